Source: an optimization exercise on an open RTL-to-GDS flow (aim: small area, a short achievable clock period and few clock cycles per item). Production flows keep margins and buffers that such runs may drop. Where RTL was checked, it was by simulation tests only, not by an equivalence proof against the original. Order is by start time. A run may have started before the one above it ended, and the first run may already hold edits. The series may have gaps, and a smaller design here may also do less where the tests do not look. Only the layout flow was run in runs 2, 3, 5 and 6; the RTL was not checked for function there. Power and IR drop assume default switching activity.

<file path="flow/design.v">
`timescale 1ns / 1ps
`default_nettype none
package etd_pkg;
    localparam int TABLE_DEPTH = 16;
    localparam int IDX_W       = (TABLE_DEPTH > 1) ? $clog2(TABLE_DEPTH) : 1;
    localparam int TIME_BIT    = 0;
    localparam int ACT_W   = 2;
    localparam int ID_W    = 8;
    localparam int MASK_W  = 8;
    localparam int TICK_W  = 32;
    localparam int TAG_W   = 8;
    localparam int STAT_W  = 3;
    localparam int SLOT_W  = 4;
    localparam int THR_W   = 31;
    localparam logic [THR_W-1:0]  THR_RESET = THR_W'(1000);
    localparam logic [MASK_W-1:0] TIME_MASK = MASK_W'(1) << TIME_BIT;
    localparam logic [IDX_W-1:0]  IDX_LAST  = IDX_W'(TABLE_DEPTH - 1);
    typedef enum logic [ACT_W-1:0] {
        ACT_ADD    = 2'd0,
        ACT_REMOVE = 2'd1,
        ACT_SCAN   = 2'd2,
        ACT_NONE   = 2'd3
    } act_t;
    localparam logic [STAT_W-1:0] ST_OK        = 3'd0;
    localparam logic [STAT_W-1:0] ST_FULL      = 3'd1;
    localparam logic [STAT_W-1:0] ST_NOT_FOUND = 3'd2;
    localparam logic [STAT_W-1:0] ST_NO_MATCH  = 3'd3;
    localparam logic [STAT_W-1:0] ST_BAD_ID    = 3'd4;
    typedef enum logic [2:0] {
        EM_NONE,
        EM_FAIL,
        EM_SLOT,
        EM_PEND,
        EM_PEND_LAST
    } emit_t;
    typedef struct packed {
        act_t                action;
        logic [ID_W-1:0]     task_id;
        logic [MASK_W-1:0]   trigger_mask;
        logic                use_delay;
        logic [TICK_W-1:0]   delay_ticks;
        logic [TAG_W-1:0]    handler_tag;
        logic [TICK_W-1:0]   now_ticks;
        logic [MASK_W-1:0]   event_mask;
    } req_t;
    typedef struct packed {
        logic [STAT_W-1:0] status;
        logic [SLOT_W-1:0] slot_index;
        logic [ID_W-1:0]   matched_id;
        logic [TAG_W-1:0]  matched_handler;
        logic              last_result;
    } rsp_t;
    typedef struct packed {
        logic  load;
        logic  step;
        logic  wr;
        logic  pend_load;
        emit_t emit;
    } ctl_cmd_t;
    typedef struct packed {
        act_t action;
        logic bad_id;
        logic hit;
        logic last_slot;
        logic pend_valid;
        logic out_free;
    } ctl_stat_t;
endpackage
`default_nettype wire
`timescale 1ns / 1ps
`default_nettype none
import etd_pkg::*;
module etd_ctrl (
    input  wire logic               clk,
    input  wire logic               rst_n,
    input  wire logic               req_valid,
    output logic                    req_ready,
    input  wire etd_pkg::ctl_stat_t st,
    output etd_pkg::ctl_cmd_t       cmd
);
    typedef enum logic [2:0] {
        S_IDLE   = 3'b001,
        S_WALK   = 3'b010,
        S_FINISH = 3'b100
    } state_t;
    state_t state_reg;
    state_t state_next;
    always_ff @(posedge clk or negedge rst_n)
    begin
        if (!rst_n)
        begin
            state_reg <= S_IDLE;
        end
        else
        begin
            state_reg <= state_next;
        end
    end
    always_comb
    begin
        state_next    = state_reg;
        req_ready     = 1'b0;
        cmd.load      = 1'b0;
        cmd.step      = 1'b0;
        cmd.wr        = 1'b0;
        cmd.pend_load = 1'b0;
        cmd.emit      = EM_NONE;
        unique case (state_reg)
            S_IDLE:
            begin
                req_ready = 1'b1;
                if (req_valid)
                begin
                    cmd.load   = 1'b1;
                    state_next = S_WALK;
                end
            end
            S_WALK:
            begin
                if (st.action == ACT_NONE)
                begin
                    state_next = S_IDLE;
                end
                else if (st.action != ACT_SCAN)
                begin
                    if (st.bad_id || st.hit || st.last_slot)
                    begin
                        if (st.out_free)
                        begin
                            if (!st.bad_id && st.hit)
                            begin
                                cmd.wr   = 1'b1;
                                cmd.emit = EM_SLOT;
                            end
                            else
                            begin
                                cmd.emit = EM_FAIL;
                            end
                            state_next = S_IDLE;
                        end
                    end
                    else
                    begin
                        cmd.step = 1'b1;
                    end
                end
                else if (!(st.hit && st.pend_valid && !st.out_free))
                begin
                    if (st.hit)
                    begin
                        cmd.pend_load = 1'b1;
                        if (st.pend_valid)
                        begin
                            cmd.emit = EM_PEND;
                        end
                    end
                    if (st.last_slot)
                    begin
                        state_next = S_FINISH;
                    end
                    else
                    begin
                        cmd.step = 1'b1;
                    end
                end
            end
            S_FINISH:
            begin
                if (st.out_free)
                begin
                    cmd.emit   = st.pend_valid ? EM_PEND_LAST : EM_FAIL;
                    state_next = S_IDLE;
                end
            end
            default:
            begin
                state_next = S_IDLE;
            end
        endcase
    end
endmodule
`default_nettype wire
`timescale 1ns / 1ps
`default_nettype none
import etd_pkg::*;
module etd_dp (
    input  wire logic                      clk,
    input  wire logic                      rst_n,
    input  wire etd_pkg::req_t             req_data,
    input  wire logic                      cfg_we,
    input  wire logic [etd_pkg::THR_W-1:0] cfg_wdata,
    input  wire etd_pkg::ctl_cmd_t         cmd,
    output etd_pkg::ctl_stat_t             st,
    output logic                           rsp_valid,
    input  wire logic                      rsp_ready,
    output etd_pkg::rsp_t                  rsp_data
);
    logic [ID_W-1:0]   ident_reg   [TABLE_DEPTH];
    logic [MASK_W-1:0] events_reg  [TABLE_DEPTH];
    logic [TICK_W-1:0] due_reg     [TABLE_DEPTH];
    logic [TAG_W-1:0]  handler_reg [TABLE_DEPTH];
    logic [THR_W-1:0]  thr_reg;
    etd_pkg::req_t              cmd_reg;
    logic [TICK_W-1:0] cmd_due_reg;
    logic [IDX_W-1:0]  idx_reg;
    logic              pend_valid_reg;
    logic [IDX_W-1:0]  pend_idx_reg;
    logic [ID_W-1:0]   pend_id_reg;
    logic [TAG_W-1:0]  pend_tag_reg;
    logic              out_valid_reg;
    etd_pkg::rsp_t              out_reg;
    etd_pkg::rsp_t              out_next;
    logic [ID_W-1:0]   cur_ident;
    logic [MASK_W-1:0] cur_events;
    logic [TICK_W-1:0] cur_due;
    logic [TICK_W-1:0] age;
    logic              timely;
    logic              add_hit;
    logic              rem_hit;
    logic              scan_hit;
    logic              sel_hit;
    logic [MASK_W-1:0] add_events;
    logic [STAT_W-1:0] fail_code;
    assign cur_ident  = ident_reg[idx_reg];
    assign cur_events = events_reg[idx_reg];
    assign cur_due    = due_reg[idx_reg];
    assign age      = cmd_reg.now_ticks - cur_due;
    assign timely   = !age[TICK_W-1] && (age[THR_W-1:0] < thr_reg);
    assign add_hit  = (cur_ident == '0);
    assign rem_hit  = (cur_events != '0) && (cur_ident == cmd_reg.task_id);
    assign scan_hit = ((cur_events & cmd_reg.event_mask) != '0)
                      && (!cur_events[TIME_BIT] || timely);
    assign add_events = cmd_reg.use_delay ? (cmd_reg.trigger_mask | TIME_MASK)
                                          : cmd_reg.trigger_mask;
    always_comb
    begin
        case (cmd_reg.action)
            ACT_ADD:    sel_hit = add_hit;
            ACT_REMOVE: sel_hit = rem_hit;
            ACT_SCAN:   sel_hit = scan_hit;
            default:    sel_hit = 1'b0;
        endcase
    end
    assign st.hit        = sel_hit;
    assign st.action     = cmd_reg.action;
    assign st.bad_id     = (cmd_reg.task_id == '0);
    assign st.last_slot  = (idx_reg == IDX_LAST);
    assign st.pend_valid = pend_valid_reg;
    assign st.out_free   = !out_valid_reg || rsp_ready;
    always_comb
    begin
        if (cmd_reg.action == ACT_SCAN)
        begin
            fail_code = ST_NO_MATCH;
        end
        else if (st.bad_id)
        begin
            fail_code = ST_BAD_ID;
        end
        else if (cmd_reg.action == ACT_ADD)
        begin
            fail_code = ST_FULL;
        end
        else
        begin
            fail_code = ST_NOT_FOUND;
        end
    end
    always_comb
    begin
        out_next = '0;
        case (cmd.emit)
            EM_FAIL:
            begin
                out_next.status      = fail_code;
                out_next.last_result = 1'b1;
            end
            EM_SLOT:
            begin
                out_next.status      = ST_OK;
                out_next.slot_index  = SLOT_W'(idx_reg);
                out_next.last_result = 1'b1;
            end
            EM_PEND, EM_PEND_LAST:
            begin
                out_next.status          = ST_OK;
                out_next.slot_index      = SLOT_W'(pend_idx_reg);
                out_next.matched_id      = pend_id_reg;
                out_next.matched_handler = pend_tag_reg;
                out_next.last_result     = (cmd.emit == EM_PEND_LAST);
            end
            default:
            begin
                out_next = out_reg;
            end
        endcase
    end
    always_ff @(posedge clk or negedge rst_n)
    begin
        if (!rst_n)
        begin
            thr_reg        <= THR_RESET;
            idx_reg        <= '0;
            pend_valid_reg <= 1'b0;
            out_valid_reg  <= 1'b0;
            for (int i = 0; i < TABLE_DEPTH; i++)
            begin
                ident_reg[i]  <= '0;
                events_reg[i] <= '0;
            end
        end
        else
        begin
            if (cfg_we)
            begin
                thr_reg <= cfg_wdata;
            end
            if (cmd.load)
            begin
                idx_reg        <= '0;
                pend_valid_reg <= 1'b0;
            end
            else if (cmd.step)
            begin
                idx_reg <= idx_reg + IDX_W'(1);
            end
            if (cmd.pend_load)
            begin
                pend_valid_reg <= 1'b1;
            end
            else if (cmd.emit == EM_PEND_LAST)
            begin
                pend_valid_reg <= 1'b0;
            end
            if (cmd.emit != EM_NONE)
            begin
                out_valid_reg <= 1'b1;
            end
            else if (rsp_ready)
            begin
                out_valid_reg <= 1'b0;
            end
            if (cmd.wr)
            begin
                if (cmd_reg.action == ACT_ADD)
                begin
                    ident_reg[idx_reg]  <= cmd_reg.task_id;
                    events_reg[idx_reg] <= add_events;
                end
                else
                begin
                    ident_reg[idx_reg]  <= '0;
                    events_reg[idx_reg] <= '0;
                end
            end
        end
    end
    always_ff @(posedge clk)
    begin
        if (cmd.load)
        begin
            cmd_reg     <= req_data;
            cmd_due_reg <= req_data.use_delay ? (req_data.now_ticks + req_data.delay_ticks)
                                              : '0;
        end
        if (cmd.wr && (cmd_reg.action == ACT_ADD))
        begin
            due_reg[idx_reg]     <= cmd_due_reg;
            handler_reg[idx_reg] <= cmd_reg.handler_tag;
        end
        if (cmd.pend_load)
        begin
            pend_idx_reg <= idx_reg;
            pend_id_reg  <= cur_ident;
            pend_tag_reg <= handler_reg[idx_reg];
        end
        out_reg <= out_next;
    end
    assign rsp_valid = out_valid_reg;
    assign rsp_data  = out_reg;
endmodule
`default_nettype wire
`timescale 1ns / 1ps
`default_nettype none
import etd_pkg::*;
module event_timed_task_dispatch_table_core (
    input  wire logic                       clk,
    input  wire logic                       rst_n,
    input  wire logic                       req_valid,
    output logic                            req_ready,
    input  wire logic [etd_pkg::ACT_W-1:0]  req_action,
    input  wire logic [etd_pkg::ID_W-1:0]   req_task_id,
    input  wire logic [etd_pkg::MASK_W-1:0] req_trigger_mask,
    input  wire logic                       req_use_delay,
    input  wire logic [etd_pkg::TICK_W-1:0] req_delay_ticks,
    input  wire logic [etd_pkg::TAG_W-1:0]  req_handler_tag,
    input  wire logic [etd_pkg::TICK_W-1:0] req_now_ticks,
    input  wire logic [etd_pkg::MASK_W-1:0] req_event_mask,
    output logic                            rsp_valid,
    input  wire logic                       rsp_ready,
    output logic [etd_pkg::STAT_W-1:0]      rsp_status,
    output logic [etd_pkg::SLOT_W-1:0]      rsp_slot_index,
    output logic [etd_pkg::ID_W-1:0]        rsp_matched_id,
    output logic [etd_pkg::TAG_W-1:0]       rsp_matched_handler,
    output logic                            rsp_last_result,
    input  wire logic                       cfg_we,
    input  wire logic [etd_pkg::THR_W-1:0]  cfg_wdata
);
    etd_pkg::req_t      req_data;
    etd_pkg::rsp_t      rsp_data;
    etd_pkg::ctl_cmd_t  ctl_cmd;
    etd_pkg::ctl_stat_t ctl_st;
    assign req_data.action       = etd_pkg::act_t'(req_action);
    assign req_data.task_id      = req_task_id;
    assign req_data.trigger_mask = req_trigger_mask;
    assign req_data.use_delay    = req_use_delay;
    assign req_data.delay_ticks  = req_delay_ticks;
    assign req_data.handler_tag  = req_handler_tag;
    assign req_data.now_ticks    = req_now_ticks;
    assign req_data.event_mask   = req_event_mask;
    etd_ctrl u_ctrl (
        .clk       (clk),
        .rst_n     (rst_n),
        .req_valid (req_valid),
        .req_ready (req_ready),
        .st        (ctl_st),
        .cmd       (ctl_cmd)
    );
    etd_dp u_dp (
        .clk       (clk),
        .rst_n     (rst_n),
        .req_data  (req_data),
        .cfg_we    (cfg_we),
        .cfg_wdata (cfg_wdata),
        .cmd       (ctl_cmd),
        .st        (ctl_st),
        .rsp_valid (rsp_valid),
        .rsp_ready (rsp_ready),
        .rsp_data  (rsp_data)
    );
    assign rsp_status          = rsp_data.status;
    assign rsp_slot_index      = rsp_data.slot_index;
    assign rsp_matched_id      = rsp_data.matched_id;
    assign rsp_matched_handler = rsp_data.matched_handler;
    assign rsp_last_result     = rsp_data.last_result;
endmodule
`default_nettype wire
</file>
<file path="flow/run.sh">
#!/bin/bash
# synth_recipe.tcl (not shown) runs the flow's synth.tcl, then flattens the netlist and writes it again
# the make line also repeats each setting of config.mk as NAME=value (left out here)
make -C /OpenROAD-flow-scripts/flow DESIGN_CONFIG=/design/flow/config.mk WORK_HOME=/design/flow/orfs CLKGATE_MAP_FILE= SYNTH_SCRIPT=/design/flow/synth_recipe.tcl finish
</file>
<file path="flow/config.mk">
export PLATFORM = sky130hd
export DESIGN_NAME = event_timed_task_dispatch_table_core
export DESIGN_NICKNAME = event_timed_task_dispatch_table_core
export VERILOG_FILES = /design/flow/design.v
export SDC_FILE = /design/flow/constraint.sdc
export NUM_CORES = 4
export LEC_CHECK = 0
export CAP_MARGIN = 20
export CORE_MARGIN = 2
export CORE_UTILIZATION = 40
export SLEW_MARGIN = 20
</file>
<file path="flow/constraint.sdc">
create_clock -name core_clock -period 8.5 [get_ports {clk}]
set_input_delay 1.7000 -clock core_clock [delete_from_list [all_inputs] [get_ports {clk}]]
set_output_delay 1.7000 -clock core_clock [all_outputs]
set_load 0.01 [all_outputs]
</file>
==> impl_metrics.csv, run 1 <==
group,metric,value,unit
run_status,outcome,"complete, no violations",
routing,drc_errors,0,
critical_path,worstSetupPathType,"reg2reg",
synth,yosysUniqueCellTypes,77,
clock_network,clockBufferDepth,3,
grt,grt_pass1_vias,27590,
synth,netlist_top_cells_area,"edfxtp_1 (51%), dfrtp_1 (16%), mux4_2 (9.7%)",
timing,drv_slew,0,
synth,ys_ff_latch,1079,
timing,setup_viol,0,
critical_path,ff2ff_path_depth,29,
synth,synth-edff-count,783,
placed_design,gpl.final_weighted_congestion,0.8768,
synth,synthArstFlopShare,27.43,%
floorplanning,core_area,114700,µm²
clock_network,cts_buffers,112,
critical_path,cpPeakStageDelay,0.55,ns
clock_network,cts-root-buf,"clkbuf_16",
routing,viasPerCell,5.679,
timing,tightest_slew,1.037,ns
grt,grt_pass1_wl,177600,µm
critical_path,path_buf_inv,5,
synth,yosysMostFrequentCell,"edfxtp_1",
timing,rsz0062_at_grt,"no",
finish,layout-drive-gt1-share,26.00,%
grt,grt_overflow_total,0,
timing,hold_viol_final,0,
clock_network,cts_tree,"done",
synth,synth_area,46400,µm²
synth,ys_seq_area_share,66.65,%
routing,wl,119200,µm
critical_path,slowest_stage,"dfrtp_4",
critical_path,worstSetupEndpointType,"flop",
min_path,min_from,"u_dp.events_reg[10][2]$_DFFE_PN0P_",
critical_path,crit_path_start_kind,"flop",
routing,antenna_left,0,
routing,first_iter_violations,2218,
timing,fin_crit,8.176,ns
pwr,power_density,280.0,nW/µm²
timing,relSlewSlack,30.30,%
floorplanning,start_util,40.47,%
grt,antenna_found_initial,0,
synth,syn-num-nets,3008,
routing,top_layer,"met4",
routing,wl_met1,49450,µm
pwr,p_leak,19.96,nW
floorplanning,num_rows,124,
critical_path,r2r_setup_slack,0.32,ns
timing,skew,0.02591,ns
min_path,whs_endpoint,"u_dp.events_reg[10][2]$_DFFE_PN0P_",
critical_path,worstPathRequired,9.07,ns
critical_path,crit_top_cell,"buf_4",
clock_network,clkTransAtPathRegs,0.06,ns
job,cap_violations,0,
synth,ys_warn_count,4,
grt,grt_max_degree,89,
placed_design,dp.final_hpwl,75070,µm
finish,instances_no_fill,4623,
timing,period_share,96.19,%
critical_path,crit_fanout,16,
routing,drtPass1Iterations,8,
placed_design,io_buffer_count,160,
routing,dr_wl_met2,60870,µm
grt,gr-usage-all-layers,20.15,%
synth,synth_top_area_cell,"edfxtp_1",
placed_design,dpl.cell_count,4397,
synth,syn_inst,2772,
critical_path,cp.arrival,8.74,ns
routing,wl_per_cell,25.78,µm
finish,nets,3248,
critical_path,critical-path-top-delay-family,"compound AO/OA/AOI/OAI gates",
synth,yosysTopAreaCellShare,50.67,%
critical_path,worstReg2RegEnd,"u_dp.events_reg[11][2]$_DFFE_PN0P_",
critical_path,regToRegStartpoint,"u_dp.idx_reg[0]$_DFFE_PN0P_",
floorplanning,die-area,118700,µm²
clock_network,clk_latency,0.70,ns
floorplanning,io_pins,161,
min_path,min_path_type,"reg2reg",
min_path,hold_depth,1,
synth,avgSynthCellArea,16.74,µm²
routing,dr_total_vias,26250,
finish,syn_to_final_growth,17.28,%
synth,ys.flop_type,"edfxtp_1",
pwr,peakVddDrop,0.1945,mV
synth,netlist_top_cells_count,"edfxtp_1 (783), dfrtp_1 (289), mux2_2 (240), mux4_2 (199), nand2_1 (103)",
timing,finalSetupTns,0,ns
timing,fmax,122.3,MHz
routing,wl_met3,5582,µm
floorplanning,chipWidth,344.6,µm
clock_network,numClockSinks,1079,
clock_network,htreeDepth,3,
finish,antenna_cells,0,
floorplanning,die_y,344.6,µm
finish,largest_reg_flops,512,
through the flow:
stage / power, W / worst slack (ns) / instance area (µm²) / util, % / hold WS (ns)
after global placement: 0.01025 / 0.04927 / 50490 / 44.04 / 0.4802
after floorplan: 0.008957 / 0.2283 / 46520 / - / 0.4711
after CTS: 0.01533 / 0.2639 / 54270 / 47.34 / 0.5060
after global routing: 0.01593 / 0.04349 / 54420 / 47.47 / 0.5148
after detailed placement: 0.01034 / 0.008327 / 50490 / 44.04 / 0.4931
final: 0.01524 / 0.3238 / 54420 / 47.47 / 0.5052
cell families after synthesis:
group,count (synthesis),synth area share [%]
buf+inv,242,2.289
simple gates,397,4.573
mux,486,16.69
xor+xnor,53,1.000
flops,1079,66.65
compound gates,414,6.037
fa+ha+maj,101,2.756
where the power goes:
group	switching (W)	internal, W
Combinational	0.00227	0.00167
Clock	0.00207	0.00287
Sequential	0.000280	0.00606
cell type report:
cell class,count,area (µm²)
fill,9595,60230
sequential,1079,30940
multi-input combinational,1451,14570
clock buffer,145,3038
timing repair buffer,274,2882
tap,1512,1892
clock inverter,68,740.7
inverter,94,356.6
cell usage in the layout, fill, tap and decap left out, drive strengths merged, types with 8 or more instances in the layout:
cell | synthesis | routed
nor3 | 21 | 21
o21ai | 75 | 75
clkbuf | 63 | 145
a221oi | 17 | 17
inv | 93 | 95
bufinv | 0 | 11
a222oi | 13 | 13
xnor2 | 34 | 34
nor4 | 9 | 9
nor2 | 96 | 96
a311oi | 9 | 9
o22ai | 10 | 10
mux2 | 258 | 258
nor3b | 10 | 10
and3 | 12 | 12
nor2b | 19 | 19
nand2 | 103 | 103
buf | 85 | 116
mux4 | 199 | 199
nand2b | 16 | 16
a22o | 13 | 13
a21o | 33 | 33
o21a | 11 | 11
xor2 | 19 | 19
clkdlybuf4s50 | 0 | 158
a21oi | 94 | 94
nand3 | 41 | 41
clkinv | 1 | 46
dfrtp | 289 | 289
clkinvlp | 0 | 10
nand4 | 8 | 8
a22oi | 43 | 43
edfxtp | 783 | 783
mux2i | 29 | 29
ha | 99 | 99
and2 | 37 | 37
a211oi | 22 | 22
a31oi | 19 | 19
worst reg2reg max path: cells and delay by family (launching register included):
| family | cells | cell delay (ns) |
|---|---|---|
| compound gates | 10 | 2.88 |
| xor+xnor | 1 | 0.09 |
| fa+ha+maj | 2 | 0.57 |
| buf+inv | 5 | 1.06 |
| flops | 1 | 0.55 |
| mux | 3 | 1.43 |
| simple gates | 8 | 1.47 |
timing repair:
action	in CTS	in global routing
setup buffers	0	12
hold buffers	0	0
endpoints found under the setup margin	7	895
gates resized for setup	1	3
layer usage:
metal,vias to the layer above,global-route usage (%)
met2,823,34.95
met5,-,0
li1,11380,-
met3,208,2.891
met1,13850,26.31
met4,0,5.987
worst max-delay path by stage:
| stage | startpoint | to | slack [ns] | cells past startpoint |
|---|---|---|---|---|
| 5_1_grt | u_dp.idx_reg[0]$_DFFE_PN0P_ | u_dp.events_reg[11][2]$_DFFE_PN0P_ | 0.04 | 29 |
| 6_report | u_dp.idx_reg[0]$_DFFE_PN0P_ | u_dp.events_reg[11][2]$_DFFE_PN0P_ | 0.32 | 29 |
| 3_3_place_gp | u_dp.idx_reg[0]$_DFFE_PN0P_ | u_dp.due_reg[3][12]$_DFFE_PP_ | 0.05 | 29 |
| 4_1_cts | u_dp.idx_reg[0]$_DFFE_PN0P_ | u_dp.due_reg[9][9]$_DFFE_PP_ | 0.26 | 29 |
| 3_5_place_dp | u_dp.idx_reg[0]$_DFFE_PN0P_ | u_dp.due_reg[9][12]$_DFFE_PP_ | 0.008 | 29 |
| 2_1_floorplan | u_dp.idx_reg[0]$_DFFE_PN0P_ | u_dp.out_reg[0]$_SDFFCE_PP1P_ | 0.23 | 28 |
Testbench counts, summed over its fixed seeds: cycles 47,701, items 3,200.
==> run 2, diff against run 1 <==
==> flow/design.v (replaced) <==
`timescale 1ns / 1ps
`default_nettype none
module event_timed_task_dispatch_table_core (
    input  wire logic        clk,
    input  wire logic        rst_n,
    input  wire logic        req_valid,
    output logic             req_ready,
    input  wire logic [1:0]  req_action,
    input  wire logic [7:0]  req_task_id,
    input  wire logic [7:0]  req_trigger_mask,
    input  wire logic        req_use_delay,
    input  wire logic [31:0] req_delay_ticks,
    input  wire logic [7:0]  req_handler_tag,
    input  wire logic [31:0] req_now_ticks,
    input  wire logic [7:0]  req_event_mask,
    output logic             rsp_valid,
    input  wire logic        rsp_ready,
    output logic [2:0]       rsp_status,
    output logic [3:0]       rsp_slot_index,
    output logic [7:0]       rsp_matched_id,
    output logic [7:0]       rsp_matched_handler,
    output logic             rsp_last_result,
    input  wire logic        cfg_we,
    input  wire logic [30:0] cfg_wdata
);
    localparam int N = 16;
    localparam logic [1:0] ACT_ADD    = 2'd0;
    localparam logic [1:0] ACT_REMOVE = 2'd1;
    localparam logic [1:0] ACT_SCAN   = 2'd2;
    localparam logic [1:0] ACT_NONE   = 2'd3;
    localparam logic [2:0] ST_OK        = 3'd0;
    localparam logic [2:0] ST_FULL      = 3'd1;
    localparam logic [2:0] ST_NOT_FOUND = 3'd2;
    localparam logic [2:0] ST_NO_MATCH  = 3'd3;
    localparam logic [2:0] ST_BAD_ID    = 3'd4;
    logic [N-1:0] taken_q;               
    logic [N-1:0] live_q;                
    logic [7:0]   id_q   [N];
    logic [7:0]   mask_q [N];
    logic [31:0]  due_q  [N];
    logic [7:0]   tag_q  [N];
    logic [30:0]  thr_q;
    logic        r_valid;
    logic [1:0]  r_act;
    logic [7:0]  r_id;
    logic [7:0]  r_tm;
    logic        r_ud;
    logic [31:0] r_dl;
    logic [7:0]  r_tag;
    logic [31:0] r_now;
    logic [7:0]  r_em;
    logic         s2_valid;
    logic         s2_scan;       
    logic [2:0]   s2_status;
    logic [3:0]   s2_slot;
    logic [N-1:0] s2_m;
    logic         q0_valid, q1_valid;
    logic [23:0]  q0, q1;        
    logic s2_last;
    logic s2_push;
    logic r_go;
    function automatic logic [N-1:0] lowest(input logic [N-1:0] v);
        lowest = v & (~v + 1'b1);
    endfunction
    function automatic logic [3:0] enc(input logic [N-1:0] oh);
        logic [3:0] e;
        e = '0;
        for (int i = 0; i < N; i++)
            if (oh[i]) e = e | 4'(i);
        enc = e;
    endfunction
    assign s2_last   = !s2_scan || ((s2_m & (s2_m - 1'b1)) == '0);
    assign s2_push   = s2_valid && !q1_valid;
    assign r_go      = r_valid && (!s2_valid || (s2_last && !q1_valid));
    assign req_ready = !r_valid || r_go;
    logic [N-1:0] free_v, rem_v, scan_v;
    logic [N-1:0] free_oh, rem_oh;
    logic [31:0]  lo_bound;
    logic         wrap;
    logic [7:0]   add_mask;
    logic [31:0]  add_due;
    logic         bad_id;
    assign bad_id   = (r_id == 8'd0);
    assign add_mask = r_ud ? (r_tm | 8'd1) : r_tm;
    assign add_due  = r_ud ? (r_now + r_dl) : 32'd0;
    assign {wrap, lo_bound} = {1'b0, r_now} - {2'b00, thr_q};
    logic [N-1:0] le_v, gt_v, timely_v;
    always_comb
    begin
        for (int i = 0; i < N; i++)
        begin
            free_v[i]   = !taken_q[i];
            rem_v[i]    = live_q[i] && (id_q[i] == r_id);
            le_v[i]     = (due_q[i] <= r_now);
            gt_v[i]     = (due_q[i] > lo_bound);
            timely_v[i] = wrap ? (le_v[i] || gt_v[i]) : (le_v[i] && gt_v[i]);
            scan_v[i]   = live_q[i] && ((mask_q[i] & r_em) != 8'd0)
                          && (!mask_q[i][0] || timely_v[i]);
        end
    end
    assign free_oh = lowest(free_v);
    assign rem_oh  = lowest(rem_v);
    logic [2:0] x_status;
    logic [3:0] x_slot;
    logic       x_scan;
    always_comb
    begin
        x_status = ST_OK;
        x_slot   = '0;
        x_scan   = 1'b0;
        case (r_act)
            ACT_ADD:
                if (bad_id)            x_status = ST_BAD_ID;
                else if (free_v == '0) x_status = ST_FULL;
                else                   x_slot   = enc(free_oh);
            ACT_REMOVE:
                if (bad_id)            x_status = ST_BAD_ID;
                else if (rem_v == '0)  x_status = ST_NOT_FOUND;
                else                   x_slot   = enc(rem_oh);
            default:
                if (scan_v == '0)      x_status = ST_NO_MATCH;
                else                   x_scan   = 1'b1;
        endcase
    end
    logic do_add, do_rem;
    assign do_add = r_go && (r_act == ACT_ADD) && !bad_id;
    assign do_rem = r_go && (r_act == ACT_REMOVE) && !bad_id;
    logic [N-1:0] s2_oh;
    logic [7:0]   s2_id, s2_tag;
    logic [23:0]  s2_word;
    assign s2_oh = lowest(s2_m);
    always_comb
    begin
        s2_id  = '0;
        s2_tag = '0;
        for (int i = 0; i < N; i++)
        begin
            s2_id  = s2_id  | (id_q[i]  & {8{s2_oh[i]}});
            s2_tag = s2_tag | (tag_q[i] & {8{s2_oh[i]}});
        end
        if (s2_scan)
            s2_word = {ST_OK, enc(s2_oh), s2_id, s2_tag, s2_last};
        else
            s2_word = {s2_status, s2_slot, 8'd0, 8'd0, 1'b1};
    end
    always_ff @(posedge clk or negedge rst_n)
    begin
        if (!rst_n)
        begin
            taken_q  <= '0;
            live_q   <= '0;
            thr_q    <= 31'd1000;
            r_valid  <= 1'b0;
            s2_valid <= 1'b0;
            q0_valid <= 1'b0;
            q1_valid <= 1'b0;
        end
        else
        begin
            if (cfg_we)
                thr_q <= cfg_wdata;
            if (req_ready)
                r_valid <= req_valid && (req_action != ACT_NONE);
            for (int i = 0; i < N; i++)
            begin
                if (do_add && free_oh[i])
                begin
                    taken_q[i] <= 1'b1;
                    live_q[i]  <= (add_mask != 8'd0);
                end
                if (do_rem && rem_oh[i])
                begin
                    taken_q[i] <= 1'b0;
                    live_q[i]  <= 1'b0;
                end
            end
            if (r_go)
                s2_valid <= 1'b1;
            else if (s2_push && s2_last)
                s2_valid <= 1'b0;
            if (q0_valid && rsp_ready)
            begin
                if (q1_valid)
                begin
                    q1_valid <= 1'b0;
                end
                else if (!s2_push)
                begin
                    q0_valid <= 1'b0;
                end
            end
            else if (s2_push)
            begin
                if (!q0_valid) q0_valid <= 1'b1;
                else           q1_valid <= 1'b1;
            end
        end
    end
    always_ff @(posedge clk)
    begin
        if (req_ready)
        begin
            r_act <= req_action;
            r_id  <= req_task_id;
            r_tm  <= req_trigger_mask;
            r_ud  <= req_use_delay;
            r_dl  <= req_delay_ticks;
            r_tag <= req_handler_tag;
            r_now <= req_now_ticks;
            r_em  <= req_event_mask;
        end
        for (int i = 0; i < N; i++)
        begin
            if (do_add && free_oh[i])
            begin
                id_q[i]   <= r_id;
                mask_q[i] <= add_mask;
                due_q[i]  <= add_due;
                tag_q[i]  <= r_tag;
            end
        end
        if (r_go)
        begin
            s2_scan   <= x_scan;
            s2_status <= x_status;
            s2_slot   <= x_slot;
            s2_m      <= scan_v;
        end
        else if (s2_push)
        begin
            s2_m <= s2_m & ~s2_oh;
        end
        if (q0_valid && rsp_ready)
        begin
            if (q1_valid) q0 <= q1;
            else if (s2_push) q0 <= s2_word;
        end
        else if (s2_push)
        begin
            if (!q0_valid) q0 <= s2_word;
            else           q1 <= s2_word;
        end
    end
    assign rsp_valid = q0_valid;
    assign {rsp_status, rsp_slot_index, rsp_matched_id, rsp_matched_handler, rsp_last_result} = q0;
endmodule
`default_nettype wire
==> run 2 against run 1 <==
Fmax rose by 5.6%. Cell count increased by 73%. Final area grew 40%. Total power rose by 110%. Via count rose by 84%. Core utilization down 0.77 points. Register-to-register slack gained 0.43 ns. Still clean. Largest power group is now combinational cells. Global-route usage increased by 5.7 points. Count of clock-buffer cells in the layout increased by 11. Non-clock buffer count up 53.
==> impl_metrics.csv, run 2 <==
group,metric,value,unit
run_status,outcome,"complete, no violations",
critical_path,worstReg2RegEnd,"s2_scan$_SDFFCE_PN0P_",
grt,grt_pass1_wl,320100,µm
synth,synth_top_area_cell,"edfxtp_1",
routing,first_iter_violations,5391,
synth,ys_ff_latch,1134,
timing,hold_viol_final,0,
critical_path,worstPathRequired,9.06,ns
timing,drv_slew,0,
grt,grt_overflow_total,0,
min_path,min_from,"r_valid$_DFFE_PN0P_",
pwr,p_leak,29.81,nW
critical_path,cp.arrival,8.31,ns
clock_network,post_cts_resized,0,
timing,relSlewSlack,16.26,%
timing,skew,0.05910,ns
pwr,switchingPower,0.01450,W
synth,synth_area,65920,µm²
pwr,seqPwrFrac,26.5,%
timing,fin_crit,7.745,ns
routing,drtPass1Iterations,7,
timing,rsz0062_at_grt,"no",
floorplanning,start_util,40.40,%
pwr,combPwrFrac,54.9,%
floorplanning,die-area,168100,µm²
critical_path,regToRegStartpoint,"r_now[0]$_DFFE_PP_",
placed_design,dp.final_hpwl,155300,µm
synth,ys_warn_count,5,
clock_network,cts_setup_buffers,0,
pwr,peakVddDrop,0.3939,mV
finish,largest_reg_flops,512,
finish,syn_to_final_growth,15.56,%
floorplanning,io_pins,161,
synth,synth-edff-count,1067,
min_path,min_path_type,"reg2reg",
grt,gr-usage-all-layers,25.83,%
critical_path,worstSetupPathType,"reg2reg",
finish,nets,6915,
floorplanning,core_area,163100,µm²
timing,whs,0.4928,ns
routing,wl,220200,µm
synth,netlist_top_cells_area,"edfxtp_1 (49%), ha_1 (20%), a21oi_1 (2.9%)",
timing,finalSetupTns,0,ns
timing,setup_viol,0,
synth,yosysUniqueCellTypes,89,
clock_network,clk_latency,0.81,ns
clock_network,clkTransAtPathRegs,0.07,ns
routing,viasPerCell,6.032,
pwr,p_clk_share,18.7,%
synth,avgSynthCellArea,12.31,µm²
finish,ff_latch_area,33720,µm²
finish,fill_cells,14380,
floorplanning,chipWidth,409.9,µm
synth,syn-num-nets,6547,
critical_path,worstSetupEndpointType,"flop",
min_path,hold_depth,2,
min_path,whs_endpoint,"s2_valid$_DFFE_PN0P_",
synth,synthArstFlopShare,5.908,%
routing,drc_errors,0,
routing,wl_per_cell,27.52,µm
synth,netlist_top_cells_count,"edfxtp_1 (1,067), ha_1 (1,054), a21oi_1 (377), nand2_1 (310), o21ai_0 (259)",
clock_network,clockBufferDepth,3,
clock_network,cts_buffers,131,
critical_path,ff2ff_path_depth,27,
placed_design,dpl.cell_count,7766,
timing,tightest_slew,1.240,ns
critical_path,r2r_setup_slack,0.75,ns
synth,yosysMostFrequentCell,"edfxtp_1",
clock_network,numClockSinks,1134,
grt,grt_max_degree,64,
critical_path,crit_path_start_kind,"flop",
clock_network,hold_buffers,0,
pwr,swShare,45.44,%
critical_path,crit_fanout,8,
finish,layout_commonest_cell,"edfxtp_1",
clock_network,cts_tree,"done",
finish,layout-drive-gt1-share,8.581,%
synth,ys_seq_area_share,51.16,%
grt,grt_pass1_vias,47280,
floorplanning,num_rows,148,
floorplanning,die_y,409.9,µm
synth,syn_inst,5356,
placed_design,gpl.final_weighted_congestion,0.9403,
clock_network,cts-root-buf,"clkbuf_16",
pwr,power_density,419.0,nW/µm²
finish,mostFrequentLayoutCells,"edfxtp_1 (1,067), ha_1 (1,054), a21oi_1 (377)",
job,cap_violations,0,
synth,ys.flop_type,"edfxtp_1",
synth,yosysTopAreaCellShare,48.61,%
grt,antenna_found_initial,8,
timing,period_share,91.12,%
clock_network,htreeDepth,4,
routing,antenna_left,0,
finish,multiInputGateArea,31720,µm²
timing,fmax,129.1,MHz
pwr,internal-power,0.01742,W
placed_design,io_buffer_count,160,
routing,dr_total_vias,48280,
finish,instances_no_fill,8003,
-- run 2: changes by cell type after synthesis, sizes merged, moves of 162 or more --
cell | before | now
o21ai | 75 | 262
nor2 | 96 | 258
nand2 | 103 | 310
ha | 99 | 1054
nand4 | 8 | 237
a21oi | 94 | 377
mux4 | 199 | 0
dfrtp | 289 | 61
mux2 | 258 | 24
edfxtp | 783 | 1067
a21o | 33 | 214
-- run 2: power by group through the flow --
stage / logic [W] / clock network, W / registers, W
after floorplan: 0.00992 / 0 / 0.00843
after global placement: 0.0168 / 0 / 0.00855
after detailed placement: 0.0171 / 0 / 0.00856
after CTS: 0.0173 / 0.00604 / 0.00845
after global routing: 0.0191 / 0.00624 / 0.00852
final: 0.0175 / 0.00595 / 0.00845
-- run 2: area by class of cell --
type	instances	area share [%]
antenna	1	0.003285
clock buffer	156	4.507
clock inverter	80	1.404
inverter	151	0.7441
multi-input combinational	3979	41.64
sequential	1134	44.27
tap	2175	3.572
timing repair buffer	327	3.858
-- run 2: per-stage QoR --
stage	util, %	total power, W	area (µm²)	setup slack [ns]
after floorplan	-	0.01835	65920	-0.5906
after global placement	43.89	0.02535	71610	1.028
after detailed placement	43.90	0.02569	71620	1.025
after CTS	46.66	0.03174	76130	0.9827
after global routing	46.69	0.03384	76170	0.3864
final	46.69	0.03192	76180	0.7546
-- run 2: how the worst max path moves through the flow --
| stage | from | to | slack [ns] | depth (start not counted) |
|---|---|---|---|---|
| floorplan | s2_m[3]$_DFFE_PP_ | live_q[11]$_DFFE_PN0P_ | -0.59 | 13 |
| global placement | r_now[0]$_DFFE_PP_ | s2_scan$_SDFFCE_PN0P_ | 1.03 | 27 |
| detailed placement | thr_q[6]$_DFFE_PN1P_ | s2_scan$_SDFFCE_PN0P_ | 1.02 | 29 |
| CTS | thr_q[6]$_DFFE_PN1P_ | s2_scan$_SDFFCE_PN0P_ | 0.98 | 29 |
| global route | thr_q[8]$_DFFE_PN1P_ | s2_status[1]$_DFFE_PP_ | 0.39 | 27 |
| finish | r_now[0]$_DFFE_PP_ | s2_scan$_SDFFCE_PN0P_ | 0.75 | 27 |
-- run 2: metal layers --
metal / wire [µm] / track usage [%] / vias to the layer above
met5: 13 / 0 / -
met4: 7667 / 8.754 / 2
met3: 17970 / 5.103 / 379
met2: 97370 / 40.20 / 1955
met1: 97190 / 35.94 / 23990
li1: - / - / 21950
-- run 2: kinds of logic after synthesis --
kind of cell,after synthesis,share of synthesized area (%)
simple gates,1293,10.04
fa+ha+maj,1073,20.33
compound gates,1367,13.57
xor+xnor,206,2.840
mux,40,0.6530
buf+inv,243,1.410
flops,1134,51.16
-- run 2: critical path, stage by stage, from the launching register on --
cell and delay, ns:
edfxtp_1 0.38, inv_1 0.07, ha_1 0.17, inv_1 0.06, fa_1 0.43, a21o_1 0.22
a311oi_1 0.34, o211a_1 0.33, nor3_1 0.13, o31ai_1 0.64, nand2b_1 0.11, a21o_1 0.24
a21o_1 0.18, a21oi_1 0.22, xnor2_2 0.26, ha_1 0.39, nand4_1 0.12, nor2_1 0.39
nand4_1 0.43, nor3_1 0.67, and3_1 0.25, o22ai_1 0.06, o21ai_0 0.19, buf_4 0.19
a21oi_1 0.09, or2_2 0.30, a2111o_1 0.44, o21a_1 0.20
==> run 3, diff against run 2 <==
==> flow/design.v (replaced) <==
`timescale 1ns / 1ps
`default_nettype none
module event_timed_task_dispatch_table_core (
    input  wire logic        clk,
    input  wire logic        rst_n,
    input  wire logic        req_valid,
    output logic             req_ready,
    input  wire logic [1:0]  req_action,
    input  wire logic [7:0]  req_task_id,
    input  wire logic [7:0]  req_trigger_mask,
    input  wire logic        req_use_delay,
    input  wire logic [31:0] req_delay_ticks,
    input  wire logic [7:0]  req_handler_tag,
    input  wire logic [31:0] req_now_ticks,
    input  wire logic [7:0]  req_event_mask,
    output logic             rsp_valid,
    input  wire logic        rsp_ready,
    output logic [2:0]       rsp_status,
    output logic [3:0]       rsp_slot_index,
    output logic [7:0]       rsp_matched_id,
    output logic [7:0]       rsp_matched_handler,
    output logic             rsp_last_result,
    input  wire logic        cfg_we,
    input  wire logic [30:0] cfg_wdata
);
    localparam int N = 16;
    localparam logic [1:0] ACT_ADD    = 2'd0;
    localparam logic [1:0] ACT_REMOVE = 2'd1;
    localparam logic [1:0] ACT_SCAN   = 2'd2;
    localparam logic [1:0] ACT_NONE   = 2'd3;
    localparam logic [2:0] ST_OK        = 3'd0;
    localparam logic [2:0] ST_FULL      = 3'd1;
    localparam logic [2:0] ST_NOT_FOUND = 3'd2;
    localparam logic [2:0] ST_NO_MATCH  = 3'd3;
    localparam logic [2:0] ST_BAD_ID    = 3'd4;
    function automatic logic [N-1:0] lowest(input logic [N-1:0] v);
        logic [N-1:0] below;
        logic [N-1:0] pre;
        pre = v;
        for (int k = 0; k < 4; k++)
            for (int i = N - 1; i >= 0; i--)
                if ((i >> k) & 1)
                    pre[i] = pre[i] | pre[((i >> k) << k) - 1];
        below = {pre[N-2:0], 1'b0};
        lowest = v & ~below;
    endfunction
    function automatic logic [3:0] enc(input logic [N-1:0] oh);
        logic [3:0] e;
        e = '0;
        for (int i = 0; i < N; i++)
            if (oh[i]) e = e | 4'(i);
        enc = e;
    endfunction
    function automatic logic atmost1(input logic [N-1:0] v);
        logic [N-1:0] any, many;
        any  = v;
        many = '0;
        for (int w = N / 2; w >= 1; w = w / 2)
            for (int j = 0; j < w; j++)
            begin
                many[j] = many[2*j+1] | many[2*j] | (any[2*j+1] & any[2*j]);
                any[j]  = any[2*j+1] | any[2*j];
            end
        atmost1 = !many[0];
    endfunction
    function automatic logic lt32(input logic [31:0] a, input logic [31:0] b);
        logic [31:0] l, g;
        l = ~a & b;
        g = a & ~b;
        for (int w = 16; w >= 1; w = w / 2)
            for (int j = 0; j < w; j++)
            begin
                l[j] = l[2*j+1] | (~g[2*j+1] & l[2*j]);
                g[j] = g[2*j+1] | (~l[2*j+1] & g[2*j]);
            end
        lt32 = l[0];
    endfunction
    function automatic logic [32:0] add32(input logic [31:0] a, input logic [31:0] b,
                                          input logic ci);
        logic [31:0] p, g, pp, gg;
        logic [32:0] c;
        p  = a ^ b;
        g  = a & b;
        gg = g;
        pp = p;
        for (int k = 0; k < 5; k++)
            for (int i = 31; i >= 0; i--)
                if ((i >> k) & 1)
                begin
                    gg[i] = gg[i] | (pp[i] & gg[((i >> k) << k) - 1]);
                    pp[i] = pp[i] & pp[((i >> k) << k) - 1];
                end
        c[0] = ci;
        for (int i = 0; i < 32; i++)
            c[i+1] = gg[i] | (pp[i] & ci);
        add32 = {c[32], p ^ c[31:0]};
    endfunction
    logic [N-1:0] taken_q;               
    logic [N-1:0] live_q;                
    logic [7:0]   id_q   [N];
    logic [7:0]   mask_q [N];
    logic [31:0]  due_q  [N];
    logic [7:0]   tag_q  [N];
    logic [30:0]  thr_q;
    logic        r_valid;
    logic        r_add;
    logic        r_rem;
    logic        r_bad;      
    logic [7:0]  r_id;
    logic [7:0]  r_mask;     
    logic        r_live;     
    logic [7:0]  r_tag;
    logic [31:0] r_t;        
    logic [31:0] r_lo;       
    logic        r_wrap;     
    logic         s2b_valid;
    logic         s2b_add, s2b_rem, s2b_bad;
    logic [N-1:0] s2b_v;
    logic         s2a_valid;
    logic         s2a_add, s2a_rem, s2a_bad;
    logic         s2a_single;    
    logic [N-1:0] s2a_m;
    logic         q0_valid, q1_valid;
    logic [23:0]  q0, q1;        
    logic s2a_push;
    logic s2a_take;
    logic s2b_move;
    logic r_go;
    assign s2a_push  = s2a_valid && !q1_valid;
    assign s2a_take  = !s2a_valid || (s2a_single && !q1_valid);
    assign s2b_move  = s2b_valid && s2a_take;
    assign r_go      = r_valid && (!s2b_valid || s2a_take);
    assign req_ready = !r_valid || !s2b_valid || s2a_take;
    logic [32:0] in_sum;
    logic [32:0] in_diff;
    logic        in_add;
    logic [31:0] in_t;
    logic [7:0]  in_mask;
    assign in_add  = (req_action == ACT_ADD);
    assign in_sum  = add32(req_now_ticks, req_delay_ticks, 1'b0);
    assign in_diff = add32(req_now_ticks, ~{1'b0, thr_q}, 1'b1);
    always_comb
    begin
        if (in_add)
        begin
            in_t    = req_use_delay ? in_sum[31:0] : 32'd0;
            in_mask = req_use_delay ? (req_trigger_mask | 8'd1) : req_trigger_mask;
        end
        else
        begin
            in_t    = req_now_ticks;
            in_mask = req_event_mask;
        end
    end
    logic [N-1:0] free_v, rem_v, scan_v, x_v;
    logic [N-1:0] free_oh, rem_oh;
    logic [N-1:0] le_v, gt_v, timely_v;
    always_comb
    begin
        for (int i = 0; i < N; i++)
        begin
            free_v[i]   = !taken_q[i];
            rem_v[i]    = live_q[i] && (id_q[i] == r_id);
            le_v[i]     = !lt32(r_t, due_q[i]);
            gt_v[i]     = lt32(r_lo, due_q[i]);
            timely_v[i] = r_wrap ? (le_v[i] || gt_v[i]) : (le_v[i] && gt_v[i]);
            scan_v[i]   = live_q[i] && ((mask_q[i] & r_mask) != 8'd0)
                          && (!mask_q[i][0] || timely_v[i]);
        end
    end
    assign free_oh = lowest(free_v);
    assign rem_oh  = lowest(rem_v);
    assign x_v     = r_add ? free_v : (r_rem ? rem_v : scan_v);
    logic do_add, do_rem;
    assign do_add = r_go && r_add && !r_bad;
    assign do_rem = r_go && r_rem && !r_bad;
    logic [N-1:0] s2a_oh;
    logic [N-1:0] s2a_rest;
    logic [3:0]   s2a_idx;
    logic         s2a_any;
    logic [7:0]   s2a_id, s2a_tag;
    logic [23:0]  s2a_word;
    assign s2a_oh   = lowest(s2a_m);
    assign s2a_rest = s2a_m & ~s2a_oh;
    assign s2a_idx  = enc(s2a_oh);
    assign s2a_any  = (s2a_m != '0);
    always_comb
    begin
        s2a_id  = '0;
        s2a_tag = '0;
        for (int i = 0; i < N; i++)
        begin
            s2a_id  = s2a_id  | (id_q[i]  & {8{s2a_oh[i]}});
            s2a_tag = s2a_tag | (tag_q[i] & {8{s2a_oh[i]}});
        end
        if (!s2a_add && !s2a_rem)
        begin
            if (s2a_any) s2a_word = {ST_OK, s2a_idx, s2a_id, s2a_tag, s2a_single};
            else         s2a_word = {ST_NO_MATCH, 4'd0, 8'd0, 8'd0, 1'b1};
        end
        else if (s2a_bad)
            s2a_word = {ST_BAD_ID, 4'd0, 8'd0, 8'd0, 1'b1};
        else if (!s2a_any)
            s2a_word = {(s2a_add ? ST_FULL : ST_NOT_FOUND), 4'd0, 8'd0, 8'd0, 1'b1};
        else
            s2a_word = {ST_OK, s2a_idx, 8'd0, 8'd0, 1'b1};
    end
    always_ff @(posedge clk or negedge rst_n)
    begin
        if (!rst_n)
        begin
            taken_q   <= '0;
            live_q    <= '0;
            thr_q     <= 31'd1000;
            r_valid   <= 1'b0;
            s2b_valid <= 1'b0;
            s2a_valid <= 1'b0;
            q0_valid  <= 1'b0;
            q1_valid  <= 1'b0;
        end
        else
        begin
            if (cfg_we)
                thr_q <= cfg_wdata;
            if (req_ready)
                r_valid <= req_valid && (req_action != ACT_NONE);
            for (int i = 0; i < N; i++)
            begin
                if (do_add && free_oh[i])
                begin
                    taken_q[i] <= 1'b1;
                    live_q[i]  <= r_live;
                end
                if (do_rem && rem_oh[i])
                begin
                    taken_q[i] <= 1'b0;
                    live_q[i]  <= 1'b0;
                end
            end
            if (r_go)
                s2b_valid <= 1'b1;
            else if (s2b_move)
                s2b_valid <= 1'b0;
            if (s2b_move)
                s2a_valid <= 1'b1;
            else if (s2a_push && s2a_single)
                s2a_valid <= 1'b0;
            if (q0_valid && rsp_ready)
            begin
                if (q1_valid)
                begin
                    q1_valid <= 1'b0;
                end
                else if (!s2a_push)
                begin
                    q0_valid <= 1'b0;
                end
            end
            else if (s2a_push)
            begin
                if (!q0_valid) q0_valid <= 1'b1;
                else           q1_valid <= 1'b1;
            end
        end
    end
    always_ff @(posedge clk)
    begin
        if (req_ready)
        begin
            r_add  <= in_add;
            r_rem  <= (req_action == ACT_REMOVE);
            r_bad  <= (req_task_id == 8'd0);
            r_id   <= req_task_id;
            r_mask <= in_mask;
            r_live <= (in_mask != 8'd0);
            r_tag  <= req_handler_tag;
            r_t    <= in_t;
            r_lo   <= in_diff[31:0];
            r_wrap <= !in_diff[32];
        end
        for (int i = 0; i < N; i++)
        begin
            if (do_add && free_oh[i])
            begin
                id_q[i]   <= r_id;
                mask_q[i] <= r_mask;
                due_q[i]  <= r_t;
                tag_q[i]  <= r_tag;
            end
        end
        if (r_go)
        begin
            s2b_add <= r_add;
            s2b_rem <= r_rem;
            s2b_bad <= r_bad;
            s2b_v   <= x_v;
        end
        if (s2b_move)
        begin
            s2a_add    <= s2b_add;
            s2a_rem    <= s2b_rem;
            s2a_bad    <= s2b_bad;
            s2a_m      <= s2b_v;
            s2a_single <= s2b_add || s2b_rem || atmost1(s2b_v);
        end
        else if (s2a_push)
        begin
            s2a_m      <= s2a_rest;
            s2a_single <= atmost1(s2a_rest);
        end
        if (q0_valid && rsp_ready)
        begin
            if (q1_valid) q0 <= q1;
            else if (s2a_push) q0 <= s2a_word;
        end
        else if (s2a_push)
        begin
            if (!q0_valid) q0 <= s2a_word;
            else           q1 <= s2a_word;
        end
    end
    assign rsp_valid = q0_valid;
    assign {rsp_status, rsp_slot_index, rsp_matched_id, rsp_matched_handler, rsp_last_result} = q0;
endmodule
`default_nettype wire
--- a/flow/config.mk
+++ b/flow/config.mk
@@ -5,7 +5,9 @@
 export SDC_FILE = /design/flow/constraint.sdc
 export NUM_CORES = 4
 export LEC_CHECK = 0
+export ABC_CLOCK_PERIOD_IN_PS = 3500
 export CAP_MARGIN = 20
 export CORE_MARGIN = 2
 export CORE_UTILIZATION = 40
+export SETUP_SLACK_MARGIN = 4.5
 export SLEW_MARGIN = 20
==> run 3 against run 2 <==
Total power fell by 21%. Synthesized cell count up 5.6%. Core utilization grew 1.6 points. Clock skew fell by 0.013 ns. Cell count grew 1.6%. Register-to-register slack gained 3.5 ns. Combinational power is 34% lower. Sequential share of layout area is 1.3 points higher. Via count increased by 1.9%. Global-route usage rose by 0.35 points. Fmax increased by 82%. Final area down 1.9%.
==> impl_metrics.csv, run 3 <==
group,metric,value,unit
finish,layout-drive-gt1-share,14.57,%
grt,grt_max_degree,67,
synth,synthSimpleGateAreaFrac,11.86,%
timing,finalSetupTns,0,ns
floorplanning,io_pins,161,
routing,drtPass1Iterations,8,
clock_network,numClockSinks,1144,
finish,mostFrequentLayoutCells,"edfxtp_1 (1,076), maj3_1 (566), nand2_1 (503)",
clock_network,clockBufferDepth,3,
synth,syn-num-nets,5857,
routing,dr_total_vias,49190,
finish,nets,6186,
run_status,outcome,"complete, no violations",
timing,relSlewSlack,23.26,%
clock_network,htreeDepth,4,
synth,yosysMostFrequentCell,"edfxtp_1",
critical_path,crit_path_start_kind,"input port",
timing,rsz0062_at_grt,"yes",
finish,fill_cells,13770,
placed_design,dp.final_hpwl,141800,µm
timing,drv_slew,0,
finish,fin_area,74700,µm²
finish,syn_to_final_growth,19.66,%
grt,grt_pass1_wl,309400,µm
pwr,power_density,338.8,nW/µm²
synth,avgSynthCellArea,11.04,µm²
timing,hold_viol_final,0,
timing,setup_viol,0,
synth,synth_xor_area_share,2.399,%
clock_network,cts_tree,"done",
timing,skew,0.04604,ns
critical_path,worstPathRequired,9.03,ns
placed_design,placed_area,66920,µm²
grt,antenna_found_initial,4,
clock_network,clkTransAtPathRegs,0.07,ns
routing,drc_errors,0,
pwr,peakVddDrop,0.2308,mV
synth,synth_top_area_cell,"edfxtp_1",
pwr,p_leak,25.35,nW
floorplanning,chipWidth,399.1,µm
floorplanning,core_area,154600,µm²
timing,tightest_slew,1.150,ns
routing,antenna_left,0,
min_path,min_path_type,"reg2reg",
routing,wl_per_cell,26.50,µm
job,cap_violations,0,
critical_path,worstSetupEndpointType,"flop",
placed_design,io_buffer_count,160,
floorplanning,start_util,40.38,%
floorplanning,num_rows,144,
synth,ys_ff_latch,1144,
floorplanning,die_y,399.1,µm
timing,setup_slack,4.241,ns
routing,viasPerCell,6.048,
synth,synth-edff-count,1076,
synth,syn_inst,5655,
synth,netlist_top_cells_area,"edfxtp_1 (52%), maj3_1 (10%), nand2_1 (3.1%)",
timing,fin_crit,4.259,ns
synth,ys.flop_type,"edfxtp_1",
clock_network,cts_buffers,130,
timing,fmax,234.8,MHz
synth,synth_area,62430,µm²
synth,netlist_top_cells_count,"edfxtp_1 (1,076), maj3_1 (632), nand2_1 (510), o21ai_0 (369), nor2_1 (353)",
placed_design,pre_cts_slack,2.753,ns
critical_path,worstSetupPathType,"in2reg",
clock_network,clk_latency,0.80,ns
clock_network,cts-root-buf,"clkbuf_16",
routing,first_iter_violations,6163,
placed_design,gpl.final_weighted_congestion,0.9286,
synth,synthArstFlopShare,5.944,%
timing,period_share,50.11,%
grt,grt_pass1_vias,46220,
synth,synthAdderAreaFrac,11.90,%
grt,gr-usage-all-layers,26.18,%
timing,whs,0.4631,ns
finish,layout_commonest_cell,"edfxtp_1",
synth,synth.mux.area_fraction,0.2786,%
critical_path,crit_fanout,7,
critical_path,cp.arrival,4.79,ns
floorplanning,die-area,159200,µm²
synth,ys_warn_count,5,
synth,ys_seq_area_share,54.49,%
finish,largest_reg_flops,512,
synth,synth_comb_area_leader,"compound AO/OA/AOI/OAI gates",
synth,yosysTopAreaCellShare,51.76,%
synth,yosysUniqueCellTypes,90,
grt,grt_overflow_total,0,
synth,synth_compound_area_share,15.58,%
routing,wl,215500,µm
-- run 3: metrics by stage --
step	util, %	power (W)	instances
2_1_floorplan	-	0.01400	5655
3_3_place_gp	43.28	0.01774	7714
3_5_place_dp	43.29	0.01785	7714
4_1_cts	47.40	0.02453	8051
5_1_grt	48.32	0.02627	8130
6_report	48.32	0.02531	8133
-- run 3: final cells by class --
class	count	area [µm²]	share of cell area [%]
repair inverters	2	12.51	0.01675
well taps	2044	2557	3.423
repair buffers	479	4676	6.259
clock buffers	161	3441	4.606
clock inverters	73	874.6	1.171
inverters	288	1259	1.685
flip-flops and latches	1144	34020	45.54
multi-input cells	3939	27850	37.29
diodes	3	7.507	0.01005
-- run 3: repair_timing --
action	CTS	global route
setup buffers	94	72
setup endpoints to repair	338	311
gates resized for setup	325	189
pin swaps	131	140
hold buffers	0	0
gates cloned	9	5
-- run 3: worst paths after layout --
check / from / to / slack [ns] / cells after the start
min reg2reg: s2b_bad$_DFFE_PP_ / s2a_bad$_DFFE_PP_ / 0.46 / 0
max in group asynchronous: rst_n / thr_q[23]$_DFFE_PN0P_ / 6.59 / 2
max: req_now_ticks[0] / r_t[26]$_DFFE_PP_ / 4.24 / 17
max reg2reg: r_lo[12]$_DFFE_PP_ / s2b_v[6]$_DFFE_PP_ / 4.26 / 17
min in group asynchronous: rst_n / live_q[4]$_DFFE_PN0P_ / 0.78 / 1
min: s2b_bad$_DFFE_PP_ / s2a_bad$_DFFE_PP_ / 0.46 / 0
-- run 3: critical path, stage by stage --
cell	delay (ns)
buf_12	0.11
buf_4	0.13
ha_4	0.15
fa_2	0.36
a21o_1	0.19
a21o_1	0.19
a21o_1	0.19
a21oi_4	0.20
o21bai_4	0.11
a31oi_4	0.18
o21ai_4	0.09
a31o_4	0.26
a31oi_4	0.23
o21bai_4	0.16
a221oi_2	0.29
xor2_1	0.17
o21ai_1	0.07
-- run 3: logic make-up after synthesis --
group                    after synthesis
AO/OA/AOI/OAI                       1481
XOR/XNOR                             171
adder cells (fa/ha/maj)              719
buffers and inverters                576
flip-flops                          1144
multiplexers                          17
AND/OR/NAND/NOR                     1547
-- run 3: layer usage --
layer	GRT usage [%]	vias up	part of all wire, %	wire length (µm)
met5	0	-	0.0060	13
met4	10.37	2	4.1	8730
met2	37.94	2598	42	91040
met1	38.10	24220	43	92170
met3	5.477	396	11	23580
li1	-	21980	-	-
-- run 3: power breakdown --
part | switching, W | internal [W] | total (W)
Combinational | 0.00754 | 0.00410 | 0.0116
Sequential | 0.000484 | 0.00748 | 0.00797
Clock | 0.00248 | 0.00323 | 0.00571
==> run 4, diff against run 3 <==
==> flow/design.v (replaced) <==
`timescale 1ns / 1ps
`default_nettype none
module event_timed_task_dispatch_table_core (
    input  wire logic        clk,
    input  wire logic        rst_n,
    input  wire logic        req_valid,
    output logic             req_ready,
    input  wire logic [1:0]  req_action,
    input  wire logic [7:0]  req_task_id,
    input  wire logic [7:0]  req_trigger_mask,
    input  wire logic        req_use_delay,
    input  wire logic [31:0] req_delay_ticks,
    input  wire logic [7:0]  req_handler_tag,
    input  wire logic [31:0] req_now_ticks,
    input  wire logic [7:0]  req_event_mask,
    output logic             rsp_valid,
    input  wire logic        rsp_ready,
    output logic [2:0]       rsp_status,
    output logic [3:0]       rsp_slot_index,
    output logic [7:0]       rsp_matched_id,
    output logic [7:0]       rsp_matched_handler,
    output logic             rsp_last_result,
    input  wire logic        cfg_we,
    input  wire logic [30:0] cfg_wdata
);
    localparam int N = 16;
    localparam logic [1:0] ACT_ADD    = 2'd0;
    localparam logic [1:0] ACT_REMOVE = 2'd1;
    localparam logic [1:0] ACT_SCAN   = 2'd2;
    localparam logic [1:0] ACT_NONE   = 2'd3;
    localparam logic [2:0] ST_OK        = 3'd0;
    localparam logic [2:0] ST_FULL      = 3'd1;
    localparam logic [2:0] ST_NOT_FOUND = 3'd2;
    localparam logic [2:0] ST_NO_MATCH  = 3'd3;
    localparam logic [2:0] ST_BAD_ID    = 3'd4;
    function automatic logic [N-1:0] lowest(input logic [N-1:0] v);
        logic [N-1:0] below;
        below[0] = 1'b0;
        for (int i = 1; i < N; i++)
            below[i] = below[i-1] | v[i-1];
        lowest = v & ~below;
    endfunction
    function automatic logic [3:0] enc(input logic [N-1:0] oh);
        logic [3:0] e;
        e = '0;
        for (int i = 0; i < N; i++)
            if (oh[i]) e = e | 4'(i);
        enc = e;
    endfunction
    function automatic logic lt32(input logic [31:0] a, input logic [31:0] b);
        logic [31:0] l, g;
        l = ~a & b;
        g = a & ~b;
        for (int w = 16; w >= 1; w = w / 2)
            for (int j = 0; j < w; j++)
            begin
                l[j] = l[2*j+1] | (~g[2*j+1] & l[2*j]);
                g[j] = g[2*j+1] | (~l[2*j+1] & g[2*j]);
            end
        lt32 = l[0];
    endfunction
    function automatic logic atmost1(input logic [N-1:0] v);
        logic any, many;
        any  = 1'b0;
        many = 1'b0;
        for (int i = 0; i < N; i++)
        begin
            many = many | (any & v[i]);
            any  = any | v[i];
        end
        atmost1 = !many;
    endfunction
    logic [N-1:0] taken_q;               
    logic [N-1:0] live_q;                
    logic [7:0]   id_q   [N];
    logic [7:0]   mask_q [N];
    logic [31:0]  due_q  [N];
    logic [7:0]   tag_q  [N];
    logic [30:0]  thr_q;
    logic        r_valid;
    logic [1:0]  r_act;
    logic [7:0]  r_id;
    logic [7:0]  r_mask;     
    logic [7:0]  r_tag;
    logic [31:0] r_t;        
    logic [31:0] r_lo;       
    logic        r_wrap;     
    logic         s2_valid;
    logic         s2_scan;       
    logic         s2_single;     
    logic [2:0]   s2_status;
    logic [3:0]   s2_slot;
    logic [N-1:0] s2_m;
    logic         q0_valid, q1_valid;
    logic [23:0]  q0, q1;        
    logic s2_push;
    logic r_go;
    assign s2_push   = s2_valid && !q1_valid;
    assign r_go      = r_valid && (!s2_valid || (s2_single && !q1_valid));
    assign req_ready = !r_valid || r_go;
    logic [31:0] in_t;
    logic [31:0] in_lo;
    logic        in_wrap;
    logic [7:0]  in_mask;
    always_comb
    begin
        if (req_action == ACT_ADD)
        begin
            in_t    = req_use_delay ? (req_now_ticks + req_delay_ticks) : 32'd0;
            in_mask = req_use_delay ? (req_trigger_mask | 8'd1) : req_trigger_mask;
        end
        else
        begin
            in_t    = req_now_ticks;
            in_mask = req_event_mask;
        end
    end
    assign {in_wrap, in_lo} = {1'b0, req_now_ticks} - {2'b00, thr_q};
    logic [N-1:0] free_v, rem_v, scan_v;
    logic [N-1:0] free_oh, rem_oh;
    logic [N-1:0] le_v, gt_v, timely_v;
    logic         bad_id;
    assign bad_id = (r_id == 8'd0);
    always_comb
    begin
        for (int i = 0; i < N; i++)
        begin
            free_v[i]   = !taken_q[i];
            rem_v[i]    = live_q[i] && (id_q[i] == r_id);
            le_v[i]     = !lt32(r_t, due_q[i]);
            gt_v[i]     = lt32(r_lo, due_q[i]);
            timely_v[i] = r_wrap ? (le_v[i] || gt_v[i]) : (le_v[i] && gt_v[i]);
            scan_v[i]   = live_q[i] && ((mask_q[i] & r_mask) != 8'd0)
                          && (!mask_q[i][0] || timely_v[i]);
        end
    end
    assign free_oh = lowest(free_v);
    assign rem_oh  = lowest(rem_v);
    logic [2:0] x_status;
    logic [3:0] x_slot;
    logic       x_scan;
    logic       x_single;
    always_comb
    begin
        x_status = ST_OK;
        x_slot   = '0;
        x_scan   = 1'b0;
        x_single = 1'b1;
        case (r_act)
            ACT_ADD:
                if (bad_id)            x_status = ST_BAD_ID;
                else if (free_v == '0) x_status = ST_FULL;
                else                   x_slot   = enc(free_oh);
            ACT_REMOVE:
                if (bad_id)            x_status = ST_BAD_ID;
                else if (rem_v == '0)  x_status = ST_NOT_FOUND;
                else                   x_slot   = enc(rem_oh);
            default:
                if (scan_v == '0)      x_status = ST_NO_MATCH;
                else
                begin
                    x_scan   = 1'b1;
                    x_single = atmost1(scan_v);
                end
        endcase
    end
    logic do_add, do_rem;
    assign do_add = r_go && (r_act == ACT_ADD) && !bad_id;
    assign do_rem = r_go && (r_act == ACT_REMOVE) && !bad_id;
    logic [N-1:0] s2_oh;
    logic [N-1:0] s2_rest;
    logic [7:0]   s2_id, s2_tag;
    logic [23:0]  s2_word;
    assign s2_oh   = lowest(s2_m);
    assign s2_rest = s2_m & ~s2_oh;
    always_comb
    begin
        s2_id  = '0;
        s2_tag = '0;
        for (int i = 0; i < N; i++)
        begin
            s2_id  = s2_id  | (id_q[i]  & {8{s2_oh[i]}});
            s2_tag = s2_tag | (tag_q[i] & {8{s2_oh[i]}});
        end
        if (s2_scan)
            s2_word = {ST_OK, enc(s2_oh), s2_id, s2_tag, s2_single};
        else
            s2_word = {s2_status, s2_slot, 8'd0, 8'd0, 1'b1};
    end
    always_ff @(posedge clk or negedge rst_n)
    begin
        if (!rst_n)
        begin
            taken_q  <= '0;
            live_q   <= '0;
            thr_q    <= 31'd1000;
            r_valid  <= 1'b0;
            s2_valid <= 1'b0;
            q0_valid <= 1'b0;
            q1_valid <= 1'b0;
        end
        else
        begin
            if (cfg_we)
                thr_q <= cfg_wdata;
            if (req_ready)
                r_valid <= req_valid && (req_action != ACT_NONE);
            for (int i = 0; i < N; i++)
            begin
                if (do_add && free_oh[i])
                begin
                    taken_q[i] <= 1'b1;
                    live_q[i]  <= (r_mask != 8'd0);
                end
                if (do_rem && rem_oh[i])
                begin
                    taken_q[i] <= 1'b0;
                    live_q[i]  <= 1'b0;
                end
            end
            if (r_go)
                s2_valid <= 1'b1;
            else if (s2_push && s2_single)
                s2_valid <= 1'b0;
            if (q0_valid && rsp_ready)
            begin
                if (q1_valid)
                begin
                    q1_valid <= 1'b0;
                end
                else if (!s2_push)
                begin
                    q0_valid <= 1'b0;
                end
            end
            else if (s2_push)
            begin
                if (!q0_valid) q0_valid <= 1'b1;
                else           q1_valid <= 1'b1;
            end
        end
    end
    always_ff @(posedge clk)
    begin
        if (req_ready)
        begin
            r_act  <= req_action;
            r_id   <= req_task_id;
            r_mask <= in_mask;
            r_tag  <= req_handler_tag;
            r_t    <= in_t;
            r_lo   <= in_lo;
            r_wrap <= in_wrap;
        end
        for (int i = 0; i < N; i++)
        begin
            if (do_add && free_oh[i])
            begin
                id_q[i]   <= r_id;
                mask_q[i] <= r_mask;
                due_q[i]  <= r_t;
                tag_q[i]  <= r_tag;
            end
        end
        if (r_go)
        begin
            s2_scan   <= x_scan;
            s2_single <= x_single;
            s2_status <= x_status;
            s2_slot   <= x_slot;
            s2_m      <= scan_v;
        end
        else if (s2_push)
        begin
            s2_m      <= s2_rest;
            s2_single <= atmost1(s2_rest);
        end
        if (q0_valid && rsp_ready)
        begin
            if (q1_valid) q0 <= q1;
            else if (s2_push) q0 <= s2_word;
        end
        else if (s2_push)
        begin
            if (!q0_valid) q0 <= s2_word;
            else           q1 <= s2_word;
        end
    end
    assign rsp_valid = q0_valid;
    assign {rsp_status, rsp_slot_index, rsp_matched_id, rsp_matched_handler, rsp_last_result} = q0;
endmodule
`default_nettype wire
==> run 4 against run 3 <==
Synthesized cell count rose by 3.4%. Total power grew 3.6%. Non-clock buffer count increased by 34. Clock skew grew 0.034 ns. Die area is 2.3% higher. Critical path type is now reg2reg.
==> impl_metrics.csv, run 4 <==
group,metric,value,unit
run_status,outcome,"complete, no violations",
timing,fmax,224.2,MHz
routing,dr_total_vias,51640,
finish,instances_no_fill,8371,
floorplanning,chipWidth,403.7,µm
routing,wl_per_cell,27.90,µm
routing,first_iter_violations,7123,
grt,grt_pass1_wl,328000,µm
pwr,combPwrFrac,48.7,%
synth,synth_area,63900,µm²
grt,antenna_found_initial,11,
synth,synth_top_area_cell,"edfxtp_1",
clock_network,clockBufferDepth,3,
pwr,p_leak,26.19,nW
placed_design,dpl.cell_count,7930,
min_path,min_path_type,"reg2reg",
critical_path,path_cells,"buf_4 -> nor2b_1 -> maj3_1 -> nor2b_1 -> nand4_1 -> nor4b_1 -> buf_4 -> o31ai_1 -> maj3_2 -> o221ai_2 -> a31o_2 -> nand2_1 -> nor2_2 -> buf_4 -> nand2b_4 -> and2_4 -> o221ai_2",
clock_network,cts_tree,"done",
grt,grt_pass1_vias,46740,
clock_network,cts-root-buf,"clkbuf_16",
critical_path,cpPeakStageDelay,0.46,ns
pwr,p_clk_share,21.5,%
pwr,switchingPower,0.01105,W
timing,tightest_slew,1.181,ns
synth,syn_inst,5847,
routing,viasPerCell,6.168,
pwr,power_density,342.3,nW/µm²
critical_path,worstSetupEndpointType,"flop",
critical_path,crit_fanout,23,
finish,layout_commonest_cell,"edfxtp_1",
grt,grt_max_degree,68,
clock_network,hold_buffers,0,
grt,grt_overflow_total,0,
critical_path,crit_top_cell,"buf_4",
timing,period_share,52.48,%
floorplanning,core_area,158600,µm²
floorplanning,die_y,403.7,µm
finish,nets,6390,
pwr,swShare,42.14,%
critical_path,path_buf_inv,3,
clock_network,numClockSinks,1127,
clock_network,htreeDepth,3,
routing,antenna_left,0,
clock_network,cts_buffers,120,
synth,syn-num-nets,6046,
synth,netlist_top_cells_area,"edfxtp_1 (50%), maj3_1 (8.9%), a21oi_1 (2.8%)",
finish,fill_cells,14150,
timing,skew,0.07957,ns
critical_path,crit_path_start_kind,"flop",
placed_design,dp.final_hpwl,155300,µm
critical_path,critical-path-top-delay-family,"simple AND/OR/NAND/NOR gates",
floorplanning,start_util,40.30,%
routing,wl,233600,µm
timing,drv_slew,0,
pwr,seqPwrFrac,29.8,%
timing,hold_viol_final,0,
synth,yosysUniqueCellTypes,112,
synth,ys_ff_latch,1127,
timing,relSlewSlack,21.28,%
finish,syn_to_final_growth,19.94,%
synth,ys_warn_count,5,
placed_design,gpl.final_weighted_congestion,0.9757,
synth,netlist_top_cells_count,"edfxtp_1 (1,060), maj3_1 (565), nand2_1 (424), nor2_1 (357), a21oi_1 (356)",
finish,layout-drive-gt1-share,15.98,%
critical_path,worstPathRequired,9.03,ns
timing,finalSetupTns,0,ns
pwr,internal-power,0.01518,W
grt,gr-usage-all-layers,27.26,%
floorplanning,die-area,163000,µm²
timing,rsz0062_at_grt,"yes",
synth,ys_seq_area_share,52.45,%
synth,yosysMostFrequentCell,"edfxtp_1",
critical_path,worstSetupPathType,"reg2reg",
clock_network,clk_latency,0.80,ns
synth,ys.flop_type,"edfxtp_1",
synth,avgSynthCellArea,10.93,µm²
routing,drtPass1Iterations,9,
clock_network,clkTransAtPathRegs,0.06,ns
placed_design,io_buffer_count,160,
timing,fin_crit,4.460,ns
synth,yosysTopAreaCellShare,49.81,%
critical_path,slowest_stage,"nor2b_1",
critical_path,cp.arrival,4.99,ns
job,cap_violations,0,
floorplanning,num_rows,146,
floorplanning,io_pins,161,
timing,setup_viol,0,
finish,largest_reg_flops,512,
finish,mostFrequentLayoutCells,"edfxtp_1 (1,060), maj3_1 (550), nand2_1 (421)",
synth,synthArstFlopShare,5.945,%
synth,synth-edff-count,1060,
routing,drc_errors,0,
pwr,peakVddDrop,0.2451,mV
-- run 4: power groups by stage --
stage                     Combinational, W  Sequential (W)  Clock (W)
after CTS                           0.0118         0.00779    0.00571
final                               0.0128         0.00782    0.00565
after global routing                0.0133         0.00786    0.00592
after global placement              0.0105         0.00790          0
after detailed placement            0.0106         0.00792          0
after floorplan                    0.00642         0.00805          0
-- run 4: final cells by class --
class / instances / area [µm²] / share of cell area [%]
Clock inverter: 89 / 1136 / 1.482
Timing Repair inverter: 3 / 22.52 / 0.02939
Sequential cell: 1127 / 33510 / 43.73
Multi-Input combinational cell: 4089 / 29730 / 38.79
Timing Repair Buffer: 513 / 5152 / 6.723
Antenna cell: 2 / 5.005 / 0.006530
Inverter: 337 / 1414 / 1.845
Clock buffer: 139 / 3074 / 4.011
Tap cell: 2072 / 2592 / 3.383
-- run 4: final timing paths --
check / startpoint / to / slack (ns) / cells past startpoint
min reg2reg: thr_q[5]$_DFFE_PN1P_ / thr_q[5]$_DFFE_PN1P_ / 0.54 / 2
min in group asynchronous: rst_n / thr_q[20]$_DFFE_PN0P_ / 1.11 / 1
max in group asynchronous: rst_n / s2_valid$_DFFE_PN0P_ / 6.74 / 1
max: r_lo[14]$_DFFE_PP_ / s2_single$_DFFE_PP_ / 4.04 / 17
max reg2reg: r_lo[14]$_DFFE_PP_ / s2_single$_DFFE_PP_ / 4.04 / 17
min: thr_q[5]$_DFFE_PN1P_ / thr_q[5]$_DFFE_PN1P_ / 0.54 / 2
-- run 4: what timing repair did --
item	CTS	global route
pin swaps	98	101
setup endpoints to repair	225	217
gates resized for setup	332	178
cloned	10	12
setup buffers	114	74
hold endpoints to repair	0	0
-- run 4: kinds of logic (layout without fill, tap and decap cells) --
group	count (synthesis)	after routing	synth area share, %
AO/OA/AOI/OAI	1602	1602	17.11
AND/OR/NAND/NOR	1592	1595	12.45
flip-flops	1127	1127	52.45
adder cells (fa/ha/maj)	677	677	10.97
buffers and inverters	634	1081	3.959
XOR/XNOR	181	181	2.481
multiplexers	34	34	0.5796
other	0	2	0
-- run 4: worst register-to-register path, stage by stage (launching register included) --
cell      delay, ns
edfxtp_1       0.38
buf_4          0.26
nor2b_1        0.20
maj3_1         0.39
nor2b_1        0.46
nand4_1        0.38
nor4b_1        0.26
buf_4          0.18
o31ai_1        0.27
maj3_2         0.34
o221ai_2       0.18
a31o_2         0.36
nand2_1        0.08
nor2_2         0.05
buf_4          0.14
nand2b_4       0.07
and2_4         0.15
o221ai_2       0.09
-- run 4: routing by layer --
layer  wire, µm  up-vias  track usage (%)
met3      26010      377            5.954
li1           -    22850                -
met5         57        -                0
met4       9083        8            10.28
met1     100100    25610            40.11
met2      98280     2799            39.04
-- run 4: metrics by stage --
stage	utilization [%]	setup slack [ns]	total power (W)	hold slack [ns]	cell area, µm²
2_1_floorplan	-	3.826	0.01448	0.4436	64490
5_1_grt	48.33	3.994	0.02713	0.5665	76640
3_3_place_gp	43.11	2.567	0.01842	0.4688	68360
6_report	48.33	4.040	0.02623	0.5427	76640
4_1_cts	47.34	4.153	0.02530	0.5471	75060
3_5_place_dp	43.11	2.591	0.01853	0.4712	68360
Testbench counts for the RTL of run 4, summed over its fixed seeds: cycles 7,434, items 3,200.
==> run 5, diff against run 4 <==
==> flow/design.v (replaced) <==
`timescale 1ns / 1ps
`default_nettype none
module event_timed_task_dispatch_table_core (
    input  wire logic        clk,
    input  wire logic        rst_n,
    input  wire logic        req_valid,
    output logic             req_ready,
    input  wire logic [1:0]  req_action,
    input  wire logic [7:0]  req_task_id,
    input  wire logic [7:0]  req_trigger_mask,
    input  wire logic        req_use_delay,
    input  wire logic [31:0] req_delay_ticks,
    input  wire logic [7:0]  req_handler_tag,
    input  wire logic [31:0] req_now_ticks,
    input  wire logic [7:0]  req_event_mask,
    output logic             rsp_valid,
    input  wire logic        rsp_ready,
    output logic [2:0]       rsp_status,
    output logic [3:0]       rsp_slot_index,
    output logic [7:0]       rsp_matched_id,
    output logic [7:0]       rsp_matched_handler,
    output logic             rsp_last_result,
    input  wire logic        cfg_we,
    input  wire logic [30:0] cfg_wdata
);
    localparam int N = 16;
    localparam logic [1:0] ACT_ADD    = 2'd0;
    localparam logic [1:0] ACT_REMOVE = 2'd1;
    localparam logic [1:0] ACT_SCAN   = 2'd2;
    localparam logic [1:0] ACT_NONE   = 2'd3;
    localparam logic [2:0] ST_OK        = 3'd0;
    localparam logic [2:0] ST_FULL      = 3'd1;
    localparam logic [2:0] ST_NOT_FOUND = 3'd2;
    localparam logic [2:0] ST_NO_MATCH  = 3'd3;
    localparam logic [2:0] ST_BAD_ID    = 3'd4;
    function automatic logic [N-1:0] lowest(input logic [N-1:0] v);
        logic [N-1:0] below;
        logic [N-1:0] pre;
        pre = v;
        for (int k = 0; k < 4; k++)
            for (int i = N - 1; i >= 0; i--)
                if ((i >> k) & 1)
                    pre[i] = pre[i] | pre[((i >> k) << k) - 1];
        below = {pre[N-2:0], 1'b0};
        lowest = v & ~below;
    endfunction
    function automatic logic [3:0] enc(input logic [N-1:0] oh);
        logic [3:0] e;
        e = '0;
        for (int i = 0; i < N; i++)
            if (oh[i]) e = e | 4'(i);
        enc = e;
    endfunction
    function automatic logic atmost1(input logic [N-1:0] v);
        logic [N-1:0] any, many;
        any  = v;
        many = '0;
        for (int w = N / 2; w >= 1; w = w / 2)
            for (int j = 0; j < w; j++)
            begin
                many[j] = many[2*j+1] | many[2*j] | (any[2*j+1] & any[2*j]);
                any[j]  = any[2*j+1] | any[2*j];
            end
        atmost1 = !many[0];
    endfunction
    function automatic logic lt32(input logic [31:0] a, input logic [31:0] b);
        logic [31:0] l, g;
        l = ~a & b;
        g = a & ~b;
        for (int w = 16; w >= 1; w = w / 2)
            for (int j = 0; j < w; j++)
            begin
                l[j] = l[2*j+1] | (~g[2*j+1] & l[2*j]);
                g[j] = g[2*j+1] | (~l[2*j+1] & g[2*j]);
            end
        lt32 = l[0];
    endfunction
    function automatic logic [32:0] add32(input logic [31:0] a, input logic [31:0] b,
                                          input logic ci);
        logic [31:0] p, g, pp, gg;
        logic [32:0] c;
        p  = a ^ b;
        g  = a & b;
        gg = g;
        pp = p;
        for (int k = 0; k < 5; k++)
            for (int i = 31; i >= 0; i--)
                if ((i >> k) & 1)
                begin
                    gg[i] = gg[i] | (pp[i] & gg[((i >> k) << k) - 1]);
                    pp[i] = pp[i] & pp[((i >> k) << k) - 1];
                end
        c[0] = ci;
        for (int i = 0; i < 32; i++)
            c[i+1] = gg[i] | (pp[i] & ci);
        add32 = {c[32], p ^ c[31:0]};
    endfunction
    logic [N-1:0] taken_q;               
    logic [N-1:0] live_q;                
    logic [7:0]   id_q   [N];
    logic [7:0]   mask_q [N];
    logic [31:0]  due_q  [N];
    logic [7:0]   tag_q  [N];
    logic [30:0]  thr_q;
    logic        r_valid;
    logic        r_add;
    logic        r_rem;
    logic        r_scan;
    logic        r_bad;      
    logic        r_addok;    
    logic        r_remok;    
    logic [7:0]  r_id;
    logic [7:0]  r_mask;     
    logic        r_live;     
    logic [7:0]  r_tag;
    logic [31:0] r_x;        
    logic        r_wrap;     
    logic         r_ph;            
    logic [31:0]  r_c;             
    logic [N-1:0] ge_q;            
    logic         s2b_valid;
    logic         s2b_add, s2b_rem, s2b_bad;
    logic [N-1:0] s2b_v;
    logic         s2a_valid;
    logic         s2a_add, s2a_rem, s2a_bad;
    logic         s2a_single;    
    logic [N-1:0] s2a_m;         
    logic [N-1:0] s2a_oh;        
    logic         q0_valid, q1_valid;
    logic [23:0]  q0, q1;        
    logic         rdy_q;         
    logic s2a_push;
    logic s2a_take;
    logic s2b_move;
    logic r_go;
    logic q_pop;
    assign s2a_push  = s2a_valid && !q1_valid;
    assign s2a_take  = !s2a_valid || (s2a_single && !q1_valid);
    assign s2b_move  = s2b_valid && s2a_take;
    assign r_go      = r_valid && (!r_scan || r_ph) && (!s2b_valid || s2a_take);
    assign q_pop     = q0_valid && rsp_ready;
    assign req_ready = rdy_q;
    logic        in_add;
    logic        in_rem;
    logic        in_bad;
    logic [31:0] in_c;
    logic [31:0] in_x;
    logic [7:0]  in_mask;
    assign in_add = (req_action == ACT_ADD);
    assign in_rem = (req_action == ACT_REMOVE);
    assign in_bad = (req_task_id == 8'd0);
    always_comb
    begin
        if (in_add)
        begin
            in_c    = req_use_delay ? req_now_ticks : 32'd0;
            in_x    = req_use_delay ? req_delay_ticks : 32'd0;
            in_mask = req_use_delay ? (req_trigger_mask | 8'd1) : req_trigger_mask;
        end
        else
        begin
            in_c    = req_now_ticks;
            in_x    = ~{1'b0, thr_q};
            in_mask = req_event_mask;
        end
    end
    logic [N-1:0] free_v, rem_v, scan_v, x_v;
    logic [N-1:0] free_oh, rem_oh;
    logic [N-1:0] timely_v;
    logic [N-1:0] lt_v;            
    logic [32:0]  x_sum;           
    assign x_sum = add32(r_c, r_x, !r_add);
    always_comb
    begin
        for (int i = 0; i < N; i++)
        begin
            free_v[i]   = !taken_q[i];
            rem_v[i]    = live_q[i] && (id_q[i] == r_id);
            lt_v[i]     = lt32(r_c, due_q[i]);
            timely_v[i] = r_wrap ? (!ge_q[i] || lt_v[i]) : (!ge_q[i] && lt_v[i]);
            scan_v[i]   = live_q[i] && ((mask_q[i] & r_mask) != 8'd0)
                          && (!mask_q[i][0] || timely_v[i]);
        end
    end
    assign free_oh = lowest(free_v);
    assign rem_oh  = lowest(rem_v);
    assign x_v     = r_add ? free_v : (r_rem ? rem_v : scan_v);
    logic do_add, do_rem;
    assign do_add = r_go && r_addok;
    assign do_rem = r_go && r_remok;
    logic [N-1:0] s2a_rest;
    logic [3:0]   s2a_idx;
    logic         s2a_any;
    logic [7:0]   s2a_id, s2a_tag;
    logic [23:0]  s2a_word;
    assign s2a_rest = s2a_m & ~s2a_oh;
    assign s2a_idx  = enc(s2a_oh);
    assign s2a_any  = (s2a_oh != '0);
    always_comb
    begin
        s2a_id  = '0;
        s2a_tag = '0;
        for (int i = 0; i < N; i++)
        begin
            s2a_id  = s2a_id  | (id_q[i]  & {8{s2a_oh[i]}});
            s2a_tag = s2a_tag | (tag_q[i] & {8{s2a_oh[i]}});
        end
        if (!s2a_add && !s2a_rem)
        begin
            if (s2a_any) s2a_word = {ST_OK, s2a_idx, s2a_id, s2a_tag, s2a_single};
            else         s2a_word = {ST_NO_MATCH, 4'd0, 8'd0, 8'd0, 1'b1};
        end
        else if (s2a_bad)
            s2a_word = {ST_BAD_ID, 4'd0, 8'd0, 8'd0, 1'b1};
        else if (!s2a_any)
            s2a_word = {(s2a_add ? ST_FULL : ST_NOT_FOUND), 4'd0, 8'd0, 8'd0, 1'b1};
        else
            s2a_word = {ST_OK, s2a_idx, 8'd0, 8'd0, 1'b1};
    end
    logic r_valid_n, r_scan_n, r_ph_n;
    logic s2b_valid_n, s2a_valid_n, s2a_single_n, q1_valid_n;
    always_comb
    begin
        r_valid_n    = rdy_q ? (req_valid && (req_action != ACT_NONE)) : r_valid;
        r_scan_n     = rdy_q ? (req_action == ACT_SCAN) : r_scan;
        r_ph_n       = (r_go || !r_valid) ? 1'b0 : (r_scan || r_ph);
        s2b_valid_n  = r_go || (s2b_valid && !s2b_move);
        s2a_valid_n  = s2b_move || (s2a_valid && !(s2a_push && s2a_single));
        if (s2b_move)
            s2a_single_n = s2b_add || s2b_rem || atmost1(s2b_v);
        else if (s2a_push)
            s2a_single_n = atmost1(s2a_rest);
        else
            s2a_single_n = s2a_single;
        q1_valid_n   = q_pop ? 1'b0 : (q1_valid || (s2a_push && q0_valid));
    end
    always_ff @(posedge clk or negedge rst_n)
    begin
        if (!rst_n)
        begin
            taken_q   <= '0;
            live_q    <= '0;
            thr_q     <= 31'd1000;
            rdy_q     <= 1'b1;
            r_valid   <= 1'b0;
            r_ph      <= 1'b0;
            s2b_valid <= 1'b0;
            s2a_valid <= 1'b0;
            q0_valid  <= 1'b0;
            q1_valid  <= 1'b0;
        end
        else
        begin
            if (cfg_we)
                thr_q <= cfg_wdata;
            r_valid   <= r_valid_n;
            r_ph      <= r_ph_n;
            s2b_valid <= s2b_valid_n;
            s2a_valid <= s2a_valid_n;
            q1_valid  <= q1_valid_n;
            q0_valid  <= q1_valid || s2a_push || (q0_valid && !rsp_ready);
            rdy_q     <= !r_valid_n || ((!r_scan_n || r_ph_n)
                         && (!s2b_valid_n || !s2a_valid_n || (s2a_single_n && !q1_valid_n)));
            for (int i = 0; i < N; i++)
            begin
                if (do_add && free_oh[i])
                begin
                    taken_q[i] <= 1'b1;
                    live_q[i]  <= r_live;
                end
                if (do_rem && rem_oh[i])
                begin
                    taken_q[i] <= 1'b0;
                    live_q[i]  <= 1'b0;
                end
            end
        end
    end
    always_ff @(posedge clk)
    begin
        r_scan     <= r_scan_n;
        s2a_single <= s2a_single_n;
        if (rdy_q)
        begin
            r_add   <= in_add;
            r_rem   <= in_rem;
            r_bad   <= in_bad;
            r_addok <= in_add && !in_bad;
            r_remok <= in_rem && !in_bad;
            r_id    <= req_task_id;
            r_mask  <= in_mask;
            r_live  <= (in_mask != 8'd0);
            r_tag   <= req_handler_tag;
            r_c     <= in_c;
            r_x     <= in_x;
        end
        else if (r_scan && !r_ph)
        begin
            r_c    <= x_sum[31:0];
            r_wrap <= !x_sum[32];
        end
        if (!r_ph)
            ge_q <= lt_v;
        for (int i = 0; i < N; i++)
        begin
            if (do_add && free_oh[i])
            begin
                id_q[i]   <= r_id;
                mask_q[i] <= r_mask;
                due_q[i]  <= x_sum[31:0];
                tag_q[i]  <= r_tag;
            end
        end
        if (r_go)
        begin
            s2b_add <= r_add;
            s2b_rem <= r_rem;
            s2b_bad <= r_bad;
            s2b_v   <= x_v;
        end
        if (s2b_move)
        begin
            s2a_add <= s2b_add;
            s2a_rem <= s2b_rem;
            s2a_bad <= s2b_bad;
            s2a_m   <= s2b_v;
            s2a_oh  <= lowest(s2b_v);
        end
        else if (s2a_push)
        begin
            s2a_m   <= s2a_rest;
            s2a_oh  <= lowest(s2a_rest);
        end
        if (q_pop)
        begin
            if (q1_valid) q0 <= q1;
            else if (s2a_push) q0 <= s2a_word;
        end
        else if (s2a_push)
        begin
            if (!q0_valid) q0 <= s2a_word;
            else           q1 <= s2a_word;
        end
    end
    assign rsp_valid = q0_valid;
    assign {rsp_status, rsp_slot_index, rsp_matched_id, rsp_matched_handler, rsp_last_result} = q0;
endmodule
`default_nettype wire
==> run 5 against run 4 <==
Critical endpoint is now s2b_v[14]$_DFFE_PP_. Worst setup slack improved by 0.54 ns. Sequential share of layout area rose by 12 points. Wire length shrank 33%. Cell count shrank 26%. Critical path depth shrank 6. Area after synthesis fell by 15%. Via count fell by 31%. Count of clock-buffer cells in the layout rose by 31. Core utilization fell by 1.2 points. Die area decreased by 15%. Final area fell by 18%. Highest routed layer is now met4. Clock skew decreased by 0.057 ns. Critical path type unchanged.
==> impl_metrics.csv, run 5 <==
group,metric,value,unit
timing,rsz0062_at_grt,"yes",
finish,ff_latch_area,35080,µm²
synth,syn-num-nets,4191,
finish,layout-drive-gt1-share,11.74,%
timing,tightest_slew,1.128,ns
clock_network,clockBufferDepth,3,
routing,drtPass1Iterations,5,
synth,yosysTopAreaCellShare,61.54,%
grt,antenna_found_initial,6,
pwr,p_clk_share,24.9,%
synth,yosysMostFrequentCell,"edfxtp_1",
critical_path,crit_fanout,11,
synth,synth-edff-count,1108,
clock_network,clkTransAtPathRegs,0.06,ns
synth,synthArstFlopShare,5.932,%
synth,ys_warn_count,5,
timing,relSlewSlack,24.67,%
synth,netlist_top_cells_count,"edfxtp_1 (1,108), maj3_1 (367), a21oi_1 (179), nor2b_1 (173), o21ai_0 (173)",
timing,finalSetupTns,0,ns
grt,grt_pass1_wl,228200,µm
synth,yosysUniqueCellTypes,87,
finish,fill_cells,11700,
routing,dr_wl_met2,73600,µm
job,cap_violations,0,
routing,dr_total_vias,35540,
finish,nets,4457,
routing,wl_per_cell,25.41,µm
floorplanning,chipWidth,371.6,µm
floorplanning,start_util,40.41,%
finish,largest_reg_flops,512,
finish,fin_util,47.15,%
synth,synth_top_area_cell,"edfxtp_1",
timing,hold_viol_final,0,
floorplanning,die_y,371.6,µm
synth,ys_seq_area_share,64.87,%
placed_design,placed_area,58280,µm²
timing,fmax,254.9,MHz
critical_path,crit_path_start_kind,"flop",
clock_network,cts_tree,"done",
floorplanning,core_area,133800,µm²
grt,grt_max_degree,58,
finish,fin_area,63090,µm²
pwr,switchingPower,0.008021,W
grt,grt_overflow_total,0,
timing,setup_slack,4.576,ns
finish,syn_to_final_growth,16.69,%
clock_network,numClockSinks,1180,
critical_path,worstPathRequired,8.98,ns
min_path,min_path_type,"reg2reg",
timing,setup_viol,0,
clock_network,cts_buffers,130,
routing,antenna_left,0,
timing,fin_crit,3.924,ns
clock_network,clk_latency,0.76,ns
pwr,internal-power,0.01418,W
routing,top_layer,"met4",
pwr,peakVddDrop,0.3126,mV
run_status,outcome,"complete, no violations",
synth,ys.flop_type,"edfxtp_1",
finish,multiInputGateArea,18160,µm²
floorplanning,io_pins,161,
pwr,seqPwrFrac,39.5,%
finish,layout_commonest_cell,"edfxtp_1",
clock_network,htreeDepth,4,
synth,avgSynthCellArea,13.44,µm²
critical_path,cp.arrival,4.41,ns
clock_network,hold_buffers,0,
critical_path,worstSetupEndpointType,"flop",
finish,mostFrequentLayoutCells,"edfxtp_1 (1,108), maj3_1 (367), a21oi_1 (174)",
synth,syn_inst,4023,
pwr,p_leak,20.86,nW
grt,gr-usage-all-layers,22.45,%
routing,viasPerCell,5.777,
floorplanning,die-area,138100,µm²
placed_design,io_buffer_count,160,
clock_network,cts-root-buf,"clkbuf_16",
synth,ys_ff_latch,1180,
routing,wl_met1,66930,µm
pwr,combPwrFrac,35.6,%
routing,wl_met3,10160,µm
critical_path,worstSetupPathType,"reg2reg",
synth,synth_area,54060,µm²
routing,first_iter_violations,3726,
finish,antenna_cells,0,
placed_design,pre_cts_slack,3.246,ns
timing,drv_slew,0,
timing,period_share,46.16,%
routing,wl,156400,µm
placed_design,dp.final_hpwl,100600,µm
timing,skew,0.02275,ns
floorplanning,num_rows,134,
timing,whs,0.4405,ns
pwr,swShare,36.12,%
pwr,power_density,351.9,nW/µm²
routing,drc_errors,0,
synth,netlist_top_cells_area,"edfxtp_1 (62%), maj3_1 (6.8%), dfrtp_1 (2.9%)",
grt,grt_pass1_vias,34590,
placed_design,gpl.final_weighted_congestion,0.8545,
-- run 5: cell families after synthesis --
group	after synthesis	share of synthesized area, %
XOR/XNOR	155	2.511
AO/OA/AOI/OAI	902	11.44
buffers and inverters	332	2.347
flip-flops	1180	64.87
adder cells (fa/ha/maj)	413	7.843
AND/OR/NAND/NOR	968	9.489
multiplexers	73	1.495
-- run 5: stage by stage --
stage / power [W] / std cells
finish: 0.02220 / 6153
floorplan: 0.01319 / 4023
detailed placement: 0.01644 / 5873
global placement: 0.01632 / 5870
global route: 0.02322 / 6153
CTS: 0.02222 / 6135
-- run 5: worst max-delay path: stages (launching register included) --
cell and delay (ns):
edfxtp_1 0.54, clkinvlp_4 0.38, maj3_1 0.45, maj3_1 0.35
o311ai_0 0.10, o21bai_1 0.18, a311o_1 0.43, a221o_1 0.33
o311a_1 0.19, a2111o_1 0.41, a21boi_1 0.17, nor2_1 0.12
-- run 5: area by class of cell --
class	count	area share, %
Sequential cell	1180	55.60
Multi-Input combinational cell	2514	28.79
Clock buffer	170	5.827
Timing Repair Buffer	319	4.617
Tap cell	1768	3.506
Inverter	139	0.8826
Clock inverter	58	0.7417
Timing Repair inverter	5	0.03967
-- run 5: layer usage --
metal,global-route usage [%],vias to the layer above
met5,0,-
met4,9.088,0
met3,3.034,271
met2,36.35,1363
met1,30.50,17910
li1,-,16000
-- run 5: repair_timing --
item                       in CTS  in global routing
pin swaps                       3                  0
cloned                          8                  0
setup endpoints to repair     467                254
setup buffers                  26                 18
resized for setup              32                 30
-- run 5: power groups by stage --
stage,Clock [W],Combinational (W),Sequential (W)
2_1_floorplan,0,0.00439,0.00880
6_report,0.00554,0.00790,0.00876
3_5_place_dp,0,0.00744,0.00900
3_3_place_gp,0,0.00734,0.00898
5_1_grt,0.00586,0.00855,0.00880
4_1_cts,0.00564,0.00777,0.00881
-- run 5: final timing paths --
kind | startpoint | endpoint | slack (ns) | depth (start not counted)
max | r_c[4]$_DFFE_PP_ | s2b_v[14]$_DFFE_PP_ | 4.58 | 11
min | r_bad$_DFFE_PP_ | s2b_bad$_DFFE_PP_ | 0.44 | 0
max reg2reg | r_c[4]$_DFFE_PP_ | s2b_v[14]$_DFFE_PP_ | 4.58 | 11
min reg2reg | r_bad$_DFFE_PP_ | s2b_bad$_DFFE_PP_ | 0.44 | 0
max in group asynchronous | rst_n | taken_q[14]$_DFFE_PN0P_ | 6.61 | 2
min in group asynchronous | rst_n | thr_q[1]$_DFFE_PN0P_ | 0.91 | 1
==> run 6, diff against run 5 <==
--- a/flow/design.v
+++ b/flow/design.v
@@ -75,25 +75,25 @@
             end
         lt32 = l[0];
     endfunction
-    function automatic logic [32:0] add32(input logic [31:0] a, input logic [31:0] b,
+    function automatic logic [16:0] add16(input logic [15:0] a, input logic [15:0] b,
                                           input logic ci);
-        logic [31:0] p, g, pp, gg;
-        logic [32:0] c;
+        logic [15:0] p, g, pp, gg;
+        logic [16:0] c;
         p  = a ^ b;
         g  = a & b;
         gg = g;
         pp = p;
-        for (int k = 0; k < 5; k++)
-            for (int i = 31; i >= 0; i--)
+        for (int k = 0; k < 4; k++)
+            for (int i = 15; i >= 0; i--)
                 if ((i >> k) & 1)
                 begin
                     gg[i] = gg[i] | (pp[i] & gg[((i >> k) << k) - 1]);
                     pp[i] = pp[i] & pp[((i >> k) << k) - 1];
                 end
         c[0] = ci;
-        for (int i = 0; i < 32; i++)
+        for (int i = 0; i < 16; i++)
             c[i+1] = gg[i] | (pp[i] & ci);
-        add32 = {c[32], p ^ c[31:0]};
+        add16 = {c[16], p ^ c[15:0]};
     endfunction
     logic [N-1:0] taken_q;               
     logic [N-1:0] live_q;                
@@ -114,6 +114,7 @@
     logic        r_live;     
     logic [7:0]  r_tag;
     logic [31:0] r_x;        
+    logic        r_ci;       
     logic        r_wrap;     
     logic         r_ph;            
     logic [31:0]  r_c;             
@@ -129,6 +130,7 @@
     logic         q0_valid, q1_valid;
     logic [23:0]  q0, q1;        
     logic         rdy_q;         
+    logic         adv_q;         
     logic s2a_push;
     logic s2a_take;
     logic s2b_move;
@@ -137,7 +139,7 @@
     assign s2a_push  = s2a_valid && !q1_valid;
     assign s2a_take  = !s2a_valid || (s2a_single && !q1_valid);
     assign s2b_move  = s2b_valid && s2a_take;
-    assign r_go      = r_valid && (!r_scan || r_ph) && (!s2b_valid || s2a_take);
+    assign r_go      = r_valid && adv_q;
     assign q_pop     = q0_valid && rsp_ready;
     assign req_ready = rdy_q;
     logic        in_add;
@@ -145,22 +147,29 @@
     logic        in_bad;
     logic [31:0] in_c;
     logic [31:0] in_x;
+    logic        in_ci;
+    logic [16:0] in_sum;
+    logic [16:0] in_dif;
     logic [7:0]  in_mask;
     assign in_add = (req_action == ACT_ADD);
     assign in_rem = (req_action == ACT_REMOVE);
     assign in_bad = (req_task_id == 8'd0);
+    assign in_sum = add16(req_now_ticks[15:0], req_delay_ticks[15:0], 1'b0);
+    assign in_dif = add16(req_now_ticks[15:0], ~thr_q[15:0], 1'b1);
     always_comb
     begin
         if (in_add)
         begin
-            in_c    = req_use_delay ? req_now_ticks : 32'd0;
-            in_x    = req_use_delay ? req_delay_ticks : 32'd0;
+            in_c    = req_use_delay ? {req_now_ticks[31:16], in_sum[15:0]} : 32'd0;
+            in_x    = req_use_delay ? {req_delay_ticks[31:16], 16'd0} : 32'd0;
+            in_ci   = req_use_delay && in_sum[16];
             in_mask = req_use_delay ? (req_trigger_mask | 8'd1) : req_trigger_mask;
         end
         else
         begin
             in_c    = req_now_ticks;
-            in_x    = ~{1'b0, thr_q};
+            in_x    = {~{1'b0, thr_q[30:16]}, in_dif[15:0]};
+            in_ci   = in_dif[16];
             in_mask = req_event_mask;
         end
     end
@@ -168,8 +177,12 @@
     logic [N-1:0] free_oh, rem_oh;
     logic [N-1:0] timely_v;
     logic [N-1:0] lt_v;            
-    logic [32:0]  x_sum;           
-    assign x_sum = add32(r_c, r_x, !r_add);
+    logic [16:0]  x_hi;            
+    logic [31:0]  x_due;           
+    logic [31:0]  x_lo;            
+    assign x_hi  = add16(r_c[31:16], r_x[31:16], r_ci);
+    assign x_due = {x_hi[15:0], r_c[15:0]};
+    assign x_lo  = {x_hi[15:0], r_x[15:0]};
     always_comb
     begin
         for (int i = 0; i < N; i++)
@@ -219,6 +232,7 @@
     end
     logic r_valid_n, r_scan_n, r_ph_n;
     logic s2b_valid_n, s2a_valid_n, s2a_single_n, q1_valid_n;
+    logic adv_n;
     always_comb
     begin
         r_valid_n    = rdy_q ? (req_valid && (req_action != ACT_NONE)) : r_valid;
@@ -233,6 +247,8 @@
         else
             s2a_single_n = s2a_single;
         q1_valid_n   = q_pop ? 1'b0 : (q1_valid || (s2a_push && q0_valid));
+        adv_n        = (!r_scan_n || r_ph_n)
+                       && (!s2b_valid_n || !s2a_valid_n || (s2a_single_n && !q1_valid_n));
     end
     always_ff @(posedge clk or negedge rst_n)
     begin
@@ -242,6 +258,7 @@
             live_q    <= '0;
             thr_q     <= 31'd1000;
             rdy_q     <= 1'b1;
+            adv_q     <= 1'b0;
             r_valid   <= 1'b0;
             r_ph      <= 1'b0;
             s2b_valid <= 1'b0;
@@ -259,8 +276,8 @@
             s2a_valid <= s2a_valid_n;
             q1_valid  <= q1_valid_n;
             q0_valid  <= q1_valid || s2a_push || (q0_valid && !rsp_ready);
-            rdy_q     <= !r_valid_n || ((!r_scan_n || r_ph_n)
-                         && (!s2b_valid_n || !s2a_valid_n || (s2a_single_n && !q1_valid_n)));
+            rdy_q     <= !r_valid_n || adv_n;
+            adv_q     <= adv_n;
             for (int i = 0; i < N; i++)
             begin
                 if (do_add && free_oh[i])
@@ -293,11 +310,12 @@
             r_tag   <= req_handler_tag;
             r_c     <= in_c;
             r_x     <= in_x;
+            r_ci    <= in_ci;
         end
         else if (r_scan && !r_ph)
         begin
-            r_c    <= x_sum[31:0];
-            r_wrap <= !x_sum[32];
+            r_c    <= x_lo;
+            r_wrap <= !x_hi[16];
         end
         if (!r_ph)
             ge_q <= lt_v;
@@ -307,7 +325,7 @@
             begin
                 id_q[i]   <= r_id;
                 mask_q[i] <= r_mask;
-                due_q[i]  <= x_sum[31:0];
+                due_q[i]  <= x_due;
                 tag_q[i]  <= r_tag;
             end
         end
--- a/flow/config.mk
+++ b/flow/config.mk
@@ -9,5 +9,5 @@
 export CAP_MARGIN = 20
 export CORE_MARGIN = 2
 export CORE_UTILIZATION = 40
-export SETUP_SLACK_MARGIN = 4.5
+export SETUP_SLACK_MARGIN = 4.6
 export SLEW_MARGIN = 20
==> run 6 against run 5 <==
Critical endpoint is now r_ci$_DFFE_PP_. Critical path depth grew 1. Core utilization fell by 0.44 points. Register-to-register slack improved by 0.11 ns. Fmax grew 2.1%. Worst hold slack worse by 0.0058 ns. Area after synthesis up 1.2%. Clock skew up 0.0058 ns. Worst setup slack improved by 0.082 ns. Die area rose by 1.2%. Critical path type is now in2reg.
==> impl_metrics.csv, run 6 <==
group,metric,value,unit
grt,grt_overflow_total,0,
routing,wl_per_cell,24.31,µm
clock_network,hold_buffers,0,
placed_design,gpl.final_weighted_congestion,0.8763,
synth,yosysUniqueCellTypes,88,
timing,fin_crit,3.842,ns
floorplanning,start_util,40.35,%
finish,layout-drive-gt1-share,10.35,%
placed_design,placed_area,58890,µm²
finish,fin_area,63370,µm²
critical_path,worstPathRequired,9.01,ns
grt,grt_pass1_vias,35110,
finish,instances_no_fill,6263,
clock_network,cts_buffers,131,
critical_path,crit_start,"req_now_ticks[0]",
pwr,power_density,324.8,nW/µm²
finish,syn_to_final_growth,15.78,%
grt,grt_max_degree,65,
clock_network,htreeDepth,4,
grt,gr-usage-all-layers,21.23,%
placed_design,dp.final_hpwl,96470,µm
synth,yosysMostFrequentCell,"edfxtp_1",
synth,synthArstFlopShare,6.007,%
floorplanning,die-area,139800,µm²
finish,nets,4565,
clock_network,numClockSinks,1182,
floorplanning,die_y,373.9,µm
clock_network,clkTransAtPathRegs,0.06,ns
critical_path,worstSetupEndpointType,"flop",
synth,netlist_top_cells_area,"edfxtp_1 (61%), maj3_1 (6.1%), dfrtp_1 (2.9%)",
clock_network,clockBufferDepth,3,
synth,synth_area,54730,µm²
grt,grt_pass1_wl,221800,µm
critical_path,crit_fanout,4,
timing,whs,0.4347,ns
min_path,min_from,"r_bad$_DFFE_PP_",
finish,antenna_cells,0,
synth,yosysTopAreaCellShare,60.85,%
routing,drc_errors,0,
placed_design,io_buffer_count,160,
synth,avgSynthCellArea,13.23,µm²
synth,ys.flop_type,"edfxtp_1",
routing,dr_total_vias,35820,
min_path,hold_depth,0,
critical_path,worstSetupPathType,"in2reg",
timing,hold_viol_final,0,
clock_network,cts_tree,"done",
timing,tightest_slew,1.102,ns
floorplanning,num_rows,135,
critical_path,crit_path_start_kind,"input port",
routing,drtPass1Iterations,6,
finish,largest_reg_flops,512,
synth,synth_top_area_cell,"edfxtp_1",
job,cap_violations,0,
synth,syn_inst,4138,
critical_path,regToRegStartpoint,"r_addok$_DFFE_PP_",
routing,first_iter_violations,3255,
grt,antenna_found_initial,7,
timing,skew,0.02851,ns
critical_path,ff2ff_path_depth,6,
critical_path,cp.arrival,4.35,ns
floorplanning,io_pins,161,
min_path,min_path_type,"reg2reg",
critical_path,r2r_setup_slack,4.69,ns
synth,syn-num-nets,4326,
min_path,whs_endpoint,"s2b_bad$_DFFE_PP_",
timing,finalSetupTns,0,ns
floorplanning,chipWidth,373.9,µm
timing,drv_slew,0,
pwr,p_leak,21.16,nW
run_status,outcome,"complete, no violations",
routing,wl,152200,µm
timing,rsz0062_at_grt,"yes",
synth,synth-edff-count,1109,
timing,relSlewSlack,25.94,%
synth,netlist_top_cells_count,"edfxtp_1 (1,109), maj3_1 (335), nand2_1 (214), nand2b_1 (203), a21oi_1 (189)",
critical_path,worstReg2RegEnd,"due_q[9][15]$_DFFE_PP_",
pwr,peakVddDrop,0.2435,mV
routing,antenna_left,0,
clock_network,cts-root-buf,"clkbuf_16",
finish,fill_cells,11940,
timing,setup_viol,0,
synth,ys_warn_count,5,
placed_design,dpl.cell_count,5998,
finish,layout_commonest_cell,"edfxtp_1",
floorplanning,core_area,135600,µm²
clock_network,clk_latency,0.77,ns
timing,fmax,260.3,MHz
routing,viasPerCell,5.719,
finish,mostFrequentLayoutCells,"edfxtp_1 (1,109), maj3_1 (335), nand2_1 (213)",
timing,period_share,45.19,%
synth,ys_seq_area_share,64.18,%
synth,ys_ff_latch,1182,
[run 6: cell types whose count changed in the layout (fill, tap and decap cells not counted), sizes merged, moves of 18 or more]
cell / previous run / this run
nand2: 168 / 214
inv: 129 / 169
nand2b: 170 / 203
buf: 160 / 133
maj3: 380 / 356
mux2: 62 / 38
a22o: 90 / 72
a31oi: 40 / 58
nand3: 76 / 58
[run 6: cells by family after synthesis]
kind of cell	Yosys count	share of synthesized area, %
mux	49	0.9830
fa+ha+maj	409	7.839
flops	1182	64.18
buf+inv	363	2.608
compound gates	960	12.10
simple gates	1018	9.775
xor+xnor	157	2.512
[run 6: through the flow]
| step | setup WS, ns | util [%] | power (W) |
|---|---|---|---|
| after floorplan | 3.863 | - | 0.01229 |
| after global placement | 3.179 | 43.40 | 0.01491 |
| after detailed placement | 3.143 | 43.41 | 0.01500 |
| after CTS | 4.570 | 46.60 | 0.02061 |
| after global routing | 4.584 | 46.72 | 0.02152 |
| final | 4.658 | 46.72 | 0.02058 |
[run 6: worst max path at each step]
stage / end / depth (start not counted) / slack, ns
3_3_place_gp: r_ci$_DFFE_PP_ / 12 / 3.18
6_report: r_ci$_DFFE_PP_ / 12 / 4.66
5_1_grt: s2b_v[12]$_DFFE_PP_ / 10 / 4.58
4_1_cts: s2b_v[3]$_DFFE_PP_ / 9 / 4.57
3_5_place_dp: r_ci$_DFFE_PP_ / 12 / 3.14
2_1_floorplan: live_q[8]$_DFFE_PN0P_ / 5 / 3.86
[run 6: worst max-delay path, stage by stage]
cell and delay (ns):
buf_12 0.10, inv_12 0.03, ha_4 0.22, o21a_1 0.18
o21a_1 0.20, o21a_1 0.23, o31a_1 0.29, o221a_4 0.23
o41a_1 0.37, a211o_1 0.33, o21ba_4 0.24, o31a_1 0.23
[run 6: layout make-up]
| type | count | area (µm²) | area share (%) |
|---|---|---|---|
| timing repair buffer | 290 | 2625 | 4.143 |
| inverter | 172 | 680.7 | 1.074 |
| tap | 1781 | 2228 | 3.517 |
| sequential | 1182 | 35130 | 55.44 |
| multi-input combinational | 2596 | 18580 | 29.32 |
| clock buffer | 164 | 3475 | 5.483 |
| clock inverter | 74 | 625.6 | 0.9873 |
| timing repair inverter | 4 | 20.02 | 0.03159 |
[run 6: timing repair]
action / in CTS / in global routing
setup endpoints to repair: 192 / 138
setup buffers: 16 / 4
cloned: 2 / 5
resized for setup: 29 / 16
pin swaps: 15 / 8
[run 6: where the power goes]
group	internal, W	switching (W)	leakage [nW]
clock network	0.00315	0.00235	2.02
logic	0.00224	0.00469	8.05
registers	0.00785	0.000311	11.1
total	0.0132	0.00735	21.2
[run 6: layer usage]
layer | part of all wire [%] | vias to the layer above | global-route usage, %
met3 | 7.1 | 263 | 4.101
met2 | 48 | 1226 | 35.30
met5 | 0.12 | - | 0.8233
li1 | - | 16380 | -
met1 | 41 | 17950 | 27.35
met4 | 3.4 | 4 | 8.181
==> run 7, diff against run 6 <==
--- a/flow/design.v
+++ b/flow/design.v
@@ -75,26 +75,6 @@
             end
         lt32 = l[0];
     endfunction
-    function automatic logic [16:0] add16(input logic [15:0] a, input logic [15:0] b,
-                                          input logic ci);
-        logic [15:0] p, g, pp, gg;
-        logic [16:0] c;
-        p  = a ^ b;
-        g  = a & b;
-        gg = g;
-        pp = p;
-        for (int k = 0; k < 4; k++)
-            for (int i = 15; i >= 0; i--)
-                if ((i >> k) & 1)
-                begin
-                    gg[i] = gg[i] | (pp[i] & gg[((i >> k) << k) - 1]);
-                    pp[i] = pp[i] & pp[((i >> k) << k) - 1];
-                end
-        c[0] = ci;
-        for (int i = 0; i < 16; i++)
-            c[i+1] = gg[i] | (pp[i] & ci);
-        add16 = {c[16], p ^ c[15:0]};
-    endfunction
     logic [N-1:0] taken_q;               
     logic [N-1:0] live_q;                
     logic [7:0]   id_q   [N];
@@ -113,7 +93,7 @@
     logic [7:0]  r_mask;     
     logic        r_live;     
     logic [7:0]  r_tag;
-    logic [31:0] r_x;        
+    logic [15:0] r_x;        
     logic        r_ci;       
     logic        r_wrap;     
     logic         r_ph;            
@@ -126,11 +106,13 @@
     logic         s2a_add, s2a_rem, s2a_bad;
     logic         s2a_single;    
     logic [N-1:0] s2a_m;         
-    logic [N-1:0] s2a_oh;        
     logic         q0_valid, q1_valid;
     logic [23:0]  q0, q1;        
     logic         rdy_q;         
     logic         adv_q;         
+    logic         ld_q;          
+    logic         go_add_q;      
+    logic         go_rem_q;      
     logic s2a_push;
     logic s2a_take;
     logic s2b_move;
@@ -146,7 +128,7 @@
     logic        in_rem;
     logic        in_bad;
     logic [31:0] in_c;
-    logic [31:0] in_x;
+    logic [15:0] in_x;
     logic        in_ci;
     logic [16:0] in_sum;
     logic [16:0] in_dif;
@@ -154,21 +136,21 @@
     assign in_add = (req_action == ACT_ADD);
     assign in_rem = (req_action == ACT_REMOVE);
     assign in_bad = (req_task_id == 8'd0);
-    assign in_sum = add16(req_now_ticks[15:0], req_delay_ticks[15:0], 1'b0);
-    assign in_dif = add16(req_now_ticks[15:0], ~thr_q[15:0], 1'b1);
+    assign in_sum = {1'b0, req_now_ticks[15:0]} + {1'b0, req_delay_ticks[15:0]};
+    assign in_dif = {1'b0, req_now_ticks[15:0]} + {1'b0, ~thr_q[15:0]} + 17'd1;
     always_comb
     begin
         if (in_add)
         begin
             in_c    = req_use_delay ? {req_now_ticks[31:16], in_sum[15:0]} : 32'd0;
-            in_x    = req_use_delay ? {req_delay_ticks[31:16], 16'd0} : 32'd0;
+            in_x    = req_use_delay ? req_delay_ticks[31:16] : 16'd0;
             in_ci   = req_use_delay && in_sum[16];
             in_mask = req_use_delay ? (req_trigger_mask | 8'd1) : req_trigger_mask;
         end
         else
         begin
             in_c    = req_now_ticks;
-            in_x    = {~{1'b0, thr_q[30:16]}, in_dif[15:0]};
+            in_x    = in_dif[15:0];
             in_ci   = in_dif[16];
             in_mask = req_event_mask;
         end
@@ -180,9 +162,10 @@
     logic [16:0]  x_hi;            
     logic [31:0]  x_due;           
     logic [31:0]  x_lo;            
-    assign x_hi  = add16(r_c[31:16], r_x[31:16], r_ci);
+    assign x_hi  = {1'b0, r_c[31:16]} + {1'b0, (r_add ? r_x : ~{1'b0, thr_q[30:16]})}
+                   + {16'd0, r_ci};
     assign x_due = {x_hi[15:0], r_c[15:0]};
-    assign x_lo  = {x_hi[15:0], r_x[15:0]};
+    assign x_lo  = {x_hi[15:0], r_x};
     always_comb
     begin
         for (int i = 0; i < N; i++)
@@ -199,13 +182,15 @@
     assign rem_oh  = lowest(rem_v);
     assign x_v     = r_add ? free_v : (r_rem ? rem_v : scan_v);
     logic do_add, do_rem;
-    assign do_add = r_go && r_addok;
-    assign do_rem = r_go && r_remok;
+    assign do_add = go_add_q;
+    assign do_rem = go_rem_q;
+    logic [N-1:0] s2a_oh;        
     logic [N-1:0] s2a_rest;
     logic [3:0]   s2a_idx;
     logic         s2a_any;
     logic [7:0]   s2a_id, s2a_tag;
     logic [23:0]  s2a_word;
+    assign s2a_oh   = lowest(s2a_m);
     assign s2a_rest = s2a_m & ~s2a_oh;
     assign s2a_idx  = enc(s2a_oh);
     assign s2a_any  = (s2a_oh != '0);
@@ -235,8 +220,8 @@
     logic adv_n;
     always_comb
     begin
-        r_valid_n    = rdy_q ? (req_valid && (req_action != ACT_NONE)) : r_valid;
-        r_scan_n     = rdy_q ? (req_action == ACT_SCAN) : r_scan;
+        r_valid_n    = ld_q ? (req_valid && (req_action != ACT_NONE)) : r_valid;
+        r_scan_n     = ld_q ? (req_action == ACT_SCAN) : r_scan;
         r_ph_n       = (r_go || !r_valid) ? 1'b0 : (r_scan || r_ph);
         s2b_valid_n  = r_go || (s2b_valid && !s2b_move);
         s2a_valid_n  = s2b_move || (s2a_valid && !(s2a_push && s2a_single));
@@ -259,6 +244,9 @@
             thr_q     <= 31'd1000;
             rdy_q     <= 1'b1;
             adv_q     <= 1'b0;
+            ld_q      <= 1'b1;
+            go_add_q  <= 1'b0;
+            go_rem_q  <= 1'b0;
             r_valid   <= 1'b0;
             r_ph      <= 1'b0;
             s2b_valid <= 1'b0;
@@ -278,6 +266,11 @@
             q0_valid  <= q1_valid || s2a_push || (q0_valid && !rsp_ready);
             rdy_q     <= !r_valid_n || adv_n;
             adv_q     <= adv_n;
+            ld_q      <= !(r_valid_n && !adv_n);
+            go_add_q  <= r_valid_n && adv_n
+                         && (ld_q ? (in_add && !in_bad) : r_addok);
+            go_rem_q  <= r_valid_n && adv_n
+                         && (ld_q ? (in_rem && !in_bad) : r_remok);
             for (int i = 0; i < N; i++)
             begin
                 if (do_add && free_oh[i])
@@ -297,7 +290,7 @@
     begin
         r_scan     <= r_scan_n;
         s2a_single <= s2a_single_n;
-        if (rdy_q)
+        if (ld_q)
         begin
             r_add   <= in_add;
             r_rem   <= in_rem;
@@ -342,12 +335,10 @@
             s2a_rem <= s2b_rem;
             s2a_bad <= s2b_bad;
             s2a_m   <= s2b_v;
-            s2a_oh  <= lowest(s2b_v);
         end
         else if (s2a_push)
         begin
             s2a_m   <= s2a_rest;
-            s2a_oh  <= lowest(s2a_rest);
         end
         if (q_pop)
         begin
==> run 7 against run 6 <==
Flip-flop and latch count is 29 lower. Total power is 0.37% lower. Synthesized cell count is 1.4% higher. Worst setup slack better by 0.0030 ns. Area after synthesis is 1.1% lower. Fmax hardly changed. Die area is 1.1% lower. Worst hold slack worse by 0.017 ns. Wire length is 0.24% lower. Non-clock buffer count is 9 higher. Clock skew is 0.0084 ns higher.
==> impl_metrics.csv, run 7 <==
group,metric,value,unit
run_status,outcome,"complete, no violations",
synth,synth_area,54120,µm²
clock_network,cts-root-buf,"clkbuf_16",
synth,netlist_top_cells_count,"edfxtp_1 (1,076), maj3_1 (394), nand2_1 (269), a21oi_1 (230), nor2_1 (214)",
pwr,combPwrFrac,34.5,%
pwr,internal-power,0.01310,W
clock_network,cts_buffers,131,
critical_path,worstReg2RegEnd,"s2b_v[4]$_DFFE_PP_",
synth,avgSynthCellArea,12.90,µm²
job,cap_violations,0,
pwr,seqPwrFrac,38.9,%
synth,syn-num-nets,4381,
synth,synth-edff-count,1076,
critical_path,ff2ff_path_depth,9,
placed_design,io_buffer_count,160,
finish,layout-drive-gt1-share,10.45,%
synth,ys.flop_type,"edfxtp_1",
finish,syn_to_final_growth,16.10,%
grt,grt_pass1_vias,35000,
timing,period_share,45.16,%
critical_path,crit_fanout,24,
timing,fin_crit,3.839,ns
timing,setup_viol,0,
routing,drtPass1Iterations,6,
clock_network,clkTransAtPathRegs,0.06,ns
critical_path,regToRegStartpoint,"r_c[30]$_DFFE_PP_",
timing,relSlewSlack,23.76,%
synth,yosysUniqueCellTypes,88,
critical_path,r2r_setup_slack,4.66,ns
finish,mostFrequentLayoutCells,"edfxtp_1 (1,076), maj3_1 (394), nand2_1 (267)",
timing,finalSetupTns,0,ns
clock_network,clk_latency,0.77,ns
routing,wl_per_cell,24.13,µm
clock_network,clockBufferDepth,3,
clock_network,htreeDepth,4,
routing,drc_errors,0,
synth,yosysMostFrequentCell,"edfxtp_1",
synth,ys_warn_count,5,
pwr,power_density,326.3,nW/µm²
pwr,p_leak,20.84,nW
grt,gr-usage-all-layers,21.82,%
placed_design,placed_area,58120,µm²
floorplanning,num_rows,134,
grt,grt_overflow_total,0,
placed_design,dpl.cell_count,6021,
routing,viasPerCell,5.686,
synth,ys_ff_latch,1153,
grt,antenna_found_initial,5,
pwr,p_clk_share,26.5,%
critical_path,cpPeakStageDelay,0.76,ns
timing,hold_viol_final,0,
critical_path,critical-path-top-delay-family,"compound AO/OA/AOI/OAI gates",
pwr,switchingPower,0.007405,W
timing,tightest_slew,1.133,ns
synth,synthArstFlopShare,6.331,%
floorplanning,die-area,138300,µm²
floorplanning,die_y,371.8,µm
finish,fin_area,62830,µm²
floorplanning,core_area,133800,µm²
critical_path,worstPathRequired,9.08,ns
critical_path,crit_start,"r_c[30]$_DFFE_PP_",
routing,antenna_left,0,
critical_path,crit_top_cell,"nor2_1",
critical_path,slowest_stage,"inv_1",
critical_path,path_cells,"inv_1 -> nor2_1 -> o21ai_0 -> nor2_1 -> o221a_2 -> a211o_1 -> a21oi_1 -> o21ai_1 -> a22oi_1",
clock_network,hold_buffers,0,
routing,first_iter_violations,3330,
synth,netlist_top_cells_area,"edfxtp_1 (60%), maj3_1 (7.3%), dfrtp_1 (3.1%)",
critical_path,crit_path_end,"s2b_v[4]$_DFFE_PP_",
finish,nets,4611,
timing,drv_slew,0,
synth,yosysTopAreaCellShare,59.70,%
floorplanning,io_pins,161,
min_path,min_path_type,"reg2reg",
critical_path,crit_path_start_kind,"flop",
critical_path,cp.arrival,4.42,ns
critical_path,cp.depth,9,
floorplanning,start_util,40.45,%
pwr,swShare,36.12,%
pwr,peakVddDrop,0.2754,mV
placed_design,gpl.final_weighted_congestion,0.8638,
synth,syn_inst,4195,
finish,antenna_cells,0,
critical_path,path_buf_inv,1,
clock_network,numClockSinks,1153,
routing,wl,151900,µm
floorplanning,chipWidth,371.8,µm
synth,synth_top_area_cell,"edfxtp_1",
finish,instances_no_fill,6293,
critical_path,worstSetupPathType,"reg2reg",
routing,dr_total_vias,35780,
placed_design,dp.final_hpwl,99020,µm
synth,ys_seq_area_share,63.24,%
finish,layout_commonest_cell,"edfxtp_1",
grt,grt_max_degree,58,
critical_path,worstSetupEndpointType,"flop",
timing,rsz0062_at_grt,"yes",
timing,fmax,260.5,MHz
finish,largest_reg_flops,512,
clock_network,cts_tree,"done",
grt,grt_pass1_wl,225000,µm
timing,skew,0.03689,ns
[run 7: changes by cell type after synthesis, moves of 23 or more]
cell	change
a21oi_1	+41
maj3_1	+59
clkbuf_1	+26
edfxtp_1	-33
nand2_1	+55
o21ai_0	-23
nand2b_1	-39
inv_1	-24
a31oi_1	-30
a22oi_1	+38
o211ai_1	+35
nor2_1	+44
a22o_1	-44
[run 7: cells by family after synthesis]
logic type | Yosys count | synth area share (%)
muxes | 63 | 1.255
xor gates and xnor gates | 159 | 2.573
AOI/OAI and AO/OA | 951 | 11.80
adders and majority gates | 451 | 8.646
DFF | 1153 | 63.24
and+or+nand+nor | 1066 | 9.987
buffers and inverters | 352 | 2.501
[run 7: cell type report]
cell class / count / area, µm²
Sequential cell: 1153 / 34230
Clock buffer: 174 / 3501
Multi-Input combinational cell: 2690 / 18930
Fill cell: 11900 / 70960
Clock inverter: 59 / 564.3
Inverter: 146 / 579.3
Timing Repair Buffer: 299 / 2791
Timing Repair inverter: 4 / 20.02
Tap cell: 1768 / 2212
[run 7: stage by stage]
step | hold WS [ns] | total power (W) | utilization, % | setup slack [ns]
2_1_floorplan | 0.4003 | 0.01194 | - | 4.188
3_3_place_gp | 0.4053 | 0.01468 | 43.42 | 3.676
3_5_place_dp | 0.4052 | 0.01477 | 43.44 | 3.615
4_1_cts | 0.4184 | 0.02051 | 46.76 | 4.542
5_1_grt | 0.4220 | 0.02137 | 46.96 | 4.546
6_report | 0.4173 | 0.02050 | 46.96 | 4.661
[run 7: worst min path at each step]
| stage | startpoint | to | slack, ns | cells past startpoint |
|---|---|---|---|---|
| floorplan | s2b_bad$_DFFE_PP_ | s2a_bad$_DFFE_PP_ | 0.40 | 0 |
| global placement | r_bad$_DFFE_PP_ | s2b_bad$_DFFE_PP_ | 0.41 | 0 |
| detailed placement | s2b_bad$_DFFE_PP_ | s2a_bad$_DFFE_PP_ | 0.41 | 0 |
| CTS | r_bad$_DFFE_PP_ | s2b_bad$_DFFE_PP_ | 0.42 | 0 |
| global route | s2b_bad$_DFFE_PP_ | s2a_bad$_DFFE_PP_ | 0.42 | 0 |
| finish | s2b_bad$_DFFE_PP_ | s2a_bad$_DFFE_PP_ | 0.42 | 0 |
[run 7: repair_timing]
item / 4_1_cts / 5_1_grt
pin swaps: 13 / 16
hold endpoints to repair: 0 / 0
setup buffers: 25 / 8
gates cloned: 3 / 1
resized for setup: 34 / 41
setup endpoints to repair: 204 / 177
[run 7: power groups by stage]
stage,registers [W],clock network (W),logic (W)
after floorplan,0.00813,0,0.00382
after global placement,0.00814,0,0.00654
after detailed placement,0.00815,0,0.00662
after CTS,0.00799,0.00554,0.00698
after global routing,0.00802,0.00576,0.00759
final,0.00798,0.00544,0.00708
[run 7: per-layer routing]
layer  part of all wire, %  global-route usage [%]  vias to the layer above
met4                   2.9                   6.901                        6
met2                    46                   34.33                     1182
met1                    45                   30.89                    17950
met3                   6.4                   3.615                      210
li1                      -                       -                    16430
met5                 0.027                       0                        -
Testbench counts for the RTL of run 7, summed over its fixed seeds: cycles 7,989, items 3,200.
==> run 8, diff against run 7 <==
--- a/flow/config.mk
+++ b/flow/config.mk
@@ -9,5 +9,7 @@
 export CAP_MARGIN = 20
 export CORE_MARGIN = 2
 export CORE_UTILIZATION = 40
+export CTS_CLUSTER_DIAMETER = 141
+export CTS_CLUSTER_SIZE = 20
 export SETUP_SLACK_MARGIN = 4.6
 export SLEW_MARGIN = 20
==> run 8 against run 7 <==
Cell count is 1.9% lower. Global-route usage is 0.37 points lower. Via count is 1.6% lower. Flip-flop and latch count stayed put. Non-clock buffer count is 4 lower. Synthesized cell count stayed put. Count of clock-buffer cells in the layout is 65 lower. Register-to-register slack hardly changed. Combinational power is 1% lower. Final area is 3.4% lower. Die area stayed put. Critical path type is now in2reg. Largest cell class unchanged. Highest routed layer unchanged.
==> impl_metrics.csv, run 8 <==
group,metric,value,unit
critical_path,critical-path-top-delay-family,"buffers and inverters",
timing,fmax,258.2,MHz
clock_network,htreeDepth,3,
grt,antenna_found_initial,7,
placed_design,pre_cts_slack,3.615,ns
timing,hold_viol_final,0,
grt,grt_pass1_wl,222000,µm
routing,antenna_left,0,
synth,synthArstFlopShare,6.331,%
floorplanning,num_rows,134,
floorplanning,die-area,138300,µm²
clock_network,clkTransAtPathRegs,0.09,ns
routing,drtPass1Iterations,5,
finish,layout_commonest_cell,"edfxtp_1",
routing,first_iter_violations,3511,
placed_design,dp.final_hpwl,99020,µm
synth,synth-edff-count,1076,
critical_path,slowest_stage,"a21oi_1",
timing,drv_slew,0,
critical_path,worstPathRequired,8.89,ns
synth,ys_warn_count,5,
clock_network,cts_buffers,67,
clock_network,cts-root-buf,"clkbuf_16",
timing,relSlewSlack,23.18,%
critical_path,crit_fanout,38,
timing,setup_slack,4.627,ns
pwr,internal-power,0.01144,W
timing,rsz0062_at_grt,"yes",
clock_network,numClockSinks,1153,
clock_network,clk_latency,0.69,ns
clock_network,cts_tree,"done",
run_status,outcome,"complete, no violations",
pwr,swShare,37.87,%
finish,fin_util,45.37,%
critical_path,cpPeakStageDelay,0.54,ns
synth,avgSynthCellArea,12.90,µm²
pwr,power_density,303.3,nW/µm²
routing,drc_errors,0,
pwr,switchingPower,0.006970,W
job,cap_violations,0,
clock_network,hold_buffers,0,
timing,setup_viol,0,
synth,syn_inst,4195,
pwr,peakVddDrop,0.2350,mV
placed_design,gpl.final_weighted_congestion,0.8638,
pwr,p_leak,19.77,nW
timing,tightest_slew,1.142,ns
synth,yosysTopAreaCellShare,59.70,%
finish,syn_to_final_growth,12.16,%
timing,finalSetupTns,0,ns
critical_path,worstSetupPathType,"in2reg",
synth,netlist_top_cells_count,"edfxtp_1 (1,076), maj3_1 (394), nand2_1 (269), a21oi_1 (230), nor2_1 (214)",
timing,skew,0.03445,ns
pwr,seqPwrFrac,43.4,%
grt,gr-usage-all-layers,21.45,%
routing,dr_total_vias,35220,
synth,ys_seq_area_share,63.24,%
pwr,combPwrFrac,38.0,%
min_path,min_path_type,"reg2reg",
routing,viasPerCell,5.708,
synth,syn-num-nets,4381,
finish,largest_reg_flops,512,
synth,netlist_top_cells_area,"edfxtp_1 (60%), maj3_1 (7.3%), dfrtp_1 (3.1%)",
finish,mostFrequentLayoutCells,"edfxtp_1 (1,076), maj3_1 (394), nand2_1 (267)",
finish,layout-drive-gt1-share,8.292,%
critical_path,crit_path_start_kind,"input port",
floorplanning,core_area,133800,µm²
critical_path,cp.arrival,4.26,ns
routing,wl,149500,µm
pwr,p_clk_share,18.6,%
critical_path,path_cells,"clkdlybuf4s50_1 -> or2_2 -> inv_1 -> buf_4 -> and2_2 -> a221oi_1 -> a21oi_1",
floorplanning,die_y,371.8,µm
grt,grt_overflow_total,0,
floorplanning,io_pins,161,
critical_path,worstSetupEndpointType,"flop",
floorplanning,start_util,40.45,%
finish,nets,4543,
clock_network,clockBufferDepth,3,
routing,wl_per_cell,24.23,µm
placed_design,io_buffer_count,160,
grt,grt_pass1_vias,34240,
synth,ys_ff_latch,1153,
floorplanning,chipWidth,371.8,µm
timing,period_share,45.57,%
synth,yosysMostFrequentCell,"edfxtp_1",
grt,grt_max_degree,58,
synth,synth_top_area_cell,"edfxtp_1",
critical_path,path_buf_inv,3,
synth,synth_area,54120,µm²
synth,yosysUniqueCellTypes,88,
synth,ys.flop_type,"edfxtp_1",
timing,fin_crit,3.873,ns
## run 8: changes by cell type in the layout (fill, tap and decap cells not counted), moves of 4 or more
cell       before  now
bufinv_16       8    0
clkbuf_16     133   70
clkbuf_8        4    0
clkinv_1       19    2
clkinv_2       16    1
inv_6          12    2
## run 8: cells by family after synthesis
logic type	count (synthesis)	share of synthesized area, %
AOI/OAI and AO/OA	951	11.80
xor gates and xnor gates	159	2.573
adders and majority gates	451	8.646
buffers and inverters	352	2.501
DFF	1153	63.24
muxes	63	1.255
and+or+nand+nor	1066	9.987
## run 8: worst paths after layout
check / from / end / slack (ns) / depth (start not counted)
max in group asynchronous: rst_n / taken_q[2]$_DFFE_PN0P_ / 6.53 / 2
hold reg to reg: s2b_bad$_DFFE_PP_ / s2a_bad$_DFFE_PP_ / 0.42 / 0
min in group asynchronous: rst_n / thr_q[29]$_DFFE_PN0P_ / 0.99 / 1
setup / recovery: req_action[1] / r_c[4]$_DFFE_PP_ / 4.63 / 7
setup reg to reg: r_c[1]$_DFFE_PP_ / s2b_v[12]$_DFFE_PP_ / 4.65 / 12
hold / removal: s2b_bad$_DFFE_PP_ / s2a_bad$_DFFE_PP_ / 0.42 / 0
## run 8: through the flow
stage	cell area [µm²]	power, W	instances	hold WS (ns)
after global routing	60700	0.01923	6170	0.4349
after detailed placement	58120	0.01477	6021	0.4052
final	60700	0.01841	6171	0.4202
after CTS	60450	0.01842	6162	0.4194
after floorplan	54190	0.01194	4195	0.4003
after global placement	58090	0.01468	6020	0.4053
## run 8: area by class of cell
| type | count | area [µm²] |
|---|---|---|
| diodes | 1 | 2.502 |
| clock buffers | 109 | 1877 |
| clock inverters | 5 | 66.31 |
| fillers | 12060 | 73090 |
| inverters | 146 | 579.3 |
| multi-input cells | 2690 | 18960 |
| flip-flops and latches | 1153 | 34230 |
| well taps | 1768 | 2212 |
| repair buffers | 295 | 2758 |
| repair inverters | 4 | 20.02 |
## run 8: power by group through the flow
stage / logic [W] / registers [W] / clock network, W
final: 0.00699 / 0.00799 / 0.00343
after global routing: 0.00751 / 0.00803 / 0.00370
after CTS: 0.00692 / 0.00799 / 0.00351
after detailed placement: 0.00662 / 0.00815 / 0
after global placement: 0.00654 / 0.00814 / 0
after floorplan: 0.00382 / 0.00813 / 0
## run 8: timing repair
item	4_1_cts	5_1_grt
hold endpoints to repair	0	0
setup endpoints to repair	202	211
pin swaps	20	15
gates resized for setup	38	37
cloned	3	1
setup buffers	24	5
## run 8: routing by layer
metal / routed length (µm) / vias up / share of wire, % / global-route usage (%)
met5: 39 / - / 0.026 / 0
met4: 3926 / 6 / 2.6 / 6.203
met3: 9438 / 151 / 6.3 / 2.834
met2: 68520 / 1131 / 46 / 34.03
met1: 67620 / 17720 / 45 / 30.83
li1: - / 16220 / - / -
==> run 9, diff against run 8 <==
--- a/flow/config.mk
+++ b/flow/config.mk
@@ -8,7 +8,7 @@
 export ABC_CLOCK_PERIOD_IN_PS = 3500
 export CAP_MARGIN = 20
 export CORE_MARGIN = 2
-export CORE_UTILIZATION = 40
+export CORE_UTILIZATION = 55
 export CTS_CLUSTER_DIAMETER = 141
 export CTS_CLUSTER_SIZE = 20
 export SETUP_SLACK_MARGIN = 4.6
==> run 9 against run 8 <==
Highest routed layer unchanged. Worst setup slack improved by 0.0071 ns. Critical endpoint is now s2b_v[11]$_DFFE_PP_. Still clean on timing, DRC and antenna. Area after synthesis stayed put. Global-route usage grew 8.1 points. Synthesized cell count unchanged.
==> impl_metrics.csv, run 9 <==
group,metric,value,unit
placed_design,gpl.final_weighted_congestion,0.8896,
timing,setup_viol,0,
finish,nets,4560,
timing,skew,0.03839,ns
critical_path,worstPathRequired,8.89,ns
timing,period_share,45.48,%
synth,syn_inst,4195,
finish,layout-drive-gt1-share,8.681,%
pwr,power,0.01853,W
synth,ys.flop_type,"edfxtp_1",
routing,wl_per_cell,26.61,µm
critical_path,worstSetupEndpointType,"flop",
critical_path,crit_path_start_kind,"flop",
finish,largest_reg_flops,512,
min_path,min_path_type,"reg2reg",
synth,ys_ff_latch,1153,
clock_network,hold_buffers,0,
timing,drv_slew,0,
timing,relSlewSlack,22.54,%
routing,viasPerCell,6.197,
pwr,peakVddDrop,0.2781,mV
synth,ys_seq_area_share,63.24,%
synth,yosysMostFrequentCell,"edfxtp_1",
timing,fin_crit,3.866,ns
synth,yosysTopAreaCellShare,59.70,%
pwr,combPwrFrac,38.8,%
synth,yosysUniqueCellTypes,88,
routing,drtPass1Iterations,5,
critical_path,crit_fanout,24,
pwr,switchingPower,0.007042,W
routing,first_iter_violations,3764,
grt,grt_pass1_wl,221000,µm
pwr,power_density,307.9,nW/µm²
grt,grt_overflow_total,0,
clock_network,htreeDepth,3,
finish,layout_commonest_cell,"edfxtp_1",
floorplanning,chipWidth,317.7,µm
synth,synthArstFlopShare,6.331,%
grt,gr-usage-all-layers,29.60,%
floorplanning,io_pins,161,
synth,synth-edff-count,1076,
clock_network,clockBufferDepth,3,
clock_network,cts_tree,"done",
synth,avgSynthCellArea,12.90,µm²
synth,ys_warn_count,5,
pwr,p_leak,19.89,nW
placed_design,io_buffer_count,160,
clock_network,clk_latency,0.67,ns
floorplanning,num_rows,115,
job,cap_violations,0,
routing,wl,151800,µm
synth,synth_area,54120,µm²
finish,fin_area,60190,µm²
pwr,swShare,38.00,%
synth,netlist_top_cells_count,"edfxtp_1 (1,076), maj3_1 (394), nand2_1 (269), a21oi_1 (230), nor2_1 (214)",
placed_design,dp.final_hpwl,99330,µm
timing,fmax,258.7,MHz
timing,finalSetupTns,0,ns
clock_network,cts-root-buf,"clkbuf_16",
timing,tightest_slew,1.157,ns
synth,synth_top_area_cell,"edfxtp_1",
run_status,outcome,"complete, no violations",
routing,antenna_left,0,
routing,dr_total_vias,35350,
floorplanning,start_util,55.23,%
finish,mostFrequentLayoutCells,"edfxtp_1 (1,076), maj3_1 (394), nand2_1 (269)",
pwr,seqPwrFrac,43.2,%
clock_network,numClockSinks,1153,
synth,syn-num-nets,4381,
floorplanning,die_y,317.7,µm
clock_network,cts_buffers,67,
pwr,internal-power,0.01149,W
timing,rsz0062_at_grt,"yes",
finish,syn_to_final_growth,11.22,%
pwr,p_clk_share,18.0,%
critical_path,worstSetupPathType,"reg2reg",
grt,grt_pass1_vias,33420,
synth,netlist_top_cells_area,"edfxtp_1 (60%), maj3_1 (7.3%), dfrtp_1 (3.1%)",
timing,hold_viol_final,0,
grt,grt_max_degree,61,
floorplanning,core_area,97990,µm²
placed_design,placed_area,57610,µm²
grt,antenna_found_initial,9,
clock_network,clkTransAtPathRegs,0.09,ns
critical_path,cp.arrival,4.26,ns
floorplanning,die-area,100900,µm²
routing,drc_errors,0,
-- run 9: cell counts after synthesis --
No cell type changed its count.
-- run 9: cell families (layout without fill, tap and decap cells) --
group,count (synthesis),in the layout,share of synthesized area [%]
AND/OR/NAND/NOR,1066,1066,9.987
XOR/XNOR,159,159,2.573
adder cells (fa/ha/maj),451,451,8.646
other,0,5,0
buffers and inverters,352,569,2.501
multiplexers,63,63,1.255
AO/OA/AOI/OAI,951,951,11.80
flip-flops,1153,1153,63.24
-- run 9: power groups by stage --
stage / Clock, W / Combinational [W] / Sequential, W
detailed placement: 0 / 0.00671 / 0.00818
CTS: 0.00342 / 0.00700 / 0.00801
finish: 0.00334 / 0.00719 / 0.00800
global placement: 0 / 0.00662 / 0.00817
floorplan: 0 / 0.00382 / 0.00813
global route: 0.00362 / 0.00771 / 0.00803
-- run 9: final cells by class --
class / instances / area [µm²]
sequential: 1153 / 34230
inverter: 146 / 565.5
antenna: 5 / 12.51
timing repair buffer: 313 / 2870
clock inverter: 7 / 68.82
fill: 7697 / 37800
multi-input combinational: 2690 / 19000
tap: 1287 / 1610
timing repair inverter: 3 / 15.01
clock buffer: 100 / 1822
-- run 9: critical path: stages (launching register included) --
cell and delay, ns:
edfxtp_1 0.39, buf_4 0.38, clkinv_1 0.29, buf_4 0.30, o221ai_1 0.26, a211oi_1 0.21, o311ai_2 0.38, a31o_1 0.23
a22oi_1 0.09, o21a_1 0.22, maj3_2 0.36, o41a_1 0.45
-- run 9: final timing paths --
kind                                    from                    end  slack (ns)  cells after the start
max in group asynchronous              rst_n  thr_q[24]$_DFFE_PN0P_        6.44                      2
setup reg to reg            r_c[4]$_DFFE_PP_    s2b_v[11]$_DFFE_PP_        4.63                     11
setup / recovery            r_c[4]$_DFFE_PP_    s2b_v[11]$_DFFE_PP_        4.63                     11
hold / removal             s2b_bad$_DFFE_PP_      s2a_bad$_DFFE_PP_        0.43                      0
min in group asynchronous              rst_n    s2a_valid$_DFF_PN0_        0.87                      1
hold reg to reg            s2b_bad$_DFFE_PP_      s2a_bad$_DFFE_PP_        0.43                      0
-- run 9: per-layer routing --
metal | GRT usage [%] | routed length (µm) | vias up
met3 | 5.706 | 11670 | 180
met5 | 0 | 13 | -
met1 | 43.48 | 68330 | 17610
met4 | 9.884 | 4929 | 2
li1 | - | - | 16240
met2 | 44.50 | 66830 | 1313
-- run 9: what timing repair did --
item | CTS | global route
setup buffers | 24 | 12
gates cloned | 2 | 3
gates resized for setup | 29 | 37
pin swaps | 13 | 13
endpoints found under the setup margin | 101 | 146
-- run 9: through the flow --
stage / hold WS (ns) / setup slack (ns) / util (%) / instances
after floorplan: 0.4003 / 4.188 / - / 4195
after global placement: 0.4143 / 3.723 / 58.77 / 5547
after CTS: 0.4332 / 4.606 / 61.06 / 5681
after global routing: 0.4663 / 4.559 / 61.42 / 5700
after detailed placement: 0.4144 / 3.719 / 58.79 / 5548
final: 0.4328 / 4.634 / 61.43 / 5704
==> run 10, diff against run 9 <==
--- a/flow/config.mk
+++ b/flow/config.mk
@@ -8,8 +8,8 @@
 export ABC_CLOCK_PERIOD_IN_PS = 3500
 export CAP_MARGIN = 20
 export CORE_MARGIN = 2
-export CORE_UTILIZATION = 55
+export CORE_UTILIZATION = 40
 export CTS_CLUSTER_DIAMETER = 141
 export CTS_CLUSTER_SIZE = 20
-export SETUP_SLACK_MARGIN = 4.6
+export SETUP_SLACK_MARGIN = 5.0
 export SLEW_MARGIN = 20
==> run 10 against run 9 <==
Global-route usage shrank 7.5 points. Combinational power grew 14%. Register-to-register slack gained 0.23 ns. Count of clock-buffer cells in the layout grew 8. Clock power grew 2%. Flip-flop and latch count is the same. Worst setup slack gained 0.23 ns. Worst hold slack lost 0.015 ns. Critical endpoint is now due_q[9][30]$_DFFE_PP_. Sequential share of layout area shrank 2.1 points. Total power grew 5.3%. Largest cell class unchanged. Still clean.
==> impl_metrics.csv, run 10 <==
group,metric,value,unit
run_status,outcome,"complete, no violations",
timing,drv_slew,0,
pwr,power_density,312.3,nW/µm²
finish,syn_to_final_growth,15.38,%
timing,relSlewSlack,23.71,%
pwr,p_leak,20.48,nW
grt,gr-usage-met2,35.09,%
clock_network,clkTransAtPathRegs,0.09,ns
synth,syn_inst,4195,
routing,drtPass1Iterations,5,
grt,grt_pass1_vias,34240,
clock_network,cts_buffers,67,
synth,ys.flop_type,"edfxtp_1",
routing,wl,156600,µm
synth,netlist_top_cells_count,"edfxtp_1 (1,076), maj3_1 (394), nand2_1 (269), a21oi_1 (230), nor2_1 (214)",
critical_path,worstSetupPathType,"reg2reg",
finish,fin_util,46.67,%
routing,antenna_left,0,
grt,grt_max_degree,58,
finish,largest_reg_flops,512,
grt,met3_usage,3.027,%
synth,ys_warn_count,5,
synth,netlist_top_cells_area,"edfxtp_1 (60%), maj3_1 (7.3%), dfrtp_1 (3.1%)",
synth,synth_area,54120,µm²
critical_path,worstPathRequired,9.03,ns
finish,mostFrequentLayoutCells,"edfxtp_1 (1,076), maj3_1 (384), nand2_1 (266)",
placed_design,dp.final_hpwl,101100,µm
grt,grt-busiest-layer,"met2",
clock_network,clockBufferDepth,3,
finish,instances_no_fill,6262,
job,cap_violations,0,
synth,avgSynthCellArea,12.90,µm²
finish,fill_cells,11930,
floorplanning,io_pins,161,
routing,first_iter_violations,3524,
timing,period_share,42.79,%
grt,grt_use_met1,31.09,%
routing,drc_errors,0,
routing,wl_per_cell,25.01,µm
pwr,peakVddDrop,0.2927,mV
timing,finalSetupTns,0,ns
clock_network,htreeDepth,3,
placed_design,io_buffer_count,160,
timing,fin_crit,3.637,ns
synth,synth-edff-count,1076,
floorplanning,die-area,138300,µm²
clock_network,clk_latency,0.67,ns
synth,yosysMostFrequentCell,"edfxtp_1",
critical_path,crit_path_start_kind,"flop",
placed_design,dpl.cell_count,6019,
routing,dr_total_vias,35730,
finish,layout-drive-gt1-share,12.43,%
grt,gr-usage-all-layers,22.13,%
floorplanning,start_util,40.45,%
finish,ff_latch_area,34230,µm²
clock_network,cts_tree,"done",
critical_path,crit_fanout,8,
finish,multiInputGateArea,19620,µm²
clock_network,cts-root-buf,"clkbuf_16",
floorplanning,core_area,133800,µm²
routing,viasPerCell,5.706,
floorplanning,die_y,371.8,µm
synth,yosysUniqueCellTypes,88,
pwr,power,0.01950,W
synth,yosysTopAreaCellShare,59.70,%
clock_network,numClockSinks,1153,
timing,fmax,275.0,MHz
synth,synthArstFlopShare,6.331,%
synth,synth_top_area_cell,"edfxtp_1",
floorplanning,chipWidth,371.8,µm
critical_path,worstSetupEndpointType,"flop",
synth,ys_seq_area_share,63.24,%
floorplanning,num_rows,134,
min_path,min_path_type,"reg2reg",
placed_design,gpl.final_weighted_congestion,0.8595,
timing,tightest_slew,1.144,ns
timing,setup_viol,0,
finish,nets,4632,
timing,hold_viol_final,0,
synth,ys_ff_latch,1153,
finish,layout_commonest_cell,"edfxtp_1",
timing,skew,0.02889,ns
grt,grt_overflow_total,0,
synth,syn-num-nets,4381,
critical_path,cp.arrival,4.17,ns
grt,antenna_found_initial,7,
grt,grt_pass1_wl,227200,µm
timing,rsz0062_at_grt,"yes",
[run 10: metrics by stage]
| step | hold slack [ns] | area (µm²) | worst slack, ns |
|---|---|---|---|
| detailed placement | 0.4072 | 58300 | 3.433 |
| global route | 0.4319 | 62440 | 4.775 |
| finish | 0.4180 | 62440 | 4.863 |
| CTS | 0.4215 | 61550 | 4.769 |
| floorplan | 0.4003 | 54410 | 4.476 |
| global placement | 0.4069 | 58260 | 3.470 |
[run 10: final timing paths]
path	startpoint	to	slack, ns	cells past startpoint
min	r_bad$_DFFE_PP_	s2b_bad$_DFFE_PP_	0.42	0
min reg2reg	r_bad$_DFFE_PP_	s2b_bad$_DFFE_PP_	0.42	0
min in group asynchronous	rst_n	thr_q[16]$_DFFE_PN0P_	1.01	1
max in group asynchronous	rst_n	live_q[13]$_DFFE_PN0P_	6.50	2
max	r_add$_DFFE_PP_	due_q[9][30]$_DFFE_PP_	4.86	17
max reg2reg	r_add$_DFFE_PP_	due_q[9][30]$_DFFE_PP_	4.86	17
[run 10: logic make-up after synthesis]
| family | count (synthesis) | synth area share (%) |
|---|---|---|
| flops | 1153 | 63.24 |
| simple gates | 1066 | 9.987 |
| compound gates | 951 | 11.80 |
| fa+ha+maj | 451 | 8.646 |
| buf+inv | 352 | 2.501 |
| xor+xnor | 159 | 2.573 |
| mux | 63 | 1.255 |
[run 10: layout make-up]
type / count / area share [%]
Clock inverter: 5 / 0.1182
Timing Repair Buffer: 381 / 6.025
Multi-Input combinational cell: 2692 / 31.41
Antenna cell: 4 / 0.01603
Clock buffer: 108 / 3.000
Sequential cell: 1153 / 54.82
Inverter: 146 / 1.014
Tap cell: 1768 / 3.543
Timing Repair inverter: 5 / 0.05410
[run 10: what timing repair did]
action | in CTS | in global routing
setup endpoints to repair | 362 | 228
gates cloned | 9 | 8
hold buffers | 0 | 0
pin swaps | 61 | 57
setup buffers | 63 | 44
gates resized for setup | 164 | 93
[run 10: layer usage]
| layer | routed length, µm | part of all wire (%) |
|---|---|---|
| met1 | 68560 | 44 |
| met2 | 72130 | 46 |
| met3 | 10090 | 6.4 |
| met4 | 5800 | 3.7 |
| met5 | 12 | 0.0077 |
[run 10: power by group]
part / switching [W] / total (W) / internal, W
clock: 0.00187 / 0.00340 / 0.00154
combinational: 0.00527 / 0.00817 / 0.00290
sequential: 0.000294 / 0.00793 / 0.00764
[run 10: critical path, stage by stage, from the launching register on]
cell	delay (ns)
edfxtp_1	0.44
buf_12	0.16
mux2i_2	0.15
fa_2	0.36
inv_2	0.06
fa_2	0.21
nor2b_2	0.05
o21ai_2	0.17
a21boi_2	0.09
o211ai_1	0.17
a21boi_1	0.12
o211ai_1	0.30
buf_4	0.18
a21oi_4	0.07
o41a_1	0.35
buf_4	0.15
a21oi_4	0.25
clkbuf_16	0.23
==> run 11, diff against run 10 <==
--- a/flow/config.mk
+++ b/flow/config.mk
@@ -5,10 +5,10 @@
 export SDC_FILE = /design/flow/constraint.sdc
 export NUM_CORES = 4
 export LEC_CHECK = 0
-export ABC_CLOCK_PERIOD_IN_PS = 3500
+export ABC_CLOCK_PERIOD_IN_PS = 2500
 export CAP_MARGIN = 20
 export CORE_MARGIN = 2
-export CORE_UTILIZATION = 40
+export CORE_UTILIZATION = 55
 export CTS_CLUSTER_DIAMETER = 141
 export CTS_CLUSTER_SIZE = 20
 export SETUP_SLACK_MARGIN = 5.0
==> run 11 against run 10 <==
Still clean on timing, DRC and antenna. Core utilization up 16 points. Register-to-register slack worse by 0.02 ns. Fmax fell by 0.64%. Sequential power is essentially flat. Non-clock buffer count down 20. Combinational power decreased by 2%. Count of clock-buffer cells in the layout is 19 lower. Clock skew decreased by 0.0033 ns. Worst setup slack got worse by 0.023 ns. Clock power down 1%. Flip-flop and latch count stayed put.
==> impl_metrics.csv, run 11 <==
group,metric,value,unit
finish,fill_cells,7527,
routing,wl,155000,µm
placed_design,io_buffer_count,160,
floorplanning,die-area,100900,µm²
synth,yosysUniqueCellTypes,88,
pwr,combPwrFrac,41.6,%
finish,largest_reg_flops,512,
timing,skew,0.02563,ns
timing,setup_viol,0,
critical_path,ff2ff_path_depth,13,
pwr,swShare,37.88,%
clock_network,clkTransAtPathRegs,0.09,ns
clock_network,htreeDepth,3,
clock_network,clockBufferDepth,3,
clock_network,numClockSinks,1153,
routing,antenna_left,0,
synth,netlist_top_cells_area,"edfxtp_1 (60%), maj3_1 (7.3%), dfrtp_1 (3.1%)",
critical_path,worstReg2RegEnd,"s2b_v[11]$_DFFE_PP_",
min_path,hold_depth,0,
routing,drc_errors,0,
grt,grt_overflow_total,0,
clock_network,cts-root-buf,"clkbuf_16",
critical_path,crit_start,"r_c[8]$_DFFE_PP_",
routing,dr_total_vias,36220,
critical_path,slowest_stage,"edfxtp_1",
critical_path,crit_top_cell,"maj3_2",
timing,whs,0.4357,ns
pwr,switchingPower,0.007312,W
synth,ys_seq_area_share,63.24,%
grt,grt_pass1_vias,34120,
run_status,outcome,"complete, no violations",
synth,synth_top_area_cell,"edfxtp_1",
pwr,peakVddDrop,0.3853,mV
floorplanning,die_y,317.7,µm
finish,syn_to_final_growth,13.98,%
grt,grt_pass1_wl,226400,µm
placed_design,placed_area,57670,µm²
finish,mostFrequentLayoutCells,"edfxtp_1 (1,076), maj3_1 (378), nand2_1 (266)",
timing,relSlewSlack,26.56,%
timing,finalSetupTns,0,ns
placed_design,dp.final_hpwl,100200,µm
timing,tightest_slew,1.099,ns
grt,grt_max_degree,60,
synth,synthArstFlopShare,6.331,%
job,cap_violations,0,
synth,syn_inst,4195,
routing,viasPerCell,6.312,
floorplanning,chipWidth,317.7,µm
pwr,internal-power,0.01199,W
placed_design,gpl.final_weighted_congestion,0.8787,
pwr,power_density,312.9,nW/µm²
floorplanning,core_area,97990,µm²
finish,fin_area,61690,µm²
min_path,whs_endpoint,"s2b_bad$_DFFE_PP_",
pwr,seqPwrFrac,41.1,%
routing,first_iter_violations,4215,
synth,ys_warn_count,5,
routing,wl_per_cell,27.02,µm
synth,yosysMostFrequentCell,"edfxtp_1",
critical_path,worstPathRequired,8.91,ns
synth,yosysTopAreaCellShare,59.70,%
critical_path,cp.arrival,4.07,ns
critical_path,worstSetupEndpointType,"flop",
finish,multiInputGateArea,19730,µm²
clock_network,cts_buffers,67,
clock_network,clk_latency,0.67,ns
routing,drtPass1Iterations,5,
critical_path,crit_fanout,3,
floorplanning,io_pins,161,
critical_path,crit_path_start_kind,"flop",
timing,fmax,273.2,MHz
clock_network,cts_tree,"done",
synth,synth-edff-count,1076,
timing,hold_viol_final,0,
floorplanning,start_util,55.23,%
critical_path,path_cells,"buf_6 -> buf_6 -> buf_12 -> nor2b_4 -> maj3_2 -> maj3_2 -> maj3_2 -> o311ai_4 -> a31o_1 -> a22oi_2 -> o21a_1 -> maj3_2 -> o41a_1",
clock_network,hold_buffers,0,
min_path,min_path_type,"reg2reg",
finish,ff_latch_area,34230,µm²
critical_path,r2r_setup_slack,4.84,ns
synth,ys_ff_latch,1153,
critical_path,regToRegStartpoint,"r_c[8]$_DFFE_PP_",
pwr,p_leak,20.41,nW
grt,gr-usage-all-layers,30.30,%
grt,antenna_found_initial,8,
timing,rsz0062_at_grt,"yes",
synth,avgSynthCellArea,12.90,µm²
floorplanning,num_rows,115,
critical_path,worstSetupPathType,"reg2reg",
synth,synth_area,54120,µm²
min_path,min_from,"r_bad$_DFFE_PP_",
finish,layout_commonest_cell,"edfxtp_1",
synth,syn-num-nets,4381,
timing,period_share,43.06,%
synth,ys.flop_type,"edfxtp_1",
critical_path,cpPeakStageDelay,0.40,ns
timing,fin_crit,3.660,ns
finish,nets,4609,
pwr,p_clk_share,17.3,%
finish,layout-drive-gt1-share,12.20,%
timing,drv_slew,0,
synth,netlist_top_cells_count,"edfxtp_1 (1,076), maj3_1 (394), nand2_1 (269), a21oi_1 (230), nor2_1 (214)",
-- run 11: changes by cell type in the layout (fill, tap and decap cells not counted), moves of 4 or more --
| cell | before | now |
|---|---|---|
| buf_4 | 177 | 146 |
| clkbuf_1 | 39 | 21 |
| buf_6 | 12 | 25 |
| clkbuf_16 | 75 | 68 |
| inv_1 | 122 | 128 |
| maj3_1 | 384 | 378 |
| maj3_2 | 16 | 22 |
| a21oi_1 | 212 | 207 |
| clkinvlp_4 | 12 | 7 |
| dlygate4sd2_1 | 7 | 3 |
-- run 11: power groups by stage --
stage,combinational [W],clock [W],sequential (W)
floorplan,0.00387,0,0.00812
CTS,0.00758,0.00339,0.00792
detailed placement,0.00665,0,0.00809
global placement,0.00658,0,0.00808
finish,0.00803,0.00335,0.00792
global route,0.00854,0.00358,0.00796
-- run 11: final cells by class --
cell class / count / share of cell area (%)
Timing Repair inverter: 3 / 0.02840
Antenna cell: 1 / 0.004057
Inverter: 146 / 0.9797
Multi-Input combinational cell: 2691 / 31.99
Sequential cell: 1153 / 55.49
Clock inverter: 7 / 0.1116
Timing Repair Buffer: 361 / 5.903
Tap cell: 1287 / 2.610
Clock buffer: 89 / 2.886
-- run 11: per-stage QoR --
step | setup WS, ns | instances | power [W] | utilization [%]
after floorplan | 4.476 | 4195 | 0.01199 | -
after global placement | 3.587 | 5535 | 0.01466 | 58.84
after detailed placement | 3.570 | 5536 | 0.01475 | 58.85
after CTS | 4.814 | 5705 | 0.01889 | 62.22
after global routing | 4.797 | 5737 | 0.02008 | 62.95
final | 4.840 | 5738 | 0.01930 | 62.95
-- run 11: how the worst max path moves through the flow --
stage	endpoint	slack, ns	cells past startpoint
detailed placement	r_c[14]$_DFFE_PP_	3.57	13
floorplan	live_q[11]$_DFFE_PN0P_	4.48	7
global placement	r_c[14]$_DFFE_PP_	3.59	13
finish	s2b_v[11]$_DFFE_PP_	4.84	13
CTS	s2b_v[12]$_DFFE_PP_	4.81	11
global route	s2b_v[11]$_DFFE_PP_	4.80	13
-- run 11: cells by family after synthesis --
| kind of cell | synth area share (%) |
|---|---|
| flops | 63.24 |
| mux | 1.255 |
| simple gates | 9.987 |
| fa+ha+maj | 8.646 |
| compound gates | 11.80 |
| xor+xnor | 2.573 |
| buf+inv | 2.501 |
-- run 11: timing repair --
item	4_1_cts	5_1_grt
gates cloned	11	1
hold endpoints to repair	0	0
endpoints found under the setup margin	356	409
pin swaps	51	97
gates resized for setup	174	125
setup buffers	62	31
-- run 11: routing by layer --
metal	GRT usage (%)	up-vias	part of all wire, %
li1	-	16340	-
met1	44.93	18270	45
met2	46.75	1394	45
met3	4.605	198	7.2
met4	8.561	14	2.8
met5	0	-	0.061
-- run 11: worst max-delay path: cells and delay by family (launching register included) --
| family | cells | cell delay, ns |
|---|---|---|
| buffers and inverters | 3 | 0.34 |
| and+or+nand+nor | 1 | 0.04 |
| DFF | 1 | 0.40 |
| AOI/OAI and AO/OA | 5 | 1.30 |
| adders and majority gates | 4 | 1.31 |
==> run 12, diff against run 11 <==
--- a/flow/config.mk
+++ b/flow/config.mk
@@ -13,3 +13,4 @@
 export CTS_CLUSTER_SIZE = 20
 export SETUP_SLACK_MARGIN = 5.0
 export SLEW_MARGIN = 20
+export TNS_END_PERCENT = 15
==> run 12 against run 11 <==
Core utilization is 0.75 points lower. Count of clock-buffer cells in the layout is 2 higher. Via count is 0.59% lower. First-iteration DRC count is 7.2% lower. Register-to-register slack worse by 0.12 ns. Sequential share of layout area is 0.67 points higher. Final area is 1.2% lower. Sequential power is 0.5% higher. Area after synthesis stayed put. Worst setup slack worse by 0.12 ns. Critical path type unchanged. Highest routed layer unchanged. Largest cell class unchanged. Combinational power is 3.9% lower.
==> impl_metrics.csv, run 12 <==
group,metric,value,unit
timing,hold_viol_final,0,
critical_path,cp.depth,13,
synth,synthArstFlopShare,6.331,%
grt,grt_overflow_total,0,
critical_path,worstPathRequired,8.99,ns
run_status,outcome,"complete, no violations",
synth,ys_seq_area_share,63.24,%
critical_path,crit_path_start_kind,"flop",
synth,syn-num-nets,4381,
critical_path,r2r_setup_slack,4.72,ns
finish,mostFrequentLayoutCells,"edfxtp_1 (1,076), maj3_1 (390), nand2_1 (268)",
routing,drc_errors,0,
clock_network,clockBufferDepth,3,
synth,ys_ff_latch,1153,
placed_design,dp.final_hpwl,99630,µm
synth,yosysTopAreaCellShare,59.70,%
routing,wl_per_cell,27.22,µm
timing,skew,0.02999,ns
floorplanning,start_util,55.23,%
placed_design,io_buffer_count,160,
floorplanning,die-area,100900,µm²
timing,relSlewSlack,19.67,%
clock_network,clk_latency,0.67,ns
synth,synth-edff-count,1076,
synth,yosysMostFrequentCell,"edfxtp_1",
clock_network,cts-root-buf,"clkbuf_16",
routing,viasPerCell,6.279,
pwr,power_density,312.4,nW/µm²
finish,nets,4602,
routing,wl,156100,µm
timing,fin_crit,3.778,ns
grt,grt_pass1_wl,228800,µm
critical_path,cp.arrival,4.27,ns
synth,ys_warn_count,5,
min_path,hold_depth,0,
synth,yosysUniqueCellTypes,88,
pwr,p_leak,20.22,nW
timing,drv_slew,0,
placed_design,gpl.final_weighted_congestion,0.9011,
routing,antenna_left,0,
critical_path,worstSetupEndpointType,"flop",
synth,netlist_top_cells_area,"edfxtp_1 (60%), maj3_1 (7.3%), dfrtp_1 (3.1%)",
timing,rsz0062_at_grt,"yes",
grt,grt_pass1_vias,34350,
critical_path,worstSetupPathType,"reg2reg",
critical_path,slowest_stage,"edfxtp_1",
synth,avgSynthCellArea,12.90,µm²
timing,setup_viol,0,
routing,first_iter_violations,3910,
synth,netlist_top_cells_count,"edfxtp_1 (1,076), maj3_1 (394), nand2_1 (269), a21oi_1 (230), nor2_1 (214)",
floorplanning,io_pins,161,
critical_path,critical-path-top-delay-family,"compound AO/OA/AOI/OAI gates",
floorplanning,num_rows,115,
grt,gr-usage-all-layers,30.72,%
synth,synth_area,54120,µm²
job,cap_violations,0,
min_path,min_path_type,"reg2reg",
clock_network,clkTransAtPathRegs,0.10,ns
critical_path,path_buf_inv,3,
timing,period_share,44.45,%
critical_path,path_cells,"buf_4 -> buf_4 -> bufbuf_16 -> nand2b_1 -> maj3_1 -> o21ai_0 -> a211oi_1 -> o21ai_0 -> a21oi_1 -> o221ai_1 -> a21oi_2 -> o21ai_1 -> a22oi_1",
finish,layout-drive-gt1-share,10.37,%
timing,fmax,264.7,MHz
synth,synth_top_area_cell,"edfxtp_1",
synth,syn_inst,4195,
timing,whs,0.4193,ns
clock_network,cts_tree,"done",
grt,antenna_found_initial,17,
clock_network,htreeDepth,3,
finish,syn_to_final_growth,12.63,%
pwr,peakVddDrop,0.3100,mV
routing,dr_total_vias,36010,
floorplanning,die_y,317.7,µm
grt,grt_max_degree,58,
synth,ys.flop_type,"edfxtp_1",
finish,layout_commonest_cell,"edfxtp_1",
critical_path,cpPeakStageDelay,0.48,ns
floorplanning,chipWidth,317.7,µm
critical_path,crit_fanout,11,
clock_network,numClockSinks,1153,
critical_path,ff2ff_path_depth,13,
finish,largest_reg_flops,512,
timing,tightest_slew,1.199,ns
timing,finalSetupTns,0,ns
pwr,power,0.01904,W
floorplanning,core_area,97990,µm²
routing,drtPass1Iterations,5,
clock_network,cts_buffers,67,
run 12: cell counts after synthesis:
Identical to the previous run, type by type.
run 12: layer usage:
metal  routed length, µm  GRT usage, %  up-vias
met2               69890         47.00     1406
met4                5486         10.26       24
li1                    -             -    16330
met5                 165             0        -
met3               12300         5.515      217
met1               68240         44.68    18030
run 12: per-stage QoR:
stage,setup slack [ns],util [%],std cells,area [µm²]
3_5_place_dp,3.509,58.74,5547,57560
2_1_floorplan,4.205,-,4195,54150
5_1_grt,4.728,62.20,5732,60950
3_3_place_gp,3.515,58.72,5546,57540
6_report,4.722,62.21,5734,60950
4_1_cts,4.824,61.89,5710,60640
run 12: worst paths after layout:
path	startpoint	endpoint
worst max-delay path	r_c[8]$_DFFE_PP_	s2b_v[4]$_DFFE_PP_
worst min-delay path	r_bad$_DFFE_PP_	s2b_bad$_DFFE_PP_
worst max register to register	r_c[8]$_DFFE_PP_	s2b_v[4]$_DFFE_PP_
worst min register to register	r_bad$_DFFE_PP_	s2b_bad$_DFFE_PP_
max in group asynchronous	rst_n	thr_q[16]$_DFFE_PN0P_
min in group asynchronous	rst_n	q0_valid$_DFF_PN0_
run 12: kinds of logic (layout without fill, tap and decap cells):
group / Yosys count / count (layout) / synth area share, %
DFF: 1153 / 1153 / 63.24
and+or+nand+nor: 1066 / 1066 / 9.987
AOI/OAI and AO/OA: 951 / 951 / 11.80
adders and majority gates: 451 / 451 / 8.646
buffers and inverters: 352 / 602 / 2.501
xor gates and xnor gates: 159 / 159 / 2.573
muxes: 63 / 63 / 1.255
other: 0 / 2 / 0
run 12: final cells by class:
class / instances / area (µm²)
Clock buffer: 91 / 1788
Clock inverter: 7 / 68.82
Fill cell: 7614 / 37030
Sequential cell: 1153 / 34230
Timing Repair inverter: 2 / 10.01
Timing Repair Buffer: 356 / 3513
Inverter: 146 / 585.6
Antenna cell: 2 / 5.005
Multi-Input combinational cell: 2690 / 19140
Tap cell: 1287 / 1610
run 12: worst register-to-register path: stages (launching register included):
cell,delay (ns)
edfxtp_1,0.48
buf_4,0.18
buf_4,0.17
bufbuf_16,0.30
nand2b_1,0.08
maj3_1,0.16
o21ai_0,0.08
a211oi_1,0.31
o21ai_0,0.22
a21oi_1,0.47
o221ai_1,0.26
a21oi_2,0.47
o21ai_1,0.21
a22oi_1,0.23
run 12: power by group:
part | switching (W) | total (W) | internal, W
Combinational | 0.00503 | 0.00772 | 0.00269
Sequential | 0.000327 | 0.00796 | 0.00764
Clock | 0.00187 | 0.00335 | 0.00149
Total | 0.00722 | 0.0190 | 0.0118
run 12: timing repair:
action,in CTS,in global routing
setup endpoints to repair,360,346
gates resized for setup,138,40
pin swaps,39,27
hold buffers,0,0
setup buffers,54,21
cloned,11,1
==> run 13, diff against run 12 <==
--- a/flow/design.v
+++ b/flow/design.v
@@ -132,12 +132,14 @@
     logic        in_ci;
     logic [16:0] in_sum;
     logic [16:0] in_dif;
+    logic [17:0] in_dif_w;
     logic [7:0]  in_mask;
     assign in_add = (req_action == ACT_ADD);
     assign in_rem = (req_action == ACT_REMOVE);
     assign in_bad = (req_task_id == 8'd0);
     assign in_sum = {1'b0, req_now_ticks[15:0]} + {1'b0, req_delay_ticks[15:0]};
-    assign in_dif = {1'b0, req_now_ticks[15:0]} + {1'b0, ~thr_q[15:0]} + 17'd1;
+    assign in_dif = in_dif_w[17:1];
+    assign in_dif_w = {1'b0, req_now_ticks[15:0], 1'b1} + {1'b0, ~thr_q[15:0], 1'b1};
     always_comb
     begin
         if (in_add)
@@ -160,10 +162,11 @@
     logic [N-1:0] timely_v;
     logic [N-1:0] lt_v;            
     logic [16:0]  x_hi;            
+    logic [17:0]  x_hi_w;
     logic [31:0]  x_due;           
     logic [31:0]  x_lo;            
-    assign x_hi  = {1'b0, r_c[31:16]} + {1'b0, (r_add ? r_x : ~{1'b0, thr_q[30:16]})}
-                   + {16'd0, r_ci};
+    assign x_hi_w = {1'b0, r_c[31:16], 1'b1} + {1'b0, (r_add ? r_x : ~{1'b0, thr_q[30:16]}), r_ci};
+    assign x_hi   = x_hi_w[17:1];
     assign x_due = {x_hi[15:0], r_c[15:0]};
     assign x_lo  = {x_hi[15:0], r_x};
     always_comb
==> flow/flow/run.sh (new file) <==
#!/bin/bash
# The standard layout, with the port buffers that buffer_ports inserts made
# buf_2 cells instead of its default delay-buffer cells. Everything else,
# synthesis included, is the standard flow (standard.sh).
set -euo pipefail
export BUFFER_PORTS_ARGS="-buffer_cell sky130_fd_sc_hd__buf_2"
bash standard.sh > standard_flow.log 2>&1
==> flow/standard.sh (new file) <==
#!/bin/bash
# synth_recipe.tcl (not shown) runs the flow's synth.tcl, then flattens the netlist and writes it again
# the make line also repeats each setting of config.mk as NAME=value (left out here)
make -C /OpenROAD-flow-scripts/flow DESIGN_CONFIG=/design/flow/config.mk WORK_HOME=/design/flow/orfs CLKGATE_MAP_FILE= SYNTH_SCRIPT=/design/flow/synth_recipe.tcl "${@:-finish}"
--- a/flow/config.mk
+++ b/flow/config.mk
@@ -5,7 +5,7 @@
 export SDC_FILE = /design/flow/constraint.sdc
 export NUM_CORES = 4
 export LEC_CHECK = 0
-export ABC_CLOCK_PERIOD_IN_PS = 2500
+export ABC_CLOCK_PERIOD_IN_PS = 3500
 export CAP_MARGIN = 20
 export CORE_MARGIN = 2
 export CORE_UTILIZATION = 55
@@ -13,4 +13,3 @@
 export CTS_CLUSTER_SIZE = 20
 export SETUP_SLACK_MARGIN = 5.0
 export SLEW_MARGIN = 20
-export TNS_END_PERCENT = 15
removed: flow/run.sh
==> run 13 against run 12 <==
Worst hold slack improved by 0.012 ns. Sequential share of layout area fell by 0.083 points. Non-clock buffer count rose by 23. Cell count rose by 1.0%. Via count rose by 1.0%. Combinational power rose by 12%. Global-route usage fell by 0.65 points. First-iteration DRC count rose by 11%. Final area rose by 0.15%. Largest power group is now combinational cells.
==> impl_metrics.csv, run 13 <==
group,metric,value,unit
grt,grt_pass1_wl,226000,µm
synth,ys.flop_type,"edfxtp_1",
synth,synth_area,54290,µm²
grt,grt_pass1_vias,34190,
timing,setup_viol,0,
floorplanning,chipWidth,318.2,µm
pwr,p_clk_share,16.6,%
grt,gr-usage-all-layers,30.07,%
synth,synth-edff-count,1076,
grt,grt_max_degree,58,
pwr,switchingPower,0.007945,W
clock_network,cts-root-buf,"clkbuf_16",
pwr,combPwrFrac,43.0,%
run_status,outcome,"complete, no violations",
synth,yosysMostFrequentCell,"edfxtp_1",
critical_path,slowest_stage,"a22oi_2",
placed_design,io_buffer_count,160,
finish,syn_to_final_growth,12.43,%
timing,period_share,43.39,%
floorplanning,io_pins,161,
grt,antenna_found_initial,20,
finish,largest_reg_flops,512,
clock_network,cts_buffers,67,
floorplanning,core_area,98130,µm²
synth,synthArstFlopShare,6.331,%
floorplanning,start_util,55.33,%
finish,layout_commonest_cell,"edfxtp_1",
critical_path,crit_fanout,3,
timing,tightest_slew,1.157,ns
clock_network,clockBufferDepth,3,
synth,yosysUniqueCellTypes,99,
critical_path,worstPathRequired,8.86,ns
routing,drc_errors,0,
pwr,power_density,329.9,nW/µm²
routing,antenna_left,0,
min_path,min_path_type,"reg2reg",
floorplanning,die-area,101200,µm²
clock_network,clkTransAtPathRegs,0.09,ns
routing,viasPerCell,6.278,
critical_path,crit_path_start_kind,"input port",
routing,first_iter_violations,4359,
routing,drtPass1Iterations,6,
synth,ys_warn_count,5,
pwr,internal-power,0.01219,W
critical_path,cpPeakStageDelay,0.62,ns
finish,instances_no_fill,5792,
timing,fmax,271.2,MHz
routing,dr_total_vias,36360,
pwr,p_leak,20.47,nW
synth,syn-num-nets,4403,
critical_path,path_cells,"buf_8 -> ha_4 -> a21o_1 -> a21oi_2 -> o21bai_1 -> a2111o_1 -> a31o_2 -> a21oi_2 -> xnor2_1 -> nand3_1 -> a22oi_2",
grt,grt_overflow_total,0,
pwr,seqPwrFrac,40.4,%
synth,netlist_top_cells_area,"edfxtp_1 (60%), maj3_1 (7.2%), dfrtp_1 (3.0%)",
timing,finalSetupTns,0,ns
critical_path,worstSetupEndpointType,"flop",
synth,ys_seq_area_share,63.04,%
timing,fin_crit,3.688,ns
job,cap_violations,0,
finish,nets,4655,
placed_design,dpl.cell_count,5573,
timing,skew,0.02285,ns
synth,netlist_top_cells_count,"edfxtp_1 (1,076), maj3_1 (391), nand2_1 (261), a21oi_1 (226), nor2_1 (214)",
timing,drv_slew,0,
placed_design,gpl.final_weighted_congestion,0.8477,
placed_design,dp.final_hpwl,101000,µm
synth,ys_ff_latch,1153,
synth,yosysTopAreaCellShare,59.51,%
pwr,peakVddDrop,0.3481,mV
routing,wl,156400,µm
synth,synth_top_area_cell,"edfxtp_1",
timing,relSlewSlack,22.57,%
pwr,swShare,39.46,%
finish,layout-drive-gt1-share,15.94,%
critical_path,crit_top_cell,"a21oi_2",
synth,syn_inst,4217,
synth,avgSynthCellArea,12.88,µm²
finish,mostFrequentLayoutCells,"edfxtp_1 (1,076), maj3_1 (382), nand2_1 (261)",
clock_network,cts_tree,"done",
timing,rsz0062_at_grt,"yes",
clock_network,htreeDepth,3,
clock_network,clk_latency,0.66,ns
floorplanning,die_y,318.2,µm
floorplanning,num_rows,115,
critical_path,worstSetupPathType,"in2reg",
critical_path,cp.arrival,4.05,ns
routing,wl_per_cell,27.01,µm
clock_network,numClockSinks,1153,
timing,hold_viol_final,0,
clock_network,hold_buffers,0,
## run 13: cell types whose count changed in the layout (fill, tap and decap cells not counted), sizes merged, moves of 10 or more
cell / before / now
buf: 191 / 370
maj3: 400 / 410
clkbuf: 93 / 104
a222oi: 2 / 17
o21a: 23 / 13
a21o: 32 / 20
o21ai: 167 / 202
clkdlybuf4s50: 149 / 0
a22oi: 145 / 133
nor2: 214 / 227
mux2i: 24 / 13
xnor2: 94 / 104
o211ai: 48 / 25
## run 13: routing by layer
layer	global-route usage (%)	vias to the layer above	part of all wire [%]
met5	0	-	0.061
met4	6.919	14	2.5
met3	4.166	179	8.2
met2	45.90	1511	45
met1	45.93	18230	45
li1	-	16430	-
## run 13: cell families after synthesis
| family | after synthesis | share of synthesized area, % |
|---|---|---|
| DFF | 1153 | 63.04 |
| and+or+nand+nor | 1089 | 10.27 |
| AOI/OAI and AO/OA | 934 | 11.42 |
| adders and majority gates | 461 | 8.819 |
| buffers and inverters | 363 | 2.682 |
| xor gates and xnor gates | 164 | 2.646 |
| muxes | 53 | 1.125 |
## run 13: power by group through the flow
stage          logic, W  clock network [W]  registers (W)
5_1_grt         0.00917            0.00359        0.00817
4_1_cts         0.00808            0.00341        0.00811
2_1_floorplan   0.00426                  0        0.00826
6_report        0.00867            0.00334        0.00813
3_3_place_gp    0.00731                  0        0.00830
3_5_place_dp    0.00740                  0        0.00831
## run 13: per-stage QoR
stage / hold WS (ns) / power, W / util, % / worst slack (ns) / cell area [µm²]
after floorplan: 0.4003 / 0.01253 / - / 4.587 / 54540
after global placement: 0.4023 / 0.01561 / 58.13 / 3.718 / 57050
after detailed placement: 0.4146 / 0.01571 / 58.14 / 3.715 / 57050
after CTS: 0.4304 / 0.01959 / 61.10 / 4.802 / 59960
after global routing: 0.4382 / 0.02092 / 62.21 / 4.785 / 61040
final: 0.4313 / 0.02014 / 62.21 / 4.812 / 61040
## run 13: worst max-delay path, delay by kind of cell
kind	cells	cell delay, ns
adders and majority gates	1	0.22
xor gates and xnor gates	1	0.12
buffers and inverters	1	0.10
AOI/OAI and AO/OA	7	1.78
and+or+nand+nor	1	0.10
## run 13: what timing repair did
action,in CTS,in global routing
endpoints found under the hold margin,0,0
cloned,8,9
pin swaps,44,51
setup buffers,46,50
endpoints found under the setup margin,300,287
resized for setup,120,114
## run 13: worst paths after layout
path / depth (start not counted) / from / endpoint / slack, ns
setup reg to reg: 12 / r_c[1]$_DFFE_PP_ / s2b_v[14]$_DFFE_PP_ / 4.99
hold reg to reg: 0 / r_bad$_DFFE_PP_ / s2b_bad$_DFFE_PP_ / 0.43
hold / removal: 0 / r_bad$_DFFE_PP_ / s2b_bad$_DFFE_PP_ / 0.43
setup / recovery: 11 / req_delay_ticks[1] / r_c[9]$_DFFE_PP_ / 4.81
min in group asynchronous: 1 / rst_n / taken_q[2]$_DFFE_PN0P_ / 0.97
max in group asynchronous: 2 / rst_n / thr_q[19]$_DFFE_PN0P_ / 6.42
## run 13: final cells by class
class	instances	area (µm²)
diodes	1	2.502
repair buffers	379	3003
fillers	7751	37090
flip-flops and latches	1153	34230
well taps	1287	1610
clock inverters	7	68.82
multi-input cells	2704	19580
repair inverters	5	35.03
inverters	159	704.4
clock buffers	97	1810
Testbench counts for the RTL of run 13, summed over its fixed seeds: cycles 7,989, items 3,200.
==> run 14, diff against run 13 <==
==> flow/run.sh (new file) <==
#!/bin/bash
# synth_recipe.tcl (not shown) runs the flow's synth.tcl, then flattens the netlist and writes it again
# the make line also repeats each setting of config.mk as NAME=value (left out here)
make -C /OpenROAD-flow-scripts/flow DESIGN_CONFIG=/design/flow/config.mk WORK_HOME=/design/flow/orfs CLKGATE_MAP_FILE= SYNTH_SCRIPT=/design/flow/synth_recipe.tcl finish
removed: flow/flow/run.sh
removed: flow/standard.sh
==> run 14 against run 13 <==
Sequential power shrank 0.5%. Count of clock-buffer cells in the layout is 5 lower. Worst setup slack improved by 0.14 ns. Critical path depth grew 1. Combinational power hardly changed. Core utilization is 0.91 points higher. Sequential share of layout area shrank 0.81 points. First-iteration DRC count is 5.1% lower. Still clean on timing, DRC and antenna. Non-clock buffer count is 1 higher. Largest power group unchanged. Worst hold slack worse by 0.0060 ns.
==> impl_metrics.csv, run 14 <==
group,metric,value,unit
run_status,outcome,"complete, no violations",
timing,period_share,41.74,%
routing,antenna_left,0,
clock_network,cts_buffers,67,
synth,syn-num-nets,4403,
critical_path,crit_fanout,3,
synth,synthArstFlopShare,6.331,%
timing,drv_slew,0,
grt,grt_max_degree,67,
synth,ys_warn_count,5,
critical_path,worstPathRequired,8.98,ns
routing,wl_per_cell,26.38,µm
timing,whs,0.4253,ns
synth,yosysTopAreaCellShare,59.51,%
routing,drtPass1Iterations,8,
floorplanning,core_area,98130,µm²
routing,drc_errors,0,
synth,ys.flop_type,"edfxtp_1",
routing,viasPerCell,6.197,
placed_design,gpl.final_weighted_congestion,0.8705,
clock_network,cts-root-buf,"clkbuf_16",
clock_network,numClockSinks,1153,
grt,grt_overflow_total,0,
finish,layout_commonest_cell,"edfxtp_1",
timing,fmax,281.8,MHz
floorplanning,die-area,101200,µm²
synth,synth-edff-count,1076,
min_path,min_path_type,"reg2reg",
timing,setup_viol,0,
finish,largest_reg_flops,512,
finish,fill_cells,7573,
job,cap_violations,0,
finish,layout-drive-gt1-share,12.91,%
grt,grt_pass1_wl,225300,µm
synth,netlist_top_cells_area,"edfxtp_1 (60%), maj3_1 (7.2%), dfrtp_1 (3.0%)",
critical_path,worstSetupPathType,"in2reg",
grt,antenna_found_initial,11,
floorplanning,start_util,55.33,%
placed_design,dp.final_hpwl,98000,µm
synth,netlist_top_cells_count,"edfxtp_1 (1,076), maj3_1 (391), nand2_1 (261), a21oi_1 (226), nor2_1 (214)",
pwr,power_density,324.3,nW/µm²
finish,ff_latch_area,34230,µm²
timing,relSlewSlack,27.64,%
floorplanning,die_y,318.2,µm
timing,finalSetupTns,0,ns
synth,ys_seq_area_share,63.04,%
routing,dr_total_vias,35910,
timing,fin_crit,3.548,ns
finish,mostFrequentLayoutCells,"edfxtp_1 (1,076), maj3_1 (382), nand2_1 (261)",
synth,ys_ff_latch,1153,
synth,synth_top_area_cell,"edfxtp_1",
grt,grt_pass1_vias,34300,
finish,nets,4657,
critical_path,worstSetupEndpointType,"flop",
routing,first_iter_violations,4136,
placed_design,pre_cts_slack,3.535,ns
synth,avgSynthCellArea,12.88,µm²
floorplanning,num_rows,115,
floorplanning,io_pins,161,
placed_design,io_buffer_count,160,
timing,skew,0.02048,ns
finish,syn_to_final_growth,14.08,%
synth,syn_inst,4217,
critical_path,crit_path_start_kind,"input port",
timing,setup_slack,4.952,ns
finish,multiInputGateArea,19670,µm²
clock_network,htreeDepth,3,
routing,wl,152900,µm
clock_network,clockBufferDepth,3,
synth,synth_area,54290,µm²
clock_network,clk_latency,0.66,ns
clock_network,clkTransAtPathRegs,0.09,ns
timing,hold_viol_final,0,
grt,gr-usage-all-layers,29.93,%
synth,yosysUniqueCellTypes,99,
pwr,p_leak,20.52,nW
clock_network,cts_tree,"done",
critical_path,cp.arrival,4.03,ns
timing,tightest_slew,1.083,ns
timing,rsz0062_at_grt,"yes",
synth,yosysMostFrequentCell,"edfxtp_1",
pwr,peakVddDrop,0.4675,mV
floorplanning,chipWidth,318.2,µm
## run 14: cell counts after synthesis
No cell type changed its count.
## run 14: path summary, 6_finish.rpt
path,cells after the start,to,from,slack [ns]
worst max-delay path,12,r_c[9]$_DFFE_PP_,req_delay_ticks[2],4.95
worst min-delay path,0,s2b_bad$_DFFE_PP_,r_bad$_DFFE_PP_,0.43
worst max register to register,12,s2b_v[10]$_DFFE_PP_,r_c[6]$_DFFE_PP_,4.95
worst min register to register,0,s2b_bad$_DFFE_PP_,r_bad$_DFFE_PP_,0.43
max in group asynchronous,2,thr_q[0]$_DFFE_PN0P_,rst_n,6.42
min in group asynchronous,1,live_q[1]$_DFFE_PN0P_,rst_n,0.84
## run 14: area by class of cell
cell class / instances / area share [%]
sequential: 1153 / 55.26
multi-input combinational: 2701 / 31.75
timing repair buffer: 380 / 6.111
clock buffer: 92 / 2.927
tap: 1287 / 2.600
inverter: 159 / 1.119
clock inverter: 6 / 0.1091
timing repair inverter: 9 / 0.09090
antenna: 7 / 0.02828
## run 14: cells by family after synthesis
family	share of synthesized area, %
XOR/XNOR	2.646
multiplexers	1.125
adder cells (fa/ha/maj)	8.819
flip-flops	63.04
AO/OA/AOI/OAI	11.42
AND/OR/NAND/NOR	10.27
buffers and inverters	2.682
## run 14: worst max-delay path, cell delays in order
cell	delay, ns
dlygate4sd2_1	0.27
ha_4	0.24
a21oi_4	0.16
o21bai_1	0.13
a2111o_1	0.44
buf_4	0.15
buf_4	0.13
a31o_2	0.20
a21oi_2	0.12
xnor2_1	0.13
nand3_1	0.12
a22oi_2	0.23
## run 14: power breakdown
group          leakage, nW  internal, W  switching, W
Sequential            10.8      0.00773      0.000361
Combinational         8.81      0.00306       0.00559
Clock                0.909      0.00151       0.00184
## run 14: stage by stage
step / util (%) / cells / cell area [µm²] / total power, W
6_report: 63.12 / 5794 / 61940 / 0.02008
5_1_grt: 63.10 / 5787 / 61920 / 0.02098
4_1_cts: 62.48 / 5759 / 61310 / 0.01980
3_5_place_dp: 58.92 / 5565 / 57820 / 0.01563
3_3_place_gp: 58.90 / 5565 / 57800 / 0.01554
2_1_floorplan: - / 4217 / 54540 / 0.01253
## run 14: per-layer routing
layer  wire (µm)  vias up  track usage [%]
li1            -    16420                -
met1       68130    17950            44.41
met2       68120     1322            45.57
met3       11930      198            5.100
met4        4617       12            8.636
met5          72        -                0
## run 14: what timing repair did
action,in CTS,in global routing
hold buffers,0,0
cloned,16,1
endpoints found under the setup margin,328,164
pin swaps,52,77
setup buffers,80,27
gates resized for setup,172,91
==> run 15, diff against run 14 <==
--- a/flow/config.mk
+++ b/flow/config.mk
@@ -5,7 +5,7 @@
 export SDC_FILE = /design/flow/constraint.sdc
 export NUM_CORES = 4
 export LEC_CHECK = 0
-export ABC_CLOCK_PERIOD_IN_PS = 3500
+export ABC_AREA = 1
 export CAP_MARGIN = 20
 export CORE_MARGIN = 2
 export CORE_UTILIZATION = 55
==> run 15 against run 14 <==
Via count rose by 19%. Synthesized cell count rose by 39%. First-iteration DRC count rose by 15%. Final area rose by 0.29%. Worst hold slack improved by 0.0040 ns. Die area rose by 3.6%. Flip-flop and latch count did not move. Combinational power fell by 5.9%. Count of clock-buffer cells in the layout rose by 8. Critical path type unchanged. Largest cell class unchanged. Highest routed layer unchanged.
==> impl_metrics.csv, run 15 <==
group,metric,value,unit
synth,synth-edff-count,1076,
routing,drc_errors,0,
timing,period_share,40.29,%
clock_network,clk_latency,0.67,ns
critical_path,regToRegStartpoint,"r_c[5]$_DFFE_PP_",
routing,wl_per_cell,22.13,µm
finish,largest_reg_flops,512,
synth,synth_comb_area_leader,"simple AND/OR/NAND/NOR gates",
floorplanning,chipWidth,323.9,µm
floorplanning,core_area,101600,µm²
critical_path,crit_fanout,12,
run_status,outcome,"complete, no violations",
floorplanning,io_pins,161,
clock_network,cts_buffers,67,
pwr,peakVddDrop,0.3456,mV
finish,nets,6219,
grt,grt_max_degree,60,
critical_path,worstReg2RegEnd,"s2b_v[12]$_DFFE_PP_",
clock_network,numClockSinks,1153,
floorplanning,num_rows,117,
pwr,p_clk_share,17.2,%
clock_network,cts-root-buf,"clkbuf_16",
synth,avgSynthCellArea,9.588,µm²
clock_network,clockBufferDepth,3,
critical_path,crit_start,"rsp_ready",
grt,grt_overflow_total,0,
synth,yosysTopAreaCellShare,57.39,%
timing,fmax,292.0,MHz
routing,antenna_left,0,
clock_network,htreeDepth,3,
timing,hold_viol_final,0,
routing,dr_total_vias,42910,
floorplanning,start_util,55.42,%
placed_design,placed_area,59730,µm²
critical_path,crit_path_end,"q0[15]$_DFFE_PP_",
synth,ys.flop_type,"edfxtp_1",
timing,relSlewSlack,26.17,%
timing,skew,0.02940,ns
grt,gr-usage-all-layers,30.87,%
synth,synth.mux.area_fraction,0.3956,%
synth,synth_top_area_cell,"edfxtp_1",
synth,netlist_top_cells_count,"nand2_1 (1,511), edfxtp_1 (1,076), nor2_1 (651), inv_1 (611), a21oi_1 (357)",
job,cap_violations,0,
synth,ys_warn_count,5,
placed_design,gpl.final_weighted_congestion,0.9133,
pwr,p_leak,24.40,nW
critical_path,r2r_setup_slack,5.09,ns
synth,syn-num-nets,6058,
placed_design,dp.final_hpwl,111500,µm
pwr,combPwrFrac,41.9,%
routing,drtPass1Iterations,8,
synth,ys_seq_area_share,60.79,%
grt,grt_pass1_wl,240000,µm
timing,whs,0.4293,ns
placed_design,io_buffer_count,160,
synth,netlist_top_cells_area,"edfxtp_1 (57%), nand2_1 (10%), nor2_1 (4.3%)",
timing,finalSetupTns,0,ns
clock_network,cts_tree,"done",
floorplanning,die_y,323.9,µm
pwr,seqPwrFrac,40.9,%
finish,layout-drive-gt1-share,6.395,%
synth,synth_xor_area_share,1.073,%
grt,grt_pass1_vias,39150,
critical_path,worstPathRequired,8.88,ns
finish,fin_area,62120,µm²
critical_path,worstSetupEndpointType,"flop",
synth,synthSimpleGateAreaFrac,19.64,%
critical_path,worstSetupPathType,"in2reg",
routing,wl,164600,µm
pwr,internal-power,0.01136,W
floorplanning,die-area,104900,µm²
timing,rsz0062_at_grt,"yes",
min_path,min_path_type,"reg2reg",
timing,tightest_slew,1.107,ns
critical_path,ff2ff_path_depth,16,
synth,synthArstFlopShare,6.331,%
timing,setup_viol,0,
synth,yosysUniqueCellTypes,68,
finish,layout_commonest_cell,"nand2_1",
timing,fin_crit,3.425,ns
synth,syn_inst,5872,
finish,syn_to_final_growth,10.34,%
critical_path,cp.arrival,3.80,ns
pwr,switchingPower,0.008084,W
grt,antenna_found_initial,8,
synth,synth_area,56300,µm²
synth,synth_compound_area_share,11.27,%
synth,yosysMostFrequentCell,"nand2_1",
routing,viasPerCell,5.769,
synth,ys_ff_latch,1153,
critical_path,crit_path_start_kind,"input port",
routing,first_iter_violations,4750,
finish,mostFrequentLayoutCells,"nand2_1 (1,510), edfxtp_1 (1,076), nor2_1 (638)",
clock_network,hold_buffers,0,
clock_network,clkTransAtPathRegs,0.08,ns
timing,drv_slew,0,
pwr,power_density,313.0,nW/µm²
synth,synthAdderAreaFrac,1.173,%
pwr,swShare,41.57,%
-- run 15: through the flow --
stage | std cells | setup WS, ns | utilization [%] | total power (W)
after floorplan | 5872 | 4.103 | - | 0.01240
after global placement | 7301 | 3.711 | 58.78 | 0.01560
after detailed placement | 7302 | 3.617 | 58.80 | 0.01574
after CTS | 7421 | 5.004 | 60.91 | 0.01928
after global routing | 7435 | 4.972 | 61.14 | 0.02039
final | 7437 | 5.075 | 61.15 | 0.01945
-- run 15: cells by family after synthesis --
group	count (synthesis)
AND/OR/NAND/NOR	2677
flip-flops	1153
AO/OA/AOI/OAI	1085
adder cells (fa/ha/maj)	51
XOR/XNOR	69
buffers and inverters	817
multiplexers	20
-- run 15: layout make-up --
class | instances | area (µm²)
multi-input cells | 3904 | 19270
repair inverters | 8 | 50.05
diodes | 2 | 5.005
clock inverters | 3 | 26.28
flip-flops and latches | 1153 | 34230
inverters | 625 | 2405
clock buffers | 100 | 1843
repair buffers | 274 | 2581
fillers | 8448 | 39470
well taps | 1368 | 1712
-- run 15: how the worst min path moves through the flow --
stage / cells after the start / endpoint / start
after CTS: 0 / s2b_bad$_DFFE_PP_ / r_bad$_DFFE_PP_
after floorplan: 0 / s2a_bad$_DFFE_PP_ / s2b_bad$_DFFE_PP_
final: 0 / s2b_bad$_DFFE_PP_ / r_bad$_DFFE_PP_
after global routing: 0 / s2b_bad$_DFFE_PP_ / r_bad$_DFFE_PP_
after detailed placement: 0 / s2b_bad$_DFFE_PP_ / r_bad$_DFFE_PP_
after global placement: 0 / s2b_bad$_DFFE_PP_ / r_bad$_DFFE_PP_
-- run 15: per-layer routing --
metal | track usage [%] | share of wire (%)
met5 | 0 | 0.023
met2 | 47.78 | 45
met1 | 45.76 | 44
met3 | 4.589 | 8.6
met4 | 8.086 | 2.5
-- run 15: what timing repair did --
item	4_1_cts	5_1_grt
gates resized for setup	26	34
gates cloned	4	6
pin swaps	4	4
setup endpoints to repair	144	208
setup buffers	12	5
-- run 15: power by group through the flow --
stage	logic, W	registers [W]	clock network [W]
final	0.00814	0.00795	0.00335
after global placement	0.00744	0.00816	0
after CTS	0.00790	0.00798	0.00340
after floorplan	0.00427	0.00813	0
after global routing	0.00882	0.00799	0.00358
after detailed placement	0.00757	0.00817	0
-- run 15: worst max-delay path, cell delays in order --
cell             delay, ns
clkdlybuf4s50_1       0.77
nand2_1               0.20
nor2_4                0.33
clkinvlp_4            0.37
a21oi_4               0.26
buf_12                0.16
==> run 16, diff against run 15 <==
--- a/flow/config.mk
+++ b/flow/config.mk
@@ -8,8 +8,9 @@
 export ABC_AREA = 1
 export CAP_MARGIN = 20
 export CORE_MARGIN = 2
-export CORE_UTILIZATION = 55
+export CORE_UTILIZATION = 70
 export CTS_CLUSTER_DIAMETER = 141
 export CTS_CLUSTER_SIZE = 20
+export PLACE_DENSITY = 0.78
 export SETUP_SLACK_MARGIN = 5.0
 export SLEW_MARGIN = 20
==> run 16 against run 15 <==
Total power decreased by 1.4%. Highest routed layer unchanged. Combinational power decreased by 5.0%. Via count increased by 3.1%. Wire length decreased by 4.2%. Clock skew decreased by 0.0011 ns. Critical path type is now reg2reg. Largest cell class unchanged. Register-to-register slack about the same. Still clean. First-iteration DRC count increased by 14%. Critical path depth increased by 10. Area after synthesis unchanged.
==> impl_metrics.csv, run 16 <==
group,metric,value,unit
synth,netlist_top_cells_count,"nand2_1 (1,511), edfxtp_1 (1,076), nor2_1 (651), inv_1 (611), a21oi_1 (357)",
timing,period_share,40.28,%
finish,instances_no_fill,7135,
timing,rsz0062_at_grt,"yes",
finish,layout-drive-gt1-share,6.486,%
synth,syn-num-nets,6058,
timing,finalSetupTns,0,ns
finish,layout_commonest_cell,"nand2_1",
routing,wl,157700,µm
finish,antenna_cells,0,
timing,drv_slew,0,
run_status,outcome,"complete, no violations",
synth,ys_ff_latch,1153,
synth,yosysUniqueCellTypes,68,
critical_path,regToRegStartpoint,"r_c[1]$_DFFE_PP_",
placed_design,gpl.final_weighted_congestion,0.9344,
routing,drtPass1Iterations,6,
synth,synth-edff-count,1076,
synth,yosysTopAreaCellShare,57.39,%
timing,fmax,292.1,MHz
grt,antenna_found_initial,5,
grt,grt_overflow_total,0,
finish,mostFrequentLayoutCells,"nand2_1 (1,508), edfxtp_1 (1,076), nor2_1 (638)",
critical_path,crit_start,"r_c[1]$_DFFE_PP_",
synth,synth_area,56300,µm²
floorplanning,num_rows,104,
min_path,min_path_type,"reg2reg",
floorplanning,io_pins,161,
floorplanning,die-area,82720,µm²
synth,yosysMostFrequentCell,"nand2_1",
min_path,min_from,"adv_q$_DFF_PN0_",
finish,fin_util,77.34,%
critical_path,worstSetupEndpointType,"flop",
synth,synthArstFlopShare,6.331,%
clock_network,clockBufferDepth,3,
placed_design,io_buffer_count,160,
clock_network,cts_tree,"done",
critical_path,worstPathRequired,8.85,ns
pwr,p_clk_share,17.7,%
critical_path,worstSetupPathType,"reg2reg",
critical_path,slowest_stage,"clkinvlp_2",
pwr,internal-power,0.01140,W
grt,grt_pass1_wl,233500,µm
placed_design,dpl.cell_count,6972,
synth,avgSynthCellArea,9.588,µm²
synth,ys_seq_area_share,60.79,%
synth,synth_top_area_cell,"edfxtp_1",
grt,gr-usage-all-layers,37.47,%
timing,setup_viol,0,
timing,hold_viol_final,0,
pwr,peakVddDrop,0.3293,mV
clock_network,clk_latency,0.66,ns
timing,relSlewSlack,20.17,%
synth,ys_warn_count,5,
critical_path,crit_top_cell,"nand2_1",
routing,drc_errors,0,
clock_network,numClockSinks,1153,
timing,tightest_slew,1.196,ns
floorplanning,core_area,80030,µm²
critical_path,path_buf_inv,2,
synth,syn_inst,5872,
pwr,switchingPower,0.007774,W
pwr,power_density,309.8,nW/µm²
job,cap_violations,0,
floorplanning,chipWidth,287.6,µm
routing,viasPerCell,6.198,
critical_path,cpPeakStageDelay,0.72,ns
pwr,combPwrFrac,40.3,%
routing,antenna_left,0,
critical_path,cp.arrival,3.77,ns
clock_network,cts_buffers,67,
grt,grt_pass1_vias,41690,
critical_path,crit_fanout,18,
timing,skew,0.02827,ns
clock_network,htreeDepth,3,
finish,nets,6213,
clock_network,cts-root-buf,"clkbuf_16",
routing,wl_per_cell,22.10,µm
grt,grt_max_degree,60,
pwr,swShare,40.55,%
synth,netlist_top_cells_area,"edfxtp_1 (57%), nand2_1 (10%), nor2_1 (4.3%)",
synth,ys.flop_type,"edfxtp_1",
pwr,seqPwrFrac,42.0,%
floorplanning,die_y,287.6,µm
placed_design,dp.final_hpwl,105300,µm
pwr,p_leak,24.42,nW
timing,fin_crit,3.424,ns
clock_network,clkTransAtPathRegs,0.08,ns
critical_path,critical-path-top-delay-family,"simple AND/OR/NAND/NOR gates",
critical_path,crit_path_start_kind,"flop",
routing,first_iter_violations,5413,
floorplanning,start_util,70.35,%
finish,syn_to_final_growth,9.936,%
finish,largest_reg_flops,512,
critical_path,path_cells,"buf_4 -> clkinvlp_2 -> nor2_1 -> o21ai_0 -> nand2_1 -> nand3_1 -> nand2_1 -> nand2_1 -> nand2_1 -> nand2_1 -> nand2_1 -> nand2_1 -> nand2_1 -> nand2_1 -> nand2_1 -> a21boi_0",
routing,dr_total_vias,44220,
## run 16: logic make-up (layout without fill, tap and decap cells)
group	Yosys count	count (layout)	synth area share (%)
flops	1153	1153	60.79
mux	20	20	0.3956
buf+inv	817	1019	5.662
fa+ha+maj	51	51	1.173
simple gates	2677	2677	19.64
compound gates	1085	1086	11.27
xor+xnor	69	69	1.073
## run 16: worst paths after layout
check	endpoint	slack (ns)	depth (start not counted)
min	r_ph$_DFF_PN0_	0.47	1
min reg2reg	r_ph$_DFF_PN0_	0.47	1
min in group asynchronous	live_q[2]$_DFFE_PN0P_	0.91	1
max	s2b_v[8]$_DFFE_PP_	5.08	16
max reg2reg	s2b_v[8]$_DFFE_PP_	5.08	16
max in group asynchronous	q0_valid$_DFF_PN0_	6.30	2
## run 16: metrics by stage
step | setup slack [ns] | instance area, µm² | hold WS [ns] | power, W
2_1_floorplan | 4.103 | 56390 | 0.4003 | 0.01240
3_3_place_gp | 3.839 | 59200 | 0.4445 | 0.01495
3_5_place_dp | 3.801 | 59210 | 0.4569 | 0.01515
4_1_cts | 4.876 | 61400 | 0.4680 | 0.01862
5_1_grt | 4.924 | 61900 | 0.4782 | 0.01997
6_report | 5.076 | 61900 | 0.4680 | 0.01917
## run 16: layer usage
layer | global-route usage, % | vias up | wire, µm
li1 | - | 20400 | -
met1 | 50.21 | 20650 | 57980
met2 | 59.03 | 2743 | 71690
met3 | 8.201 | 418 | 20090
met4 | 17.47 | 8 | 7869
met5 | 0 | - | 53
## run 16: final cells by class
cell class	count	area, µm²
sequential	1153	34230
multi-input combinational	3903	19330
fill	5266	18130
timing repair buffer	268	2561
inverter	625	2415
clock buffer	112	1909
tap	1060	1326
clock inverter	5	66.31
timing repair inverter	9	60.06
## run 16: what timing repair did
item / CTS / global route
endpoints found under the setup margin: 184 / 256
gates resized for setup: 34 / 37
pin swaps: 3 / 7
gates cloned: 4 / 6
setup buffers: 7 / 25
hold buffers: 0 / 0
## run 16: power by group through the flow
stage	combinational, W	sequential [W]	clock (W)
6_report	0.00773	0.00806	0.00339
5_1_grt	0.00830	0.00809	0.00359
4_1_cts	0.00714	0.00809	0.00339
3_5_place_dp	0.00693	0.00822	0
3_3_place_gp	0.00675	0.00821	0
2_1_floorplan	0.00427	0.00813	0
==> run 17, diff against run 16 <==
==> flow/flow/run.sh (new file) <==
#!/bin/bash
set -euo pipefail
sed 's/SETUP_SLACK_MARGIN=5\.0 /SETUP_SLACK_MARGIN=5.5 /' standard.sh > standard_margin.sh
grep -q 'SETUP_SLACK_MARGIN=5.5 ' standard_margin.sh
bash standard_margin.sh > standard_flow.log 2>&1
==> flow/standard.sh (new file) <==
#!/bin/bash
# synth_recipe.tcl (not shown) runs the flow's synth.tcl, then flattens the netlist and writes it again
# the make line also repeats each setting of config.mk as NAME=value (left out here)
make -C /OpenROAD-flow-scripts/flow DESIGN_CONFIG=/design/flow/config.mk WORK_HOME=/design/flow/orfs CLKGATE_MAP_FILE= SYNTH_SCRIPT=/design/flow/synth_recipe.tcl "${@:-finish}"
--- a/flow/config.mk
+++ b/flow/config.mk
@@ -8,9 +8,8 @@
 export ABC_AREA = 1
 export CAP_MARGIN = 20
 export CORE_MARGIN = 2
-export CORE_UTILIZATION = 70
+export CORE_UTILIZATION = 55
 export CTS_CLUSTER_DIAMETER = 141
 export CTS_CLUSTER_SIZE = 20
-export PLACE_DENSITY = 0.78
 export SETUP_SLACK_MARGIN = 5.0
 export SLEW_MARGIN = 20
removed: flow/run.sh
==> run 17 against run 16 <==
First-iteration DRC count decreased by 12%. Synthesized cell count stayed put. Wire length increased by 6.4%. Still clean on timing, DRC and antenna. Sequential share of layout area fell by 1.8 points. Largest power group is now combinational cells. Highest routed layer unchanged. Count of clock-buffer cells in the layout is 4 lower. Critical endpoint is now req_ready. Combinational power is 9.1% higher.
==> impl_metrics.csv, run 17 <==
group,metric,value,unit
timing,tightest_slew,1.186,ns
synth,yosysMostFrequentCell,"nand2_1",
timing,drv_slew,0,
clock_network,htreeDepth,3,
floorplanning,chipWidth,323.9,µm
clock_network,cts_tree,"done",
finish,fill_cells,8316,
critical_path,crit_fanout,2,
routing,first_iter_violations,4758,
finish,mostFrequentLayoutCells,"nand2_1 (1,497), edfxtp_1 (1,076), nor2_1 (628)",
critical_path,slowest_stage,"dfstp_4",
grt,grt_max_degree,73,
grt,grt_pass1_wl,244500,µm
synth,netlist_top_cells_area,"edfxtp_1 (57%), nand2_1 (10%), nor2_1 (4.3%)",
timing,skew,0.02994,ns
critical_path,cp.arrival,1.47,ns
critical_path,path_buf_inv,1,
synth,ys_warn_count,5,
clock_network,hold_buffers,0,
synth,synthArstFlopShare,6.331,%
finish,layout_commonest_cell,"nand2_1",
timing,relSlewSlack,20.82,%
finish,ff_latch_area,34230,µm²
placed_design,dp.final_hpwl,111100,µm
placed_design,io_buffer_count,160,
finish,multiInputGateArea,19880,µm²
floorplanning,die_y,323.9,µm
pwr,p_leak,25.15,nW
timing,finalSetupTns,0,ns
critical_path,worstPathRequired,6.80,ns
clock_network,numClockSinks,1153,
synth,ys_seq_area_share,60.79,%
clock_network,cts_buffers,67,
synth,yosysUniqueCellTypes,68,
clock_network,cts-root-buf,"clkbuf_16",
timing,fmax,315.4,MHz
routing,drc_errors,0,
clock_network,clk_latency,0.67,ns
synth,syn-num-nets,6058,
routing,dr_total_vias,43580,
floorplanning,num_rows,117,
synth,avgSynthCellArea,9.588,µm²
critical_path,worstSetupPathType,"reg2out",
grt,grt_pass1_vias,39600,
finish,antenna_cells,0,
critical_path,critical-path-top-delay-family,"flip-flops",
timing,hold_viol_final,0,
synth,synth-edff-count,1076,
floorplanning,core_area,101600,µm²
floorplanning,io_pins,161,
run_status,outcome,"complete, no violations",
pwr,power_density,309.6,nW/µm²
finish,nets,6329,
routing,wl_per_cell,22.22,µm
grt,gr-usage-all-layers,31.50,%
critical_path,cpPeakStageDelay,0.69,ns
synth,synth_area,56300,µm²
timing,rsz0062_at_grt,"yes",
job,cap_violations,0,
routing,antenna_left,0,
clock_network,clkTransAtPathRegs,0.09,ns
synth,netlist_top_cells_count,"nand2_1 (1,511), edfxtp_1 (1,076), nor2_1 (651), inv_1 (611), a21oi_1 (357)",
pwr,peakVddDrop,0.3032,mV
critical_path,worstSetupEndpointType,"output port",
timing,fin_crit,3.170,ns
min_path,min_path_type,"reg2reg",
grt,grt_overflow_total,0,
synth,ys_ff_latch,1153,
placed_design,gpl.final_weighted_congestion,0.9175,
synth,ys.flop_type,"edfxtp_1",
routing,viasPerCell,5.770,
clock_network,clockBufferDepth,3,
critical_path,path_cells,"buf_6",
finish,largest_reg_flops,512,
synth,syn_inst,5872,
floorplanning,start_util,55.42,%
routing,drtPass1Iterations,8,
floorplanning,die-area,104900,µm²
grt,antenna_found_initial,8,
synth,synth_top_area_cell,"edfxtp_1",
timing,period_share,37.30,%
routing,wl,167800,µm
finish,layout-drive-gt1-share,10.19,%
timing,setup_viol,0,
finish,syn_to_final_growth,13.58,%
synth,yosysTopAreaCellShare,57.39,%
critical_path,crit_path_start_kind,"flop",
pwr,power,0.01980,W
run 17: changes by cell type in the layout (fill, tap and decap cells not counted), sizes merged, moves of 2 or more:
| cell | change |
|---|---|
| buf | +126 |
| clkdlybuf4s50 | -48 |
| clkinvlp | +12 |
| dlygate4sd2 | +12 |
| inv | -10 |
| clkbuf | +6 |
| dlymetal6s2s | +5 |
| nor2 | +4 |
| clkdlybuf4s15 | +3 |
| clkinv | -2 |
run 17: final timing paths:
check,from,endpoint,slack [ns],cells past startpoint
worst min register to register,s2b_bad$_DFFE_PP_,s2a_bad$_DFFE_PP_,0.43,0
min in group asynchronous,rst_n,live_q[3]$_DFFE_PN0P_,0.81,1
worst max-delay path,rdy_q$_DFF_PN1_,req_ready,5.33,1
max in group asynchronous,rst_n,q0_valid$_DFF_PN0_,6.76,2
worst max register to register,s2a_m[0]$_SDFFCE_PN0P_,q0[14]$_DFFE_PP_,5.49,12
worst min-delay path,s2b_bad$_DFFE_PP_,s2a_bad$_DFFE_PP_,0.43,0
run 17: per-stage QoR:
| step | hold WS (ns) | util (%) | area, µm² | setup slack, ns | cells |
|---|---|---|---|---|---|
| after floorplan | 0.4003 | - | 56610 | 4.863 | 5872 |
| after global placement | 0.4051 | 58.89 | 59830 | 3.675 | 7299 |
| after detailed placement | 0.4072 | 58.91 | 59850 | 3.624 | 7300 |
| after CTS | 0.4265 | 62.07 | 63060 | 5.295 | 7492 |
| after global routing | 0.4371 | 62.94 | 63950 | 5.302 | 7552 |
| final | 0.4252 | 62.94 | 63950 | 5.330 | 7552 |
run 17: layout make-up:
cell class / instances / area share (%)
Clock buffer: 108 / 2.996
Clock inverter: 2 / 0.02739
Inverter: 625 / 3.905
Multi-Input combinational cell: 3907 / 31.08
Sequential cell: 1153 / 53.53
Tap cell: 1368 / 2.677
Timing Repair Buffer: 377 / 5.641
Timing Repair inverter: 12 / 0.1389
run 17: logic make-up after synthesis:
family | Yosys count | synth area share (%)
buffers and inverters | 817 | 5.662
AO/OA/AOI/OAI | 1085 | 11.27
adder cells (fa/ha/maj) | 51 | 1.173
multiplexers | 20 | 0.3956
XOR/XNOR | 69 | 1.073
flip-flops | 1153 | 60.79
AND/OR/NAND/NOR | 2677 | 19.64
run 17: power breakdown:
| part | switching [W] | internal, W | total (W) |
|---|---|---|---|
| clock | 0.00185 | 0.00156 | 0.00341 |
| combinational | 0.00586 | 0.00257 | 0.00843 |
| sequential | 0.000313 | 0.00765 | 0.00796 |
| total | 0.00802 | 0.0118 | 0.0198 |
run 17: metal layers:
metal,routed length [µm],global-route usage [%]
met1,71510,45.20
met5,37,0
met3,14670,4.726
met2,77190,50.20
met4,4431,8.683
run 17: repair_timing:
item / in CTS / in global routing
gates cloned: 15 / 7
endpoints found under the setup margin: 543 / 483
gates resized for setup: 251 / 123
setup buffers: 67 / 52
pin swaps: 23 / 23
==> run 18, diff against run 17 <==
==> flow/flow/run.sh (replaced) <==
#!/bin/bash
set -euo pipefail
sed 's/SETUP_SLACK_MARGIN=5\.0 /SETUP_SLACK_MARGIN=5.25 /' standard.sh > standard_margin.sh
grep -q 'SETUP_SLACK_MARGIN=5.25 ' standard_margin.sh
bash standard_margin.sh > standard_flow.log 2>&1
==> run 18 against run 17 <==
Still clean on timing, DRC and antenna. Via count down 1.2%. Critical path depth unchanged. Worst setup slack worse by 0.023 ns. Clock power about the same. Wire length down 2.0%. First-iteration DRC count down 2.3%. Fmax down 0.72%. Die area unchanged. Register-to-register slack worse by 0.13 ns. Synthesized cell count unchanged. Core utilization down 1.3 points. Count of clock-buffer cells in the layout down 1. Critical path type unchanged. Critical endpoint unchanged.
==> impl_metrics.csv, run 18 <==
group,metric,value,unit
grt,grt_max_degree,59,
job,cap_violations,0,
floorplanning,io_pins,161,
run_status,outcome,"complete, no violations",
synth,synth-edff-count,1076,
clock_network,htreeDepth,3,
placed_design,dp.final_hpwl,110400,µm
critical_path,worstSetupEndpointType,"output port",
critical_path,crit_fanout,3,
routing,wl,164500,µm
routing,drtPass1Iterations,8,
synth,syn-num-nets,6058,
floorplanning,core_area,101600,µm²
timing,fin_crit,3.193,ns
clock_network,cts_tree,"done",
critical_path,worstPathRequired,6.80,ns
floorplanning,chipWidth,323.9,µm
synth,ys.flop_type,"edfxtp_1",
timing,drv_slew,0,
routing,wl_per_cell,21.98,µm
routing,first_iter_violations,4647,
timing,hold_viol_final,0,
routing,dr_total_vias,43060,
critical_path,slowest_stage,"dfstp_4",
timing,fmax,313.2,MHz
pwr,p_leak,24.67,nW
timing,whs,0.4397,ns
clock_network,clockBufferDepth,3,
synth,yosysMostFrequentCell,"nand2_1",
synth,yosysTopAreaCellShare,57.39,%
synth,synthArstFlopShare,6.331,%
finish,mostFrequentLayoutCells,"nand2_1 (1,502), edfxtp_1 (1,076), nor2_1 (635)",
critical_path,path_buf_inv,1,
synth,ys_seq_area_share,60.79,%
min_path,min_path_type,"reg2reg",
critical_path,worstSetupPathType,"reg2out",
synth,synth_area,56300,µm²
timing,relSlewSlack,22.33,%
critical_path,critical-path-top-delay-family,"flip-flops",
placed_design,io_buffer_count,160,
finish,nets,6256,
routing,antenna_left,0,
synth,ys_warn_count,5,
critical_path,cp.arrival,1.49,ns
clock_network,cts_buffers,67,
synth,netlist_top_cells_area,"edfxtp_1 (57%), nand2_1 (10%), nor2_1 (4.3%)",
critical_path,r2r_setup_slack,5.36,ns
synth,synth_top_area_cell,"edfxtp_1",
routing,viasPerCell,5.755,
clock_network,clkTransAtPathRegs,0.08,ns
placed_design,gpl.final_weighted_congestion,0.8946,
finish,largest_reg_flops,512,
critical_path,path_cells,"buf_2",
grt,grt_pass1_wl,240300,µm
synth,avgSynthCellArea,9.588,µm²
synth,netlist_top_cells_count,"nand2_1 (1,511), edfxtp_1 (1,076), nor2_1 (651), inv_1 (611), a21oi_1 (357)",
timing,setup_viol,0,
clock_network,clk_latency,0.68,ns
timing,finalSetupTns,0,ns
synth,syn_inst,5872,
clock_network,hold_buffers,0,
floorplanning,num_rows,117,
timing,tightest_slew,1.164,ns
synth,ys_ff_latch,1153,
timing,period_share,37.57,%
clock_network,cts-root-buf,"clkbuf_16",
clock_network,numClockSinks,1153,
grt,gr-usage-all-layers,30.96,%
finish,syn_to_final_growth,11.22,%
timing,setup_slack,5.307,ns
timing,rsz0062_at_grt,"no",
timing,skew,0.02621,ns
finish,layout_commonest_cell,"nand2_1",
floorplanning,die-area,104900,µm²
routing,drc_errors,0,
critical_path,crit_path_start_kind,"flop",
grt,antenna_found_initial,9,
pwr,power_density,307.8,nW/µm²
grt,grt_overflow_total,0,
critical_path,cpPeakStageDelay,0.68,ns
pwr,peakVddDrop,0.3323,mV
synth,yosysUniqueCellTypes,68,
placed_design,pre_cts_slack,3.857,ns
floorplanning,die_y,323.9,µm
finish,layout-drive-gt1-share,7.573,%
floorplanning,start_util,55.42,%
grt,grt_pass1_vias,39220,
-- run 18: power by group --
part           total, W  internal, W  switching (W)
sequential      0.00798      0.00766       0.000322
clock           0.00340      0.00153        0.00187
combinational   0.00789      0.00223        0.00567
-- run 18: cell families (layout without fill, tap and decap cells) --
| kind of cell | after synthesis | after routing | synth area share (%) |
|---|---|---|---|
| adder cells (fa/ha/maj) | 51 | 51 | 1.173 |
| other | 0 | 1 | 0 |
| AO/OA/AOI/OAI | 1085 | 1086 | 11.27 |
| flip-flops | 1153 | 1153 | 60.79 |
| AND/OR/NAND/NOR | 2677 | 2678 | 19.64 |
| XOR/XNOR | 69 | 69 | 1.073 |
| multiplexers | 20 | 20 | 0.3956 |
| buffers and inverters | 817 | 1057 | 5.662 |
-- run 18: final timing paths --
check                                       start                     to  cells after the start
worst max-delay path              rdy_q$_DFF_PN1_              req_ready                      1
worst min-delay path            s2b_bad$_DFFE_PP_      s2a_bad$_DFFE_PP_                      0
worst max register to register   r_c[3]$_DFFE_PP_    s2b_v[11]$_DFFE_PP_                     16
worst min register to register  s2b_bad$_DFFE_PP_      s2a_bad$_DFFE_PP_                      0
max in group asynchronous                   rst_n  thr_q[13]$_DFFE_PN0P_                      2
min in group asynchronous                   rst_n  live_q[0]$_DFFE_PN0P_                      1
-- run 18: repair_timing --
item	CTS	global route
pin swaps	5	17
resized for setup	84	54
cloned	8	5
setup endpoints to repair	344	303
setup buffers	19	43
endpoints found under the hold margin	0	0
-- run 18: area by class of cell --
type / count / area [µm²]
Antenna cell: 1 / 2.502
Clock buffer: 107 / 1869
Clock inverter: 6 / 67.56
Fill cell: 8566 / 38980
Inverter: 625 / 2431
Multi-Input combinational cell: 3904 / 19400
Sequential cell: 1153 / 34230
Tap cell: 1368 / 1712
Timing Repair Buffer: 309 / 2835
Timing Repair inverter: 10 / 65.06
-- run 18: per-layer routing --
layer	GRT usage, %	vias up	routed length, µm
met2	49.94	1661	76090
met4	8.272	10	4197
met3	4.508	248	12890
li1	-	20460	-
met5	0	-	71
met1	44.11	20680	71240
-- run 18: per-stage QoR --
step	instances	area [µm²]	utilization (%)	total power, W
floorplan	5872	56480	-	0.01240
global placement	7293	59720	58.78	0.01533
detailed placement	7294	59750	58.81	0.01545
CTS	7434	62040	61.07	0.01905
global route	7482	62610	61.63	0.02027
finish	7483	62620	61.63	0.01927

## separate check: timing with driven ports
In the flow no input, the clock included, has a driving cell. The finished layouts below were timed again as built, in two steps.
Step 1 sets driving cells, clkbuf_16 on the clock port and buf_2 on the other inputs (assumed; they add their load-dependent delay and slew).
Step 2, shift: input delay + t, output delay - t, t = (earliest + latest rising clock arrival at the registers) / 2. This alone moves slack from input paths to output paths.
Slacks: no drivers / after step 1 / after step 2; pairs: no drivers / after step 1.
run | t, ns | slack for setup (ns) | hold slack, ns | latest minus earliest clock arrival (ns) | worst data-port slew with drivers (ns)
run 1 | 0.760 | 0.324 / 0.324 / 0.324 | 0.505 / 0.505 / 0.505 | 0.027 / 0.026 | 0.07
run 2 | 0.857 | 0.755 / 0.755 / 0.755 | 0.493 / 0.493 / 0.493 | 0.060 / 0.059 | 0.11
run 3 | 0.854 | 4.241 / 4.256 / 3.414 | 0.463 / 0.463 / 0.463 | 0.047 / 0.046 | 0.08
run 4 | 0.836 | 4.040 / 4.040 / 3.534 | 0.543 / 0.543 / 0.543 | 0.084 / 0.084 | 0.16
run 5 | 0.821 | 4.576 / 4.576 / 4.035 | 0.441 / 0.441 / 0.441 | 0.023 / 0.023 | 0.07
run 6 | 0.836 | 4.658 / 4.655 / 3.839 | 0.435 / 0.435 / 0.435 | 0.029 / 0.030 | 0.08
run 7 | 0.827 | 4.661 / 4.661 / 3.902 | 0.417 / 0.417 / 0.417 | 0.038 / 0.038 | 0.08
run 8 | 0.756 | 4.627 / 4.618 / 3.925 | 0.420 / 0.420 / 0.420 | 0.034 / 0.035 | 0.09
run 9 | 0.737 | 4.634 / 4.602 / 4.038 | 0.433 / 0.433 / 0.433 | 0.040 / 0.040 | 0.14
run 10 | 0.734 | 4.863 / 4.863 / 4.166 | 0.418 / 0.418 / 0.418 | 0.036 / 0.037 | 0.08
run 11 | 0.732 | 4.840 / 4.840 / 4.214 | 0.436 / 0.436 / 0.436 | 0.033 / 0.032 | 0.11
run 12 | 0.733 | 4.722 / 4.722 / 4.129 | 0.419 / 0.419 / 0.419 | 0.031 / 0.030 | 0.13
run 13 | 0.727 | 4.812 / 4.852 / 4.125 | 0.431 / 0.431 / 0.431 | 0.024 / 0.024 | 0.08
run 14 | 0.730 | 4.952 / 4.952 / 4.270 | 0.425 / 0.425 / 0.425 | 0.021 / 0.021 | 0.16
run 15 | 0.728 | 5.075 / 5.094 / 4.397 | 0.429 / 0.429 / 0.429 | 0.031 / 0.030 | 0.08
run 16 | 0.712 | 5.076 / 5.011 / 4.416 | 0.468 / 0.468 / 0.468 | 0.030 / 0.031 | 0.09
run 17 | 0.736 | 5.330 / 5.250 / 4.697 | 0.425 / 0.425 / 0.425 | 0.030 / 0.030 | 0.08
run 18 | 0.745 | 5.307 / 5.230 / 4.636 | 0.440 / 0.440 / 0.440 | 0.029 / 0.028 | 0.08
After both steps setup and hold are still met in every run listed. For run 3, which loses most, drivers alone change the setup slack by +0.015 ns; drivers and shift together by -0.827 ns.
